Context: an optimization exercise on an open-source flow, tuned for small area and a short achievable clock period. The choices shown serve that exercise and are no tape-out recipe. At most, simulation tests tie the RTL to the original design; equivalence was not proved. The runs stand in the order in which they began. Some may have run side by side, so a run need not build on the results above it, and the first need not be the original design. Some runs may be left out. An edit can pass the tests and still lose a function that they never use. The RTL of run 2 was laid out without a check of its function. Power is estimated from default activity; no workload was simulated.

[flow/run.sh]
#!/bin/bash
# synth_recipe.tcl (not shown) runs the flow's synth.tcl, then flattens the netlist and writes it again
# the make line also repeats each setting of config.mk as NAME=value (left out here)
make -C /OpenROAD-flow-scripts/flow DESIGN_CONFIG=/design/flow/config.mk WORK_HOME=/design/flow/orfs CLKGATE_MAP_FILE= SYNTH_SCRIPT=/design/flow/synth_recipe.tcl finish
[flow/config.mk]
export PLATFORM = sky130hd
export DESIGN_NAME = udp_tx_arbiter
export DESIGN_NICKNAME = udp_tx_arbiter
export VERILOG_FILES = /design/flow/design.v
export SDC_FILE = /design/flow/constraint.sdc
export NUM_CORES = 4
export LEC_CHECK = 0
export CAP_MARGIN = 20
export CORE_AREA = 10 10 710 710
export DIE_AREA = 0 0 720 720
export SLEW_MARGIN = 20
[flow/constraint.sdc]
create_clock -name core_clock -period 12.0 [get_ports {clk}]
set_input_delay 2.4000 -clock core_clock [delete_from_list [all_inputs] [get_ports {clk}]]
set_output_delay 2.4000 -clock core_clock [all_outputs]
set_load 0.01 [all_outputs]
[flow/design.v]
module udp_tx_arbiter #(
    parameter int unsigned DATA_WIDTH = 512,
    parameter int unsigned KEEP_WIDTH = DATA_WIDTH / 8,
    parameter int unsigned CNT_WIDTH  = 16
) (
    input  logic                  clk,
    input  logic                  rst,
    input  logic                  s_axis_peer_valid,
    output logic                  s_axis_peer_ready,
    input  logic [DATA_WIDTH-1:0] s_axis_peer_data,
    input  logic [KEEP_WIDTH-1:0] s_axis_peer_keep,
    input  logic                  s_axis_peer_last,
    input  logic [15:0]           s_axis_peer_src,
    input  logic [15:0]           s_axis_peer_dst,
    input  logic [15:0]           s_axis_peer_size,
    input  logic                  s_axis_host_valid,
    output logic                  s_axis_host_ready,
    input  logic [DATA_WIDTH-1:0] s_axis_host_data,
    input  logic [KEEP_WIDTH-1:0] s_axis_host_keep,
    input  logic                  s_axis_host_last,
    input  logic [15:0]           s_axis_host_src,
    input  logic [15:0]           s_axis_host_dst,
    input  logic [15:0]           s_axis_host_size,
    output logic                  m_axis_tx_valid,
    input  logic                  m_axis_tx_ready,
    output logic [DATA_WIDTH-1:0] m_axis_tx_data,
    output logic [KEEP_WIDTH-1:0] m_axis_tx_keep,
    output logic                  m_axis_tx_last,
    output logic [15:0]           m_axis_tx_src,
    output logic [15:0]           m_axis_tx_dst,
    output logic [15:0]           m_axis_tx_size,
    output logic [CNT_WIDTH-1:0]  stat_peer_pkts,
    output logic [CNT_WIDTH-1:0]  stat_host_pkts,
    output logic [CNT_WIDTH-1:0]  stat_len_err
);
    localparam int unsigned PCNT_WIDTH = $clog2(KEEP_WIDTH + 1);
    localparam logic PortPeer = 1'b0;
    localparam logic PortHost = 1'b1;
    typedef enum logic [0:0] {StIdle, StXfer} state_e;
    state_e          state_q, state_d;
    logic            grant_q, grant_d;
    logic            last_grant_q, last_grant_d;
    logic            first_q, first_d;
    logic [16:0]     acc_q, acc_d;
    logic                  valid_q;
    logic [DATA_WIDTH-1:0] data_q;
    logic [KEEP_WIDTH-1:0] keep_q;
    logic                  last_q;
    logic [15:0]           src_q, dst_q, size_q;
    logic [CNT_WIDTH-1:0]  peer_cnt_q, host_cnt_q, err_cnt_q;
    logic                  sel_valid;
    logic [DATA_WIDTH-1:0] sel_data;
    logic [KEEP_WIDTH-1:0] sel_keep;
    logic                  sel_last;
    logic [15:0]           sel_src, sel_dst, sel_size;
    logic                  out_ready, xfer_ready, beat, pkt_done, len_bad;
    logic [PCNT_WIDTH-1:0] keep_cnt;
    logic [16:0]           byte_sum;
    logic [15:0]           size_ref;
    always_comb begin
        if (grant_q == PortHost) begin
            sel_valid = s_axis_host_valid;
            sel_data  = s_axis_host_data;
            sel_keep  = s_axis_host_keep;
            sel_last  = s_axis_host_last;
            sel_src   = s_axis_host_src;
            sel_dst   = s_axis_host_dst;
            sel_size  = s_axis_host_size;
        end else begin
            sel_valid = s_axis_peer_valid;
            sel_data  = s_axis_peer_data;
            sel_keep  = s_axis_peer_keep;
            sel_last  = s_axis_peer_last;
            sel_src   = s_axis_peer_src;
            sel_dst   = s_axis_peer_dst;
            sel_size  = s_axis_peer_size;
        end
    end
    assign out_ready         = !valid_q || m_axis_tx_ready;
    assign xfer_ready        = (state_q == StXfer) && out_ready;
    assign s_axis_peer_ready = xfer_ready && (grant_q == PortPeer);
    assign s_axis_host_ready = xfer_ready && (grant_q == PortHost);
    assign beat              = xfer_ready && sel_valid;
    assign pkt_done          = beat && sel_last;
    always_comb begin
        keep_cnt = '0;
        for (int unsigned i = 0; i < KEEP_WIDTH; i++) begin
            keep_cnt = keep_cnt + PCNT_WIDTH'(sel_keep[i]);
        end
    end
    assign byte_sum = acc_q + 17'(keep_cnt);
    assign size_ref = first_q ? sel_size : size_q;
    assign len_bad  = byte_sum != {1'b0, size_ref};
    always_comb begin
        state_d      = state_q;
        grant_d      = grant_q;
        last_grant_d = last_grant_q;
        first_d      = first_q;
        acc_d        = acc_q;
        unique case (state_q)
            StIdle: begin
                if (s_axis_peer_valid || s_axis_host_valid) begin
                    if (s_axis_peer_valid && s_axis_host_valid) begin
                        grant_d = ~last_grant_q;
                    end else begin
                        grant_d = s_axis_host_valid ? PortHost : PortPeer;
                    end
                    state_d = StXfer;
                    first_d = 1'b1;
                    acc_d   = '0;
                end
            end
            StXfer: begin
                if (beat) begin
                    first_d = 1'b0;
                    acc_d   = byte_sum;
                    if (sel_last) begin
                        state_d      = StIdle;
                        last_grant_d = grant_q;
                    end
                end
            end
            default: state_d = StIdle;
        endcase
    end
    always_ff @(posedge clk or posedge rst) begin
        if (rst) begin
            state_q      <= StIdle;
            grant_q      <= PortPeer;
            last_grant_q <= PortHost;
            first_q      <= 1'b0;
            acc_q        <= '0;
        end else begin
            state_q      <= state_d;
            grant_q      <= grant_d;
            last_grant_q <= last_grant_d;
            first_q      <= first_d;
            acc_q        <= acc_d;
        end
    end
    always_ff @(posedge clk or posedge rst) begin
        if (rst) begin
            valid_q <= 1'b0;
            data_q  <= '0;
            keep_q  <= '0;
            last_q  <= 1'b0;
            src_q   <= '0;
            dst_q   <= '0;
            size_q  <= '0;
        end else if (beat) begin
            valid_q <= 1'b1;
            data_q  <= sel_data;
            keep_q  <= sel_keep;
            last_q  <= sel_last;
            if (first_q) begin
                src_q  <= sel_src;
                dst_q  <= sel_dst;
                size_q <= sel_size;
            end
        end else if (m_axis_tx_ready) begin
            valid_q <= 1'b0;
        end
    end
    always_ff @(posedge clk or posedge rst) begin
        if (rst) begin
            peer_cnt_q <= '0;
            host_cnt_q <= '0;
            err_cnt_q  <= '0;
        end else if (pkt_done) begin
            if (grant_q == PortPeer && peer_cnt_q != '1) begin
                peer_cnt_q <= peer_cnt_q + CNT_WIDTH'(1);
            end
            if (grant_q == PortHost && host_cnt_q != '1) begin
                host_cnt_q <= host_cnt_q + CNT_WIDTH'(1);
            end
            if (len_bad && err_cnt_q != '1) begin
                err_cnt_q <= err_cnt_q + CNT_WIDTH'(1);
            end
        end
    end
    assign m_axis_tx_valid = valid_q;
    assign m_axis_tx_data  = data_q;
    assign m_axis_tx_keep  = keep_q;
    assign m_axis_tx_last  = last_q;
    assign m_axis_tx_src   = src_q;
    assign m_axis_tx_dst   = dst_q;
    assign m_axis_tx_size  = size_q;
    assign stat_peer_pkts  = peer_cnt_q;
    assign stat_host_pkts  = host_cnt_q;
    assign stat_len_err    = err_cnt_q;
endmodule
==> results_dict.tcl, run 1 <==
set metrics [dict create \
    path_cells "clkdlybuf4s50_1 > mux2i_1 > fa_1 > inv_1 > fa_1 > inv_1 > fa_1 > fa_1 > fa_1 > fa_1 > fa_1 > fa_1 > fa_1 > fa_1 > nand2b_1 > a211oi_2 > nor2b_1 > xor2_1 > xor2_1 > nor4_1 > and4_2 > buf_4 > nor4_1 > xor2_1" \
    cts-htree-levels 3 \
    multiInputGateArea_sq_um 15500 \
    status "finished clean" \
    power_leakage_nw 26.05 \
    ys_warn_count 1 \
    synth_ff_type "dfrtp_1" \
    fin_ws_ns 1.740 \
    vias 35980 \
    drt_iter0_drc 3419 \
    grt_max_degree 268 \
    fillers 55480 \
    detail-route-antenna-nets 0 \
    hold_violations 0 \
    place.gp.congestion 1.027 \
    dp_hpwl_mm 391.4 \
    ctsResizeCount 0 \
    post-cts-setup-buffers 0 \
    dieArea_sq_um 518400 \
    critical_path.most_common_cell "fa_1" \
    cts_buffers 100 \
    cap_violations 0 \
    vias_per_cell 3.030 \
    ys_types 59 \
    grt.total_usage_pct 15.80 \
    postSynthAreaPerCell_sq_um 10.42 \
    criticalPathCategory "in2reg" \
    critPathTopFamily "adder cells" \
    cts_buffer_depth 4 \
    async_reset_ff_share_pct 100.0 \
    period_minus_slack_ns 10.26 \
    fin_nets 6457 \
    grt_overflow 0 \
    dieWidth_microns 720 \
    grt_pass1_wl_mm 506.6 \
    crit_required_ns 12.70 \
    area_growth_pct 91.65 \
    critPathMaxFanout 9 \
    clk_latency_ns 0.84 \
    die_h_microns 720 \
    worst_slew_margin_rel_pct 19.76 \
    ys_seq_elements 695 \
    cts.sinks 695 \
    antenna_found_initial 533 \
    routed_wl_mm 429.3 \
    place_ws_ns 0.7637 \
    ys_seq_area_share_pct 51.24 \
    worst_pin_slew_ns 1.204 \
    synth-edff-count 0 \
    hp-class "reg2reg" \
    cp_slowest_cell "clkdlybuf4s50_1" \
    cp-end-kind "flop" \
    synth_area_sq_um 33940 \
    final_common_cell "clkdlybuf4s50_1" \
    dr.pass1.iters 5 \
    num_rows 257 \
    ir_worst_vdd_mv 2.264 \
    drcViolationCount 0 \
    grt_pass1_vias 33900 \
    layout-drive-gt1-share_pct 5.834 \
    yosysTopAreaCell "dfrtp_1" \
    root_buffer "clkbuf_16" \
    min_period_over_period_pct 85.50 \
    finClkSkew_ns 0.04575 \
    drt-wirelength-per-cell_microns 36.16 \
    cp_num_buf_inv 4 \
    port-buffer-count 1930 \
    final-seq-area_sq_um 17400 \
    fmax_ghz 0.09747 \
    synth_area_leaders "dfrtp_1 (51%), mux2i_1 (18%), o21ai_0 (9.2%)" \
    layout_common_cells "clkdlybuf4s50_1 (1924), dfrtp_1 (693), nand2_1 (661), o21ai_0 (623), mux2i_1 (601)" \
    start_util_pct 6.940 \
    cts_tree "built" \
    design.core.area_sq_um 489100 \
    p_per_area_nw_per_um2 400.3 \
    worstSetupStartpointType "input port" \
    setup_violations 0 \
    fin_setup_tns_ns 0 \
    arrival_ns 10.96 \
    syn_inst 3257 \
    grt_setup_unrepaired "false" \
    drv_slew 0 \
    critPathMaxStageDelay_ns 0.72 \
    hold_buffers 0 \
    synth_top_area_share_pct 51.16 \
    clk_pin_slew_worst_paths_ns 0.06 \
    ios 1931 \
]
## logic make-up (layout without fill, tap and decap cells)
group | after synthesis | after routing | synth area share, %
compound gates | 682 | 682 | 10.43
xor+xnor | 68 | 68 | 1.755
fa+ha+maj | 87 | 87 | 4.445
buf+inv | 275 | 2212 | 3.174
flops | 695 | 695 | 51.24
mux | 652 | 652 | 19.42
other cells | 0 | 205 | 0
simple gates | 798 | 798 | 9.532
## state kept, by name, summed over array words and instances, names as in the netlist, 16 cells and up
signal,count
data_q,512
size_q,16
err_cnt_q,16
peer_cnt_q,16
host_cnt_q,16
acc_q,17
keep_q,64
dst_q,16
src_q,16
## metrics by stage
step | hold slack, ns | std cells | utilization, % | cell area [sq um] | power, mW
after floorplan | 0.4736 | 3257 | - | 33950 | 16.58
after global routing | 0.4990 | 11750 | 13.23 | 64730 | 27.75
after CTS | 0.4816 | 11670 | 13.20 | 64540 | 26.37
final | 0.4742 | 11870 | 13.30 | 65050 | 26.04
after global placement | 0.4597 | 11490 | 12.47 | 60990 | 22.99
after detailed placement | 0.4687 | 11490 | 12.47 | 60990 | 22.89
## report_power, final
group	leakage (nW)	internal, mW	switching, mW
registers	8.66	3.45	0.763
clock network	1.74	1.97	1.35
logic	15.7	7.94	10.6
total	26.0	13.4	12.7
## worst paths after layout
check | startpoint | end | slack [ns] | depth (start not counted)
max reg2reg | grant_q$_DFFE_PP0P_ | err_cnt_q[9]$_DFFE_PP0P_ | 2.63 | 24
min | data_q[463]$_DFFE_PP0P_ | data_q[463]$_DFFE_PP0P_ | 0.47 | 2
max | s_axis_peer_keep[34] | err_cnt_q[9]$_DFFE_PP0P_ | 1.74 | 24
max in group asynchronous | rst | data_q[133]$_DFFE_PP0P_ | 7.86 | 5
min reg2reg | data_q[463]$_DFFE_PP0P_ | data_q[463]$_DFFE_PP0P_ | 0.47 | 2
min in group asynchronous | rst | data_q[216]$_DFFE_PP0P_ | 1.98 | 3
## per-layer routing
| metal | track usage [%] | wire length [microns] | share of wire (%) | vias up |
|---|---|---|---|---|
| met4 | 4.852 | 16690 | 3.9 | 308 |
| met3 | 11.87 | 73040 | 17 | 1032 |
| li1 | - | - | - | 15200 |
| met1 | 15.90 | 144100 | 34 | 16930 |
| met5 | 0 | 2021 | 0.47 | - |
| met2 | 25.44 | 193500 | 45 | 2510 |
## layout make-up
cell class,count,share of cell area (%)
Multi-Input combinational cell,2287,23.83
Clock inverter,61,1.266
Sequential cell,695,26.74
Clock buffer,120,4.193
Antenna cell,205,0.7886
Inverter,54,0.3174
Timing Repair Buffer,1977,30.41
Tap cell,6475,12.45
## synthesized netlist by cell type (2+ instances only)
cell      number
inv_1         54
a21o_1         5
o22ai_1        3
nor2b_1        4
a21oi_1       22
xnor2_1       37
mux2_2        49
nor4_2         2
o31ai_1        5
and3_1         9
nor3_1         4
mux2i_1      602
a21oi_2        3
and4_1         3
dfrtp_1      694
nor2_1        47
nor3_2         3
nand4_1       10
o21ai_0      624
nand2b_1       6
and2_1         4
fa_1          56
buf_1         23
ha_1          31
o211ai_1       2
xor2_1        31
clkbuf_1     184
nand2_1      662
o211a_1        2
a211oi_2       2
nor4_1         5
or3_1          4
nand3_1       28
buf_6          4
o311a_1        2
buf_2          8
## worst min-delay path, cell delays in order, from the launching register on
cell and delay [ns]:
dfrtp_1 0.34, nand2_1 0.04, o21ai_0 0.05
==> run 2: changes to the inputs <==
==> flow/design.v (replaced) <==
module udp_tx_arbiter #(
    parameter int unsigned DATA_WIDTH = 512,
    parameter int unsigned KEEP_WIDTH = DATA_WIDTH / 8,
    parameter int unsigned CNT_WIDTH  = 16
) (
    input  logic                  clk,
    input  logic                  rst,
    input  logic                  s_axis_peer_valid,
    output logic                  s_axis_peer_ready,
    input  logic [DATA_WIDTH-1:0] s_axis_peer_data,
    input  logic [KEEP_WIDTH-1:0] s_axis_peer_keep,
    input  logic                  s_axis_peer_last,
    input  logic [15:0]           s_axis_peer_src,
    input  logic [15:0]           s_axis_peer_dst,
    input  logic [15:0]           s_axis_peer_size,
    input  logic                  s_axis_host_valid,
    output logic                  s_axis_host_ready,
    input  logic [DATA_WIDTH-1:0] s_axis_host_data,
    input  logic [KEEP_WIDTH-1:0] s_axis_host_keep,
    input  logic                  s_axis_host_last,
    input  logic [15:0]           s_axis_host_src,
    input  logic [15:0]           s_axis_host_dst,
    input  logic [15:0]           s_axis_host_size,
    output logic                  m_axis_tx_valid,
    input  logic                  m_axis_tx_ready,
    output logic [DATA_WIDTH-1:0] m_axis_tx_data,
    output logic [KEEP_WIDTH-1:0] m_axis_tx_keep,
    output logic                  m_axis_tx_last,
    output logic [15:0]           m_axis_tx_src,
    output logic [15:0]           m_axis_tx_dst,
    output logic [15:0]           m_axis_tx_size,
    output logic [CNT_WIDTH-1:0]  stat_peer_pkts,
    output logic [CNT_WIDTH-1:0]  stat_host_pkts,
    output logic [CNT_WIDTH-1:0]  stat_len_err
);
    localparam int unsigned PW = DATA_WIDTH + KEEP_WIDTH + 1;    
    logic xp_q, xh_q;
    logic last_host_q;          
    logic first_q;              
    logic valid_q;
    logic [CNT_WIDTH-1:0] peer_cnt_q, host_cnt_q, err_cnt_q;
    logic [PW-1:0] pay;
    logic [47:0]   sb;
    logic out_ready, beat, pkt_done;
    logic ld_p, ld_h, hold;
    logic sld_p, sld_h, shold;
    logic sel_valid, sel_last;
    logic [15:0] sel_size;
    logic [PW-1:0] pay_p, pay_h;
    logic [47:0]   sb_p, sb_h;
    assign out_ready = !valid_q || m_axis_tx_ready;
    assign s_axis_peer_ready = xp_q && out_ready;
    assign s_axis_host_ready = xh_q && out_ready;
    assign sel_valid = (xp_q && s_axis_peer_valid) || (xh_q && s_axis_host_valid);
    assign sel_last  = xh_q ? s_axis_host_last : s_axis_peer_last;
    assign sel_size  = xh_q ? s_axis_host_size : s_axis_peer_size;
    assign beat     = out_ready && sel_valid;
    assign pkt_done = beat && sel_last;
    assign ld_p  = xp_q && out_ready;
    assign ld_h  = xh_q && out_ready;
    assign hold  = !out_ready;
    assign sld_p = ld_p && first_q;
    assign sld_h = ld_h && first_q;
    assign shold = !(out_ready && first_q);
    assign pay_p = {s_axis_peer_last, s_axis_peer_keep, s_axis_peer_data};
    assign pay_h = {s_axis_host_last, s_axis_host_keep, s_axis_host_data};
    assign sb_p  = {s_axis_peer_size, s_axis_peer_dst, s_axis_peer_src};
    assign sb_h  = {s_axis_host_size, s_axis_host_dst, s_axis_host_src};
    logic [PW-1:0] pay_d;
    logic [47:0]   sb_d;
    udp_tx_arbiter_sel #(.W(PW)) u_pay_sel (
        .ld_a(ld_p), .ld_b(ld_h), .hold(hold), .a(pay_p), .b(pay_h), .q(pay), .d(pay_d)
    );
    udp_tx_arbiter_sel #(.W(48)) u_sb_sel (
        .ld_a(sld_p), .ld_b(sld_h), .hold(shold), .a(sb_p), .b(sb_h), .q(sb), .d(sb_d)
    );
    always_ff @(posedge clk) begin
        pay <= pay_d;
        sb  <= sb_d;
    end
    logic [7:0]  s_q, c_q, s_d, c_d, z;
    logic [9:0]  hi_q;
    logic [16:0] need_eff, need_cur;
    logic        pend_q, bad;
    assign z        = s_q + c_q;
    assign need_eff = {(z[7] || z[6]) ? hi_q : hi_q - 10'd1, z[6:0] ^ 7'h40};
    assign need_cur = first_q ? {1'b0, sel_size} : need_eff;
    udp_tx_arbiter_cnt u_cnt (
        .sel_b(xh_q), .keep_a(s_axis_peer_keep), .keep_b(s_axis_host_keep),
        .nl(need_cur[6:0]), .s(s_d), .c(c_d)
    );
    always_ff @(posedge clk) begin
        if (beat) begin
            s_q  <= s_d;
            c_q  <= c_d;
            hi_q <= need_cur[16:7];
        end
    end
    logic [7:0] eq_k, eq_c;
    assign eq_k = 8'd64;
    assign eq_c = {(s_q[6:0] & c_q[6:0]) | ((s_q[6:0] | c_q[6:0]) & ~eq_k[6:0]), 1'b0};
    assign bad  = (hi_q != 10'd0) || ((s_q ^ c_q ^ eq_k) != eq_c);
    always_ff @(posedge clk or posedge rst) begin
        if (rst) begin
            xp_q        <= 1'b0;
            xh_q        <= 1'b0;
            last_host_q <= 1'b1;
            first_q     <= 1'b0;
            valid_q     <= 1'b0;
        end else begin
            valid_q <= beat || (valid_q && !m_axis_tx_ready);
            if (!xp_q && !xh_q) begin
                if (s_axis_peer_valid || s_axis_host_valid) begin
                    if (s_axis_peer_valid && s_axis_host_valid) begin
                        xh_q <= !last_host_q;
                        xp_q <= last_host_q;
                    end else begin
                        xh_q <= s_axis_host_valid;
                        xp_q <= !s_axis_host_valid;
                    end
                    first_q <= 1'b1;
                end
            end else if (beat) begin
                first_q <= 1'b0;
                if (sel_last) begin
                    xp_q        <= 1'b0;
                    xh_q        <= 1'b0;
                    last_host_q <= xh_q;
                end
            end
        end
    end
    always_ff @(posedge clk or posedge rst) begin
        if (rst) begin
            peer_cnt_q <= '0;
            host_cnt_q <= '0;
        end else if (pkt_done) begin
            if (xp_q && peer_cnt_q != '1) peer_cnt_q <= peer_cnt_q + CNT_WIDTH'(1);
            if (xh_q && host_cnt_q != '1) host_cnt_q <= host_cnt_q + CNT_WIDTH'(1);
        end
    end
    logic [CNT_WIDTH-1:0] err_out;
    assign err_out = (pend_q && bad && err_cnt_q != '1) ? err_cnt_q + CNT_WIDTH'(1) : err_cnt_q;
    always_ff @(posedge clk or posedge rst) begin
        if (rst) begin
            pend_q    <= 1'b0;
            err_cnt_q <= '0;
        end else begin
            pend_q    <= pkt_done;
            err_cnt_q <= err_out;
        end
    end
    assign m_axis_tx_valid = valid_q;
    assign {m_axis_tx_last, m_axis_tx_keep, m_axis_tx_data} = pay;
    assign {m_axis_tx_size, m_axis_tx_dst, m_axis_tx_src}   = sb;
    assign stat_peer_pkts  = peer_cnt_q;
    assign stat_host_pkts  = host_cnt_q;
    assign stat_len_err    = err_out;
endmodule
module udp_tx_arbiter_sel #(
    parameter int unsigned W = 1
) (
    input  logic         ld_a,
    input  logic         ld_b,
    input  logic         hold,
    input  logic [W-1:0] a,
    input  logic [W-1:0] b,
    input  logic [W-1:0] q,
    output logic [W-1:0] d
);
    assign d = ({W{ld_a}} & a) | ({W{ld_b}} & b) | ({W{hold}} & q);
endmodule
module udp_tx_arbiter_cnt (
    input  logic        sel_b,
    input  logic [63:0] keep_a,
    input  logic [63:0] keep_b,
    input  logic [6:0]  nl,
    output logic [7:0]  s,
    output logic [7:0]  c
);
    logic [63:0] nk;
    assign nk = ~(sel_b ? keep_b : keep_a);
    logic t1;
    logic t2;
    logic t3;
    logic t4;
    logic t5;
    logic t6;
    logic t7;
    logic t8;
    logic t9;
    logic t10;
    logic t11;
    logic t12;
    logic t13;
    logic t14;
    logic t15;
    logic t16;
    logic t17;
    logic t18;
    logic t19;
    logic t20;
    logic t21;
    logic t22;
    logic t23;
    logic t24;
    logic t25;
    logic t26;
    logic t27;
    logic t28;
    logic t29;
    logic t30;
    logic t31;
    logic t32;
    logic t33;
    logic t34;
    logic t35;
    logic t36;
    logic t37;
    logic t38;
    logic t39;
    logic t40;
    logic t41;
    logic t42;
    logic t43;
    logic t44;
    logic t45;
    logic t46;
    logic t47;
    logic t48;
    logic t49;
    logic t50;
    logic t51;
    logic t52;
    logic t53;
    logic t54;
    logic t55;
    logic t56;
    logic t57;
    logic t58;
    logic t59;
    logic t60;
    logic t61;
    logic t62;
    logic t63;
    logic t64;
    logic t65;
    logic t66;
    logic t67;
    logic t68;
    logic t69;
    logic t70;
    logic t71;
    logic t72;
    logic t73;
    logic t74;
    logic t75;
    logic t76;
    logic t77;
    logic t78;
    logic t79;
    logic t80;
    logic t81;
    logic t82;
    logic t83;
    logic t84;
    logic t85;
    logic t86;
    logic t87;
    logic t88;
    logic t89;
    logic t90;
    logic t91;
    logic t92;
    logic t93;
    logic t94;
    logic t95;
    logic t96;
    logic t97;
    logic t98;
    logic t99;
    logic t100;
    logic t101;
    logic t102;
    logic t103;
    logic t104;
    logic t105;
    logic t106;
    logic t107;
    logic t108;
    logic t109;
    logic t110;
    logic t111;
    logic t112;
    logic t113;
    logic t114;
    logic t115;
    logic t116;
    logic t117;
    logic t118;
    logic t119;
    logic t120;
    logic t121;
    logic t122;
    logic t123;
    logic t124;
    logic t125;
    logic t126;
    assign t1 = (nk[0] ^ nk[10]) ^ nk[11];
    assign t2 = (nk[0] & nk[10]) | (nk[11] & (nk[0] | nk[10]));
    assign t3 = (nk[12] ^ nk[13]) ^ nk[14];
    assign t4 = (nk[12] & nk[13]) | (nk[14] & (nk[12] | nk[13]));
    assign t5 = (nk[15] ^ nk[16]) ^ nk[17];
    assign t6 = (nk[15] & nk[16]) | (nk[17] & (nk[15] | nk[16]));
    assign t7 = (nk[18] ^ nk[19]) ^ nk[1];
    assign t8 = (nk[18] & nk[19]) | (nk[1] & (nk[18] | nk[19]));
    assign t9 = (nk[20] ^ nk[21]) ^ nk[22];
    assign t10 = (nk[20] & nk[21]) | (nk[22] & (nk[20] | nk[21]));
    assign t11 = (nk[23] ^ nk[24]) ^ nk[25];
    assign t12 = (nk[23] & nk[24]) | (nk[25] & (nk[23] | nk[24]));
    assign t13 = (nk[26] ^ nk[27]) ^ nk[28];
    assign t14 = (nk[26] & nk[27]) | (nk[28] & (nk[26] | nk[27]));
    assign t15 = (nk[29] ^ nk[2]) ^ nk[30];
    assign t16 = (nk[29] & nk[2]) | (nk[30] & (nk[29] | nk[2]));
    assign t17 = (nk[31] ^ nk[32]) ^ nk[33];
    assign t18 = (nk[31] & nk[32]) | (nk[33] & (nk[31] | nk[32]));
    assign t19 = (nk[34] ^ nk[35]) ^ nk[36];
    assign t20 = (nk[34] & nk[35]) | (nk[36] & (nk[34] | nk[35]));
    assign t21 = (nk[37] ^ nk[38]) ^ nk[39];
    assign t22 = (nk[37] & nk[38]) | (nk[39] & (nk[37] | nk[38]));
    assign t23 = (nk[3] ^ nk[40]) ^ nk[41];
    assign t24 = (nk[3] & nk[40]) | (nk[41] & (nk[3] | nk[40]));
    assign t25 = (nk[42] ^ nk[43]) ^ nk[44];
    assign t26 = (nk[42] & nk[43]) | (nk[44] & (nk[42] | nk[43]));
    assign t27 = (nk[45] ^ nk[46]) ^ nk[47];
    assign t28 = (nk[45] & nk[46]) | (nk[47] & (nk[45] | nk[46]));
    assign t29 = (nk[48] ^ nk[49]) ^ nk[4];
    assign t30 = (nk[48] & nk[49]) | (nk[4] & (nk[48] | nk[49]));
    assign t31 = (nk[50] ^ nk[51]) ^ nk[52];
    assign t32 = (nk[50] & nk[51]) | (nk[52] & (nk[50] | nk[51]));
    assign t33 = (nk[53] ^ nk[54]) ^ nk[55];
    assign t34 = (nk[53] & nk[54]) | (nk[55] & (nk[53] | nk[54]));
    assign t35 = (nk[56] ^ nk[57]) ^ nk[58];
    assign t36 = (nk[56] & nk[57]) | (nk[58] & (nk[56] | nk[57]));
    assign t37 = (nk[59] ^ nk[5]) ^ nk[60];
    assign t38 = (nk[59] & nk[5]) | (nk[60] & (nk[59] | nk[5]));
    assign t39 = (nk[61] ^ nk[62]) ^ nk[63];
    assign t40 = (nk[61] & nk[62]) | (nk[63] & (nk[61] | nk[62]));
    assign t41 = (nk[6] ^ nk[7]) ^ nk[8];
    assign t42 = (nk[6] & nk[7]) | (nk[8] & (nk[6] | nk[7]));
    assign t43 = (nk[9] ^ nl[0]) ^ t1;
    assign t44 = (nk[9] & nl[0]) | (t1 & (nk[9] | nl[0]));
    assign t45 = (t11 ^ t13) ^ t15;
    assign t46 = (t11 & t13) | (t15 & (t11 | t13));
    assign t47 = (t17 ^ t19) ^ t21;
    assign t48 = (t17 & t19) | (t21 & (t17 | t19));
    assign t49 = (t23 ^ t25) ^ t27;
    assign t50 = (t23 & t25) | (t27 & (t23 | t25));
    assign t51 = (t29 ^ t3) ^ t31;
    assign t52 = (t29 & t3) | (t31 & (t29 | t3));
    assign t53 = (t33 ^ t35) ^ t37;
    assign t54 = (t33 & t35) | (t37 & (t33 | t35));
    assign t55 = (t39 ^ t41) ^ t5;
    assign t56 = (t39 & t41) | (t5 & (t39 | t41));
    assign t57 = (t7 ^ t9) ^ t43;
    assign t58 = (t7 & t9) | (t43 & (t7 | t9));
    assign t59 = (t45 ^ t47) ^ t49;
    assign t60 = (t45 & t47) | (t49 & (t45 | t47));
    assign t61 = (t51 ^ t53) ^ t55;
    assign t62 = (t51 & t53) | (t55 & (t51 | t53));
    assign t63 = t57 ^ t59;
    assign t64 = t57 & t59;
    assign t65 = (nl[1] ^ t10) ^ t12;
    assign t66 = (nl[1] & t10) | (t12 & (nl[1] | t10));
    assign t67 = (t14 ^ t16) ^ t18;
    assign t68 = (t14 & t16) | (t18 & (t14 | t16));
    assign t69 = (t2 ^ t20) ^ t22;
    assign t70 = (t2 & t20) | (t22 & (t2 | t20));
    assign t71 = (t24 ^ t26) ^ t28;
    assign t72 = (t24 & t26) | (t28 & (t24 | t26));
    assign t73 = (t30 ^ t32) ^ t34;
    assign t74 = (t30 & t32) | (t34 & (t30 | t32));
    assign t75 = (t36 ^ t38) ^ t4;
    assign t76 = (t36 & t38) | (t4 & (t36 | t38));
    assign t77 = (t40 ^ t42) ^ t6;
    assign t78 = (t40 & t42) | (t6 & (t40 | t42));
    assign t79 = (t8 ^ t65) ^ t67;
    assign t80 = (t8 & t65) | (t67 & (t8 | t65));
    assign t81 = (t69 ^ t71) ^ t73;
    assign t82 = (t69 & t71) | (t73 & (t69 | t71));
    assign t83 = (t75 ^ t77) ^ t44;
    assign t84 = (t75 & t77) | (t44 & (t75 | t77));
    assign t85 = (t46 ^ t48) ^ t50;
    assign t86 = (t46 & t48) | (t50 & (t46 | t48));
    assign t87 = (t52 ^ t54) ^ t56;
    assign t88 = (t52 & t54) | (t56 & (t52 | t54));
    assign t89 = (t58 ^ t79) ^ t81;
    assign t90 = (t58 & t79) | (t81 & (t58 | t79));
    assign t91 = (t83 ^ t60) ^ t62;
    assign t92 = (t83 & t60) | (t62 & (t83 | t60));
    assign t93 = (t85 ^ t87) ^ t64;
    assign t94 = (t85 & t87) | (t64 & (t85 | t87));
    assign t95 = t89 ^ t91;
    assign t96 = t89 & t91;
    assign t97 = (nl[2] ^ t66) ^ t68;
    assign t98 = (nl[2] & t66) | (t68 & (nl[2] | t66));
    assign t99 = (t70 ^ t72) ^ t74;
    assign t100 = (t70 & t72) | (t74 & (t70 | t72));
    assign t101 = (t76 ^ t78) ^ t80;
    assign t102 = (t76 & t78) | (t80 & (t76 | t78));
    assign t103 = (t82 ^ t97) ^ t99;
    assign t104 = (t82 & t97) | (t99 & (t82 | t97));
    assign t105 = (t84 ^ t86) ^ t88;
    assign t106 = (t84 & t86) | (t88 & (t84 | t86));
    assign t107 = (t101 ^ t103) ^ t90;
    assign t108 = (t101 & t103) | (t90 & (t101 | t103));
    assign t109 = (t105 ^ t92) ^ t96;
    assign t110 = (t105 & t92) | (t96 & (t105 | t92));
    assign t111 = t94 ^ t107;
    assign t112 = t94 & t107;
    assign t113 = (nl[3] ^ t100) ^ t98;
    assign t114 = (nl[3] & t100) | (t98 & (nl[3] | t100));
    assign t115 = (t102 ^ t104) ^ t113;
    assign t116 = (t102 & t104) | (t113 & (t102 | t104));
    assign t117 = (t106 ^ t108) ^ t115;
    assign t118 = (t106 & t108) | (t115 & (t106 | t108));
    assign t119 = t112 ^ t110;
    assign t120 = t112 & t110;
    assign t121 = (nl[4] ^ t114) ^ t116;
    assign t122 = (nl[4] & t114) | (t116 & (nl[4] | t114));
    assign t123 = t121 ^ t118;
    assign t124 = t121 & t118;
    assign t125 = nl[5] ^ t122;
    assign t126 = nl[5] & t122;
    assign s = {1'b0, nl[6], t124, t120, t117, t109, t93, t61};
    assign c = {1'b0, t126, t125, t123, t119, t111, t95, t63};
endmodule
==> flow/flow/run.sh (new file) <==
#!/bin/bash
# The standard ORFS layout with these changes: synthesis leaves adders to abc (no full-adder
# cells), the ports get the smallest buffer, pins may sit on adjacent tracks, and timing repair
# aims for setup slack well above 0 at the design's clock.
set -euo pipefail
export ADDER_MAP_FILE=
export BUFFER_PORTS_ARGS="-buffer_cell sky130_fd_sc_hd__buf_1"
export PLACE_PINS_ARGS="-min_distance 1 -min_distance_in_tracks"
export SETUP_SLACK_MARGIN=6.6
bash standard.sh finish > flow_make.log 2>&1
==> flow/standard.sh (new file) <==
#!/bin/bash
# synth_recipe.tcl (not shown) runs the flow's synth.tcl, then flattens the netlist and writes it again
# the make line also repeats each setting of config.mk as NAME=value (left out here)
make -C /OpenROAD-flow-scripts/flow DESIGN_CONFIG=/design/flow/config.mk WORK_HOME=/design/flow/orfs CLKGATE_MAP_FILE= SYNTH_SCRIPT=/design/flow/synth_recipe.tcl "${@:-finish}"
--- a/flow/config.mk
+++ b/flow/config.mk
@@ -7,5 +7,7 @@
 export LEC_CHECK = 0
 export CAP_MARGIN = 20
-export CORE_AREA = 10 10 710 710
-export DIE_AREA = 0 0 720 720
+export CORE_AREA = 10 10 470 470
+export CTS_BUF_LIST = sky130_fd_sc_hd__clkbuf_8
+export DIE_AREA = 0 0 480 480
 export SLEW_MARGIN = 20
+export SYNTH_HIERARCHICAL = 1
removed: flow/run.sh
==> run 2 against run 1 <==
Clock skew up 0.00066 ns; final cell count fell by 35%; synthesized cell count fell by 14%; sequential power grew 5%; still clean; wire length fell by 37%; hold slack worse by 0.016 ns; highest routed layer unchanged.
==> results_dict.tcl, run 2 <==
set metrics [dict create \
    worst_slew_margin_rel_pct 22.70 \
    setup_violations 0 \
    layout_common_cells "buf_1 (1911), inv_1 (669), a222oi_1 (626), dfxtp_1 (625), clkbuf_8 (170)" \
    die_h_microns 480 \
    async_reset_ff_share_pct 7.660 \
    arrival_ns 3.39 \
    wl_met2_mm 110.3 \
    r2r_end "s_q[4]$_DFFE_PP_" \
    cap_violations 0 \
    vias_per_cell 4.650 \
    rrSetupSlack_ns 7.44 \
    cts_buffer_depth 3 \
    num_rows 168 \
    antenna_found_initial 322 \
    ys_seq_elements 705 \
    post_synth_most_frequent_cells "inv_1 (636), a222oi_1 (626), dfxtp_1 (625)" \
    ys_types 73 \
    min_period_over_period_pct 48.27 \
    cts_tree "built" \
    dp_hpwl_mm 230.0 \
    ir_worst_vdd_mv 0.2655 \
    grt_pass1_wl_mm 337.4 \
    area_growth_pct 40.98 \
    clk_latency_ns 0.91 \
    postSynthAreaPerCell_sq_um 10.85 \
    clk_pin_slew_worst_paths_ns 0.06 \
    drv_slew 0 \
    p_per_area_nw_per_um2 326.7 \
    drt-wirelength-per-cell_microns 34.95 \
    swShare_pct 46.72 \
    regMostFlops "pay" \
    ys_seq_area_share_pct 48.03 \
    criticalPathCategory "reg2out" \
    grt_pass1_vias 34420 \
    fin_ws_ns 6.207 \
    combPwrFrac_pct 50.7 \
    synth-edff-count 26 \
    synth.most_common_cell "inv_1" \
    synth_area_sq_um 30490 \
    cp_num_buf_inv 2 \
    ys_warn_count 7 \
    dieArea_sq_um 230400 \
    critPathMaxFanout 5 \
    detail-route-antenna-nets 0 \
    hp-class "reg2reg" \
    synth_ff_type "dfxtp_1" \
    path_cells "or4_4 > or3_4 > nor4_4 > o2111ai_4 > buf_6 > nand4_1 > xnor2_1 > buf_4" \
    grt_max_degree 104 \
    drcViolationCount 0 \
    worstSetupStartpointType "flop" \
    rr_worst_depth 11 \
    met1_length_mm 93.23 \
    place.gp.congestion 1.057 \
    period_minus_slack_ns 5.793 \
    hold_violations 0 \
    cp_num_cells 8 \
    fin_setup_tns_ns 0 \
    layout-drive-gt1-share_pct 7.137 \
    grt_overflow 0 \
    start_util_pct 14.52 \
    fillers 23670 \
    fin_nets 5938 \
    cts_buffers 137 \
    port-buffer-count 1930 \
    fmax_ghz 0.1726 \
    place_ws_ns 4.548 \
    ios 1931 \
    r2r-start "first_q$_DFFE_PP0P_" \
    status "finished clean" \
    vias 36010 \
    hold_depth 2 \
    drt_iter0_drc 6017 \
    p_clk_share_pct 17.9 \
    wl_met3_mm 37.67 \
    cp_slowest_cell "or4_4" \
    cts.sinks 705 \
    top_regs "pay: 577 flops, sb: 48 flops" \
    routed_wl_mm 270.7 \
    p_sw_mw 6.561 \
    worst_pin_slew_ns 1.160 \
    min_from "sb[38]$_DFF_P_" \
    synth_area_leaders "dfxtp_1 (41%), a222oi_1 (21%), inv_1 (7.8%)" \
    cts-htree-levels 4 \
    finClkSkew_ns 0.04641 \
    power_leakage_nw 17.94 \
    crit_required_ns 9.60 \
    hold_end "sb[38]$_DFF_P_" \
    syn_inst 2811 \
    cp-end-kind "output port" \
    critPathTopFamily "simple AND/OR/NAND/NOR gates" \
    final_common_cell "buf_1" \
    intPower_mw 7.483 \
    synth_top_area_share_pct 41.04 \
    dr.pass1.iters 27 \
    critPathMaxStageDelay_ns 0.56 \
    yosysTopAreaCell "dfxtp_1" \
    dieWidth_microns 480 \
    design.core.area_sq_um 210000 \
    grt_setup_unrepaired "true" \
    grt.total_usage_pct 21.81 \
    root_buffer "clkbuf_8" \
    p_seq_share_pct 31.4 \
    largest_reg_flops 577 \
    hold_buffers 0 \
    top_layer "met5" \
]
[run 2: cell types whose count changed after synthesis, moves of 582 or more]
cell / delta
dfxtp_1: +625
inv_1: +582
o21ai_0: -600
a222oi_1: +626
dfrtp_1: -641
nand2_1: -621
[run 2: cells by family (layout without fill, tap and decap cells)]
| logic type | count (synthesis) | in the layout | share of synthesized area, % |
|---|---|---|---|
| xor+xnor | 215 | 215 | 7.575 |
| buf+inv | 878 | 2841 | 14.59 |
| compound gates | 738 | 738 | 23.06 |
| other cells | 1 | 163 | 0.01230 |
| simple gates | 169 | 172 | 3.020 |
| flops | 705 | 705 | 48.03 |
| fa+ha+maj | 57 | 57 | 1.925 |
| mux | 48 | 48 | 1.781 |
[run 2: what timing repair did]
| item | in CTS | in global routing |
|---|---|---|
| endpoints found under the setup margin | 197 | 112 |
| setup buffers | 14 | 2 |
| cloned | 3 | 0 |
| resized for setup | 63 | 12 |
| pin swaps | 11 | 10 |
[run 2: power groups by stage]
| stage | registers, mW | logic, mW | clock network, mW |
|---|---|---|---|
| 3_3_place_gp | 4.38 | 6.83 | 0 |
| 5_1_grt | 4.52 | 7.56 | 2.69 |
| 4_1_cts | 4.38 | 7.02 | 2.60 |
| 3_5_place_dp | 4.39 | 6.93 | 0 |
| 2_1_floorplan | 4.76 | 4.64 | 0 |
| 6_report | 4.41 | 7.12 | 2.52 |
[run 2: routing by layer]
layer | up-vias | track usage [%]
li1 | 14630 | -
met1 | 16960 | 22.39
met2 | 3092 | 30.77
met3 | 1179 | 12.95
met4 | 160 | 19.98
met5 | - | 0.8697
[run 2: worst min-delay path, cell delays in order, from the launching register on]
cell and delay, ns:
dfxtp_1 0.32, a222oi_1 0.06, inv_1 0.05
[run 2: worst max path at each step]
| stage | startpoint | endpoint |
|---|---|---|
| floorplan | m_axis_tx_ready | s_axis_peer_ready |
| global placement | m_axis_tx_ready | pay[235]$_DFF_P_ |
| detailed placement | m_axis_tx_ready | pay[331]$_DFF_P_ |
| CTS | hi_q[3]$_DFFE_PP_ | stat_len_err[9] |
| global route | hi_q[3]$_DFFE_PP_ | stat_len_err[2] |
| finish | hi_q[1]$_DFFE_PP_ | stat_len_err[2] |
[run 2: area by class of cell]
class | instances | area [sq um] | share of cell area [%]
Multi-Input combinational cell | 1232 | 11560 | 26.90
Antenna cell | 161 | 402.9 | 0.9373
Clock inverter | 64 | 440.4 | 1.025
Sequential cell | 705 | 14650 | 34.08
Tap cell | 2805 | 3510 | 8.165
Timing Repair Buffer | 1970 | 7680 | 17.87
Inverter | 637 | 2400 | 5.583
Clock buffer | 170 | 2340 | 5.443
[run 2: stage by stage]
step | power [mW] | instances | hold slack [ns] | area, sq um | util, %
finish | 14.04 | 7744 | 0.4584 | 42980 | 20.47
CTS | 14.00 | 7581 | 0.4608 | 42510 | 20.24
floorplan | 9.408 | 2812 | 0.4980 | 30490 | -
global route | 14.77 | 7687 | 0.4780 | 42840 | 20.40
global placement | 11.21 | 7330 | 0.4403 | 39390 | 18.76
detailed placement | 11.33 | 7330 | 0.4448 | 39390 | 18.76
[run 2: per-module statistics from Yosys, one instance, submodules excluded, a selection]
| module | area (sq um) | flops+latches | cells | times used |
|---|---|---|---|---|
| udp_tx_arbiter_cnt | 3483 | 0 | 367 | 1 |
| udp_tx_arbiter | 16600 | 705 | 987 | 1 |
==> run 3: changes to the inputs <==
--- a/flow/design.v
+++ b/flow/design.v
@@ -50,6 +50,10 @@
     logic [47:0]   sb_p, sb_h;
     assign out_ready = !valid_q || m_axis_tx_ready;
-    assign s_axis_peer_ready = xp_q && out_ready;
-    assign s_axis_host_ready = xh_q && out_ready;
+    udp_tx_arbiter_rdy u_rdy_p (
+        .xfer(xp_q), .idle_out(!valid_q), .out_ready(m_axis_tx_ready), .ready(s_axis_peer_ready)
+    );
+    udp_tx_arbiter_rdy u_rdy_h (
+        .xfer(xh_q), .idle_out(!valid_q), .out_ready(m_axis_tx_ready), .ready(s_axis_host_ready)
+    );
     assign sel_valid = (xp_q && s_axis_peer_valid) || (xh_q && s_axis_host_valid);
     assign sel_last  = xh_q ? s_axis_host_last : s_axis_peer_last;
@@ -82,5 +86,5 @@
     logic [9:0]  hi_q;
     logic [16:0] need_eff, need_cur;
-    logic        pend_q, bad;
+    logic        len_err;
     assign z        = s_q + c_q;
     assign need_eff = {(z[7] || z[6]) ? hi_q : hi_q - 10'd1, z[6:0] ^ 7'h40};
@@ -97,8 +101,9 @@
         end
     end
-    logic [7:0] eq_k, eq_c;
-    assign eq_k = 8'd64;
-    assign eq_c = {(s_q[6:0] & c_q[6:0]) | ((s_q[6:0] | c_q[6:0]) & ~eq_k[6:0]), 1'b0};
-    assign bad  = (hi_q != 10'd0) || ((s_q ^ c_q ^ eq_k) != eq_c);
+    logic eq64;
+    udp_tx_arbiter_chk u_chk (.s(s_d), .c(c_d), .eq(eq64));
+    udp_tx_arbiter_err u_err (
+        .done(pkt_done), .hi_nz(need_cur[16:7] != 10'd0), .eq(eq64), .err(len_err)
+    );
     always_ff @(posedge clk or posedge rst) begin
         if (rst) begin
@@ -140,13 +145,14 @@
         end
     end
+    logic                 err_pend_q;
     logic [CNT_WIDTH-1:0] err_out;
-    assign err_out = (pend_q && bad && err_cnt_q != '1) ? err_cnt_q + CNT_WIDTH'(1) : err_cnt_q;
+    udp_tx_arbiter_inc #(.W(CNT_WIDTH)) u_err_inc (.inc(err_pend_q), .q(err_cnt_q), .d(err_out));
     always_ff @(posedge clk or posedge rst) begin
         if (rst) begin
-            pend_q    <= 1'b0;
-            err_cnt_q <= '0;
+            err_pend_q <= 1'b0;
+            err_cnt_q  <= '0;
         end else begin
-            pend_q    <= pkt_done;
-            err_cnt_q <= err_out;
+            err_pend_q <= len_err;
+            err_cnt_q  <= err_out;
         end
     end
@@ -171,4 +177,39 @@
     assign d = ({W{ld_a}} & a) | ({W{ld_b}} & b) | ({W{hold}} & q);
 endmodule
+module udp_tx_arbiter_rdy (
+    input  logic xfer,
+    input  logic idle_out,
+    input  logic out_ready,
+    output logic ready
+);
+    assign ready = xfer && (idle_out || out_ready);
+endmodule
+module udp_tx_arbiter_chk (
+    input  logic [7:0] s,
+    input  logic [7:0] c,
+    output logic       eq
+);
+    logic [7:0] k, cin;
+    assign k   = 8'd64;
+    assign cin = {(s[6:0] & c[6:0]) | ((s[6:0] | c[6:0]) & ~k[6:0]), 1'b0};
+    assign eq  = (s ^ c ^ k) == cin;
+endmodule
+module udp_tx_arbiter_inc #(
+    parameter int unsigned W = 16
+) (
+    input  logic         inc,
+    input  logic [W-1:0] q,
+    output logic [W-1:0] d
+);
+    assign d = (inc && q != '1) ? q + W'(1) : q;
+endmodule
+module udp_tx_arbiter_err (
+    input  logic done,
+    input  logic hi_nz,
+    input  logic eq,
+    output logic err
+);
+    assign err = done && (hi_nz || !eq);
+endmodule
 module udp_tx_arbiter_cnt (
     input  logic        sel_b,
==> flow/flow/run.sh (replaced) <==
#!/bin/bash
# The standard ORFS layout with these changes: synthesis leaves adders to abc (no full-adder
# cells), the ports get the smallest buffer, pins may sit on adjacent tracks (the clock pin
# alone, see pre_io.tcl), and timing repair aims for setup slack well above 0 at the design's
# clock.
set -euo pipefail
export ADDER_MAP_FILE=
export BUFFER_PORTS_ARGS="-buffer_cell sky130_fd_sc_hd__buf_1"
export PRE_IO_PLACEMENT_TCL="$(pwd)/flow/pre_io.tcl"
export PLACE_PINS_ARGS="-min_distance 1 -min_distance_in_tracks -exclude bottom:229-251"
export SETUP_SLACK_MARGIN=6.9
bash standard.sh finish > flow_make.log 2>&1
==> flow/flow/pre_io.tcl (new file) <==
# The clock pin gets a fixed spot in the middle of the bottom edge, with no other pin within
# 10 um: its wire is routed with wider spacing than the other pins allow when packed on every
# track.
place_pin -pin_name clk -layer met2 -location {239.89 0.243} -pin_size {0.14 0.485} -force_to_die_boundary
--- a/flow/config.mk
+++ b/flow/config.mk
@@ -9,4 +9,6 @@
 export CORE_AREA = 10 10 470 470
 export CTS_BUF_LIST = sky130_fd_sc_hd__clkbuf_8
+export CTS_CLUSTER_DIAMETER = 60
+export CTS_CLUSTER_SIZE = 12
 export DIE_AREA = 0 0 480 480
 export SLEW_MARGIN = 20
==> run 3 against run 2 <==
Critical path depth down 5; clock power down 12%; largest power group unchanged; die area unchanged; setup slack better by 0.52 ns; via count increased by 4.4%; clock-buffer cell count down 74; still clean on timing, DRC and antenna; utilization is 0.18 points higher; first-iteration DRC count up 15%; combinational power grew 42%; non-clock buffer count rose by 7; area after synthesis increased by 1.5%.
==> results_dict.tcl, run 3 <==
set metrics [dict create \
    status "finished clean" \
    grt_pass1_vias 34650 \
    regMostFlops "pay" \
    clk_pin_slew_worst_paths_ns 0.08 \
    synth_area_sq_um 30950 \
    dp_cells 7412 \
    design.core.area_sq_um 210000 \
    yosys.area_share.xor_xnor_pct 7.203 \
    port-buffer-count 1930 \
    yosys.area_share.simple_pct 3.804 \
    hp-class "reg2reg" \
    drcViolationCount 0 \
    cts-htree-levels 3 \
    worst_pin_slew_ns 1.363 \
    root_buffer "clkbuf_8" \
    p_per_area_nw_per_um2 386.6 \
    critPathTopFamily "buffers and inverters" \
    p_seq_share_pct 26.5 \
    post_synth_most_frequent_cells "inv_1 (642), a222oi_1 (626), dfxtp_1 (625)" \
    worstSetupStartpointType "input port" \
    synth_fa_ha_area_share_pct 1.896 \
    dieArea_sq_um 230400 \
    top_regs "pay: 577 flops, sb: 48 flops" \
    critPathMaxFanout 3 \
    hold_buffers 0 \
    final_common_cell "buf_1" \
    synth_top_area_share_pct 40.42 \
    yosysTopAreaCell "dfxtp_1" \
    layout_common_cells "buf_1 (1904), inv_1 (653), a222oi_1 (626), dfxtp_1 (625), xnor2_1 (120)" \
    cts_tree "built" \
    path_cells "buf_8 > o21a_4 > buf_6" \
    layoutNonFillerInstCount 7851 \
    ir_worst_vdd_mv 0.7115 \
    fin_util_pct 20.65 \
    area_growth_pct 40.09 \
    swShare_pct 49.13 \
    grt_setup_unrepaired "true" \
    cap_violations 0 \
    largest_reg_flops 577 \
    synth_ff_type "dfxtp_1" \
    vias_per_cell 4.789 \
    crit_required_ns 9.60 \
    grt_overflow 0 \
    worst_slew_margin_rel_pct 9.113 \
    die_h_microns 480 \
    ys_warn_count 7 \
    detail-route-antenna-nets 0 \
    power_leakage_nw 17.73 \
    synth-edff-count 26 \
    grt_pass1_wl_mm 394.3 \
    min_period_over_period_pct 43.90 \
    synth_area_leaders "dfxtp_1 (40%), a222oi_1 (20%), inv_1 (7.8%)" \
    postSynthAreaPerCell_sq_um 10.70 \
    dr.pass1.iters 11 \
    intPower_mw 8.527 \
    hold_violations 0 \
    synth_compound_area_share_pct 23.48 \
    fin_setup_tns_ns 0 \
    cp-end-kind "output port" \
    layout-drive-gt1-share_pct 7.740 \
    ys_seq_elements 705 \
    cts_buffer_depth 3 \
    arrival_ns 2.87 \
    routed_wl_mm 326.0 \
    setup_violations 0 \
    clk_latency_ns 0.93 \
    critPathMaxStageDelay_ns 0.22 \
    synth.area.mux_share_pct 1.843 \
    drv_slew 0 \
    ios 1931 \
    dp_hpwl_mm 283.7 \
    num_rows 168 \
    fmax_ghz 0.1898 \
    grt.total_usage_pct 26.26 \
    drt_iter0_drc 6949 \
    fin_nets 5979 \
    drt-wirelength-per-cell_microns 41.52 \
    worst_hold_slack_ns 0.4628 \
    fillers 23760 \
    criticalPathCategory "in2out" \
    cp_slowest_cell "o21a_4" \
    period_minus_slack_ns 5.268 \
    antenna_found_initial 441 \
    synth.most_common_cell "inv_1" \
    syn_inst 2892 \
    ys_seq_area_share_pct 47.32 \
    async_reset_ff_share_pct 7.660 \
    combPwrFrac_pct 60.3 \
    p_sw_mw 8.235 \
    p_clk_share_pct 13.2 \
    cp_num_buf_inv 2 \
    place.gp.congestion 1.063 \
    vias 37600 \
    synth_comb_area_leader "compound AO/OA/AOI/OAI gates" \
    dieWidth_microns 480 \
    ys_types 94 \
    cts_buffers 93 \
    start_util_pct 14.74 \
    cts.sinks 705 \
    finClkSkew_ns 0.08393 \
    grt_max_degree 190 \
]
run 3: cell types whose count changed in the layout (fill, tap and decap cells not counted), moves of 10 or more:
cell       change
xor2_1        -10
clkbuf_8      -74
mux2i_1       -12
maj3_2        +13
buf_6         -10
diode_2       +92
bufinv_16     +11
inv_1         -16
clkbuf_2      +12
maj3_1        -13
nor3_1        +11
run 3: worst reg2reg max path: stages (launching register included):
cell and delay (ns):
dfrtp_4 0.75, buf_8 0.47, mux2i_1 0.57, o21ai_2 0.19, maj3_1 0.35, nand2_1 0.10
o21ai_2 0.09, maj3_1 0.41, xnor2_2 0.21, o211a_1 0.28, a211oi_4 0.27, xnor2_2 0.16
buf_4 0.16, or2_4 0.23, a211oi_2 0.21, a21oi_1 0.10, a211oi_2 0.18, a21boi_1 0.10
run 3: per-layer routing:
metal	part of all wire, %	routed length, microns	GRT usage, %
met1	36	117000	28.46
met2	40	129100	36.06
met3	14	46070	15.57
met4	10	32640	22.48
met5	0.35	1152	0
run 3: kinds of logic (layout without fill, tap and decap cells):
logic type                 after synthesis  in the layout
AOI/OAI and AO/OA                      767            767
xor gates and xnor gates               205            205
adders and majority gates               57             57
buffers and inverters                  885           2785
DFF                                    705            705
muxes                                   50             50
other                                    1            255
and+or+nand+nor                        222            222
run 3: area by class of cell:
cell class,instances,area [sq um],area share [%]
Antenna cell,253,633.1,1.460
Clock buffer,96,1321,3.047
Clock inverter,68,774.5,1.786
Inverter,644,2426,5.595
Multi-Input combinational cell,1303,12280,28.32
Sequential cell,705,14650,33.79
Tap cell,2805,3510,8.094
Timing Repair Buffer,1977,7764,17.90
run 3: per-module statistics from Yosys (local to each module, per instance), a selection:
| module | cells | cell area (sq um) |
|---|---|---|
| udp_tx_arbiter_rdy | 1 | 7.507 |
| udp_tx_arbiter_cnt | 367 | 3483 |
| udp_tx_arbiter | 981 | 16470 |
| udp_tx_arbiter_err | 2 | 11.26 |
| udp_tx_arbiter_chk | 30 | 201.4 |
run 3: final timing paths:
kind / start / endpoint / slack, ns / cells after the start
worst min register to register: pay[281]$_DFF_P_ / pay[281]$_DFF_P_ / 0.46 / 2
max in group asynchronous: rst / xh_q$_DFFE_PP0P_ / 9.74 / 3
worst max-delay path: m_axis_tx_ready / s_axis_host_ready / 6.73 / 3
worst min-delay path: pay[281]$_DFF_P_ / pay[281]$_DFF_P_ / 0.46 / 2
worst max register to register: xh_q$_DFFE_PP0P_ / err_pend_q$_DFF_PP0_ / 7.07 / 17
min in group asynchronous: rst / peer_cnt_q[1]$_DFFE_PP0P_ / 1.70 / 3
run 3: power groups by stage:
stage / sequential (mW) / clock (mW) / combinational, mW
4_1_cts: 4.41 / 2.27 / 8.77
3_3_place_gp: 4.42 / 0 / 8.59
6_report: 4.44 / 2.21 / 10.1
3_5_place_dp: 4.44 / 0 / 8.64
5_1_grt: 4.54 / 2.35 / 10.7
2_1_floorplan: 4.77 / 0 / 5.87
run 3: repair_timing:
| action | 4_1_cts | 5_1_grt |
|---|---|---|
| pin swaps | 3 | 39 |
| resized for setup | 44 | 77 |
| setup endpoints to repair | 19 | 21 |
| setup buffers | 1 | 21 |
run 3: metrics by stage:
| step | cell area [sq um] | setup slack [ns] | power [mW] |
|---|---|---|---|
| final | 43360 | 6.732 | 16.76 |
| after global routing | 43080 | 6.695 | 17.60 |
| after CTS | 42200 | 6.742 | 15.45 |
| after detailed placement | 39970 | 5.446 | 13.08 |
| after global placement | 39940 | 5.443 | 13.01 |
| after floorplan | 30980 | 6.391 | 10.64 |
==> run 4: changes to the inputs <==
--- a/flow/design.v
+++ b/flow/design.v
@@ -86,5 +86,4 @@
     logic [9:0]  hi_q;
     logic [16:0] need_eff, need_cur;
-    logic        len_err;
     assign z        = s_q + c_q;
     assign need_eff = {(z[7] || z[6]) ? hi_q : hi_q - 10'd1, z[6:0] ^ 7'h40};
@@ -101,9 +100,4 @@
         end
     end
-    logic eq64;
-    udp_tx_arbiter_chk u_chk (.s(s_d), .c(c_d), .eq(eq64));
-    udp_tx_arbiter_err u_err (
-        .done(pkt_done), .hi_nz(need_cur[16:7] != 10'd0), .eq(eq64), .err(len_err)
-    );
     always_ff @(posedge clk or posedge rst) begin
         if (rst) begin
@@ -145,7 +139,18 @@
         end
     end
-    logic                 err_pend_q;
-    logic [CNT_WIDTH-1:0] err_out;
-    udp_tx_arbiter_inc #(.W(CNT_WIDTH)) u_err_inc (.inc(err_pend_q), .q(err_cnt_q), .d(err_out));
+    logic                 err_pend_q, ok_lo, ok_hi, ok_lo_q, ok_hi_q, len_err;
+    logic [CNT_WIDTH-1:0] err_inc, err_out;
+    udp_tx_arbiter_chk u_chk (
+        .hi_zero(need_cur[16:7] == 10'd0), .s(s_d), .c(c_d), .ok_lo(ok_lo), .ok_hi(ok_hi)
+    );
+    always_ff @(posedge clk) begin
+        ok_lo_q <= ok_lo;
+        ok_hi_q <= ok_hi;
+    end
+    udp_tx_arbiter_err u_err (.done(err_pend_q), .ok_a(ok_lo_q), .ok_b(ok_hi_q), .err(len_err));
+    udp_tx_arbiter_inc #(.W(CNT_WIDTH)) u_err_inc (.q(err_cnt_q), .d(err_inc));
+    udp_tx_arbiter_mux #(.W(CNT_WIDTH)) u_err_mux (
+        .sel(len_err), .a(err_cnt_q), .b(err_inc), .y(err_out)
+    );
     always_ff @(posedge clk or posedge rst) begin
         if (rst) begin
@@ -153,5 +158,5 @@
             err_cnt_q  <= '0;
         end else begin
-            err_pend_q <= len_err;
+            err_pend_q <= pkt_done;
             err_cnt_q  <= err_out;
         end
@@ -186,29 +191,42 @@
 endmodule
 module udp_tx_arbiter_chk (
+    input  logic       hi_zero,
     input  logic [7:0] s,
     input  logic [7:0] c,
-    output logic       eq
+    output logic       ok_lo,
+    output logic       ok_hi
 );
-    logic [7:0] k, cin;
-    assign k   = 8'd64;
-    assign cin = {(s[6:0] & c[6:0]) | ((s[6:0] | c[6:0]) & ~k[6:0]), 1'b0};
-    assign eq  = (s ^ c ^ k) == cin;
+    logic [7:0] k, cin, e;
+    assign k     = 8'd64;
+    assign cin   = {(s[6:0] & c[6:0]) | ((s[6:0] | c[6:0]) & ~k[6:0]), 1'b0};
+    assign e     = ~(s ^ c ^ k ^ cin);
+    assign ok_lo = hi_zero && (&e[3:0]);
+    assign ok_hi = &e[7:4];
 endmodule
 module udp_tx_arbiter_inc #(
     parameter int unsigned W = 16
 ) (
-    input  logic         inc,
     input  logic [W-1:0] q,
     output logic [W-1:0] d
 );
-    assign d = (inc && q != '1) ? q + W'(1) : q;
+    assign d = (q != '1) ? q + W'(1) : q;
+endmodule
+module udp_tx_arbiter_mux #(
+    parameter int unsigned W = 16
+) (
+    input  logic         sel,
+    input  logic [W-1:0] a,
+    input  logic [W-1:0] b,
+    output logic [W-1:0] y
+);
+    assign y = sel ? b : a;
 endmodule
 module udp_tx_arbiter_err (
     input  logic done,
-    input  logic hi_nz,
-    input  logic eq,
+    input  logic ok_a,
+    input  logic ok_b,
     output logic err
 );
-    assign err = done && (hi_nz || !eq);
+    assign err = done && !(ok_a && ok_b);
 endmodule
 module udp_tx_arbiter_cnt (
--- a/flow/flow/run.sh
+++ b/flow/flow/run.sh
@@ -8,5 +8,5 @@
 export BUFFER_PORTS_ARGS="-buffer_cell sky130_fd_sc_hd__buf_1"
 export PRE_IO_PLACEMENT_TCL="$(pwd)/flow/pre_io.tcl"
-export PLACE_PINS_ARGS="-min_distance 1 -min_distance_in_tracks -exclude bottom:229-251"
+export PLACE_PINS_ARGS="-min_distance 1 -min_distance_in_tracks -exclude bottom:229-251 -exclude right:238-243"
 export SETUP_SLACK_MARGIN=6.9
 bash standard.sh finish > flow_make.log 2>&1
==> flow/flow/pre_io.tcl (replaced) <==
# Pins placed before the others. The clock pin sits alone in the middle of the bottom edge (no
# other pin within 10 um): its wire is routed with wider spacing than pins packed on every track
# allow. m_axis_tx_ready and the two upstream readies, which it drives through one gate, sit on
# adjacent tracks in the middle of the right edge.
place_pin -pin_name clk -layer met2 -location {239.89 0.243} -pin_size {0.14 0.485} -force_to_die_boundary
place_pin -pin_name s_axis_peer_ready -layer met3 -location {479.6 239.70} -pin_size {0.8 0.3} -force_to_die_boundary
place_pin -pin_name m_axis_tx_ready -layer met3 -location {479.6 240.38} -pin_size {0.8 0.3} -force_to_die_boundary
place_pin -pin_name s_axis_host_ready -layer met3 -location {479.6 241.06} -pin_size {0.8 0.3} -force_to_die_boundary
==> run 4 against run 3 <==
Still clean on timing, DRC and antenna; first-iteration DRC count down 4.7%; clock-buffer cell count shrank 2; sequential share of layout area increased by 0.57 points; fmax grew 0.58%; synthesized cell count up 0.59%; via count decreased by 2.1%; non-clock buffer count down 8; clock skew is 0.027 ns lower; largest cell class unchanged; highest routed layer unchanged.
==> results_dict.tcl, run 4 <==
set metrics [dict create \
    synth-edff-count 26 \
    dp_hpwl_mm 240.5 \
    path_cells "buf_8 > o21a_4 > buf_6" \
    cp_slowest_cell "o21a_4" \
    top_layer "met5" \
    grt_overflow 0 \
    grt_pass1_wl_mm 344.4 \
    drt_iter0_drc 6620 \
    finClkSkew_ns 0.05644 \
    setup_violations 0 \
    cts_buffers 87 \
    fmax_ghz 0.1909 \
    crit_required_ns 9.60 \
    combPwrFrac_pct 57.5 \
    clk_pin_slew_worst_paths_ns 0.08 \
    cap_violations 0 \
    wl_met3_mm 38.14 \
    port-buffer-count 1930 \
    critPathTopFamily "buffers and inverters" \
    largest_reg_flops 577 \
    area_growth_pct 36.65 \
    grt_pass1_vias 34520 \
    synth_area_leaders "dfxtp_1 (40%), a222oi_1 (20%), inv_1 (7.7%)" \
    design.core.area_sq_um 210000 \
    layout_common_cells "buf_1 (1926), inv_1 (654), dfxtp_1 (627), a222oi_1 (626), xnor2_1 (124)" \
    yosysTopAreaCell "dfxtp_1" \
    wl_met2_mm 115.9 \
    routed_wl_mm 278.5 \
    fin_util_pct 20.37 \
    layout-drive-gt1-share_pct 6.410 \
    cp-end-kind "output port" \
    worst_hold_slack_ns 0.4648 \
    drv_slew 0 \
    worst_slew_margin_rel_pct 16.25 \
    syn_inst 2909 \
    postSynthAreaPerCell_sq_um 10.76 \
    min_period_over_period_pct 43.65 \
    cts.sinks 707 \
    ys_seq_elements 707 \
    cts-htree-levels 3 \
    drt-wirelength-per-cell_microns 35.80 \
    status "finished clean" \
    critPathMaxStageDelay_ns 0.20 \
    p_clk_share_pct 12.6 \
    vias_per_cell 4.734 \
    hp-class "reg2reg" \
    fillers 23660 \
    async_reset_ff_share_pct 7.638 \
    p_seq_share_pct 29.9 \
    clk_latency_ns 0.85 \
    start_util_pct 14.91 \
    synth_top_area_share_pct 40.10 \
    criticalPathCategory "in2out" \
    swShare_pct 48.59 \
    met1_length_mm 95.56 \
    dieArea_sq_um 230400 \
    detail-route-antenna-nets 0 \
    ys_seq_area_share_pct 46.91 \
    synth.most_common_cell "inv_1" \
    final_common_cell "buf_1" \
    p_sw_mw 7.292 \
    critPathMaxFanout 3 \
    post_synth_most_frequent_cells "inv_1 (642), dfxtp_1 (627), a222oi_1 (626)" \
    intPower_mw 7.716 \
    ys_warn_count 7 \
    dieWidth_microns 480 \
    fin_area_sq_um 42770 \
    worst_pin_slew_ns 1.256 \
    place.gp.congestion 1.047 \
    ios 1931 \
    cts_buffer_depth 3 \
    grt_setup_unrepaired "true" \
    die_h_microns 480 \
    antenna_found_initial 388 \
    period_minus_slack_ns 5.238 \
    dr.pass1.iters 12 \
    top_regs "pay: 577 flops, sb: 48 flops" \
    dpl_cell_area_sq_um 40230 \
    vias 36820 \
    regMostFlops "pay" \
    cp_num_buf_inv 2 \
    fin_nets 5976 \
    root_buffer "clkbuf_8" \
    power_leakage_nw 17.53 \
    grt_max_degree 210 \
    fin_setup_tns_ns 0 \
    ir_worst_vdd_mv 0.6529 \
    p_per_area_nw_per_um2 350.9 \
    drcViolationCount 0 \
    cts_tree "built" \
    num_rows 168 \
    worstSetupStartpointType "input port" \
    hold_buffers 0 \
    synth_area_sq_um 31300 \
    ys_types 97 \
    synth_ff_type "dfxtp_1" \
    grt.total_usage_pct 22.27 \
    total_power_mw 15.01 \
    hold_violations 0 \
    arrival_ns 2.84 \
]
-- run 4: worst paths after layout --
| path | start | to | slack (ns) | cells after the start |
|---|---|---|---|---|
| max | m_axis_tx_ready | s_axis_peer_ready | 6.76 | 3 |
| min | pay[387]$_DFF_P_ | pay[387]$_DFF_P_ | 0.46 | 2 |
| max reg2reg | xh_q$_DFFE_PP0P_ | ok_hi_q$_DFF_P_ | 7.27 | 15 |
| min reg2reg | pay[387]$_DFF_P_ | pay[387]$_DFF_P_ | 0.46 | 2 |
| max in group asynchronous | rst | err_cnt_q[2]$_DFF_PP0_ | 9.71 | 3 |
| min in group asynchronous | rst | valid_q$_DFF_PP0_ | 1.72 | 3 |
-- run 4: area by class of cell --
cell class | count | area [sq um] | area share, %
diodes | 200 | 500.5 | 1.170
clock buffers | 94 | 1294 | 3.025
clock inverters | 48 | 435.4 | 1.018
inverters | 643 | 2422 | 5.663
multi-input cells | 1313 | 12270 | 28.68
flip-flops and latches | 707 | 14700 | 34.36
well taps | 2805 | 3510 | 8.205
repair buffers | 1969 | 7646 | 17.88
-- run 4: kinds of logic (layout without fill, tap and decap cells) --
family / after synthesis / after routing / share of synthesized area, %
simple gates: 205 / 205 / 3.621
compound gates: 780 / 780 / 23.51
mux: 66 / 66 / 2.538
xor+xnor: 203 / 203 / 7.067
buf+inv: 890 / 2754 / 14.46
flops: 707 / 707 / 46.91
fa+ha+maj: 57 / 57 / 1.875
other cells: 1 / 202 / 0.01198
-- run 4: metal layers --
| layer | vias to the layer above | global-route usage (%) |
|---|---|---|
| met4 | 150 | 20.08 |
| met1 | 17440 | 23.02 |
| li1 | 14890 | - |
| met3 | 1129 | 12.22 |
| met5 | - | 0.4349 |
| met2 | 3218 | 32.16 |
-- run 4: worst min-delay path, stage by stage (launching register included) --
cell and delay (ns):
dfxtp_1 0.33, a222oi_1 0.06, inv_1 0.05
-- run 4: stage by stage --
stage                     instances  setup slack (ns)
final                          7779             6.762
after global routing           7704             6.732
after CTS                      7576             6.752
after detailed placement       7420             5.714
after global placement         7420             5.797
after floorplan                2910             6.491
-- run 4: per-module statistics from Yosys (local to each module, per instance), excerpt --
module / cells / area (sq um) / flops+latches
udp_tx_arbiter_err: 1 / 11.26 / 0
udp_tx_arbiter: 984 / 16500 / 707
udp_tx_arbiter_cnt: 367 / 3483 / 0
udp_tx_arbiter_rdy: 1 / 7.507 / 0
udp_tx_arbiter_chk: 26 / 197.7 / 0
-- run 4: power groups by stage --
stage | registers (mW) | logic, mW | clock network [mW]
finish | 4.49 | 8.63 | 1.89
global route | 4.59 | 9.25 | 2.02
global placement | 4.46 | 8.17 | 0
detailed placement | 4.49 | 8.32 | 0
floorplan | 4.79 | 5.99 | 0
CTS | 4.46 | 8.37 | 1.95
-- run 4: timing repair --
item,in CTS,in global routing
endpoints found under the hold margin,0,0
pin swaps,6,2
cloned,0,0
setup buffers,14,2
endpoints found under the setup margin,110,102
resized for setup,29,13
==> run 5: changes to the inputs <==
--- a/flow/design.v
+++ b/flow/design.v
@@ -51,8 +51,10 @@
     assign out_ready = !valid_q || m_axis_tx_ready;
     udp_tx_arbiter_rdy u_rdy_p (
-        .xfer(xp_q), .idle_out(!valid_q), .out_ready(m_axis_tx_ready), .ready(s_axis_peer_ready)
+        .clk(clk), .rst(rst), .xfer_d(xp_d), .valid_d(valid_d), .out_ready(m_axis_tx_ready),
+        .ready(s_axis_peer_ready)
     );
     udp_tx_arbiter_rdy u_rdy_h (
-        .xfer(xh_q), .idle_out(!valid_q), .out_ready(m_axis_tx_ready), .ready(s_axis_host_ready)
+        .clk(clk), .rst(rst), .xfer_d(xh_d), .valid_d(valid_d), .out_ready(m_axis_tx_ready),
+        .ready(s_axis_host_ready)
     );
     assign sel_valid = (xp_q && s_axis_peer_valid) || (xh_q && s_axis_host_valid);
@@ -100,4 +102,31 @@
         end
     end
+    logic xp_d, xh_d, last_host_d, first_d, valid_d;
+    always_comb begin
+        xp_d        = xp_q;
+        xh_d        = xh_q;
+        last_host_d = last_host_q;
+        first_d     = first_q;
+        valid_d     = beat || (valid_q && !m_axis_tx_ready);
+        if (!xp_q && !xh_q) begin
+            if (s_axis_peer_valid || s_axis_host_valid) begin
+                if (s_axis_peer_valid && s_axis_host_valid) begin
+                    xh_d = !last_host_q;
+                    xp_d = last_host_q;
+                end else begin
+                    xh_d = s_axis_host_valid;
+                    xp_d = !s_axis_host_valid;
+                end
+                first_d = 1'b1;
+            end
+        end else if (beat) begin
+            first_d = 1'b0;
+            if (sel_last) begin
+                xp_d        = 1'b0;
+                xh_d        = 1'b0;
+                last_host_d = xh_q;
+            end
+        end
+    end
     always_ff @(posedge clk or posedge rst) begin
         if (rst) begin
@@ -108,24 +137,9 @@
             valid_q     <= 1'b0;
         end else begin
-            valid_q <= beat || (valid_q && !m_axis_tx_ready);
-            if (!xp_q && !xh_q) begin
-                if (s_axis_peer_valid || s_axis_host_valid) begin
-                    if (s_axis_peer_valid && s_axis_host_valid) begin
-                        xh_q <= !last_host_q;
-                        xp_q <= last_host_q;
-                    end else begin
-                        xh_q <= s_axis_host_valid;
-                        xp_q <= !s_axis_host_valid;
-                    end
-                    first_q <= 1'b1;
-                end
-            end else if (beat) begin
-                first_q <= 1'b0;
-                if (sel_last) begin
-                    xp_q        <= 1'b0;
-                    xh_q        <= 1'b0;
-                    last_host_q <= xh_q;
-                end
-            end
+            xp_q        <= xp_d;
+            xh_q        <= xh_d;
+            last_host_q <= last_host_d;
+            first_q     <= first_d;
+            valid_q     <= valid_d;
         end
     end
@@ -140,5 +154,5 @@
     end
     logic                 err_pend_q, ok_lo, ok_hi, ok_lo_q, ok_hi_q, len_err;
-    logic [CNT_WIDTH-1:0] err_inc, err_out;
+    logic [CNT_WIDTH-1:0] err_mask, err_out;
     udp_tx_arbiter_chk u_chk (
         .hi_zero(need_cur[16:7] == 10'd0), .s(s_d), .c(c_d), .ok_lo(ok_lo), .ok_hi(ok_hi)
@@ -149,7 +163,7 @@
     end
     udp_tx_arbiter_err u_err (.done(err_pend_q), .ok_a(ok_lo_q), .ok_b(ok_hi_q), .err(len_err));
-    udp_tx_arbiter_inc #(.W(CNT_WIDTH)) u_err_inc (.q(err_cnt_q), .d(err_inc));
-    udp_tx_arbiter_mux #(.W(CNT_WIDTH)) u_err_mux (
-        .sel(len_err), .a(err_cnt_q), .b(err_inc), .y(err_out)
+    udp_tx_arbiter_inc #(.W(CNT_WIDTH)) u_err_inc (.q(err_cnt_q), .m(err_mask));
+    udp_tx_arbiter_tgl #(.W(CNT_WIDTH)) u_err_tgl (
+        .en(len_err), .q(err_cnt_q), .m(err_mask), .y(err_out)
     );
     always_ff @(posedge clk or posedge rst) begin
@@ -183,10 +197,22 @@
 endmodule
 module udp_tx_arbiter_rdy (
-    input  logic xfer,
-    input  logic idle_out,
+    input  logic clk,
+    input  logic rst,
+    input  logic xfer_d,
+    input  logic valid_d,
     input  logic out_ready,
     output logic ready
 );
-    assign ready = xfer && (idle_out || out_ready);
+    logic xfer_q, free_q;
+    always_ff @(posedge clk or posedge rst) begin
+        if (rst) begin
+            xfer_q <= 1'b0;
+            free_q <= 1'b0;
+        end else begin
+            xfer_q <= xfer_d;
+            free_q <= xfer_d && !valid_d;
+        end
+    end
+    assign ready = free_q || (xfer_q && out_ready);
 endmodule
 module udp_tx_arbiter_chk (
@@ -208,17 +234,24 @@
 ) (
     input  logic [W-1:0] q,
-    output logic [W-1:0] d
+    output logic [W-1:0] m
 );
-    assign d = (q != '1) ? q + W'(1) : q;
+    logic [W-1:0] low_ones;    
+    always_comb begin
+        low_ones[0] = 1'b1;
+        for (int i = 1; i < W; i++) begin
+            low_ones[i] = low_ones[i-1] && q[i-1];
+        end
+    end
+    assign m = (q != '1) ? low_ones : '0;
 endmodule
-module udp_tx_arbiter_mux #(
+module udp_tx_arbiter_tgl #(
     parameter int unsigned W = 16
 ) (
-    input  logic         sel,
-    input  logic [W-1:0] a,
-    input  logic [W-1:0] b,
+    input  logic         en,
+    input  logic [W-1:0] q,
+    input  logic [W-1:0] m,
     output logic [W-1:0] y
 );
-    assign y = sel ? b : a;
+    assign y = q ^ ({W{en}} & m);
 endmodule
 module udp_tx_arbiter_err (
==> run 5 against run 4 <==
Register-to-register slack worse by 0.10 ns; combinational power up 2%; clock skew up 0.0026 ns; sequential cell count up 4; synthesized cell count is essentially flat; critical path depth is the same; via count rose by 1.7%; wire length up 10%; power increased by 4.0%; final cell count up 0.73%; non-clock buffer count decreased by 5; highest routed layer unchanged.
==> results_dict.tcl, run 5 <==
set metrics [dict create \
    setup_violations 0 \
    cts-htree-levels 3 \
    grt_pass1_wl_mm 375.8 \
    clk_latency_ns 0.87 \
    async_reset_ff_share_pct 8.158 \
    design.core.area_sq_um 210000 \
    critPathMaxStageDelay_ns 0.16 \
    grt_setup_unrepaired "true" \
    synth_top_area_share_pct 40.30 \
    synth-edff-count 26 \
    port-buffer-count 1930 \
    ios 1931 \
    ys_types 92 \
    ir_worst_vdd_mv 0.5652 \
    worst_pin_slew_ns 1.079 \
    dieArea_sq_um 230400 \
    fin_util_pct 20.56 \
    ys_seq_area_share_pct 47.47 \
    post_synth_most_frequent_cells "inv_1 (641), dfxtp_1 (627), a222oi_1 (626)" \
    finClkSkew_ns 0.05906 \
    routed_wl_mm 307.2 \
    power_leakage_nw 17.63 \
    criticalPathCategory "in2out" \
    critical_path.most_common_cell "buf_6" \
    intPower_mw 7.921 \
    grt_max_degree 173 \
    place.gp.congestion 1.074 \
    fin_setup_tns_ns 0 \
    fin_nets 5981 \
    syn_inst 2907 \
    postSynthAreaPerCell_sq_um 10.71 \
    crit_required_ns 9.60 \
    dieWidth_microns 480 \
    status "finished clean" \
    cap_violations 0 \
    drt-wirelength-per-cell_microns 39.20 \
    wl_met3_mm 48.76 \
    p_seq_share_pct 29.2 \
    synth.most_common_cell "inv_1" \
    wl_met2_mm 121.3 \
    synth_ff_type "dfxtp_1" \
    area_growth_pct 38.61 \
    drt_iter0_drc 6904 \
    vias 37450 \
    p_clk_share_pct 14.3 \
    grt_pass1_vias 34490 \
    p_per_area_nw_per_um2 361.7 \
    start_util_pct 14.83 \
    cts_buffer_depth 3 \
    layout-drive-gt1-share_pct 6.751 \
    fmax_ghz 0.1926 \
    grt.total_usage_pct 24.74 \
    worst_slew_margin_rel_pct 28.33 \
    synth_area_leaders "dfxtp_1 (40%), a222oi_1 (20%), inv_1 (7.7%)" \
    grt_overflow 0 \
    detail-route-antenna-nets 0 \
    cp-end-kind "output port" \
    vias_per_cell 4.779 \
    die_h_microns 480 \
    root_buffer "clkbuf_8" \
    p_sw_mw 7.693 \
    layout_common_cells "buf_1 (1919), inv_1 (655), dfxtp_1 (627), a222oi_1 (626), xnor2_1 (132)" \
    clk_pin_slew_worst_paths_ns 0.06 \
    dp_hpwl_mm 266.5 \
    critPathMaxFanout 3 \
    worstSetupStartpointType "input port" \
    cts_buffers 96 \
    cts_tree "built" \
    combPwrFrac_pct 56.6 \
    hold_violations 0 \
    antenna_found_initial 389 \
    top_regs "pay: 577 flops, sb: 48 flops" \
    num_rows 168 \
    dr.pass1.iters 13 \
    swShare_pct 49.27 \
    period_minus_slack_ns 5.191 \
    path_cells "buf_6 > a21o_1 > buf_6" \
    cp_slowest_cell "a21o_1" \
    ys_warn_count 9 \
    ys_seq_elements 711 \
    min_period_over_period_pct 43.26 \
    cts.sinks 711 \
    met1_length_mm 103.8 \
    final_common_cell "buf_1" \
    yosysTopAreaCell "dfxtp_1" \
    arrival_ns 2.79 \
    hp-class "reg2reg" \
    synth_area_sq_um 31150 \
    top_layer "met5" \
    drcViolationCount 0 \
    drv_slew 0 \
    regMostFlops "pay" \
    largest_reg_flops 577 \
]
[run 5: worst max-delay path, delay by kind of cell]
kind,cells,cell delay [ns]
buffers and inverters,2,0.23
AO/OA/AOI/OAI,1,0.16
[run 5: per-stage QoR]
step	area [sq um]	power (mW)	hold WS, ns	std cells	setup WS (ns)
after global placement	40090	12.90	0.4419	7422	5.706
after detailed placement	40090	13.03	0.4448	7422	5.772
final	43170	15.61	0.4620	7836	6.809
after CTS	42370	15.36	0.4677	7595	6.788
after floorplan	31200	10.56	0.4435	2908	6.538
after global routing	42920	16.40	0.4807	7736	6.747
[run 5: area by class of cell]
cell class | instances | area [sq um]
fill | 23690 | 166800
sequential | 711 | 14790
multi-input combinational | 1311 | 12090
timing repair buffer | 1964 | 7599
tap | 2805 | 3510
inverter | 642 | 2437
clock buffer | 102 | 1404
clock inverter | 69 | 758.2
antenna | 232 | 580.6
[run 5: timing repair]
item	in CTS	in global routing
setup endpoints to repair	85	338
setup buffers	2	8
hold buffers	0	0
resized for setup	28	27
pin swaps	4	10
cloned	0	0
[run 5: path summary, 6_finish.rpt]
path                       slack (ns)  depth (start not counted)                  endpoint       startpoint
min reg2reg                      0.46                          2           pay[20]$_DFF_P_  pay[20]$_DFF_P_
min                              0.46                          2           pay[20]$_DFF_P_  pay[20]$_DFF_P_
min in group asynchronous        1.44                          2  u_rdy_p.xfer_q$_DFF_PP0_              rst
max reg2reg                      7.17                         13           ok_hi_q$_DFF_P_   xh_q$_DFF_PP0_
max                              6.81                          3         s_axis_peer_ready  m_axis_tx_ready
max in group asynchronous        9.63                          3            xh_q$_DFF_PP0_              rst
[run 5: layer usage]
metal | global-route usage [%] | vias up
met5 | 0.8490 | -
met4 | 21.29 | 182
met3 | 16.21 | 1173
met2 | 34.18 | 3294
met1 | 25.58 | 17880
li1 | - | 14920
[run 5: Yosys stat by module (local to each module, per instance), a selection]
| module | cell area [sq um] | times used | cells inside |
|---|---|---|---|
| udp_tx_arbiter_rdy | 67.56 | 2 | 5 |
| udp_tx_arbiter_err | 11.26 | 1 | 1 |
| udp_tx_arbiter | 16460 | 1 | 976 |
| udp_tx_arbiter_cnt | 3483 | 1 | 367 |
| udp_tx_arbiter_chk | 197.7 | 1 | 26 |
[run 5: cells by family after synthesis]
kind of cell	Yosys count	share of synthesized area, %
simple gates	226	3.792
flops	711	47.47
mux	47	1.731
fa+ha+maj	57	1.884
xor+xnor	217	7.496
buf+inv	886	14.47
other cells	1	0.01204
compound gates	762	23.15
[run 5: power by group through the flow]
stage               Clock, mW  Sequential, mW  Combinational (mW)
floorplan                   0            4.88                5.68
global placement            0            4.52                8.38
CTS                      2.29            4.51                8.57
finish                   2.23            4.55                8.83
detailed placement          0            4.54                8.49
global route             2.36            4.66                9.38
==> run 6: changes to the inputs <==
--- a/flow/flow/run.sh
+++ b/flow/flow/run.sh
@@ -8,5 +8,5 @@
 export BUFFER_PORTS_ARGS="-buffer_cell sky130_fd_sc_hd__buf_1"
 export PRE_IO_PLACEMENT_TCL="$(pwd)/flow/pre_io.tcl"
-export PLACE_PINS_ARGS="-min_distance 1 -min_distance_in_tracks -exclude bottom:229-251 -exclude right:238-243"
+export PLACE_PINS_ARGS="-min_distance 1 -min_distance_in_tracks -exclude bottom:199-221 -exclude right:207-213"
 export SETUP_SLACK_MARGIN=6.9
 bash standard.sh finish > flow_make.log 2>&1
==> flow/flow/pre_io.tcl (replaced) <==
# Pins placed before the others. The clock pin sits alone in the middle of the bottom edge (no
# other pin within 10 um): its wire is routed with wider spacing than pins packed on every track
# allow. m_axis_tx_ready and the two upstream readies, which it drives through one gate, sit on
# adjacent tracks in the middle of the right edge.
place_pin -pin_name clk -layer met2 -location {209.99 0.243} -pin_size {0.14 0.485} -force_to_die_boundary
place_pin -pin_name s_axis_peer_ready -layer met3 -location {419.6 209.10} -pin_size {0.8 0.3} -force_to_die_boundary
place_pin -pin_name m_axis_tx_ready -layer met3 -location {419.6 209.78} -pin_size {0.8 0.3} -force_to_die_boundary
place_pin -pin_name s_axis_host_ready -layer met3 -location {419.6 210.46} -pin_size {0.8 0.3} -force_to_die_boundary
--- a/flow/config.mk
+++ b/flow/config.mk
@@ -7,9 +7,9 @@
 export LEC_CHECK = 0
 export CAP_MARGIN = 20
-export CORE_AREA = 10 10 470 470
+export CORE_AREA = 10 10 410 410
 export CTS_BUF_LIST = sky130_fd_sc_hd__clkbuf_8
 export CTS_CLUSTER_DIAMETER = 60
 export CTS_CLUSTER_SIZE = 12
-export DIE_AREA = 0 0 480 480
+export DIE_AREA = 0 0 420 420
 export SLEW_MARGIN = 20
 export SYNTH_HIERARCHICAL = 1
==> run 6 against run 5 <==
Critical path type unchanged; critical path depth is the same; first-iteration DRC count is 1.1% lower; setup slack worse by 0.021 ns; global-route usage increased by 2.1 points; still clean.
==> results_dict.tcl, run 6 <==
set metrics [dict create \
    final_common_cell "buf_1" \
    hp-class "reg2reg" \
    worst_slew_margin_rel_pct 14.30 \
    crit_required_ns 9.60 \
    syn_inst 2907 \
    dr.pass1.iters 11 \
    fin_setup_tns_ns 0 \
    drcViolationCount 0 \
    ir_worst_vdd_mv 0.4551 \
    postSynthAreaPerCell_sq_um 10.71 \
    post_synth_most_frequent_cells "inv_1 (641), dfxtp_1 (627), a222oi_1 (626)" \
    synth_area_leaders "dfxtp_1 (40%), a222oi_1 (20%), inv_1 (7.7%)" \
    async_reset_ff_share_pct 8.158 \
    fmax_ghz 0.1919 \
    dp_hpwl_mm 217.5 \
    fin_nets 5992 \
    antenna_found_initial 301 \
    synth_ff_type "dfxtp_1" \
    ys_seq_area_share_pct 47.47 \
    grt_setup_unrepaired "true" \
    drt_iter0_drc 6830 \
    clk_pin_slew_worst_paths_ns 0.05 \
    vias_per_cell 5.172 \
    layout-drive-gt1-share_pct 7.502 \
    drv_slew 0 \
    rrSetupSlack_ns 7.15 \
    cap_violations 0 \
    largest_reg_flops 577 \
    dp_cells 6689 \
    start_util_pct 19.62 \
    ios 1931 \
    synth-edff-count 26 \
    cts-htree-levels 3 \
    cts.sinks 711 \
    yosysTopAreaCell "dfxtp_1" \
    root_buffer "clkbuf_8" \
    finClkSkew_ns 0.05634 \
    criticalPathCategory "in2out" \
    hold_buffers 0 \
    ys_types 92 \
    grt_max_degree 186 \
    area_growth_pct 35.74 \
    arrival_ns 2.81 \
    min_period_over_period_pct 43.43 \
    layoutNonFillerInstCount 7059 \
    critPathMaxFanout 3 \
    port-buffer-count 1930 \
    synth_area_sq_um 31150 \
    setup_violations 0 \
    vias 36510 \
    cp-end-kind "output port" \
    grt_overflow 0 \
    cts_buffers 99 \
    r2r-start "xh_q$_DFF_PP0_" \
    die_h_microns 420 \
    p_per_area_nw_per_um2 367.8 \
    grt_pass1_wl_mm 322.6 \
    detail-route-antenna-nets 0 \
    hold_violations 0 \
    top_regs "pay: 577 flops, sb: 48 flops" \
    cts_tree "built" \
    routed_wl_mm 258.7 \
    grt.total_usage_pct 26.88 \
    place.gp.congestion 1.075 \
    worst_pin_slew_ns 1.286 \
    worstSetupStartpointType "input port" \
    period_minus_slack_ns 5.212 \
    dieWidth_microns 420 \
    synth_top_area_share_pct 40.30 \
    layout_common_cells "buf_1 (1912), inv_1 (650), dfxtp_1 (627), a222oi_1 (626), xnor2_1 (131)" \
    design.core.area_sq_um 158700 \
    synth.most_common_cell "inv_1" \
    min_from "pay[375]$_DFF_P_" \
    ys_warn_count 9 \
    ys_seq_elements 711 \
    regMostFlops "pay" \
    status "finished clean" \
    grt_pass1_vias 33700 \
    num_rows 146 \
    cts_buffer_depth 3 \
    fillers 17540 \
    clk_latency_ns 0.86 \
    power_leakage_nw 17.67 \
    dieArea_sq_um 176400 \
    startpoint "m_axis_tx_ready" \
    drt-wirelength-per-cell_microns 36.65 \
]
run 6: cell counts after synthesis:
Identical to the previous run, type by type.
run 6: logic make-up after synthesis:
logic type               share of synthesized area, %
other                                         0.01204
flip-flops                                      47.47
AND/OR/NAND/NOR                                 3.792
buffers and inverters                           14.47
multiplexers                                    1.731
XOR/XNOR                                        7.496
AO/OA/AOI/OAI                                   23.15
adder cells (fa/ha/maj)                         1.884
run 6: cell type report:
class | instances | area, sq um | share of cell area (%)
Antenna cell | 175 | 437.9 | 1.036
Clock buffer | 108 | 1486 | 3.516
Clock inverter | 68 | 645.6 | 1.527
Inverter | 642 | 2424 | 5.732
Multi-Input combinational cell | 1312 | 12200 | 28.86
Tap cell | 2072 | 2592 | 6.132
Timing Repair Buffer | 1971 | 7699 | 18.21
Sequential cell | 711 | 14790 | 34.98
run 6: worst paths after layout:
kind                                                  to  cells after the start
worst max-delay path                   s_axis_host_ready                      3
min in group asynchronous       u_rdy_p.xfer_q$_DFF_PP0_                      2
worst max register to register           ok_hi_q$_DFF_P_                     13
max in group asynchronous                 xh_q$_DFF_PP0_                      3
worst min-delay path                    pay[375]$_DFF_P_                      2
worst min register to register          pay[375]$_DFF_P_                      2
run 6: metal layers:
metal / track usage, % / vias to the layer above / routed length (microns)
met3: 14.34 / 1096 / 35060
li1: - / 14870 / -
met2: 38.36 / 3073 / 107900
met4: 21.62 / 170 / 23020
met5: 1.039 / - / 1220
met1: 29.36 / 17300 / 91510
run 6: stage by stage:
| step | util, % | total power [mW] | hold slack, ns | worst slack, ns | cell area (sq um) |
|---|---|---|---|---|---|
| after detailed placement | 24.71 | 12.79 | 0.4452 | 5.517 | 39220 |
| after global routing | 26.54 | 16.41 | 0.4784 | 6.765 | 42140 |
| after global placement | 24.71 | 12.72 | 0.4406 | 5.529 | 39220 |
| final | 26.63 | 15.55 | 0.4610 | 6.788 | 42280 |
| after floorplan | - | 10.56 | 0.4435 | 6.538 | 31200 |
| after CTS | 26.19 | 15.23 | 0.4625 | 6.764 | 41570 |
run 6: worst max-delay path: stages:
cell and delay (ns):
buf_6 0.10, a21o_1 0.16, buf_6 0.14
run 6: Yosys stat by module, one instance, submodules excluded, a selection:
module              times used  cells
udp_tx_arbiter_rdy           2      5
udp_tx_arbiter_chk           1     26
udp_tx_arbiter               1    976
udp_tx_arbiter_cnt           1    367
udp_tx_arbiter_err           1      1
run 6: timing repair:
item	4_1_cts	5_1_grt
pin swaps	6	16
endpoints found under the setup margin	97	109
resized for setup	35	46
cloned	0	1
setup buffers	9	9
endpoints found under the hold margin	0	0
run 6: power breakdown:
part | total, mW | switching, mW | internal [mW] | leakage, nW
registers | 4.63 | 0.904 | 3.72 | 6.30
clock network | 2.17 | 1.17 | 1.00 | 1.12
logic | 8.75 | 5.46 | 3.29 | 10.3
total | 15.6 | 7.53 | 8.02 | 17.7
==> run 7: changes to the inputs <==
==> flow/design.v: back to that of run 4 <==
--- a/flow/flow/run.sh
+++ b/flow/flow/run.sh
@@ -8,5 +8,5 @@
 export BUFFER_PORTS_ARGS="-buffer_cell sky130_fd_sc_hd__buf_1"
 export PRE_IO_PLACEMENT_TCL="$(pwd)/flow/pre_io.tcl"
-export PLACE_PINS_ARGS="-min_distance 1 -min_distance_in_tracks -exclude bottom:199-221 -exclude right:207-213"
+export PLACE_PINS_ARGS="-min_distance 1 -min_distance_in_tracks -exclude bottom:229-251 -exclude right:238-243"
 export SETUP_SLACK_MARGIN=6.9
 bash standard.sh finish > flow_make.log 2>&1
==> flow/flow/pre_io.tcl (replaced) <==
# Pins placed before the others. The clock pin sits alone in the middle of the bottom edge (no
# other pin within 10 um): its wire is routed with wider spacing than pins packed on every track
# allow. m_axis_tx_ready and the two upstream readies, which it drives through one gate, sit on
# adjacent tracks in the middle of the right edge.
place_pin -pin_name clk -layer met2 -location {239.89 0.243} -pin_size {0.14 0.485} -force_to_die_boundary
place_pin -pin_name s_axis_peer_ready -layer met3 -location {479.6 239.70} -pin_size {0.8 0.3} -force_to_die_boundary
place_pin -pin_name m_axis_tx_ready -layer met3 -location {479.6 240.38} -pin_size {0.8 0.3} -force_to_die_boundary
place_pin -pin_name s_axis_host_ready -layer met3 -location {479.6 241.06} -pin_size {0.8 0.3} -force_to_die_boundary
--- a/flow/config.mk
+++ b/flow/config.mk
@@ -7,9 +7,9 @@
 export LEC_CHECK = 0
 export CAP_MARGIN = 20
-export CORE_AREA = 10 10 410 410
+export CORE_AREA = 10 10 470 470
 export CTS_BUF_LIST = sky130_fd_sc_hd__clkbuf_8
-export CTS_CLUSTER_DIAMETER = 60
-export CTS_CLUSTER_SIZE = 12
-export DIE_AREA = 0 0 420 420
+export CTS_CLUSTER_DIAMETER = 70
+export CTS_CLUSTER_SIZE = 14
+export DIE_AREA = 0 0 480 480
 export SLEW_MARGIN = 20
 export SYNTH_HIERARCHICAL = 1
==> run 7 against run 6 <==
Register-to-register slack improved by 0.04 ns; clock skew is 0.011 ns lower; die area is 31% higher; final cell count rose by 10%; wire length grew 7.4%; clock-buffer cell count down 31; design area is 0.61% higher; area after synthesis grew 0.50%; critical endpoint unchanged; largest power group unchanged.
==> results_dict.tcl, run 7 <==
set metrics [dict create \
    ys_seq_elements 707 \
    dr.pass1.iters 12 \
    postSynthAreaPerCell_sq_um 10.76 \
    min_period_over_period_pct 43.66 \
    status "finished clean" \
    antenna_found_initial 379 \
    fin_setup_tns_ns 0 \
    clk_latency_ns 0.85 \
    detail-route-antenna-nets 0 \
    cts_tree "built" \
    fin_nets 5962 \
    drt_iter0_drc 6331 \
    ys_seq_area_share_pct 46.91 \
    async_reset_ff_share_pct 7.638 \
    top_regs "pay: 577 flops, sb: 48 flops" \
    crit_required_ns 9.60 \
    layoutNonFillerInstCount 7762 \
    drcViolationCount 0 \
    arrival_ns 2.84 \
    grt_overflow 0 \
    hp-class "reg2reg" \
    power_leakage_nw 17.37 \
    p_seq_share_pct 30.1 \
    synth.most_common_cell "inv_1" \
    hold_violations 0 \
    r2r-start "xh_q$_DFFE_PP0P_" \
    combPwrFrac_pct 58.6 \
    place.gp.congestion 1.047 \
    min_from "pay[356]$_DFF_P_" \
    synth_area_sq_um 31300 \
    cts.sinks 707 \
    startpoint "m_axis_tx_ready" \
    port-buffer-count 1930 \
    vias 36860 \
    cts_buffer_depth 3 \
    ys_warn_count 7 \
    cp-end-kind "output port" \
    ir_worst_vdd_mv 0.6194 \
    dieWidth_microns 480 \
    yosysTopAreaCell "dfxtp_1" \
    syn_inst 2909 \
    worst_slew_margin_rel_pct 16.20 \
    drt-wirelength-per-cell_microns 35.79 \
    worstSetupStartpointType "input port" \
    post_synth_most_frequent_cells "inv_1 (642), dfxtp_1 (627), a222oi_1 (626)" \
    ios 1931 \
    p_per_area_nw_per_um2 349.8 \
    layout-drive-gt1-share_pct 6.047 \
    critPathMaxFanout 3 \
    dp_hpwl_mm 240.5 \
    period_minus_slack_ns 5.239 \
    grt_pass1_vias 34390 \
    drv_slew 0 \
    p_clk_share_pct 11.3 \
    clk_pin_slew_worst_paths_ns 0.08 \
    vias_per_cell 4.749 \
    design.core.area_sq_um 210000 \
    final-seq-area_sq_um 14700 \
    cts-htree-levels 3 \
    grt_max_degree 210 \
    routed_wl_mm 277.8 \
    grt_setup_unrepaired "true" \
    synth_area_leaders "dfxtp_1 (40%), a222oi_1 (20%), inv_1 (7.7%)" \
    layout_common_cells "buf_1 (1926), inv_1 (649), dfxtp_1 (627), a222oi_1 (626), xnor2_1 (123)" \
    setup_violations 0 \
    num_rows 168 \
    dp_cells 7420 \
    synth_ff_type "dfxtp_1" \
    final_common_cell "buf_1" \
    synth-edff-count 26 \
    dieArea_sq_um 230400 \
    area_growth_pct 35.89 \
    cap_violations 0 \
    start_util_pct 14.91 \
    regMostFlops "pay" \
    multiInputGateArea_sq_um 12300 \
    root_buffer "clkbuf_8" \
    grt.total_usage_pct 22.26 \
    cts_buffers 72 \
    largest_reg_flops 577 \
    synth_top_area_share_pct 40.10 \
    finClkSkew_ns 0.04528 \
    criticalPathCategory "in2out" \
    die_h_microns 480 \
    fmax_ghz 0.1909 \
    swShare_pct 48.79 \
    ys_types 97 \
    fillers 23680 \
    grt_pass1_wl_mm 344.2 \
    worst_pin_slew_ns 1.257 \
    p_sw_mw 7.261 \
    intPower_mw 7.620 \
]
## run 7: area by class of cell
cell class,instances,share of cell area [%]
flip-flops and latches,707,34.55
clock buffers,77,2.491
diodes,211,1.241
multi-input cells,1313,28.91
inverters,643,5.695
well taps,2805,8.251
repair buffers,1970,17.98
clock inverters,36,0.8824
## run 7: cell families after synthesis
| group | count (synthesis) | share of synthesized area [%] |
|---|---|---|
| muxes | 66 | 2.538 |
| AOI/OAI and AO/OA | 780 | 23.51 |
| adders and majority gates | 57 | 1.875 |
| DFF | 707 | 46.91 |
| buffers and inverters | 890 | 14.46 |
| other | 1 | 0.01198 |
| xor gates and xnor gates | 203 | 7.067 |
| and+or+nand+nor | 205 | 3.621 |
## run 7: final timing paths
path / endpoint / slack, ns / cells after the start
max in group asynchronous: err_cnt_q[6]$_DFF_PP0_ / 9.67 / 3
worst min-delay path: pay[356]$_DFF_P_ / 0.47 / 2
worst min register to register: pay[356]$_DFF_P_ / 0.47 / 2
worst max-delay path: s_axis_host_ready / 6.76 / 3
worst max register to register: ok_hi_q$_DFF_P_ / 7.19 / 15
min in group asynchronous: valid_q$_DFF_PP0_ / 1.70 / 3
## run 7: repair_timing
item | CTS | global route
gates resized for setup | 31 | 16
setup buffers | 13 | 4
pin swaps | 5 | 6
hold buffers | 0 | 0
setup endpoints to repair | 110 | 99
## run 7: power by group through the flow
stage / logic [mW] / registers (mW) / clock network (mW)
global route: 9.35 / 4.59 / 1.81
floorplan: 5.99 / 4.79 / 0
CTS: 8.39 / 4.46 / 1.74
finish: 8.72 / 4.48 / 1.69
global placement: 8.17 / 4.46 / 0
detailed placement: 8.32 / 4.49 / 0
## run 7: modules after synthesis (local to each module, per instance), a selection
module | area, sq um | copies in the design | flip-flops and latches
udp_tx_arbiter | 16500 | 1 | 707
udp_tx_arbiter_chk | 197.7 | 1 | 0
udp_tx_arbiter_cnt | 3483 | 1 | 0
udp_tx_arbiter_err | 11.26 | 1 | 0
udp_tx_arbiter_rdy | 7.507 | 2 | 0
## run 7: through the flow
step	power [mW]	utilization (%)	hold WS [ns]	instance area, sq um	setup WS [ns]
CTS	14.59	19.94	0.4689	41870	6.752
finish	14.88	20.26	0.4657	42540	6.761
floorplan	10.78	-	0.5040	31340	6.491
global placement	12.64	19.16	0.4417	40230	5.797
global route	15.75	20.15	0.4854	42320	6.711
detailed placement	12.81	19.16	0.4441	40230	5.714
## run 7: worst max-delay path: stages
cell	delay, ns
buf_8	0.11
o21a_4	0.20
buf_6	0.12
## run 7: per-layer routing
layer	global-route usage (%)	up-vias	routed length, microns
met5	0.7662	-	1073
met4	20.60	146	28250
met3	12.31	1152	39570
met2	32.00	3282	115300
met1	22.85	17410	93670
li1	-	14870	-
==> run 8: changes to the inputs <==
--- a/flow/flow/run.sh
+++ b/flow/flow/run.sh
@@ -9,4 +9,4 @@
 export PRE_IO_PLACEMENT_TCL="$(pwd)/flow/pre_io.tcl"
 export PLACE_PINS_ARGS="-min_distance 1 -min_distance_in_tracks -exclude bottom:229-251 -exclude right:238-243"
-export SETUP_SLACK_MARGIN=6.9
+export SETUP_SLACK_MARGIN=6.75
 bash standard.sh finish > flow_make.log 2>&1
==> run 8 against run 7 <==
Fmax is 0.37% lower; final cell count shrank 0.46%; synthesized cell count is the same; register-to-register slack got worse by 0.18 ns; combinational power hardly changed; clock power grew 5%; sequential share of layout area up 0.14 points; sequential cell count unchanged; clock skew increased by 0.015 ns; first-iteration DRC count decreased by 2.3%; die area unchanged; critical path type is now in2reg; largest cell class unchanged.
==> results_dict.tcl, run 8 <==
set metrics [dict create \
    status "finished clean" \
    post_synth_most_frequent_cells "inv_1 (642), dfxtp_1 (627), a222oi_1 (626)" \
    layout_common_cells "buf_1 (1927), inv_1 (647), dfxtp_1 (627), a222oi_1 (626), xnor2_1 (124)" \
    path_cells "buf_1 > maj3_1 > mux2i_1 > xnor2_1 > xnor3_2 > maj3_2 > maj3_2 > clkinv_2 > maj3_2 > xor2_1 > nor4bb_1 > mux2_2 > o22a_1" \
    drt-wirelength-per-cell_microns 37.06 \
    regMostFlops "pay" \
    criticalPathCategory "in2reg" \
    synth_ff_type "dfxtp_1" \
    grt_pass1_wl_mm 352.6 \
    num_rows 168 \
    ys_seq_area_share_pct 46.91 \
    fin_setup_tns_ns 0 \
    fmax_ghz 0.1902 \
    fin_util_pct 20.16 \
    grt_max_degree 229 \
    synth-edff-count 26 \
    cap_violations 0 \
    period_minus_slack_ns 5.258 \
    area_growth_pct 35.27 \
    ys_warn_count 7 \
    dieWidth_microns 480 \
    synth_area_sq_um 31300 \
    critPathTopFamily "adder cells" \
    fin_nets 5948 \
    arrival_ns 6.07 \
    async_reset_ff_share_pct 7.638 \
    synth_compound_area_share_pct 23.51 \
    final_common_cell "buf_1" \
    worst_pin_slew_ns 1.341 \
    power_leakage_nw 17.30 \
    dp_hpwl_mm 248.2 \
    worst_slew_margin_rel_pct 10.57 \
    largest_reg_flops 577 \
    yosys.area_share.simple_pct 3.621 \
    layout-drive-gt1-share_pct 5.532 \
    critical_path.most_common_cell "maj3_2" \
    postSynthAreaPerCell_sq_um 10.76 \
    cp_num_buf_inv 2 \
    routed_wl_mm 286.3 \
    vias 36630 \
    synth.area.mux_share_pct 2.538 \
    worstSetupStartpointType "input port" \
    grt.total_usage_pct 22.95 \
    antenna_found_initial 365 \
    drt_iter0_drc 6185 \
    synth_comb_area_leader "compound AO/OA/AOI/OAI gates" \
    root_buffer "clkbuf_8" \
    total_power_mw 14.94 \
    grt_setup_unrepaired "true" \
    syn_inst 2909 \
    top_regs "pay: 577 flops, sb: 48 flops" \
    post-cts-setup-buffers 0 \
    dr.pass1.iters 12 \
    critPathMaxStageDelay_ns 0.53 \
    die_h_microns 480 \
    dpl_cell_area_sq_um 40230 \
    hold_buffers 0 \
    rrSetupSlack_ns 7.01 \
    p_per_area_nw_per_um2 352.9 \
    dieArea_sq_um 230400 \
    drcViolationCount 0 \
    ir_worst_vdd_mv 0.5916 \
    hold_violations 0 \
    setup_violations 0 \
    cts_tree "built" \
    yosysTopAreaCell "dfxtp_1" \
    grt_pass1_vias 34250 \
    synth_area_leaders "dfxtp_1 (40%), a222oi_1 (20%), inv_1 (7.7%)" \
    vias_per_cell 4.741 \
    min_period_over_period_pct 43.82 \
    ys_seq_elements 707 \
    ios 1931 \
    cts-htree-levels 3 \
    detail-route-antenna-nets 0 \
    synth_fa_ha_area_share_pct 1.875 \
    clk_pin_slew_worst_paths_ns 0.10 \
    crit_required_ns 12.81 \
    synth_top_area_share_pct 40.10 \
    grt_overflow 0 \
    cp_slowest_cell "xnor3_2" \
    port-buffer-count 1930 \
    yosys.area_share.xor_xnor_pct 7.067 \
    cts.sinks 707 \
    critPathMaxFanout 4 \
    finClkSkew_ns 0.06006 \
    drv_slew 0 \
    cts_buffers 73 \
    place.gp.congestion 1.046 \
    ys_types 97 \
    cp-end-kind "flop" \
    cts_buffer_depth 3 \
    design.core.area_sq_um 210000 \
    start_util_pct 14.91 \
    fin_area_sq_um 42340 \
    clk_latency_ns 0.86 \
    worst_hold_slack_ns 0.4685 \
    hp-class "reg2reg" \
    synth.most_common_cell "inv_1" \
]
run 8: cell counts after synthesis:
Identical to the previous run, type by type.
run 8: repair_timing:
action                     4_1_cts  5_1_grt
cloned                           0        0
gates resized for setup          9       18
pin swaps                        1        1
setup endpoints to repair      101       96
run 8: worst paths after layout:
path | start | to | cells past startpoint
max | s_axis_peer_keep[36] | ok_hi_q$_DFF_P_ | 13
min | pay[169]$_DFF_P_ | pay[169]$_DFF_P_ | 2
max reg2reg | xh_q$_DFFE_PP0P_ | ok_hi_q$_DFF_P_ | 16
min reg2reg | pay[169]$_DFF_P_ | pay[169]$_DFF_P_ | 2
max in group asynchronous | rst | err_cnt_q[5]$_DFF_PP0_ | 3
min in group asynchronous | rst | first_q$_DFFE_PP0P_ | 3
run 8: report_power, final:
part	total [mW]	switching (mW)	internal (mW)	leakage, nW
sequential	4.44	0.773	3.67	6.23
clock	1.77	1.04	0.727	0.797
combinational	8.73	5.55	3.17	10.3
run 8: worst register-to-register path: stages (launching register included):
cell	delay [ns]
dfrtp_4	0.52
buf_6	0.40
buf_12	0.40
mux2_2	0.41
nand2_1	0.07
o31ai_1	0.13
maj3_1	0.42
maj3_1	0.41
or2_2	0.36
nand3_1	0.10
a21oi_1	0.08
a211oi_1	0.31
xnor2_1	0.20
xor2_1	0.33
nor4bb_1	0.42
mux2_2	0.24
o22a_1	0.14
run 8: cells by family after synthesis:
logic type / after synthesis
AND/OR/NAND/NOR: 205
other: 1
buffers and inverters: 890
AO/OA/AOI/OAI: 780
flip-flops: 707
adder cells (fa/ha/maj): 57
XOR/XNOR: 203
multiplexers: 66
run 8: cell type report:
type | instances | area (sq um)
antenna | 185 | 462.9
clock buffer | 79 | 1087
clock inverter | 39 | 429.2
fill | 23690 | 167700
inverter | 643 | 2422
multi-input combinational | 1313 | 12210
sequential | 707 | 14690
tap | 2805 | 3510
timing repair buffer | 1955 | 7533
run 8: per-stage QoR:
stage | cells | worst slack (ns)
floorplan | 2910 | 6.491
global placement | 7422 | 5.755
detailed placement | 7422 | 5.659
CTS | 7540 | 6.665
global route | 7672 | 6.678
finish | 7726 | 6.742
run 8: layer usage:
| layer | track usage, % | vias up | share of wire [%] |
|---|---|---|---|
| li1 | - | 14820 | - |
| met1 | 23.78 | 17350 | 34 |
| met2 | 32.49 | 3182 | 41 |
| met3 | 12.20 | 1117 | 14 |
| met4 | 22.55 | 160 | 11 |
| met5 | 0.5798 | - | 0.41 |
run 8: Yosys stat by module (local to each module, per instance), a selection:
module	times used	area (sq um)
udp_tx_arbiter_rdy	2	7.507
udp_tx_arbiter	1	16500
udp_tx_arbiter_err	1	11.26
udp_tx_arbiter_cnt	1	3483
udp_tx_arbiter_chk	1	197.7
==> run 9: changes to the inputs <==
--- a/flow/design.v
+++ b/flow/design.v
@@ -43,6 +43,4 @@
     logic [47:0]   sb;
     logic out_ready, beat, pkt_done;
-    logic ld_p, ld_h, hold;
-    logic sld_p, sld_h, shold;
     logic sel_valid, sel_last;
     logic [15:0] sel_size;
@@ -51,8 +49,10 @@
     assign out_ready = !valid_q || m_axis_tx_ready;
     udp_tx_arbiter_rdy u_rdy_p (
-        .xfer(xp_q), .idle_out(!valid_q), .out_ready(m_axis_tx_ready), .ready(s_axis_peer_ready)
+        .clk(clk), .rst(rst), .xfer_d(xp_d), .valid_d(valid_d), .out_ready(m_axis_tx_ready),
+        .ready(s_axis_peer_ready)
     );
     udp_tx_arbiter_rdy u_rdy_h (
-        .xfer(xh_q), .idle_out(!valid_q), .out_ready(m_axis_tx_ready), .ready(s_axis_host_ready)
+        .clk(clk), .rst(rst), .xfer_d(xh_d), .valid_d(valid_d), .out_ready(m_axis_tx_ready),
+        .ready(s_axis_host_ready)
     );
     assign sel_valid = (xp_q && s_axis_peer_valid) || (xh_q && s_axis_host_valid);
@@ -61,10 +61,4 @@
     assign beat     = out_ready && sel_valid;
     assign pkt_done = beat && sel_last;
-    assign ld_p  = xp_q && out_ready;
-    assign ld_h  = xh_q && out_ready;
-    assign hold  = !out_ready;
-    assign sld_p = ld_p && first_q;
-    assign sld_h = ld_h && first_q;
-    assign shold = !(out_ready && first_q);
     assign pay_p = {s_axis_peer_last, s_axis_peer_keep, s_axis_peer_data};
     assign pay_h = {s_axis_host_last, s_axis_host_keep, s_axis_host_data};
@@ -73,6 +67,22 @@
     logic [PW-1:0] pay_d;
     logic [47:0]   sb_d;
-    udp_tx_arbiter_sel #(.W(PW)) u_pay_sel (
-        .ld_a(ld_p), .ld_b(ld_h), .hold(hold), .a(pay_p), .b(pay_h), .q(pay), .d(pay_d)
+    localparam int unsigned NSL = PW / 64;
+    for (genvar i = 0; i < NSL; i++) begin : g_pay
+        localparam int unsigned LO = i * 64;
+        localparam int unsigned W  = (i == NSL - 1) ? PW - LO : 64;
+        logic ld_a, ld_b, hold;
+        udp_tx_arbiter_ctl u_ctl (
+            .xa(xp_q), .xb(xh_q), .valid(valid_q), .out_ready(m_axis_tx_ready), .en(1'b1),
+            .ld_a(ld_a), .ld_b(ld_b), .hold(hold)
+        );
+        udp_tx_arbiter_sel #(.W(W)) u_sel (
+            .ld_a(ld_a), .ld_b(ld_b), .hold(hold), .a(pay_p[LO +: W]), .b(pay_h[LO +: W]),
+            .q(pay[LO +: W]), .d(pay_d[LO +: W])
+        );
+    end
+    logic sld_p, sld_h, shold;
+    udp_tx_arbiter_ctl u_sb_ctl (
+        .xa(xp_q), .xb(xh_q), .valid(valid_q), .out_ready(m_axis_tx_ready), .en(first_q),
+        .ld_a(sld_p), .ld_b(sld_h), .hold(shold)
     );
     udp_tx_arbiter_sel #(.W(48)) u_sb_sel (
@@ -100,4 +110,31 @@
         end
     end
+    logic xp_d, xh_d, last_host_d, first_d, valid_d;
+    always_comb begin
+        xp_d        = xp_q;
+        xh_d        = xh_q;
+        last_host_d = last_host_q;
+        first_d     = first_q;
+        valid_d     = beat || (valid_q && !m_axis_tx_ready);
+        if (!xp_q && !xh_q) begin
+            if (s_axis_peer_valid || s_axis_host_valid) begin
+                if (s_axis_peer_valid && s_axis_host_valid) begin
+                    xh_d = !last_host_q;
+                    xp_d = last_host_q;
+                end else begin
+                    xh_d = s_axis_host_valid;
+                    xp_d = !s_axis_host_valid;
+                end
+                first_d = 1'b1;
+            end
+        end else if (beat) begin
+            first_d = 1'b0;
+            if (sel_last) begin
+                xp_d        = 1'b0;
+                xh_d        = 1'b0;
+                last_host_d = xh_q;
+            end
+        end
+    end
     always_ff @(posedge clk or posedge rst) begin
         if (rst) begin
@@ -108,24 +145,9 @@
             valid_q     <= 1'b0;
         end else begin
-            valid_q <= beat || (valid_q && !m_axis_tx_ready);
-            if (!xp_q && !xh_q) begin
-                if (s_axis_peer_valid || s_axis_host_valid) begin
-                    if (s_axis_peer_valid && s_axis_host_valid) begin
-                        xh_q <= !last_host_q;
-                        xp_q <= last_host_q;
-                    end else begin
-                        xh_q <= s_axis_host_valid;
-                        xp_q <= !s_axis_host_valid;
-                    end
-                    first_q <= 1'b1;
-                end
-            end else if (beat) begin
-                first_q <= 1'b0;
-                if (sel_last) begin
-                    xp_q        <= 1'b0;
-                    xh_q        <= 1'b0;
-                    last_host_q <= xh_q;
-                end
-            end
+            xp_q        <= xp_d;
+            xh_q        <= xh_d;
+            last_host_q <= last_host_d;
+            first_q     <= first_d;
+            valid_q     <= valid_d;
         end
     end
@@ -139,17 +161,16 @@
         end
     end
-    logic                 err_pend_q, ok_lo, ok_hi, ok_lo_q, ok_hi_q, len_err;
-    logic [CNT_WIDTH-1:0] err_inc, err_out;
-    udp_tx_arbiter_chk u_chk (
-        .hi_zero(need_cur[16:7] == 10'd0), .s(s_d), .c(c_d), .ok_lo(ok_lo), .ok_hi(ok_hi)
-    );
+    logic                 err_pend_q, hz_q, len_err;
+    logic [7:0]           e, e_q;
+    logic [CNT_WIDTH-1:0] err_mask, err_out;
+    udp_tx_arbiter_chk u_chk (.s(s_d), .c(c_d), .e(e));
     always_ff @(posedge clk) begin
-        ok_lo_q <= ok_lo;
-        ok_hi_q <= ok_hi;
+        hz_q <= need_cur[16:7] == 10'd0;
+        e_q  <= e;
     end
-    udp_tx_arbiter_err u_err (.done(err_pend_q), .ok_a(ok_lo_q), .ok_b(ok_hi_q), .err(len_err));
-    udp_tx_arbiter_inc #(.W(CNT_WIDTH)) u_err_inc (.q(err_cnt_q), .d(err_inc));
-    udp_tx_arbiter_mux #(.W(CNT_WIDTH)) u_err_mux (
-        .sel(len_err), .a(err_cnt_q), .b(err_inc), .y(err_out)
+    udp_tx_arbiter_err u_err (.done(err_pend_q), .hz(hz_q), .e(e_q), .err(len_err));
+    udp_tx_arbiter_inc #(.W(CNT_WIDTH)) u_err_inc (.q(err_cnt_q), .m(err_mask));
+    udp_tx_arbiter_tgl #(.W(CNT_WIDTH)) u_err_tgl (
+        .en(len_err), .q(err_cnt_q), .m(err_mask), .y(err_out)
     );
     always_ff @(posedge clk or posedge rst) begin
@@ -169,4 +190,20 @@
     assign stat_len_err    = err_out;
 endmodule
+module udp_tx_arbiter_ctl (
+    input  logic xa,
+    input  logic xb,
+    input  logic valid,
+    input  logic out_ready,
+    input  logic en,
+    output logic ld_a,
+    output logic ld_b,
+    output logic hold
+);
+    logic load;
+    assign load = (!valid || out_ready) && en;
+    assign ld_a = xa && load;
+    assign ld_b = xb && load;
+    assign hold = !load;
+endmodule
 module udp_tx_arbiter_sel #(
     parameter int unsigned W = 1
@@ -183,24 +220,32 @@
 endmodule
 module udp_tx_arbiter_rdy (
-    input  logic xfer,
-    input  logic idle_out,
+    input  logic clk,
+    input  logic rst,
+    input  logic xfer_d,
+    input  logic valid_d,
     input  logic out_ready,
     output logic ready
 );
-    assign ready = xfer && (idle_out || out_ready);
+    logic xfer_q, free_q;
+    always_ff @(posedge clk or posedge rst) begin
+        if (rst) begin
+            xfer_q <= 1'b0;
+            free_q <= 1'b0;
+        end else begin
+            xfer_q <= xfer_d;
+            free_q <= xfer_d && !valid_d;
+        end
+    end
+    assign ready = free_q || (xfer_q && out_ready);
 endmodule
 module udp_tx_arbiter_chk (
-    input  logic       hi_zero,
     input  logic [7:0] s,
     input  logic [7:0] c,
-    output logic       ok_lo,
-    output logic       ok_hi
+    output logic [7:0] e
 );
-    logic [7:0] k, cin, e;
-    assign k     = 8'd64;
-    assign cin   = {(s[6:0] & c[6:0]) | ((s[6:0] | c[6:0]) & ~k[6:0]), 1'b0};
-    assign e     = ~(s ^ c ^ k ^ cin);
-    assign ok_lo = hi_zero && (&e[3:0]);
-    assign ok_hi = &e[7:4];
+    logic [7:0] k, cin;
+    assign k   = 8'd64;
+    assign cin = {(s[6:0] & c[6:0]) | ((s[6:0] | c[6:0]) & ~k[6:0]), 1'b0};
+    assign e   = ~(s ^ c ^ k ^ cin);
 endmodule
 module udp_tx_arbiter_inc #(
@@ -208,25 +253,32 @@
 ) (
     input  logic [W-1:0] q,
-    output logic [W-1:0] d
+    output logic [W-1:0] m
 );
-    assign d = (q != '1) ? q + W'(1) : q;
+    logic [W-1:0] low_ones;    
+    always_comb begin
+        low_ones[0] = 1'b1;
+        for (int i = 1; i < W; i++) begin
+            low_ones[i] = low_ones[i-1] && q[i-1];
+        end
+    end
+    assign m = (q != '1) ? low_ones : '0;
 endmodule
-module udp_tx_arbiter_mux #(
+module udp_tx_arbiter_tgl #(
     parameter int unsigned W = 16
 ) (
-    input  logic         sel,
-    input  logic [W-1:0] a,
-    input  logic [W-1:0] b,
+    input  logic         en,
+    input  logic [W-1:0] q,
+    input  logic [W-1:0] m,
     output logic [W-1:0] y
 );
-    assign y = sel ? b : a;
+    assign y = q ^ ({W{en}} & m);
 endmodule
 module udp_tx_arbiter_err (
-    input  logic done,
-    input  logic ok_a,
-    input  logic ok_b,
-    output logic err
+    input  logic       done,
+    input  logic       hz,
+    input  logic [7:0] e,
+    output logic       err
 );
-    assign err = done && !(ok_a && ok_b);
+    assign err = done && !(hz && (&e));
 endmodule
 module udp_tx_arbiter_cnt (
--- a/flow/flow/run.sh
+++ b/flow/flow/run.sh
@@ -9,4 +9,4 @@
 export PRE_IO_PLACEMENT_TCL="$(pwd)/flow/pre_io.tcl"
 export PLACE_PINS_ARGS="-min_distance 1 -min_distance_in_tracks -exclude bottom:229-251 -exclude right:238-243"
-export SETUP_SLACK_MARGIN=6.75
+export SETUP_SLACK_MARGIN=6.9
 bash standard.sh finish > flow_make.log 2>&1
==> run 9 against run 8 <==
Global-route usage is 0.50 points lower; first-iteration DRC count is 20% higher; still clean; critical path type is now in2out; critical endpoint is now s_axis_host_ready; area after synthesis is 0.12% higher; non-clock buffer count is 26 higher; critical path depth is 10 lower; setup slack better by 0.029 ns; synthesized cell count is 0.17% higher; wire length is 2.0% lower; largest power group unchanged; clock-buffer cell count is 8 higher; design area is 1.8% higher; clock skew is 0.017 ns lower.
==> results_dict.tcl, run 9 <==
set metrics [dict create \
    post_synth_most_frequent_cells "inv_1 (636), dfxtp_1 (634), a222oi_1 (625)" \
    dieArea_sq_um 230400 \
    r2r-start "xh_q$_DFF_PP0_" \
    synth_area_sq_um 31340 \
    status "finished clean" \
    cap_violations 0 \
    crit_required_ns 9.60 \
    fmax_ghz 0.1912 \
    path_cells "clkbuf_16 > a21o_1 > buf_6" \
    dp_cells 7472 \
    fin_nets 6025 \
    cts-htree-levels 3 \
    synth_ff_type "dfxtp_1" \
    p_sw_mw 6.799 \
    cp-end-kind "output port" \
    cts_buffers 81 \
    layout-drive-gt1-share_pct 6.780 \
    yosysTopAreaCell "dfxtp_1" \
    worstSetupStartpointType "input port" \
    cts_tree "built" \
    combPwrFrac_pct 54.6 \
    fin_setup_tns_ns 0 \
    ys_seq_area_share_pct 47.62 \
    start_util_pct 14.93 \
    worst_hold_slack_ns 0.4688 \
    worst_pin_slew_ns 1.194 \
    cts_buffer_depth 3 \
    grt_max_degree 66 \
    drt-wirelength-per-cell_microns 35.85 \
    clk_latency_ns 0.84 \
    grt_pass1_wl_mm 348.0 \
    hold_buffers 0 \
    port-buffer-count 1930 \
    setup_violations 0 \
    critPathMaxFanout 3 \
    criticalPathCategory "in2out" \
    power_leakage_nw 18.33 \
    grt_pass1_vias 34010 \
    dieWidth_microns 480 \
    root_buffer "clkbuf_8" \
    grt.total_usage_pct 22.45 \
    drv_slew 0 \
    vias 36910 \
    ys_warn_count 9 \
    synth_comb_area_leader "compound AO/OA/AOI/OAI gates" \
    hold_violations 0 \
    finClkSkew_ns 0.04289 \
    swShare_pct 46.93 \
    arrival_ns 2.83 \
    grt_setup_unrepaired "true" \
    drcViolationCount 0 \
    synth.area.mux_share_pct 1.641 \
    clk_pin_slew_worst_paths_ns 0.08 \
    min_period_over_period_pct 43.58 \
    intPower_mw 7.689 \
    cp_slowest_cell "a21o_1" \
    ys_types 74 \
    design.core.area_sq_um 210000 \
    top_regs "pay: 577 flops, sb: 48 flops" \
    grt_overflow 0 \
    synth-edff-count 26 \
    ys_seq_elements 718 \
    die_h_microns 480 \
    p_seq_share_pct 31.7 \
    yosys.area_share.xor_xnor_pct 7.781 \
    synth.most_common_cell "inv_1" \
    postSynthAreaPerCell_sq_um 10.76 \
    synth_area_leaders "dfxtp_1 (40%), a222oi_1 (20%), inv_1 (7.6%)" \
    worst_slew_margin_rel_pct 20.39 \
    antenna_found_initial 343 \
    hp-class "reg2reg" \
    period_minus_slack_ns 5.230 \
    final_common_cell "buf_1" \
    async_reset_ff_share_pct 8.078 \
    place.gp.congestion 1.046 \
    layout_common_cells "buf_1 (1911), inv_1 (643), dfxtp_1 (634), a222oi_1 (625), xnor2_1 (149)" \
    syn_inst 2914 \
    cts.sinks 718 \
    min_from "pay[159]$_DFF_P_" \
    num_rows 168 \
    ios 1931 \
    detail-route-antenna-nets 0 \
    startpoint "m_axis_tx_ready" \
    area_growth_pct 37.56 \
    dp_hpwl_mm 240.0 \
    critPathMaxStageDelay_ns 0.17 \
    routed_wl_mm 280.6 \
    synth_top_area_share_pct 40.50 \
    layoutNonFillerInstCount 7827 \
    dr.pass1.iters 14 \
    p_clk_share_pct 13.7 \
    vias_per_cell 4.715 \
    p_per_area_nw_per_um2 336.1 \
    synth_compound_area_share_pct 22.58 \
    yosys.area_share.simple_pct 4.036 \
    regMostFlops "pay" \
    synth_fa_ha_area_share_pct 2.036 \
    ir_worst_vdd_mv 0.5385 \
    largest_reg_flops 577 \
    drt_iter0_drc 7422 \
]
-- run 9: timing repair --
action	in CTS	in global routing
hold endpoints to repair	0	0
pin swaps	6	4
resized for setup	36	17
setup endpoints to repair	21	17
setup buffers	13	7
-- run 9: per-module statistics from Yosys (local to each module, per instance), a selection --
module	cells inside	flops+latches	cell area [sq um]
udp_tx_arbiter_err	4	0	23.77
udp_tx_arbiter_chk	22	0	157.7
udp_tx_arbiter_rdy	5	2	67.56
udp_tx_arbiter	947	714	16360
udp_tx_arbiter_cnt	367	0	3483
udp_tx_arbiter_ctl	4	0	30.03
-- run 9: logic make-up after synthesis --
family,after synthesis
buffers and inverters,873
AO/OA/AOI/OAI,747
flip-flops,718
AND/OR/NAND/NOR,239
XOR/XNOR,228
adder cells (fa/ha/maj),62
multiplexers,45
other,2
-- run 9: stage by stage --
stage | worst slack, ns | area, sq um | util, % | power, mW
global placement | 5.954 | 40460 | 19.27 | 12.33
global route | 6.757 | 42880 | 20.42 | 15.37
floorplan | 6.910 | 31480 | - | 10.23
finish | 6.770 | 43110 | 20.53 | 14.49
detailed placement | 5.903 | 40460 | 19.27 | 12.41
CTS | 6.754 | 42480 | 20.23 | 14.48
-- run 9: worst max-delay path: cells and delay by family --
family / cells / cell delay [ns]
buffers and inverters: 2 / 0.25
AOI/OAI and AO/OA: 1 / 0.17
-- run 9: area by class of cell --
class	instances	area (sq um)
diodes	199	498.0
clock buffers	87	1197
clock inverters	49	598.1
fillers	23700	166900
inverters	638	2400
multi-input cells	1350	12250
flip-flops and latches	718	14930
well taps	2805	3510
repair buffers	1981	7724
-- run 9: path summary, 6_finish.rpt --
check | end | slack (ns) | depth (start not counted)
setup / recovery | s_axis_host_ready | 6.77 | 3
hold / removal | pay[159]$_DFF_P_ | 0.47 | 2
setup reg to reg | e_q[4]$_DFF_P_ | 7.26 | 15
hold reg to reg | pay[159]$_DFF_P_ | 0.47 | 2
max in group asynchronous | peer_cnt_q[0]$_DFFE_PP0P_ | 9.51 | 3
min in group asynchronous | u_rdy_p.free_q$_DFF_PP0_ | 1.50 | 2
-- run 9: power by group through the flow --
stage	sequential, mW	combinational (mW)	clock (mW)
final	4.59	7.92	1.99
after global routing	4.70	8.54	2.14
after CTS	4.56	7.87	2.05
after detailed placement	4.61	7.80	0
after global placement	4.58	7.75	0
after floorplan	4.84	5.39	0
-- run 9: routing by layer --
layer,share of wire [%],vias up,global-route usage [%]
met5,0.29,-,0.3313
met4,9.5,134,18.97
met3,14,1027,12.43
met2,41,3241,32.04
met1,35,17590,23.96
li1,-,14910,-
==> run 10: changes to the inputs <==
==> flow/flow/run.sh (replaced) <==
#!/bin/bash
# The standard ORFS layout with these changes: synthesis leaves adders to abc (no full-adder
# cells), the ports get the smallest buffer, pins may sit on adjacent tracks (the clock pin
# alone, see pre_io.tcl), the cells between m_axis_tx_ready and the upstream readies sit next to
# their pins (pre_dp.tcl), and timing repair aims for setup slack well above 0 at the design's
# clock.
set -euo pipefail
export ADDER_MAP_FILE=
export BUFFER_PORTS_ARGS="-buffer_cell sky130_fd_sc_hd__buf_1"
export PRE_IO_PLACEMENT_TCL="$(pwd)/flow/pre_io.tcl"
export PRE_DETAIL_PLACE_TCL="$(pwd)/flow/pre_dp.tcl"
export PLACE_PINS_ARGS="-min_distance 1 -min_distance_in_tracks -exclude bottom:229-251 -exclude right:238-243"
export SETUP_SLACK_MARGIN=6.9
bash standard.sh finish > flow_make.log 2>&1
==> flow/flow/pre_dp.tcl (new file) <==
# Before detailed placement: put the m_axis_tx_ready input buffer, the two upstream-ready gates
# and their output buffers next to their pins (placed together on the right edge by
# pre_io.tcl). Detailed placement then legalizes them. This shortens the one path that goes
# from an input straight to an output.
proc my_move_near { inst x y } {
  set dbu [[ord::get_db_block] getDefUnits]
  $inst setLocation [expr {int($x * $dbu)}] [expr {int($y * $dbu)}]
  $inst setPlacementStatus PLACED
}
proc my_net_driver { net } {
  foreach it [$net getITerms] {
    if {[$it isOutputSignal]} { return [$it getInst] }
  }
  return ""
}
set my_block [ord::get_db_block]
set my_die [$my_block getDieArea]
set my_dbu [$my_block getDefUnits]
set my_x [expr {[$my_die xMax] / double($my_dbu) - 14.0}]
foreach {port y} {s_axis_peer_ready 236.0 s_axis_host_ready 243.0} {
  set out [my_net_driver [$my_block findNet $port]]
  if {$out eq ""} { continue }
  my_move_near $out $my_x $y
  foreach it [$out getITerms] {
    if {[$it isInputSignal]} {
      set g [my_net_driver [$it getNet]]
      if {$g ne ""} { my_move_near $g [expr {$my_x - 6.0}] $y }
    }
  }
}
foreach it [[$my_block findNet m_axis_tx_ready] getITerms] {
  if {[$it isInputSignal]} { my_move_near [$it getInst] [expr {$my_x - 4.0}] 239.7 }
}
==> run 10 against run 9 <==
Largest power group unchanged; final cell count about the same; hold slack got worse by 0.0042 ns; global-route usage about the same; die area unchanged; via count increased by 0.45%; sequential cell count unchanged; synthesized cell count unchanged; still clean; critical path type unchanged; clock power decreased by 3%; sequential power about the same.
==> results_dict.tcl, run 10 <==
set metrics [dict create \
    dieArea_sq_um 230400 \
    worst_pin_slew_ns 1.001 \
    fin_nets 6026 \
    top_regs "pay: 577 flops, sb: 48 flops" \
    min_period_over_period_pct 43.51 \
    design.core.area_sq_um 210000 \
    hp-class "reg2reg" \
    grt.total_usage_pct 22.48 \
    fillers 23730 \
    synth_top_area_share_pct 40.50 \
    critPathMaxFanout 3 \
    clk_latency_ns 0.87 \
    worst_slew_margin_rel_pct 32.59 \
    setup_violations 0 \
    grt_overflow 0 \
    async_reset_ff_share_pct 8.078 \
    num_rows 168 \
    area_growth_pct 37.43 \
    final_common_cell "buf_1" \
    synth.most_common_cell "inv_1" \
    grt_setup_unrepaired "true" \
    path_cells "clkbuf_16 > a21o_1 > buf_2" \
    ios 1931 \
    place_ws_ns 5.936 \
    grt_pass1_vias 34080 \
    hold_violations 0 \
    cp_num_cells 3 \
    crit_required_ns 9.60 \
    cp_slowest_cell "a21o_1" \
    synth_ff_type "dfxtp_1" \
    place.gp.congestion 1.046 \
    syn_inst 2914 \
    ys_warn_count 9 \
    dieWidth_microns 480 \
    detail-route-antenna-nets 0 \
    largest_reg_flops 577 \
    die_h_microns 480 \
    arrival_ns 2.82 \
    drt_iter0_drc 7352 \
    cap_violations 0 \
    grt_pass1_wl_mm 348.3 \
    ys_seq_area_share_pct 47.62 \
    vias_per_cell 4.739 \
    fin_ws_ns 6.778 \
    root_buffer "clkbuf_8" \
    cts-htree-levels 3 \
    yosysTopAreaCell "dfxtp_1" \
    synth_area_leaders "dfxtp_1 (40%), a222oi_1 (20%), inv_1 (7.6%)" \
    cts_buffers 79 \
    synth_area_sq_um 31340 \
    post_synth_most_frequent_cells "inv_1 (636), dfxtp_1 (634), a222oi_1 (625)" \
    period_minus_slack_ns 5.222 \
    cts_buffer_depth 3 \
    cp-end-kind "output port" \
    ys_types 74 \
    layout_common_cells "buf_1 (1911), inv_1 (641), dfxtp_1 (634), a222oi_1 (625), xnor2_1 (147)" \
    postSynthAreaPerCell_sq_um 10.76 \
    cp_num_buf_inv 2 \
    dp_hpwl_mm 240.2 \
    hold_depth 2 \
    drv_slew 0 \
    synth-edff-count 26 \
    critPathTopFamily "buffers and inverters" \
    fin_setup_tns_ns 0 \
    worstSetupStartpointType "input port" \
    start_util_pct 14.93 \
    drcViolationCount 0 \
    cts.sinks 718 \
    grt_max_degree 66 \
    clk_pin_slew_worst_paths_ns 0.08 \
    routed_wl_mm 281.3 \
    rr_worst_depth 15 \
    criticalPathCategory "in2out" \
    dr.pass1.iters 13 \
    regMostFlops "pay" \
    cts_tree "built" \
    port-buffer-count 1930 \
    ir_worst_vdd_mv 0.5505 \
    antenna_found_initial 343 \
    status "finished clean" \
    finClkSkew_ns 0.05104 \
    power_leakage_nw 18.33 \
    vias 37070 \
    drt-wirelength-per-cell_microns 35.97 \
    layout-drive-gt1-share_pct 6.924 \
    critPathMaxStageDelay_ns 0.16 \
    fin_util_pct 20.51 \
    p_per_area_nw_per_um2 335.4 \
    fmax_ghz 0.1915 \
    ys_seq_elements 718 \
]
-- run 10: cell counts after synthesis --
No cell type changed its count.
-- run 10: modules after synthesis, one instance, submodules excluded, a selection --
module              cells  area [sq um]  copies in the design  flops+latches
udp_tx_arbiter        947         16360                     1            714
udp_tx_arbiter_err      4         23.77                     1              0
udp_tx_arbiter_rdy      5         67.56                     2              2
udp_tx_arbiter_cnt    367          3483                     1              0
udp_tx_arbiter_ctl      4         30.03                    10              0
udp_tx_arbiter_chk     22         157.7                     1              0
-- run 10: worst paths after layout --
kind	startpoint	to	slack [ns]
worst max-delay path	m_axis_tx_ready	s_axis_peer_ready	6.78
worst min-delay path	pay[401]$_DFF_P_	pay[401]$_DFF_P_	0.46
worst max register to register	xh_q$_DFF_PP0_	e_q[4]$_DFF_P_	7.28
worst min register to register	pay[401]$_DFF_P_	pay[401]$_DFF_P_	0.46
max in group asynchronous	rst	err_cnt_q[9]$_DFF_PP0_	9.52
min in group asynchronous	rst	u_rdy_p.free_q$_DFF_PP0_	1.48
-- run 10: cell families (layout without fill, tap and decap cells) --
kind of cell,count (synthesis),in the layout,share of synthesized area (%)
buf+inv,873,2756,14.28
compound gates,747,747,22.58
flops,718,718,47.62
simple gates,239,239,4.036
xor+xnor,228,228,7.781
fa+ha+maj,62,62,2.036
mux,45,45,1.641
other cells,2,222,0.02396
-- run 10: what timing repair did --
item,in CTS,in global routing
setup endpoints to repair,23,19
pin swaps,5,5
setup buffers,11,12
endpoints found under the hold margin,0,0
hold buffers,0,0
resized for setup,40,17
-- run 10: area by class of cell --
| type | count | area (sq um) | share of cell area [%] |
|---|---|---|---|
| clock buffer | 90 | 1239 | 2.876 |
| timing repair buffer | 1984 | 7742 | 17.98 |
| multi-input combinational | 1350 | 12290 | 28.53 |
| clock inverter | 44 | 478.0 | 1.110 |
| sequential | 718 | 14930 | 34.67 |
| antenna | 193 | 483.0 | 1.121 |
| tap | 2805 | 3510 | 8.148 |
| inverter | 638 | 2400 | 5.572 |
-- run 10: metal layers --
layer	track usage [%]	wire, microns	part of all wire [%]	vias to the layer above
met3	12.04	38480	14	1090
met2	32.42	115600	41	3297
met1	24.40	99830	35	17660
li1	-	-	-	14890
met4	17.75	26360	9.4	136
met5	0.7248	1091	0.39	-
-- run 10: per-stage QoR --
step	power, mW	area, sq um	std cells	hold slack [ns]
2_1_floorplan	10.23	31480	2941	0.5040
3_3_place_gp	12.33	40460	7472	0.4421
3_5_place_dp	12.42	40460	7472	0.4448
4_1_cts	14.43	42420	7617	0.4673
5_1_grt	15.33	42870	7740	0.4845
6_report	14.44	43070	7822	0.4645
-- run 10: report_power, final --
part	internal [mW]	switching, mW
sequential	3.74	0.855
clock	0.831	1.10
combinational	3.06	4.85
-- run 10: worst register-to-register path: cells and delay by family (launching register included) --
family,cells,cell delay (ns)
buffers and inverters,3,0.96
AND/OR/NAND/NOR,2,0.66
XOR/XNOR,4,0.68
AO/OA/AOI/OAI,4,1.01
flip-flops,1,0.82
multiplexers,1,0.16
adder cells (fa/ha/maj),1,0.33
==> run 11: changes to the inputs <==
--- a/flow/design.v
+++ b/flow/design.v
@@ -496,18 +496,18 @@
     assign t77 = (t40 ^ t42) ^ t6;
     assign t78 = (t40 & t42) | (t6 & (t40 | t42));
-    assign t79 = (t8 ^ t65) ^ t67;
-    assign t80 = (t8 & t65) | (t67 & (t8 | t65));
-    assign t81 = (t69 ^ t71) ^ t73;
-    assign t82 = (t69 & t71) | (t73 & (t69 | t71));
-    assign t83 = (t75 ^ t77) ^ t44;
-    assign t84 = (t75 & t77) | (t44 & (t75 | t77));
-    assign t85 = (t46 ^ t48) ^ t50;
-    assign t86 = (t46 & t48) | (t50 & (t46 | t48));
-    assign t87 = (t52 ^ t54) ^ t56;
-    assign t88 = (t52 & t54) | (t56 & (t52 | t54));
-    assign t89 = (t58 ^ t79) ^ t81;
-    assign t90 = (t58 & t79) | (t81 & (t58 | t79));
-    assign t91 = (t83 ^ t60) ^ t62;
-    assign t92 = (t83 & t60) | (t62 & (t83 | t60));
+    assign t79 = (t8 ^ t44) ^ t46;
+    assign t80 = (t8 & t44) | (t46 & (t8 | t44));
+    assign t81 = (t48 ^ t50) ^ t52;
+    assign t82 = (t48 & t50) | (t52 & (t48 | t50));
+    assign t83 = (t54 ^ t56) ^ t65;
+    assign t84 = (t54 & t56) | (t65 & (t54 | t56));
+    assign t85 = (t67 ^ t69) ^ t71;
+    assign t86 = (t67 & t69) | (t71 & (t67 | t69));
+    assign t87 = (t73 ^ t75) ^ t77;
+    assign t88 = (t73 & t75) | (t77 & (t73 | t75));
+    assign t89 = (t58 ^ t60) ^ t62;
+    assign t90 = (t58 & t60) | (t62 & (t58 | t60));
+    assign t91 = (t79 ^ t81) ^ t83;
+    assign t92 = (t79 & t81) | (t83 & (t79 | t81));
     assign t93 = (t85 ^ t87) ^ t64;
     assign t94 = (t85 & t87) | (t64 & (t85 | t87));
@@ -520,22 +520,22 @@
     assign t101 = (t76 ^ t78) ^ t80;
     assign t102 = (t76 & t78) | (t80 & (t76 | t78));
-    assign t103 = (t82 ^ t97) ^ t99;
-    assign t104 = (t82 & t97) | (t99 & (t82 | t97));
-    assign t105 = (t84 ^ t86) ^ t88;
-    assign t106 = (t84 & t86) | (t88 & (t84 | t86));
-    assign t107 = (t101 ^ t103) ^ t90;
-    assign t108 = (t101 & t103) | (t90 & (t101 | t103));
-    assign t109 = (t105 ^ t92) ^ t96;
-    assign t110 = (t105 & t92) | (t96 & (t105 | t92));
-    assign t111 = t94 ^ t107;
-    assign t112 = t94 & t107;
+    assign t103 = (t82 ^ t84) ^ t86;
+    assign t104 = (t82 & t84) | (t86 & (t82 | t84));
+    assign t105 = (t88 ^ t97) ^ t99;
+    assign t106 = (t88 & t97) | (t99 & (t88 | t97));
+    assign t107 = (t101 ^ t103) ^ t105;
+    assign t108 = (t101 & t103) | (t105 & (t101 | t103));
+    assign t109 = (t90 ^ t92) ^ t94;
+    assign t110 = (t90 & t92) | (t94 & (t90 | t92));
+    assign t111 = t96 ^ t107;
+    assign t112 = t96 & t107;
     assign t113 = (nl[3] ^ t100) ^ t98;
     assign t114 = (nl[3] & t100) | (t98 & (nl[3] | t100));
-    assign t115 = (t102 ^ t104) ^ t113;
-    assign t116 = (t102 & t104) | (t113 & (t102 | t104));
-    assign t117 = (t106 ^ t108) ^ t115;
-    assign t118 = (t106 & t108) | (t115 & (t106 | t108));
-    assign t119 = t112 ^ t110;
-    assign t120 = t112 & t110;
+    assign t115 = (t102 ^ t104) ^ t106;
+    assign t116 = (t102 & t104) | (t106 & (t102 | t104));
+    assign t117 = (t113 ^ t108) ^ t115;
+    assign t118 = (t113 & t108) | (t115 & (t113 | t108));
+    assign t119 = t110 ^ t112;
+    assign t120 = t110 & t112;
     assign t121 = (nl[4] ^ t114) ^ t116;
     assign t122 = (nl[4] & t114) | (t116 & (nl[4] | t114));
@@ -544,5 +544,5 @@
     assign t125 = nl[5] ^ t122;
     assign t126 = nl[5] & t122;
-    assign s = {1'b0, nl[6], t124, t120, t117, t109, t93, t61};
-    assign c = {1'b0, t126, t125, t123, t119, t111, t95, t63};
+    assign s = {1'b0, nl[6], t125, t123, t117, t109, t93, t61};
+    assign c = {1'b0, t126, t124, t120, t119, t111, t95, t63};
 endmodule
==> run 11 against run 10 <==
Still clean; register-to-register slack got worse by 0.05 ns; sequential share of layout area is 0.23 points higher; non-clock buffer count decreased by 16; synthesized cell count fell by 1.8%; utilization down 0.14 points; fmax is 0.20% higher; via count is 3.6% lower; critical endpoint unchanged; highest routed layer unchanged.
==> results_dict.tcl, run 11 <==
set metrics [dict create \
    root_buffer "clkbuf_8" \
    post_synth_most_frequent_cells "inv_1 (638), dfxtp_1 (634), a222oi_1 (625)" \
    cap_violations 0 \
    drv_slew 0 \
    vias_per_cell 4.601 \
    drt_iter0_drc 6148 \
    postSynthAreaPerCell_sq_um 10.87 \
    synth_top_area_share_pct 40.79 \
    fmax_ghz 0.1919 \
    grt_pass1_wl_mm 335.6 \
    fillers 23750 \
    grt_max_degree 66 \
    ys_warn_count 9 \
    dieWidth_microns 480 \
    status "finished clean" \
    drt-wirelength-per-cell_microns 34.61 \
    async_reset_ff_share_pct 8.078 \
    cts_buffer_depth 3 \
    fin_nets 5963 \
    synth-edff-count 26 \
    layout_common_cells "buf_1 (1918), inv_1 (643), dfxtp_1 (634), a222oi_1 (625), xnor2_1 (97)" \
    area_growth_pct 37.47 \
    worstSetupStartpointType "input port" \
    total_power_mw 14.24 \
    hold_violations 0 \
    cts-htree-levels 3 \
    ios 1931 \
    setup_violations 0 \
    design.core.area_sq_um 210000 \
    detail-route-antenna-nets 0 \
    vias 35740 \
    ir_worst_vdd_mv 0.4638 \
    layout-drive-gt1-share_pct 6.293 \
    p_per_area_nw_per_um2 332.8 \
    dr.pass1.iters 12 \
    worst_slew_margin_rel_pct 25.01 \
    synth_area_sq_um 31120 \
    arrival_ns 2.81 \
    cts.sinks 718 \
    worst_hold_slack_ns 0.4670 \
    clk_latency_ns 0.89 \
    hp-class "reg2reg" \
    cts_tree "built" \
    antenna_found_initial 286 \
    finClkSkew_ns 0.05814 \
    power_leakage_nw 18.37 \
    largest_reg_flops 577 \
    syn_inst 2863 \
    port-buffer-count 1930 \
    ys_seq_area_share_pct 47.96 \
    grt_setup_unrepaired "true" \
    num_rows 168 \
    place.gp.congestion 1.038 \
    grt_overflow 0 \
    fin_area_sq_um 42780 \
    final_common_cell "buf_1" \
    drcViolationCount 0 \
    start_util_pct 14.82 \
    die_h_microns 480 \
    top_regs "pay: 577 flops, sb: 48 flops" \
    criticalPathCategory "in2out" \
    synth_area_leaders "dfxtp_1 (41%), a222oi_1 (20%), inv_1 (7.7%)" \
    critPathMaxFanout 3 \
    cp-end-kind "output port" \
    routed_wl_mm 268.9 \
    ys_seq_elements 718 \
    hold_buffers 0 \
    cts_buffers 83 \
    ys_types 69 \
    min_period_over_period_pct 43.43 \
    dieArea_sq_um 230400 \
    synth_ff_type "dfxtp_1" \
    worst_pin_slew_ns 1.125 \
    synth.most_common_cell "inv_1" \
    crit_required_ns 9.60 \
    yosysTopAreaCell "dfxtp_1" \
    regMostFlops "pay" \
    period_minus_slack_ns 5.211 \
    dp_hpwl_mm 227.4 \
    grt.total_usage_pct 21.52 \
    fin_util_pct 20.37 \
    grt_pass1_vias 33650 \
    clk_pin_slew_worst_paths_ns 0.07 \
    dpl_cell_area_sq_um 40200 \
    fin_setup_tns_ns 0 \
]
run 11: changes by cell type in the layout (fill, tap and decap cells not counted), moves of 10 or more:
cell	change
buf_4	-18
xnor2_1	-50
xnor2_2	-10
xnor3_1	+22
xor2_1	+14
run 11: per-layer routing:
layer | vias to the layer above | GRT usage (%) | wire, microns
met5 | - | 0.3313 | 767
met4 | 98 | 19.55 | 27970
met3 | 990 | 10.10 | 33960
met2 | 2865 | 32.20 | 114600
met1 | 17060 | 22.32 | 91580
li1 | 14720 | - | -
run 11: cell type report:
cell class              count  area (sq um)  share of cell area [%]
diodes                    196         490.5                   1.146
clock buffers              88          1211                   2.831
clock inverters            56         595.6                   1.392
inverters                 639          2399                   5.607
multi-input cells        1298         12030                   28.11
flip-flops and latches    718         14930                   34.90
well taps                2805          3510                   8.204
repair buffers           1968          7617                   17.81
run 11: modules after synthesis, one instance, submodules excluded, a selection:
module | area, sq um | cells inside | flops+latches | times used
udp_tx_arbiter | 16360 | 947 | 714 | 1
udp_tx_arbiter_chk | 157.7 | 22 | 0 | 1
udp_tx_arbiter_cnt | 3261 | 316 | 0 | 1
udp_tx_arbiter_ctl | 30.03 | 4 | 0 | 10
udp_tx_arbiter_err | 23.77 | 4 | 0 | 1
udp_tx_arbiter_rdy | 67.56 | 5 | 2 | 2
run 11: cell families after synthesis:
family | share of synthesized area [%]
other | 0.02413
AND/OR/NAND/NOR | 3.904
buffers and inverters | 14.35
AO/OA/AOI/OAI | 22.44
multiplexers | 1.439
XOR/XNOR | 7.857
flip-flops | 47.96
adder cells (fa/ha/maj) | 2.030
run 11: through the flow:
step / instances / setup WS, ns
after floorplan: 2890 / 6.673
after global placement: 7415 / 6.150
after detailed placement: 7415 / 6.122
after CTS: 7568 / 6.768
after global routing: 7706 / 6.775
final: 7768 / 6.789
run 11: power by group:
part	total [mW]	switching (mW)	internal, mW
clock network	1.96	1.14	0.820
registers	4.62	0.880	3.74
logic	7.66	4.72	2.94
total	14.2	6.73	7.50
run 11: worst paths after layout:
path | slack, ns | depth (start not counted) | endpoint | startpoint
worst max register to register | 7.23 | 12 | e_q[4]$_DFF_P_ | xh_q$_DFF_PP0_
min in group asynchronous | 1.58 | 2 | u_rdy_p.free_q$_DFF_PP0_ | rst
max in group asynchronous | 9.51 | 3 | xh_q$_DFF_PP0_ | rst
worst min register to register | 0.47 | 2 | pay[219]$_DFF_P_ | pay[219]$_DFF_P_
worst max-delay path | 6.79 | 3 | s_axis_peer_ready | m_axis_tx_ready
worst min-delay path | 0.47 | 2 | pay[219]$_DFF_P_ | pay[219]$_DFF_P_
run 11: timing repair:
action | in CTS | in global routing
setup buffers | 9 | 2
pin swaps | 4 | 5
resized for setup | 22 | 11
setup endpoints to repair | 18 | 9
run 11: critical path, stage by stage:
cell and delay, ns:
clkbuf_16 0.12, a21o_1 0.17, buf_6 0.12
==> run 12: changes to the inputs <==
--- a/flow/design.v
+++ b/flow/design.v
@@ -73,5 +73,5 @@
         logic ld_a, ld_b, hold;
         udp_tx_arbiter_ctl u_ctl (
-            .xa(xp_q), .xb(xh_q), .valid(valid_q), .out_ready(m_axis_tx_ready), .en(1'b1),
+            .xa(xp_q), .xb(xh_q), .valid(valid_q), .out_ready(m_axis_tx_ready),
             .ld_a(ld_a), .ld_b(ld_b), .hold(hold)
         );
@@ -83,6 +83,6 @@
     logic sld_p, sld_h, shold;
     udp_tx_arbiter_ctl u_sb_ctl (
-        .xa(xp_q), .xb(xh_q), .valid(valid_q), .out_ready(m_axis_tx_ready), .en(first_q),
-        .ld_a(sld_p), .ld_b(sld_h), .hold(shold)
+        .xa(xp_q && first_q), .xb(xh_q && first_q), .valid(valid_q),
+        .out_ready(m_axis_tx_ready), .ld_a(sld_p), .ld_b(sld_h), .hold(shold)
     );
     udp_tx_arbiter_sel #(.W(48)) u_sb_sel (
@@ -195,5 +195,4 @@
     input  logic valid,
     input  logic out_ready,
-    input  logic en,
     output logic ld_a,
     output logic ld_b,
@@ -201,8 +200,8 @@
 );
     logic load;
-    assign load = (!valid || out_ready) && en;
+    assign load = !valid || out_ready;
     assign ld_a = xa && load;
     assign ld_b = xb && load;
-    assign hold = !load;
+    assign hold = !(load && (xa || xb));
 endmodule
 module udp_tx_arbiter_sel #(
==> run 12 against run 11 <==
Area after synthesis rose by 0.18%; global-route usage grew 2.8 points; final cell count down 0.23%; power increased by 14%; highest routed layer unchanged.
==> results_dict.tcl, run 12 <==
set metrics [dict create \
    layout-drive-gt1-share_pct 6.615 \
    hold_buffers 0 \
    synth.most_common_cell "inv_1" \
    min_period_over_period_pct 43.45 \
    period_minus_slack_ns 5.214 \
    grt_overflow 0 \
    top_regs "pay: 577 flops, sb: 48 flops" \
    layoutNonFillerInstCount 7750 \
    cap_violations 0 \
    synth_ff_type "dfxtp_1" \
    cts_buffer_depth 3 \
    grt_setup_unrepaired "true" \
    crit_required_ns 9.60 \
    hp-class "reg2reg" \
    start_util_pct 14.85 \
    hold_violations 0 \
    antenna_found_initial 339 \
    clk_latency_ns 0.89 \
    place.gp.congestion 1.120 \
    postSynthAreaPerCell_sq_um 10.86 \
    detail-route-antenna-nets 0 \
    total_power_mw 16.26 \
    cts_tree "built" \
    fillers 23730 \
    ys_seq_area_share_pct 47.87 \
    design.core.area_sq_um 210000 \
    worstSetupStartpointType "input port" \
    cts.sinks 718 \
    regMostFlops "pay" \
    dieWidth_microns 480 \
    multiInputGateArea_sq_um 12020 \
    synth_area_sq_um 31180 \
    critPathMaxFanout 3 \
    routed_wl_mm 303.4 \
    fin_ws_ns 6.786 \
    fin_nets 5947 \
    power_leakage_nw 17.57 \
    dp_hpwl_mm 257.1 \
    dieArea_sq_um 230400 \
    status "finished clean" \
    root_buffer "clkbuf_8" \
    grt_pass1_wl_mm 372.0 \
    ios 1931 \
    layout_common_cells "buf_1 (1915), inv_1 (650), dfxtp_1 (634), a222oi_1 (625), xnor2_1 (100)" \
    ys_warn_count 9 \
    grt_pass1_vias 34090 \
    num_rows 168 \
    fmax_ghz 0.1918 \
    drt-wirelength-per-cell_microns 39.15 \
    worst_pin_slew_ns 1.135 \
    grt.total_usage_pct 24.32 \
    synth_top_area_share_pct 40.71 \
    fin_util_pct 20.44 \
    clk_pin_slew_worst_paths_ns 0.06 \
    largest_reg_flops 577 \
    post_synth_most_frequent_cells "inv_1 (641), dfxtp_1 (634), a222oi_1 (625)" \
    worst_slew_margin_rel_pct 24.31 \
    final-seq-area_sq_um 14930 \
    area_growth_pct 37.67 \
    ys_seq_elements 718 \
    synth_area_leaders "dfxtp_1 (41%), a222oi_1 (20%), inv_1 (7.7%)" \
    grt_max_degree 66 \
    drv_slew 0 \
    port-buffer-count 1930 \
    drcViolationCount 0 \
    final_common_cell "buf_1" \
    cts_buffers 88 \
    place_ws_ns 5.903 \
    cp-end-kind "output port" \
    fin_setup_tns_ns 0 \
    ys_types 77 \
    dp_cells 7392 \
    setup_violations 0 \
    vias_per_cell 4.774 \
    async_reset_ff_share_pct 8.078 \
    criticalPathCategory "in2out" \
    vias 37000 \
    finClkSkew_ns 0.09670 \
    arrival_ns 2.81 \
    cts-htree-levels 3 \
    die_h_microns 480 \
    syn_inst 2872 \
    synth-edff-count 26 \
    dr.pass1.iters 14 \
    drt_iter0_drc 6797 \
    ir_worst_vdd_mv 0.5515 \
    p_per_area_nw_per_um2 378.8 \
    yosysTopAreaCell "dfxtp_1" \
]
## run 12: cell families after synthesis
logic type	after synthesis	synth area share, %
buffers and inverters	878	14.40
AO/OA/AOI/OAI	748	22.64
flip-flops	718	47.87
AND/OR/NAND/NOR	223	3.889
XOR/XNOR	204	7.850
adder cells (fa/ha/maj)	56	1.862
multiplexers	44	1.477
other	1	0.01203
## run 12: path summary, 6_finish.rpt
kind / from / end / slack, ns / cells past startpoint
worst max-delay path: m_axis_tx_ready / s_axis_peer_ready / 6.79 / 3
worst min-delay path: pay[257]$_DFF_P_ / pay[257]$_DFF_P_ / 0.47 / 2
worst max register to register: first_q$_DFFE_PP0P_ / e_q[4]$_DFF_P_ / 7.42 / 13
worst min register to register: pay[257]$_DFF_P_ / pay[257]$_DFF_P_ / 0.47 / 2
max in group asynchronous: rst / xh_q$_DFF_PP0_ / 9.49 / 3
min in group asynchronous: rst / u_rdy_h.free_q$_DFF_PP0_ / 1.58 / 2
## run 12: area by class of cell
cell class,count,share of cell area (%)
Antenna cell,183,1.067
Clock buffer,99,3.175
Sequential cell,718,34.79
Tap cell,2805,8.177
Clock inverter,61,1.484
Multi-Input combinational cell,1277,28.00
Timing Repair Buffer,1965,17.68
Inverter,642,5.623
## run 12: repair_timing
action,4_1_cts,5_1_grt
endpoints found under the setup margin,19,17
setup buffers,14,0
endpoints found under the hold margin,0,0
pin swaps,5,1
gates resized for setup,22,16
## run 12: metrics by stage
| step | hold WS (ns) | instance area, sq um |
|---|---|---|
| floorplan | 0.4435 | 31210 |
| global route | 0.4782 | 42750 |
| detailed placement | 0.4447 | 40180 |
| finish | 0.4654 | 42920 |
| CTS | 0.4664 | 42370 |
| global placement | 0.4413 | 40160 |
## run 12: modules after synthesis, one instance, submodules excluded, a selection
module,times used,cell area [sq um],cells,flops+latches
udp_tx_arbiter,1,16380,956,714
udp_tx_arbiter_cnt,1,3261,316,0
udp_tx_arbiter_chk,1,157.7,22,0
udp_tx_arbiter_rdy,2,67.56,5,2
udp_tx_arbiter_ctl,10,33.78,4,0
udp_tx_arbiter_err,1,23.77,4,0
## run 12: where the power goes
part | internal (mW) | total, mW | leakage (nW) | switching (mW)
Combinational | 3.34 | 9.38 | 10.2 | 6.04
Clock | 0.921 | 2.12 | 1.04 | 1.19
Sequential | 3.87 | 4.77 | 6.36 | 0.891
## run 12: metal layers
layer,share of wire (%),track usage (%),vias to the layer above,routed length [microns]
li1,-,-,14730,-
met1,36,25.75,17890,108900
met2,43,37.15,3133,130400
met3,12,12.68,1103,37350
met4,8.5,17.08,148,25790
met5,0.34,0.6627,-,1018
## run 12: worst max-delay path, stage by stage
cell	delay, ns
clkbuf_16	0.12
a21o_1	0.16
clkbuf_2	0.13

-- re-timing with driven ports --
How much do the figures lean on ideal ports? The routed layouts below were timed once more, with nothing changed but the port constraints.
Step 1 (the two cells are an assumption about what drives the block):
set clk [get_ports {clk}]
set_driving_cell -lib_cell sky130_fd_sc_hd__clkbuf_16 $clk
set_driving_cell -lib_cell sky130_fd_sc_hd__buf_2 [delete_from_list [all_inputs] $clk]
Step 2 also shifts input and output timing later by t, the mid clock arrival at the registers, as if the neighbouring blocks saw the same clock.
Three values: ideal, step 1, step 2; two values: the first two.
| run | t, ns | slack for setup (ns) | hold slack, ns |
|---|---|---|---|
| run 1 | 0.920 | 1.740 / 1.794 / 0.874 | 0.474 / 0.474 / 0.474 |
| run 2 | 0.980 | 6.207 / 6.126 / 5.741 | 0.458 / 0.458 / 0.458 |
| run 3 | 0.941 | 6.732 / 6.609 / 5.765 | 0.463 / 0.463 / 0.463 |
| run 4 | 0.889 | 6.762 / 6.704 / 5.879 | 0.465 / 0.465 / 0.465 |
| run 5 | 0.899 | 6.809 / 6.731 / 5.834 | 0.462 / 0.462 / 0.462 |
| run 6 | 0.864 | 6.788 / 6.687 / 5.941 | 0.461 / 0.461 / 0.461 |
| run 7 | 0.897 | 6.761 / 6.700 / 5.859 | 0.466 / 0.466 / 0.466 |
| run 8 | 0.893 | 6.742 / 6.681 / 5.788 | 0.468 / 0.468 / 0.468 |
| run 9 | 0.877 | 6.770 / 6.696 / 6.185 | 0.469 / 0.469 / 0.469 |
| run 10 | 0.897 | 6.778 / 6.723 / 6.054 | 0.465 / 0.465 / 0.465 |
| run 11 | 0.896 | 6.789 / 6.738 / 6.148 | 0.467 / 0.467 / 0.467 |
| run 12 | 0.892 | 6.786 / 6.735 / 6.082 | 0.465 / 0.465 / 0.465 |
After both steps every run listed still meets setup and hold. For run 5, which loses most, drivers alone change the setup slack by -0.078 ns; drivers and shift together by -0.975 ns.
